Context: an optimization exercise on an open-source flow, tuned for small area, a short achievable clock period and few clock cycles per item. The choices shown serve that exercise and are no tape-out recipe. Where RTL was checked, it was by simulation tests only, not by an equivalence proof against the original. Order is by start time. A run may have started before the one above it ended, and the first run may already hold edits. Not every run is shown, and edits may drop behaviour that the tests do not exercise. Only the layout flow was run in runs 1 to 4, 7 and 13 to 17; the RTL was not checked for function there. No activity file was given, so power comes from the tool's default toggle rates.

[flow/run.sh]
#!/bin/bash
# synth_recipe.tcl (not shown) runs the flow's synth.tcl, then flattens the netlist and writes it again
# the make line also repeats each setting of config.mk as NAME=value (left out here)
make -C /OpenROAD-flow-scripts/flow DESIGN_CONFIG=/design/flow/config.mk WORK_HOME=/design/flow/orfs CLKGATE_MAP_FILE= SYNTH_SCRIPT=/design/flow/synth_recipe.tcl finish
[flow/config.mk]
export PLATFORM = sky130hd
export DESIGN_NAME = scalar_kalman_filter
export DESIGN_NICKNAME = scalar_kalman_filter
export VERILOG_FILES = /design/flow/design.v
export SDC_FILE = /design/flow/constraint.sdc
export NUM_CORES = 4
export LEC_CHECK = 0
export CAP_MARGIN = 20
export CORE_MARGIN = 2
export CORE_UTILIZATION = 40
export SETUP_SLACK_MARGIN = 5
export SLEW_MARGIN = 20
[flow/constraint.sdc]
create_clock -name core_clock -period 11.0 [get_ports {clk_i}]
set_input_delay 2.2000 -clock core_clock [delete_from_list [all_inputs] [get_ports {clk_i}]]
set_output_delay 2.2000 -clock core_clock [all_outputs]
set_load 0.01 [all_outputs]
[flow/design.v]
package skf_pkg;
  localparam int unsigned DataW   = 32;
  localparam int unsigned CfgIdxW = 1;
  localparam logic [DataW-1:0] ProcessNoiseRst     = 32'd655;
  localparam logic [DataW-1:0] MeasurementNoiseRst = 32'd6554;
endpackage
module scalar_kalman_filter #(
  parameter int unsigned FRAC_BITS = 16
) (
  input  logic        clk_i,
  input  logic        rst_ni,
  input  logic        cfg_valid_i,
  output logic        cfg_ready_o,
  input  logic [0:0]  cfg_index_i,
  input  logic [31:0] cfg_data_i,
  input  logic        s_axis_tvalid,
  output logic        s_axis_tready,
  input  logic [31:0] s_axis_tdata,
  input  logic        s_axis_tuser,
  output logic        m_axis_tvalid,
  input  logic        m_axis_tready,
  output logic [31:0] m_axis_tdata
);
  typedef enum logic [1:0] {
    S_IDLE,
    S_FIRST,
    S_STEP,
    S_LAST
  } state_e;
  state_e      state_q, state_d;
  logic [3:0]  cnt_q;
  logic        tready_q, out_valid_q, primed_q, pone_q, pass_q;
  logic [31:0] q_q, r_q;
  logic [32:0] zd_q;
  logic [31:0] pp_q;
  logic [33:0] rem_q;
  logic [47:0] accp_q, accx_q;
  logic        is_first, is_step, is_last, is_s2;
  logic        stall, take, rz, force_one, b, sub;
  logic [31:0] p_cur, x_cur, pp_now;
  logic [33:0] da, db, dc, dsum, dcar, dres, rem_d;
  logic [47:0] xa, xt, xs, pa, pt, ps;
  logic        xcin, pcin, pcout;
  assign cfg_ready_o   = 1'b1;
  assign s_axis_tready = tready_q;
  assign m_axis_tvalid = out_valid_q;
  assign m_axis_tdata  = accx_q[47:16];
  assign is_first = (state_q == S_FIRST);
  assign is_step  = (state_q == S_STEP);
  assign is_last  = (state_q == S_LAST);
  assign is_s2    = is_step && (cnt_q == 4'd0);
  assign stall = out_valid_q && !m_axis_tready;
  assign take  = tready_q && s_axis_tvalid;
  assign rz        = (r_q == 32'd0);
  assign force_one = rz || pass_q;
  assign p_cur     = pone_q ? 32'h0001_0000 : accp_q[47:16];
  assign x_cur     = accx_q[47:16];
  assign sub = is_first || !rem_q[33];
  assign da  = is_first ? {2'b00, p_cur} : {rem_q[32:0], 1'b0};
  assign db  = is_first ? {2'b00, q_q}   : ({2'b00, pp_q} ^ {34{sub}});
  assign dc  = {2'b00, r_q} ^ {34{sub}};
  assign dsum = da ^ db ^ dc;
  assign dcar = {(da[32:0] & db[32:0]) | (da[32:0] & dc[32:0]) | (db[32:0] & dc[32:0]),
                 sub && !is_first};
  skf_add #(.W(34)) u_dadd (.a_i(dsum), .b_i(dcar), .c_i(sub), .s_o(dres), .c_o());
  assign rem_d = (is_first && pcout) ? {2'b00, ~r_q} : dres;
  assign b = !rem_q[33] && !force_one;
  always_comb begin
    xcin = 1'b0;
    if (is_first) begin
      xa   = {{15{zd_q[32]}}, zd_q};
      xt   = ~{{16{x_cur[31]}}, x_cur};
      xcin = 1'b1;
    end else begin
      xa = is_s2 ? {{15{x_cur[31]}}, x_cur, 1'b0} : {accx_q[46:0], 1'b0};
      xt = (is_s2 && force_one) ? {{14{zd_q[32]}}, zd_q, 1'b0}
         : (b ? {{15{zd_q[32]}}, zd_q} : 48'd0);
    end
  end
  skf_add #(.W(48)) u_xadd (.a_i(xa), .b_i(xt), .c_i(xcin), .s_o(xs), .c_o());
  always_comb begin
    if (is_first) begin
      pa   = {16'd0, p_cur};
      pt   = {16'd0, q_q};
      pcin = 1'b0;
    end else begin
      pa   = is_s2 ? (rz ? 48'd0 : {15'd0, pp_q, 1'b0}) : {accp_q[46:0], 1'b0};
      pt   = b ? ~{16'd0, pp_q} : 48'd0;
      pcin = b;
    end
  end
  skf_add #(.W(48)) u_padd (.a_i(pa), .b_i(pt), .c_i(pcin), .s_o(ps), .c_o());
  assign pcout  = ps[32];
  assign pp_now = pcout ? 32'hFFFF_FFFF : ps[31:0];
  always_comb begin
    state_d = state_q;
    case (state_q)
      S_IDLE, S_LAST: begin
        if (take && !s_axis_tuser) state_d = S_FIRST;
        else                       state_d = S_IDLE;
      end
      S_FIRST: if (!stall) state_d = S_STEP;
      S_STEP:  if (cnt_q == 4'd14) state_d = S_LAST;
      default: state_d = S_IDLE;
    endcase
  end
  always_ff @(posedge clk_i or negedge rst_ni) begin
    if (!rst_ni) begin
      state_q     <= S_IDLE;
      cnt_q       <= 4'd0;
      tready_q    <= 1'b1;
      out_valid_q <= 1'b0;
      primed_q    <= 1'b0;
      pone_q      <= 1'b1;
      pass_q      <= 1'b0;
      q_q         <= skf_pkg::ProcessNoiseRst;
      r_q         <= skf_pkg::MeasurementNoiseRst;
    end else begin
      state_q  <= state_d;
      tready_q <= (state_d == S_IDLE) || (state_d == S_LAST);
      cnt_q    <= is_step ? cnt_q + 4'd1 : 4'd0;
      if (cfg_valid_i) begin
        if (cfg_index_i[0]) r_q <= cfg_data_i;
        else                q_q <= cfg_data_i;
      end
      if (is_last)             out_valid_q <= 1'b1;
      else if (m_axis_tready)  out_valid_q <= 1'b0;
      if (take) begin
        if (s_axis_tuser) begin
          primed_q <= 1'b0;
          pone_q   <= 1'b1;
        end else begin
          primed_q <= 1'b1;
          pass_q   <= !primed_q;
        end
      end
      if (is_first && !stall && !pass_q) pone_q <= 1'b0;
    end
  end
  always_ff @(posedge clk_i) begin
    rem_q <= rem_d;
    if (tready_q) zd_q <= {s_axis_tdata[31], s_axis_tdata};
    else if (is_first && !stall) zd_q <= xs[32:0];
    if (is_first) pp_q <= pp_now;
    if (is_step || is_last) begin
      accx_q <= xs;
      if (!pass_q) accp_q <= ps;
    end
  end
endmodule
module skf_add #(
  parameter int unsigned W = 32
) (
  input  logic [W-1:0] a_i,
  input  logic [W-1:0] b_i,
  input  logic         c_i,
  output logic [W-1:0] s_o,
  output logic         c_o
);
  logic [W:0] g, p;
  always_comb begin
    g = {a_i & b_i, c_i};
    p = {a_i ^ b_i, 1'b0};
    for (int d = 1; d <= W; d = d * 2) begin
      for (int i = 2 * d - 1; i <= W; i = i + 2 * d) begin
        g[i] = g[i] | (p[i] & g[i - d]);
        p[i] = p[i] & p[i - d];
      end
    end
    for (int d = 64; d >= 1; d = d / 2) begin
      for (int i = 3 * d - 1; i <= W; i = i + 2 * d) begin
        g[i] = g[i] | (p[i] & g[i - d]);
        p[i] = p[i] & p[i - d];
      end
    end
  end
  assign s_o = a_i ^ b_i ^ g[W-1:0];
  assign c_o = g[W];
endmodule
==> results of run 1 <==
==> cell families after synthesis <==
family | Yosys count
AOI/OAI and AO/OA | 476
xor gates and xnor gates | 132
adders and majority gates | 226
buffers and inverters | 227
DFF | 270
muxes | 127
other | 1
and+or+nand+nor | 354
==> layer usage <==
layer / global-route usage / vias up
li1: - / 6590
met1: 0.278 / 7074
met2: 0.339 / 430
met3: 0.0399 / 76
met4: 0.0630 / 0
met5: 0 / -
==> layout by cell type, fill, tap and decap left out, types with 33 or more instances in the layout <==
master,count
sky130_fd_sc_hd__xnor2_1,51
sky130_fd_sc_hd__ha_1,129
sky130_fd_sc_hd__clkdlybuf4s50_1,103
sky130_fd_sc_hd__xor2_1,80
sky130_fd_sc_hd__mux2_2,91
sky130_fd_sc_hd__clkbuf_16,36
sky130_fd_sc_hd__inv_1,104
sky130_fd_sc_hd__fa_1,96
sky130_fd_sc_hd__a221oi_1,34
sky130_fd_sc_hd__nor2_1,36
sky130_fd_sc_hd__dfxtp_1,33
sky130_fd_sc_hd__mux2i_1,34
sky130_fd_sc_hd__o21ai_0,201
sky130_fd_sc_hd__nand2_1,179
sky130_fd_sc_hd__a21o_1,48
sky130_fd_sc_hd__dfrtp_1,60
sky130_fd_sc_hd__edfxtp_1,161
sky130_fd_sc_hd__a21oi_1,79
==> final timing paths <==
check                                            end  slack (ns)
worst max-delay path            accx_q[42]$_DFFE_PN_        5.32
worst min-delay path              pass_q$_DFFE_PN0P_        0.47
worst max register to register  accx_q[42]$_DFFE_PN_        5.32
worst min register to register    pass_q$_DFFE_PN0P_        0.47
max in group asynchronous         q_q[6]$_DFFE_PN0P_        8.70
min in group asynchronous        q_q[19]$_DFFE_PN0P_        1.43
==> sequential cells by signal, summed over array words and instances, names as in the netlist <==
name / flops
pone_q: 1
cnt_q: 4
state_q: 2
pp_q: 32
tready_q: 1
q_q: 32
rem_q: 34
accp_q: 48
primed_q: 1
out_valid_q: 1
zd_q: 33
r_q: 32
pass_q: 1
accx_q: 48
==> worst max-delay path: cells and delay by family, from the launching register on <==
kind	cells	cell delay, ns
AOI/OAI and AO/OA	10	2.30
xor gates and xnor gates	1	0.16
adders and majority gates	2	0.72
buffers and inverters	2	0.51
DFF	1	0.44
and+or+nand+nor	5	1.27
==> power by group through the flow <==
| stage | sequential (µW) | clock (µW) | combinational, µW |
|---|---|---|---|
| after global routing | 1540 | 1140 | 4390 |
| after detailed placement | 1540 | 0 | 3700 |
| final | 1520 | 1070 | 3810 |
| after global placement | 1540 | 0 | 3600 |
| after floorplan | 1490 | 0 | 2890 |
| after CTS | 1520 | 1100 | 3750 |
==> through the flow <==
| step | setup WS, ns | instances | total power, µW | hold slack (ns) | util |
|---|---|---|---|---|---|
| final | 5.32 | 2500 | 6410 | 0.470 | 0.462 |
| after global routing | 4.97 | 2500 | 7070 | 0.488 | 0.462 |
| after CTS | 5.01 | 2496 | 6370 | 0.450 | 0.459 |
| after detailed placement | 4.20 | 2431 | 5240 | 0.444 | 0.435 |
| after global placement | 4.36 | 2431 | 5140 | 0.434 | 0.435 |
| after floorplan | 5.34 | 1813 | 4370 | 0.418 | - |
==> area by class of cell <==
cell class | count | area share
Multi-Input combinational cell | 1317 | 0.502
Clock buffer | 46 | 0.0435
Sequential cell | 270 | 0.336
Tap cell | 615 | 0.0349
Clock inverter | 16 | 0.00420
Timing Repair Buffer | 129 | 0.0605
Timing Repair inverter | 1 | 0.000227
Inverter | 106 | 0.0183
==> repair_timing <==
action | CTS | global route
gates resized for setup | 13 | 20
hold buffers | 0 | 0
gates cloned | 2 | 1
pin swaps | 0 | 2
endpoints found under the setup margin | 68 | 87
setup buffers | 1 | 2
==> reports/results.tsv, run 1 <==
metric	value	unit
worstSkewPairLatency	0.54	ns
critical-path-slowest-cell	sky130_fd_sc_hd__dfrtp_1	
die_area	49900	µm²
cp_cell_sequence	nor4_2, nand4_1, buf_4, o21bai_2, and2_1, buf_6, a221oi_1, a21oi_1, ha_1, a21o_1, a21o_1, a221oi_2, o21bai_1, a211o_1, or2_2, nand2_1, o21ai_0, a31o_2, fa_1, xor2_1	
yosys_reg_bits	270	
route.detailed.vias_per_inst	5.67	
first_global_vias	14600	
avgSynthCellArea	10.6	µm²
area_delta_synth_final	14.5	%
slowest_delay	0.44	ns
synthesis.nets	2110	
cp_data_arrival_time	5.97	ns
synth-xor-area-share	0.0601	
layout.cell_area.non_filler	22000	µm²
post_synth_main_area_contributors	sky130_fd_sc_hd__edfxtp_1 25%, sky130_fd_sc_hd__fa_1 10%, sky130_fd_sc_hd__ha_1 8.5%, sky130_fd_sc_hd__dfrtp_1 7.8%, sky130_fd_sc_hd__mux2_2 5.3%	
synthesized_area_fraction_occupied_by_and_or_nand_nor_cells	0.0877	
startpoint_of_the_worst_register_to_register_path	r_q[24]$_DFFE_PN0P_	
power_density	291	nW/µm²
post_synth_edffs	161	
dr_wl_met3	3230	µm
synth-seq-area-share	0.385	
number_of_buffers_created_by_cts	34	
combinational_family_with_the_most_area_after_synthesis	adder cells	
vdd.ir_drop.worst	0.000143	V
post_synth_fa_ha_maj_area_fraction	0.184	
critical_path.startpoint	r_q[24]$_DFFE_PN0P_	
layout_net_count	2156	
largest_net_degree_at_the_start_of_global_routing	93	
clock-skew-final	0.0155	ns
drt_pass1_iterations	6	
leakagePower	0.00926	µW
combined_area_of_all_synthesized_cells	19200	µm²
clock_power_share	0.168	
end_kind	register	
met2_wirelength	24300	µm
grt_remaining_overflow	0	
start_util	0.404	
finalHoldViolations	0	
final_period_minus_worst_setup_slack	5.68	ns
critical_path.most_common_cell	sky130_fd_sc_hd__a21o_1	
grt_first_pass_wirelength	81100	µm
switching_share	0.424	
comb_power_share	0.595	
fp.dieH	223	µm
rows	80	
reg2reg_depth	20	
cts_root_buffer	sky130_fd_sc_hd__clkbuf_16	
vias	14200	
setup_viol_count_final	0	
synthesis.yosys.warnings	3	
cts.clk_slew.worst_paths	0.06	ns
gpl.final_weighted_congestion	0.888	
sequentialPowerShare	0.238	
max_freq	0.176	GHz
multi_input_area	11100	µm²
numPortBuffers	104	
cts-root-to-sink-buffers	3	
yosys_cell_types	72	
run_status	no timing/DRC/antenna violations	
hold_path_depth	1	
startpoint_type_of_the_worst_setup_path	register	
synth_most_common_cell	sky130_fd_sc_hd__o21ai_0	
worstHoldPathType	register to register	
cts_tree	built	
seqCellArea	7410	µm²
path_class	register to register	
met1_length	23000	µm
postSynth.topFlopCell	sky130_fd_sc_hd__edfxtp_1	
synthArstFlopShare	0.278	
grt_setup_unrepaired	no	
coreArea	47600	µm²
final.period_utilization	0.517	
min-delay-start	primed_q$_DFFE_PN0P_	
timing_worst_slew_pin_value	1.03	ns
total_switching_power	2720	µW
highest_layer	met4	
drt-initial-drc-count	1073	
synth_compound_area_frac	0.159	
drv_slew	0	
placed_area	20700	µm²
drv.max_cap_violation_count	0	
cts.sink_count	270	
num_antenna_cells	0	
finalSetupTns	0	ns
dp.final_hpwl	36000	µm
synthMuxAreaShare	0.0720	
clock_tree.htree_level_count	2	
post_synth_inst_count	1813	
internal-power	3690	µW
synth_top_cells_by_count	201 x sky130_fd_sc_hd__o21ai_0, 180 x sky130_fd_sc_hd__nand2_1, 161 x sky130_fd_sc_hd__edfxtp_1	
yosys.area.top_type	sky130_fd_sc_hd__edfxtp_1	
wirelength	51900	µm
die_width	223	µm
io-pin-count	106	
detail_route.drc_violations	0	
timing.critical_path.required	11.29	ns
drive_above_1_share	0.131	
grt_antenna_before_repair	0	
number_of_fill_cells	4482	
routedWlPerCell	20.8	µm
max_transition_margin	0.314	
crit_fanout	32	
post-synth-top-area-fraction	0.251	
remaining_number_of_nets_flagged_by_the_antenna_check_after_routing	0	
grtUsageTotal	0.207	
==> run 2: changes to the inputs <==
==> flow/design.v (replaced) <==
package skf_pkg;
  localparam int unsigned DataW   = 32;
  localparam int unsigned CfgIdxW = 1;
  localparam logic [DataW-1:0] ProcessNoiseRst     = 32'd655;
  localparam logic [DataW-1:0] MeasurementNoiseRst = 32'd6554;
endpackage
module scalar_kalman_filter #(
  parameter int unsigned FRAC_BITS = 16
) (
  input  logic        clk_i,
  input  logic        rst_ni,
  input  logic        cfg_valid_i,
  output logic        cfg_ready_o,
  input  logic [0:0]  cfg_index_i,
  input  logic [31:0] cfg_data_i,
  input  logic        s_axis_tvalid,
  output logic        s_axis_tready,
  input  logic [31:0] s_axis_tdata,
  input  logic        s_axis_tuser,
  output logic        m_axis_tvalid,
  input  logic        m_axis_tready,
  output logic [31:0] m_axis_tdata
);
  typedef enum logic [1:0] {
    S_IDLE,
    S_FIRST,
    S_STEP,
    S_LAST
  } state_e;
  state_e      state_q, state_d;
  logic [2:0]  cnt_q;
  logic        tready_q, out_valid_q, primed_q, pone_q, pass_q;
  logic [31:0] q_q, r_q;
  logic [32:0] zd_q;
  logic [31:0] pp_q;
  logic [33:0] rem_q;
  logic        bh_q;
  logic [47:0] accp_q, accx_q;
  logic        is_first, is_step, is_last, is_s2;
  logic        stall, take, rz, force_one, bhi, blo, sub1, sub2;
  logic [31:0] p_cur, x_cur, pp_now, pp_div;
  logic [33:0] d1a, d1b, rem1, rem1_sat, rem2;
  logic [47:0] xa, xb, xc, xs, pa, pb, pc, ps;
  logic        xcin, pcin1, pcin2, pcout;
  assign cfg_ready_o   = 1'b1;
  assign s_axis_tready = tready_q;
  assign m_axis_tvalid = out_valid_q;
  assign m_axis_tdata  = accx_q[47:16];
  assign is_first = (state_q == S_FIRST);
  assign is_step  = (state_q == S_STEP);
  assign is_last  = (state_q == S_LAST);
  assign is_s2    = is_step && (cnt_q == 3'd0);
  assign stall = out_valid_q && !m_axis_tready;
  assign take  = tready_q && s_axis_tvalid;
  assign rz        = (r_q == 32'd0);
  assign force_one = rz || pass_q;
  assign p_cur     = pone_q ? 32'h0001_0000 : accp_q[47:16];
  assign x_cur     = accx_q[47:16];
  assign sub1 = is_first || !rem_q[33];
  assign d1a  = is_first ? {2'b00, p_cur} : {rem_q[32:0], 1'b0};
  assign d1b  = is_first ? {2'b00, q_q}   : ({2'b00, pp_q} ^ {34{sub1}});
  skf_csadd #(.W(34)) u_div1 (
    .a_i(d1a), .b_i(d1b), .c_i({2'b00, r_q} ^ {34{sub1}}),
    .ci1_i(sub1 && !is_first), .ci2_i(sub1), .s_o(rem1)
  );
  assign rem1_sat = (is_first && pcout) ? {2'b00, ~r_q} : rem1;
  assign sub2     = !rem1_sat[33];
  assign pp_div   = is_first ? pp_now : pp_q;
  skf_csadd #(.W(34)) u_div2 (
    .a_i({rem1_sat[32:0], 1'b0}), .b_i({2'b00, pp_div} ^ {34{sub2}}),
    .c_i({2'b00, r_q} ^ {34{sub2}}), .ci1_i(sub2), .ci2_i(sub2), .s_o(rem2)
  );
  assign bhi = bh_q && !force_one;
  assign blo = !rem_q[33] && !force_one;
  always_comb begin
    xcin = 1'b0;
    xc   = 48'd0;
    if (is_first) begin
      xa   = {{15{zd_q[32]}}, zd_q};
      xb   = ~{{16{x_cur[31]}}, x_cur};
      xcin = 1'b1;
    end else begin
      xa = is_s2 ? {{14{x_cur[31]}}, x_cur, 2'b00} : {accx_q[45:0], 2'b00};
      xb = (is_s2 && force_one) ? {{13{zd_q[32]}}, zd_q, 2'b00}
         : (bhi ? {{14{zd_q[32]}}, zd_q, 1'b0} : 48'd0);
      xc = blo ? {{15{zd_q[32]}}, zd_q} : 48'd0;
    end
  end
  skf_csadd #(.W(48)) u_xadd (
    .a_i(xa), .b_i(xb), .c_i(xc), .ci1_i(1'b0), .ci2_i(xcin), .s_o(xs)
  );
  always_comb begin
    pc    = 48'd0;
    pcin1 = 1'b0;
    pcin2 = 1'b0;
    if (is_first) begin
      pa = {16'd0, p_cur};
      pb = {16'd0, q_q};
    end else begin
      pa    = is_s2 ? (rz ? 48'd0 : {14'd0, pp_q, 2'b00}) : {accp_q[45:0], 2'b00};
      pb    = bhi ? ~{15'd0, pp_q, 1'b0} : 48'd0;
      pc    = blo ? ~{16'd0, pp_q} : 48'd0;
      pcin1 = bhi;
      pcin2 = blo;
    end
  end
  skf_csadd #(.W(48)) u_padd (
    .a_i(pa), .b_i(pb), .c_i(pc), .ci1_i(pcin1), .ci2_i(pcin2), .s_o(ps)
  );
  assign pcout  = ps[32];
  assign pp_now = pcout ? 32'hFFFF_FFFF : ps[31:0];
  always_comb begin
    state_d = state_q;
    case (state_q)
      S_IDLE, S_LAST: begin
        if (take && !s_axis_tuser) state_d = S_FIRST;
        else                       state_d = S_IDLE;
      end
      S_FIRST: if (!stall) state_d = S_STEP;
      S_STEP:  if (cnt_q == 3'd6) state_d = S_LAST;
      default: state_d = S_IDLE;
    endcase
  end
  always_ff @(posedge clk_i or negedge rst_ni) begin
    if (!rst_ni) begin
      state_q     <= S_IDLE;
      cnt_q       <= 3'd0;
      tready_q    <= 1'b1;
      out_valid_q <= 1'b0;
      primed_q    <= 1'b0;
      pone_q      <= 1'b1;
      pass_q      <= 1'b0;
      q_q         <= skf_pkg::ProcessNoiseRst;
      r_q         <= skf_pkg::MeasurementNoiseRst;
    end else begin
      state_q  <= state_d;
      tready_q <= (state_d == S_IDLE) || (state_d == S_LAST);
      cnt_q    <= is_step ? cnt_q + 3'd1 : 3'd0;
      if (cfg_valid_i) begin
        if (cfg_index_i[0]) r_q <= cfg_data_i;
        else                q_q <= cfg_data_i;
      end
      if (is_last)             out_valid_q <= 1'b1;
      else if (m_axis_tready)  out_valid_q <= 1'b0;
      if (take) begin
        if (s_axis_tuser) begin
          primed_q <= 1'b0;
          pone_q   <= 1'b1;
        end else begin
          primed_q <= 1'b1;
          pass_q   <= !primed_q;
        end
      end
      if (is_first && !stall && !pass_q) pone_q <= 1'b0;
    end
  end
  always_ff @(posedge clk_i) begin
    rem_q <= rem2;
    bh_q  <= sub2;
    if (tready_q) zd_q <= {s_axis_tdata[31], s_axis_tdata};
    else if (is_first && !stall) zd_q <= xs[32:0];
    if (is_first) pp_q <= pp_now;
    if (is_step || is_last) begin
      accx_q <= xs;
      if (!pass_q) accp_q <= ps;
    end
  end
endmodule
module skf_csadd #(
  parameter int unsigned W = 32
) (
  input  logic [W-1:0] a_i,
  input  logic [W-1:0] b_i,
  input  logic [W-1:0] c_i,
  input  logic         ci1_i,
  input  logic         ci2_i,
  output logic [W-1:0] s_o
);
  logic [W-1:0] x, y;
  logic [W:0]   g, p;
  assign x = a_i ^ b_i ^ c_i;
  assign y = {(a_i[W-2:0] & b_i[W-2:0]) | (a_i[W-2:0] & c_i[W-2:0]) |
              (b_i[W-2:0] & c_i[W-2:0]), ci1_i};
  always_comb begin
    g = {x & y, ci2_i};
    p = {x ^ y, 1'b0};
    for (int d = 1; d <= W; d = d * 2) begin
      for (int i = 2 * d - 1; i <= W; i = i + 2 * d) begin
        g[i] = g[i] | (p[i] & g[i - d]);
        p[i] = p[i] & p[i - d];
      end
    end
    for (int d = 64; d >= 1; d = d / 2) begin
      for (int i = 3 * d - 1; i <= W; i = i + 2 * d) begin
        g[i] = g[i] | (p[i] & g[i - d]);
        p[i] = p[i] & p[i - d];
      end
    end
  end
  assign s_o = x ^ y ^ g[W-1:0];
endmodule
==> run 2 against run 1 <==
Effect of this change:
- still clean
- maximum frequency shrank 38%
- design area grew 39%
- die area grew 26%
- clock skew grew 0.0094 ns
- area after synthesis grew 27%
- critical path type unchanged
- critical endpoint is now rem_q[31]$_DFF_P_
- largest cell class unchanged
==> reports/results.tsv, run 2 <==
metric	value	unit	change
clock-skew-final	0.0250	ns	was 0.0155 ns
grt_first_pass_wirelength	117000	µm	was 81100 µm
worstSkewPairLatency	0.57	ns	was 0.54 ns
drt_pass1_iterations	8		was 6
rows	90		was 80
post_synth_inst_count	2348		was 1813
route.detailed.vias_per_inst	5.68		was 5.67
drv.max_cap_violation_count	0		unchanged
synthArstFlopShare	0.274		was 0.278
fp.dieH	251	µm	was 223 µm
timing.critical_path.required	11.45	ns	was 11.29 ns
number_of_fill_cells	5281		was 4482
cts_tree	built		unchanged
timing_worst_slew_pin_value	1.01	ns	was 1.03 ns
number_of_buffers_created_by_cts	38		was 34
routedWlPerCell	22.8	µm	was 20.8 µm
layout_common_cells	209 x sky130_fd_sc_hd__inv_1, 194 x sky130_fd_sc_hd__fa_1, 149 x sky130_fd_sc_hd__nand2_1		was 201 x sky130_fd_sc_hd__o21ai_0, 179 x sky130_fd_sc_hd__nand2_1, 161 x sky130_fd_sc_hd__edfxtp_1
vias	19000		was 14200
post_synth_main_area_contributors	sky130_fd_sc_hd__fa_1 19%, sky130_fd_sc_hd__edfxtp_1 16%, sky130_fd_sc_hd__ha_1 8.4%, sky130_fd_sc_hd__dfrtp_1 6.1%, sky130_fd_sc_hd__dfxtp_1 5.5%		was sky130_fd_sc_hd__edfxtp_1 25%, sky130_fd_sc_hd__fa_1 10%, sky130_fd_sc_hd__ha_1 8.5%, sky130_fd_sc_hd__dfrtp_1 7.8%, sky130_fd_sc_hd__mux2_2 5.3%
finalSetupTns	0	ns	unchanged
cp_data_arrival_time	9.56	ns	was 5.97 ns
coreArea	60400	µm²	was 47600 µm²
most_common_cell_after_layout_fill_and_taps_aside	sky130_fd_sc_hd__inv_1		was sky130_fd_sc_hd__o21ai_0
layout_top_registers	accp_q: 48 flops, accx_q: 48 flops, rem_q: 34 flops		unchanged
multi_input_area	17500	µm²	was 11100 µm²
worstHoldPathType	register to register		unchanged
postSynth.topFlopCell	sky130_fd_sc_hd__edfxtp_1		unchanged
critical-path-slowest-cell	sky130_fd_sc_hd__fa_1		was sky130_fd_sc_hd__dfrtp_1
post-synth-top-area-fraction	0.194		was 0.251
largest_net_degree_at_the_start_of_global_routing	82		was 93
final.period_utilization	0.828		was 0.517
synthesis.nets	2819		was 2110
end_kind	register		unchanged
cts_root_buffer	sky130_fd_sc_hd__clkbuf_16		unchanged
gpl.final_weighted_congestion	0.925		was 0.888
clock_tree.htree_level_count	2		unchanged
layout.cell_area.non_filler	30600	µm²	was 22000 µm²
drive_above_1_share	0.245		was 0.131
final_period_minus_worst_setup_slack	9.11	ns	was 5.68 ns
synth-seq-area-share	0.291		was 0.385
cts.sink_count	270		unchanged
detail_route.drc_violations	0		unchanged
combined_area_of_all_synthesized_cells	24400	µm²	was 19200 µm²
startpoint_type_of_the_worst_setup_path	register		unchanged
io-pin-count	106		unchanged
synthesis.yosys.warnings	3		unchanged
synth_most_common_cell	sky130_fd_sc_hd__fa_1		was sky130_fd_sc_hd__o21ai_0
crit_fanout	7		was 32
avgSynthCellArea	10.4	µm²	was 10.6 µm²
placed_area	26400	µm²	was 20700 µm²
synth_top_cells_by_count	236 x sky130_fd_sc_hd__fa_1, 230 x sky130_fd_sc_hd__inv_1, 164 x sky130_fd_sc_hd__ha_1		was 201 x sky130_fd_sc_hd__o21ai_0, 180 x sky130_fd_sc_hd__nand2_1, 161 x sky130_fd_sc_hd__edfxtp_1
die_area	63000	µm²	was 49900 µm²
die_width	251	µm	was 223 µm
yosys_cell_types	72		unchanged
cts-root-to-sink-buffers	3		unchanged
grt_antenna_before_repair	1		was 0
grt_setup_unrepaired	yes		was no
run_status	no timing/DRC/antenna violations		unchanged
slowest_delay	0.55	ns	was 0.44 ns
layout.core_utilization	0.508		was 0.462
grt_remaining_overflow	0		unchanged
first_global_vias	19700		was 14600
grtUsageTotal	0.238		was 0.207
wirelength	76200	µm	was 51900 µm
path_class	register to register		unchanged
drv_slew	0		unchanged
max_freq	0.110	GHz	was 0.176 GHz
dp.final_hpwl	53500	µm	was 36000 µm
yosys_reg_bits	270		unchanged
drt-initial-drc-count	1776		was 1073
yosys.area.top_type	sky130_fd_sc_hd__fa_1		was sky130_fd_sc_hd__edfxtp_1
area_delta_synth_final	25.6	%	was 14.5%
numPortBuffers	104		unchanged
cts.clk_slew.worst_paths	0.06	ns	about the same
start_util	0.404		about the same
remaining_number_of_nets_flagged_by_the_antenna_check_after_routing	0		unchanged
seqCellArea	7090	µm²	was 7410 µm²
finalHoldViolations	0		unchanged
post_synth_edffs	129		was 161
whs	0.446	ns	was 0.470 ns
setup_viol_count_final	0		unchanged
max_transition_margin	0.327		was 0.314
num_antenna_cells	0		unchanged
layout_net_count	2998		was 2156
==> run 2: path summary, 6_finish.rpt <==
path | to | startpoint | cells after the start | slack, ns
hold reg to reg | pass_q$_DFFE_PN0P_ | primed_q$_DFFE_PN0P_ | 1 | 0.45
max in group asynchronous | r_q[17]$_DFFE_PN0P_ | rst_ni | 2 | 8.41
min in group asynchronous | r_q[27]$_DFFE_PN0P_ | rst_ni | 1 | 1.55
setup / recovery | rem_q[31]$_DFF_P_ | r_q[28]$_DFFE_PN0P_ | 38 | 1.89
setup reg to reg | rem_q[31]$_DFF_P_ | r_q[28]$_DFFE_PN0P_ | 38 | 1.89
hold / removal | pass_q$_DFFE_PN0P_ | primed_q$_DFFE_PN0P_ | 1 | 0.45
==> run 2: through the flow <==
stage / cells / setup WS, ns
floorplan: 2348 / 2.56
global placement: 3126 / 0.401
detailed placement: 3126 / 0.262
CTS: 3283 / 1.95
global route: 3339 / 1.63
finish: 3339 / 1.89
==> run 2: timing repair <==
action / in CTS / in global routing
resized for setup: 177 / 146
pin swaps: 115 / 130
endpoints found under the setup margin: 156 / 75
cloned: 13 / 2
hold buffers: 0 / 0
setup buffers: 74 / 53
==> run 2: routing by layer <==
metal	track usage	wire length, µm	vias up
met1	0.319	31800	9609
met5	0	0	-
met3	0.0304	4850	152
met4	0.0823	2880	0
li1	-	-	8478
met2	0.399	36700	723
==> run 2: cells by family (layout without fill, tap and decap cells) <==
| logic type | after synthesis | after routing | share of synthesized area |
|---|---|---|---|
| AOI/OAI and AO/OA | 536 | 536 | 0.151 |
| xor gates and xnor gates | 216 | 216 | 0.0776 |
| adders and majority gates | 400 | 400 | 0.278 |
| buffers and inverters | 374 | 580 | 0.0634 |
| DFF | 270 | 270 | 0.291 |
| muxes | 129 | 129 | 0.0583 |
| other | 1 | 1 | 0.000154 |
| and+or+nand+nor | 422 | 425 | 0.0817 |
==> run 2: cell type report <==
class                      instances  area share
clock buffer                      58      0.0378
clock inverter                    12     0.00523
inverter                         232      0.0293
multi-input combinational       1707       0.571
sequential                       270       0.232
tap                              782      0.0319
timing repair buffer             273      0.0899
timing repair inverter             5     0.00331
==> run 2: critical path, delay by kind of cell (launching register included) <==
kind / cells / cell delay (ns)
adders and majority gates: 6 / 2.37
and+or+nand+nor: 11 / 2.41
DFF: 1 / 0.45
buffers and inverters: 8 / 0.94
xor gates and xnor gates: 2 / 0.30
AOI/OAI and AO/OA: 11 / 2.45
Power of run 2 is not shown: default switching activity piles up to over one toggle a cycle in this logic, so the estimate is an artifact.
==> run 3: changes to the inputs <==
==> flow/design.v (replaced) <==
package skf_pkg;
  localparam int unsigned DataW   = 32;
  localparam int unsigned CfgIdxW = 1;
  localparam logic [DataW-1:0] ProcessNoiseRst     = 32'd655;
  localparam logic [DataW-1:0] MeasurementNoiseRst = 32'd6554;
endpackage
module scalar_kalman_filter #(
  parameter int unsigned FRAC_BITS = 16
) (
  input  logic        clk_i,
  input  logic        rst_ni,
  input  logic        cfg_valid_i,
  output logic        cfg_ready_o,
  input  logic [0:0]  cfg_index_i,
  input  logic [31:0] cfg_data_i,
  input  logic        s_axis_tvalid,
  output logic        s_axis_tready,
  input  logic [31:0] s_axis_tdata,
  input  logic        s_axis_tuser,
  output logic        m_axis_tvalid,
  input  logic        m_axis_tready,
  output logic [31:0] m_axis_tdata
);
  logic        first_q, step_q, last_q, s2_q;
  logic        first_d, step_d, last_d;
  logic [3:0]  cnt_q;
  logic        tready_q, out_valid_q, primed_q, pone_q, pass_q, rz_q, force_q;
  logic [31:0] q_q, r_q;
  logic [32:0] zd_q;
  logic [31:0] pp_q;
  logic [33:0] rem_q;
  logic [47:0] accp_q, accx_q;
  logic        is_first, is_step, is_last, is_s2;
  logic        stall, take, rz, force_one, b, sub;
  logic [31:0] p_cur, x_cur, pp_now;
  logic [33:0] da, db, dc, dsum, dcar, dres, rem_d;
  logic [47:0] xa, xt, xs, pa, pt, ps;
  logic        xcin, pcin, pcout;
  assign cfg_ready_o   = 1'b1;
  assign s_axis_tready = tready_q;
  assign m_axis_tvalid = out_valid_q;
  assign m_axis_tdata  = accx_q[47:16];
  assign is_first = first_q;
  assign is_step  = step_q;
  assign is_last  = last_q;
  assign is_s2    = s2_q;
  assign stall = out_valid_q && !m_axis_tready;
  assign take  = tready_q && s_axis_tvalid;
  assign rz        = rz_q;
  assign force_one = force_q;
  assign p_cur     = pone_q ? 32'h0001_0000 : accp_q[47:16];
  assign x_cur     = accx_q[47:16];
  assign sub = is_first || !rem_q[33];
  assign da  = is_first ? {2'b00, p_cur} : {rem_q[32:0], 1'b0};
  assign db  = is_first ? {2'b00, q_q}   : ({2'b00, pp_q} ^ {34{sub}});
  assign dc  = {2'b00, r_q} ^ {34{sub}};
  assign dsum = da ^ db ^ dc;
  assign dcar = {(da[32:0] & db[32:0]) | (da[32:0] & dc[32:0]) | (db[32:0] & dc[32:0]),
                 sub && !is_first};
  skf_add #(.W(34)) u_dadd (.a_i(dsum), .b_i(dcar), .c_i(sub), .s_o(dres), .c_o());
  assign rem_d = (is_first && pcout) ? {2'b00, ~r_q} : dres;
  assign b = !rem_q[33] && !force_one;
  always_comb begin
    xcin = 1'b0;
    if (is_first) begin
      xa   = {{15{zd_q[32]}}, zd_q};
      xt   = ~{{16{x_cur[31]}}, x_cur};
      xcin = 1'b1;
    end else begin
      xa = is_s2 ? {{15{x_cur[31]}}, x_cur, 1'b0} : {accx_q[46:0], 1'b0};
      xt = (is_s2 && force_one) ? {{14{zd_q[32]}}, zd_q, 1'b0}
         : (b ? {{15{zd_q[32]}}, zd_q} : 48'd0);
    end
  end
  skf_add #(.W(48)) u_xadd (.a_i(xa), .b_i(xt), .c_i(xcin), .s_o(xs), .c_o());
  always_comb begin
    if (is_first) begin
      pa   = {16'd0, p_cur};
      pt   = {16'd0, q_q};
      pcin = 1'b0;
    end else begin
      pa   = is_s2 ? (rz ? 48'd0 : {15'd0, pp_q, 1'b0}) : {accp_q[46:0], 1'b0};
      pt   = b ? ~{16'd0, pp_q} : 48'd0;
      pcin = b;
    end
  end
  skf_add #(.W(48)) u_padd (.a_i(pa), .b_i(pt), .c_i(pcin), .s_o(ps), .c_o());
  assign pcout  = ps[32];
  assign pp_now = pcout ? 32'hFFFF_FFFF : ps[31:0];
  assign first_d = (take && !s_axis_tuser) || (first_q && stall);
  assign step_d  = (first_q && !stall) || (step_q && (cnt_q != 4'd14));
  assign last_d  = step_q && (cnt_q == 4'd14);
  always_ff @(posedge clk_i or negedge rst_ni) begin
    if (!rst_ni) begin
      first_q     <= 1'b0;
      step_q      <= 1'b0;
      last_q      <= 1'b0;
      s2_q        <= 1'b0;
      cnt_q       <= 4'd0;
      rz_q        <= 1'b0;
      force_q     <= 1'b0;
      tready_q    <= 1'b1;
      out_valid_q <= 1'b0;
      primed_q    <= 1'b0;
      pone_q      <= 1'b1;
      pass_q      <= 1'b0;
      q_q         <= skf_pkg::ProcessNoiseRst;
      r_q         <= skf_pkg::MeasurementNoiseRst;
    end else begin
      first_q  <= first_d;
      step_q   <= step_d;
      last_q   <= last_d;
      s2_q     <= first_q && !stall;
      tready_q <= !first_d && !step_d;
      cnt_q    <= is_step ? cnt_q + 4'd1 : 4'd0;
      if (cfg_valid_i) begin
        if (cfg_index_i[0]) begin
          r_q  <= cfg_data_i;
          rz_q <= (cfg_data_i == 32'd0);
        end else begin
          q_q <= cfg_data_i;
        end
      end
      if (is_last)             out_valid_q <= 1'b1;
      else if (m_axis_tready)  out_valid_q <= 1'b0;
      if (take) begin
        if (s_axis_tuser) begin
          primed_q <= 1'b0;
          pone_q   <= 1'b1;
        end else begin
          primed_q <= 1'b1;
          pass_q   <= !primed_q;
          force_q  <= !primed_q || rz_q;
        end
      end
      if (is_first && !stall && !pass_q) pone_q <= 1'b0;
    end
  end
  always_ff @(posedge clk_i) begin
    rem_q <= rem_d;
    if (tready_q) zd_q <= {s_axis_tdata[31], s_axis_tdata};
    else if (is_first && !stall) zd_q <= xs[32:0];
    if (is_first) pp_q <= pp_now;
    if (is_step || is_last) begin
      accx_q <= xs;
      if (!pass_q) accp_q <= ps;
    end
  end
endmodule
module skf_add #(
  parameter int unsigned W = 32
) (
  input  logic [W-1:0] a_i,
  input  logic [W-1:0] b_i,
  input  logic         c_i,
  output logic [W-1:0] s_o,
  output logic         c_o
);
  logic [W:0] g, p;
  always_comb begin
    g = {a_i & b_i, c_i};
    p = {a_i ^ b_i, 1'b0};
    for (int d = 1; d <= W; d = d * 2) begin
      for (int i = 2 * d - 1; i <= W; i = i + 2 * d) begin
        g[i] = g[i] | (p[i] & g[i - d]);
        p[i] = p[i] & p[i - d];
      end
    end
    for (int d = 64; d >= 1; d = d / 2) begin
      for (int i = 3 * d - 1; i <= W; i = i + 2 * d) begin
        g[i] = g[i] | (p[i] & g[i - d]);
        p[i] = p[i] & p[i - d];
      end
    end
  end
  assign s_o = a_i ^ b_i ^ g[W-1:0];
  assign c_o = g[W];
endmodule
==> run 3 against run 2 <==
Effect of this change:
- critical path depth fell by 19
- utilization fell by 4.8 points
- final cell count fell by 24%
- die area is 19% lower
- flip-flop and latch count is 4 higher
- critical path type unchanged
==> reports/results.tsv, run 3 <==
metric	value	unit	change
yosys_reg_bits	274		was 270
number_of_fill_cells	4511		was 5281
grtUsageTotal	0.213		was 0.238
yosys_cell_types	84		was 72
final_period_minus_worst_setup_slack	5.75	ns	was 9.11 ns
avgSynthCellArea	10.6	µm²	was 10.4 µm²
grt_remaining_overflow	0		unchanged
route.detailed.vias_per_inst	5.61		was 5.68
vias	14300		was 19000
finalSetupTns	0	ns	unchanged
die_width	225	µm	was 251 µm
largest_net_degree_at_the_start_of_global_routing	106		was 82
synthesis.nets	2137		was 2819
remaining_number_of_nets_flagged_by_the_antenna_check_after_routing	0		unchanged
cts.clk_slew.worst_paths	0.06	ns	about the same
worstHoldPathType	register to register		unchanged
synth_most_common_cell	sky130_fd_sc_hd__edfxtp_1		was sky130_fd_sc_hd__fa_1
drv.max_cap_violation_count	0		unchanged
placed_area	21100	µm²	was 26400 µm²
layout.cell_area.non_filler	22300	µm²	was 30600 µm²
cp_data_arrival_time	6.18	ns	was 9.56 ns
synthArstFlopShare	0.288		was 0.274
cts_tree	built		unchanged
finalHoldViolations	0		unchanged
dp.final_hpwl	38500	µm	was 53500 µm
area_delta_synth_final	14.1	%	was 25.6%
coreArea	48600	µm²	was 60400 µm²
routedWlPerCell	21.1	µm	was 22.8 µm
hold_fix_buffers_at_cts	0		unchanged
detail_route.drc_violations	0		unchanged
timing.critical_path.required	11.43	ns	was 11.45 ns
layout_net_count	2194		was 2998
post_synth_main_area_contributors	sky130_fd_sc_hd__edfxtp_1 25%, sky130_fd_sc_hd__fa_1 9.6%, sky130_fd_sc_hd__dfrtp_1 8.2%, sky130_fd_sc_hd__ha_1 8.1%, sky130_fd_sc_hd__mux2_2 4.9%		was sky130_fd_sc_hd__fa_1 19%, sky130_fd_sc_hd__edfxtp_1 16%, sky130_fd_sc_hd__ha_1 8.4%, sky130_fd_sc_hd__dfrtp_1 6.1%, sky130_fd_sc_hd__dfxtp_1 5.5%
most_common_cell_after_layout_fill_and_taps_aside	sky130_fd_sc_hd__edfxtp_1		was sky130_fd_sc_hd__inv_1
drv_slew	0		unchanged
grt_setup_unrepaired	no		was yes
synth-seq-area-share	0.384		was 0.291
setup_viol_count_final	0		unchanged
post_synth_edffs	161		was 129
fp.dieH	225	µm	was 251 µm
cts_root_buffer	sky130_fd_sc_hd__clkbuf_16		unchanged
startpoint_type_of_the_worst_setup_path	register		unchanged
synth_top_cells_by_count	161 x sky130_fd_sc_hd__edfxtp_1, 158 x sky130_fd_sc_hd__nand2_1, 142 x sky130_fd_sc_hd__inv_1		was 236 x sky130_fd_sc_hd__fa_1, 230 x sky130_fd_sc_hd__inv_1, 164 x sky130_fd_sc_hd__ha_1
timing_worst_slew_pin_value	1.01	ns	about the same
wirelength	53900	µm	was 76200 µm
crit_fanout	46		was 7
path_class	register to register		unchanged
grt_antenna_before_repair	1		unchanged
max_transition_margin	0.327		about the same
clock_tree.htree_level_count	2		unchanged
cts.sink_count	274		was 270
max_freq	0.174	GHz	was 0.110 GHz
worstSkewPairLatency	0.54	ns	was 0.57 ns
drt-initial-drc-count	1265		was 1776
final.period_utilization	0.523		was 0.828
yosys.area.top_type	sky130_fd_sc_hd__edfxtp_1		was sky130_fd_sc_hd__fa_1
layout.core_utilization	0.459		was 0.508
end_kind	register		unchanged
postSynth.topFlopCell	sky130_fd_sc_hd__edfxtp_1		unchanged
layout_common_cells	161 x sky130_fd_sc_hd__edfxtp_1, 157 x sky130_fd_sc_hd__nand2_1, 141 x sky130_fd_sc_hd__inv_1		was 209 x sky130_fd_sc_hd__inv_1, 194 x sky130_fd_sc_hd__fa_1, 149 x sky130_fd_sc_hd__nand2_1
gpl.final_weighted_congestion	0.869		was 0.925
start_util	0.403		was 0.404
run_status	no timing/DRC/antenna violations		unchanged
post-synth-top-area-fraction	0.247		was 0.194
io-pin-count	106		unchanged
grt_first_pass_wirelength	83400	µm	was 117000 µm
drt_pass1_iterations	5		was 8
die_area	50700	µm²	was 63000 µm²
synthesis.yosys.warnings	3		unchanged
numPortBuffers	104		unchanged
first_global_vias	14600		was 19700
layout_top_registers	accp_q: 48 flops, accx_q: 48 flops, rem_q: 34 flops		unchanged
combined_area_of_all_synthesized_cells	19600	µm²	was 24400 µm²
rows	81		was 90
clock-skew-final	0.0253	ns	was 0.0250 ns
post_synth_inst_count	1845		was 2348
cts-root-to-sink-buffers	3		unchanged
drive_above_1_share	0.121		was 0.245
number_of_buffers_created_by_cts	36		was 38
run 3: final cells by class:
cell class / instances / area (µm²) / share of cell area
well taps: 622 / 778 / 0.0348
multi-input cells: 1312 / 11000 / 0.493
repair buffers: 133 / 1320 / 0.0589
flip-flops and latches: 274 / 7520 / 0.336
clock buffers: 56 / 1090 / 0.0487
repair inverters: 1 / 5.00 / 0.000224
inverters: 144 / 549 / 0.0246
diodes: 1 / 2.50 / 0.000112
clock inverters: 8 / 63.8 / 0.00286
run 3: through the flow:
step | worst slack [ns] | hold WS [ns] | cells
2_1_floorplan | 5.44 | 0.425 | 1845
3_3_place_gp | 4.71 | 0.464 | 2479
3_5_place_dp | 4.52 | 0.465 | 2479
4_1_cts | 5.06 | 0.474 | 2543
5_1_grt | 5.02 | 0.489 | 2551
6_report | 5.25 | 0.478 | 2551
run 3: final timing paths:
| check | from | endpoint | slack, ns | depth (start not counted) |
|---|---|---|---|---|
| worst max register to register | first_q$_DFF_PN0_ | rem_q[30]$_DFF_P_ | 5.25 | 19 |
| max in group asynchronous | rst_ni | q_q[24]$_DFFE_PN0P_ | 8.33 | 2 |
| worst min register to register | last_q$_DFF_PN0_ | out_valid_q$_DFFE_PN0P_ | 0.48 | 1 |
| worst min-delay path | last_q$_DFF_PN0_ | out_valid_q$_DFFE_PN0P_ | 0.48 | 1 |
| min in group asynchronous | rst_ni | r_q[2]$_DFFE_PN0P_ | 1.65 | 1 |
| worst max-delay path | first_q$_DFF_PN0_ | rem_q[30]$_DFF_P_ | 5.25 | 19 |
run 3: cell families after synthesis:
logic type	count (synthesis)	share of synthesized area
fa+ha+maj	221	0.177
xor+xnor	134	0.0606
compound gates	452	0.157
mux	138	0.0760
simple gates	366	0.0892
buf+inv	259	0.0563
flops	274	0.384
other cells	1	0.000192
run 3: what timing repair did:
| item | in CTS | in global routing |
|---|---|---|
| setup buffers | 0 | 5 |
| endpoints found under the setup margin | 36 | 36 |
| pin swaps | 1 | 3 |
| resized for setup | 6 | 7 |
| cloned | 0 | 1 |
| endpoints found under the hold margin | 0 | 0 |
run 3: metal layers:
metal | wire length [µm] | track usage
met3 | 3130 | 0.0356
met1 | 25600 | 0.305
met4 | 1220 | 0.0558
met5 | 0 | 0
met2 | 24000 | 0.333
run 3: critical path, stage by stage (launching register included):
cell	delay (ns)
sky130_fd_sc_hd__dfrtp_4	0.63
sky130_fd_sc_hd__inv_6	0.23
sky130_fd_sc_hd__buf_8	0.33
sky130_fd_sc_hd__nor2_2	0.07
sky130_fd_sc_hd__buf_4	0.30
sky130_fd_sc_hd__a222oi_1	0.53
sky130_fd_sc_hd__inv_1	0.09
sky130_fd_sc_hd__ha_1	0.29
sky130_fd_sc_hd__nor3_1	0.07
sky130_fd_sc_hd__a211oi_4	0.34
sky130_fd_sc_hd__a32oi_2	0.15
sky130_fd_sc_hd__a2111oi_4	0.50
sky130_fd_sc_hd__nor2_2	0.14
sky130_fd_sc_hd__fa_1	0.53
sky130_fd_sc_hd__xor2_4	0.37
sky130_fd_sc_hd__inv_1	0.30
sky130_fd_sc_hd__nand2_1	0.16
sky130_fd_sc_hd__buf_6	0.32
sky130_fd_sc_hd__nand2_1	0.10
sky130_fd_sc_hd__o21ai_0	0.11
Power of run 3 is not shown: the default activity estimate is doubtful for this run.
==> run 4: changes to the inputs <==
==> flow/design.v (replaced) <==
package skf_pkg;
  localparam int unsigned DataW   = 32;
  localparam int unsigned CfgIdxW = 1;
  localparam logic [DataW-1:0] ProcessNoiseRst     = 32'd655;
  localparam logic [DataW-1:0] MeasurementNoiseRst = 32'd6554;
endpackage
module scalar_kalman_filter #(
  parameter int unsigned FRAC_BITS = 16
) (
  input  logic        clk_i,
  input  logic        rst_ni,
  input  logic        cfg_valid_i,
  output logic        cfg_ready_o,
  input  logic [0:0]  cfg_index_i,
  input  logic [31:0] cfg_data_i,
  input  logic        s_axis_tvalid,
  output logic        s_axis_tready,
  input  logic [31:0] s_axis_tdata,
  input  logic        s_axis_tuser,
  output logic        m_axis_tvalid,
  input  logic        m_axis_tready,
  output logic [31:0] m_axis_tdata
);
  logic        first_q, step_q, last_q, s2_q;
  logic        first_d, step_d, last_d;
  logic [2:0]  cnt_q;
  logic        tready_q, out_valid_q, primed_q, pone_q, pass_q, rz_q, force_q;
  logic [31:0] q_q, r_q;
  logic [32:0] zd_q;
  logic [31:0] pp_q;
  logic [33:0] rem_q;
  logic        bh_q;
  logic [47:0] accp_q, accx_q;
  logic        is_first, is_step, is_last, is_s2;
  logic        stall, take, rz, force_one, bhi, blo, sub1, sub2;
  logic [31:0] p_cur, x_cur, pp_now, pp_div;
  logic [33:0] d1a, d1b, rem1, rem1_sat, rem2;
  logic [47:0] xa, xb, xc, xs, pa, pb, pc, ps;
  logic        xcin, pcin1, pcin2, pcout;
  assign cfg_ready_o   = 1'b1;
  assign s_axis_tready = tready_q;
  assign m_axis_tvalid = out_valid_q;
  assign m_axis_tdata  = accx_q[47:16];
  assign is_first = first_q;
  assign is_step  = step_q;
  assign is_last  = last_q;
  assign is_s2    = s2_q;
  assign stall = out_valid_q && !m_axis_tready;
  assign take  = tready_q && s_axis_tvalid;
  assign rz        = rz_q;
  assign force_one = force_q;
  assign p_cur     = pone_q ? 32'h0001_0000 : accp_q[47:16];
  assign x_cur     = accx_q[47:16];
  assign sub1 = is_first || !rem_q[33];
  assign d1a  = is_first ? {2'b00, p_cur} : {rem_q[32:0], 1'b0};
  assign d1b  = is_first ? {2'b00, q_q}   : ({2'b00, pp_q} ^ {34{sub1}});
  skf_csadd #(.W(34)) u_div1 (
    .a_i(d1a), .b_i(d1b), .c_i({2'b00, r_q} ^ {34{sub1}}),
    .ci1_i(sub1 && !is_first), .ci2_i(sub1), .s_o(rem1)
  );
  assign rem1_sat = (is_first && pcout) ? {2'b00, ~r_q} : rem1;
  assign sub2     = !rem1[33];
  assign pp_div   = is_first ? pp_now : pp_q;
  skf_csadd #(.W(34)) u_div2 (
    .a_i({rem1_sat[32:0], 1'b0}), .b_i({2'b00, pp_div} ^ {34{sub2}}),
    .c_i({2'b00, r_q} ^ {34{sub2}}), .ci1_i(sub2), .ci2_i(sub2), .s_o(rem2)
  );
  assign bhi = bh_q && !force_one;
  assign blo = !rem_q[33] && !force_one;
  always_comb begin
    xcin = 1'b0;
    xc   = 48'd0;
    if (is_first) begin
      xa   = {{15{zd_q[32]}}, zd_q};
      xb   = ~{{16{x_cur[31]}}, x_cur};
      xcin = 1'b1;
    end else begin
      xa = is_s2 ? {{14{x_cur[31]}}, x_cur, 2'b00} : {accx_q[45:0], 2'b00};
      xb = (is_s2 && force_one) ? {{13{zd_q[32]}}, zd_q, 2'b00}
         : (bhi ? {{14{zd_q[32]}}, zd_q, 1'b0} : 48'd0);
      xc = blo ? {{15{zd_q[32]}}, zd_q} : 48'd0;
    end
  end
  skf_csadd #(.W(48)) u_xadd (
    .a_i(xa), .b_i(xb), .c_i(xc), .ci1_i(1'b0), .ci2_i(xcin), .s_o(xs)
  );
  always_comb begin
    pc    = 48'd0;
    pcin1 = 1'b0;
    pcin2 = 1'b0;
    if (is_first) begin
      pa = {16'd0, p_cur};
      pb = {16'd0, q_q};
    end else begin
      pa    = is_s2 ? (rz ? 48'd0 : {14'd0, pp_q, 2'b00}) : {accp_q[45:0], 2'b00};
      pb    = bhi ? ~{15'd0, pp_q, 1'b0} : 48'd0;
      pc    = blo ? ~{16'd0, pp_q} : 48'd0;
      pcin1 = bhi;
      pcin2 = blo;
    end
  end
  skf_csadd #(.W(48)) u_padd (
    .a_i(pa), .b_i(pb), .c_i(pc), .ci1_i(pcin1), .ci2_i(pcin2), .s_o(ps)
  );
  assign pcout  = ps[32];
  assign pp_now = pcout ? 32'hFFFF_FFFF : ps[31:0];
  assign first_d = (take && !s_axis_tuser) || (first_q && stall);
  assign step_d  = (first_q && !stall) || (step_q && (cnt_q != 3'd6));
  assign last_d  = step_q && (cnt_q == 3'd6);
  always_ff @(posedge clk_i or negedge rst_ni) begin
    if (!rst_ni) begin
      first_q     <= 1'b0;
      step_q      <= 1'b0;
      last_q      <= 1'b0;
      s2_q        <= 1'b0;
      cnt_q       <= 3'd0;
      rz_q        <= 1'b0;
      force_q     <= 1'b0;
      tready_q    <= 1'b1;
      out_valid_q <= 1'b0;
      primed_q    <= 1'b0;
      pone_q      <= 1'b1;
      pass_q      <= 1'b0;
      q_q         <= skf_pkg::ProcessNoiseRst;
      r_q         <= skf_pkg::MeasurementNoiseRst;
    end else begin
      first_q  <= first_d;
      step_q   <= step_d;
      last_q   <= last_d;
      s2_q     <= first_q && !stall;
      tready_q <= !first_d && !step_d;
      cnt_q    <= is_step ? cnt_q + 3'd1 : 3'd0;
      if (cfg_valid_i) begin
        if (cfg_index_i[0]) begin
          r_q  <= cfg_data_i;
          rz_q <= (cfg_data_i == 32'd0);
        end else begin
          q_q <= cfg_data_i;
        end
      end
      if (is_last)             out_valid_q <= 1'b1;
      else if (m_axis_tready)  out_valid_q <= 1'b0;
      if (take) begin
        if (s_axis_tuser) begin
          primed_q <= 1'b0;
          pone_q   <= 1'b1;
        end else begin
          primed_q <= 1'b1;
          pass_q   <= !primed_q;
          force_q  <= !primed_q || rz_q;
        end
      end
      if (is_first && !stall && !pass_q) pone_q <= 1'b0;
    end
  end
  always_ff @(posedge clk_i) begin
    rem_q <= rem2;
    bh_q  <= sub2;
    if (tready_q) zd_q <= {s_axis_tdata[31], s_axis_tdata};
    else if (is_first && !stall) zd_q <= xs[32:0];
    if (is_first) pp_q <= pp_now;
    if (is_step || is_last) begin
      accx_q <= xs;
      if (!pass_q) accp_q <= ps;
    end
  end
endmodule
module skf_csadd #(
  parameter int unsigned W = 32
) (
  input  logic [W-1:0] a_i,
  input  logic [W-1:0] b_i,
  input  logic [W-1:0] c_i,
  input  logic         ci1_i,
  input  logic         ci2_i,
  output logic [W-1:0] s_o
);
  logic [W-1:0] x, y;
  logic [W:0]   g, p;
  assign x = a_i ^ b_i ^ c_i;
  assign y = {(a_i[W-2:0] & b_i[W-2:0]) | (a_i[W-2:0] & c_i[W-2:0]) |
              (b_i[W-2:0] & c_i[W-2:0]), ci1_i};
  always_comb begin
    g = {x & y, ci2_i};
    p = {x ^ y, 1'b0};
    for (int d = 1; d <= W; d = d * 2) begin
      for (int i = 2 * d - 1; i <= W; i = i + 2 * d) begin
        g[i] = g[i] | (p[i] & g[i - d]);
        p[i] = p[i] & p[i - d];
      end
    end
    for (int d = 64; d >= 1; d = d / 2) begin
      for (int i = 3 * d - 1; i <= W; i = i + 2 * d) begin
        g[i] = g[i] | (p[i] & g[i - d]);
        p[i] = p[i] & p[i - d];
      end
    end
  end
  assign s_o = x ^ y ^ g[W-1:0];
endmodule
==> run 4 against run 3 <==
Effect of this change:
- wire length increased by 36%
- largest cell class unchanged
- area after synthesis increased by 25%
- non-clock buffer count increased by 86
==> reports/results.tsv, run 4 <==
metric	value	unit	change
highest_layer	met5		was met4
number_of_buffers_created_by_cts	38		was 36
worstSkewPairLatency	0.58	ns	was 0.54 ns
largest_net_degree_at_the_start_of_global_routing	97		was 106
drv_slew	0		unchanged
final.period_utilization	0.732		was 0.523
first_global_vias	19200		was 14600
finalSetupTns	0	ns	unchanged
combined_area_of_all_synthesized_cells	24500	µm²	was 19600 µm²
numPortBuffers	104		unchanged
critical_path.startpoint	first_q$_DFF_PN0_		unchanged
path_class	register to register		unchanged
layout_net_count	2947		was 2194
layout_top_registers	accp_q: 48 flops, accx_q: 48 flops, rem_q: 34 flops		unchanged
synthesis.nets	2827		was 2137
dr_wl_met3	5380	µm	was 3130 µm
synth-seq-area-share	0.293		was 0.384
synth_top_cells_by_count	245 x sky130_fd_sc_hd__inv_1, 234 x sky130_fd_sc_hd__fa_1, 160 x sky130_fd_sc_hd__ha_1		was 161 x sky130_fd_sc_hd__edfxtp_1, 158 x sky130_fd_sc_hd__nand2_1, 142 x sky130_fd_sc_hd__inv_1
post_synth_main_area_contributors	sky130_fd_sc_hd__fa_1 19%, sky130_fd_sc_hd__edfxtp_1 16%, sky130_fd_sc_hd__ha_1 8.2%, sky130_fd_sc_hd__dfrtp_1 6.4%, sky130_fd_sc_hd__dfxtp_1 5.5%		was sky130_fd_sc_hd__edfxtp_1 25%, sky130_fd_sc_hd__fa_1 9.6%, sky130_fd_sc_hd__dfrtp_1 8.2%, sky130_fd_sc_hd__ha_1 8.1%, sky130_fd_sc_hd__mux2_2 4.9%
most_common_cell_after_layout_fill_and_taps_aside	sky130_fd_sc_hd__inv_1		was sky130_fd_sc_hd__edfxtp_1
met2_wirelength	34100	µm	was 24000 µm
max_freq	0.124	GHz	was 0.174 GHz
drv.max_cap_violation_count	0		unchanged
clock-skew-final	0.0254	ns	was 0.0253 ns
synthesis.yosys.warnings	3		unchanged
die_width	252	µm	was 225 µm
hold_fix_buffers_at_cts	0		unchanged
routedWlPerCell	22.3	µm	was 21.1 µm
setup_viol_count_final	0		unchanged
max_transition_margin	0.315		was 0.327
startpoint_of_the_worst_register_to_register_path	first_q$_DFF_PN0_		unchanged
critical-path-slowest-cell	sky130_fd_sc_hd__fa_1		was sky130_fd_sc_hd__dfrtp_4
slowest_delay	0.55	ns	was 0.63 ns
synth_most_common_cell	sky130_fd_sc_hd__inv_1		was sky130_fd_sc_hd__edfxtp_1
grt_setup_unrepaired	yes		was no
drt-initial-drc-count	1548		was 1265
remaining_number_of_nets_flagged_by_the_antenna_check_after_routing	0		unchanged
detail_route.drc_violations	0		unchanged
timing.critical_path.required	11.46	ns	was 11.43 ns
cts-root-to-sink-buffers	3		unchanged
crit_path_end	rem_q[32]$_DFF_P_		was rem_q[30]$_DFF_P_
yosys_cell_types	69		was 84
dp.final_hpwl	52900	µm	was 38500 µm
grt_first_pass_wirelength	114000	µm	was 83400 µm
crit_fanout	6		was 46
grt_antenna_before_repair	2		was 1
cts_root_buffer	sky130_fd_sc_hd__clkbuf_16		unchanged
startpoint_type_of_the_worst_setup_path	register		unchanged
cp_data_arrival_time	8.51	ns	was 6.18 ns
worstHoldPathType	register to register		unchanged
yosys.area.top_type	sky130_fd_sc_hd__fa_1		was sky130_fd_sc_hd__edfxtp_1
met1_length	31400	µm	was 25600 µm
post-synth-top-area-fraction	0.191		was 0.247
drive_above_1_share	0.170		was 0.121
end_kind	register		unchanged
grt_remaining_overflow	0		unchanged
avgSynthCellArea	10.4	µm²	was 10.6 µm²
final_period_minus_worst_setup_slack	8.05	ns	was 5.75 ns
coreArea	60500	µm²	was 48600 µm²
rows	90		was 81
layout_common_cells	234 x sky130_fd_sc_hd__inv_1, 218 x sky130_fd_sc_hd__fa_1, 143 x sky130_fd_sc_hd__ha_1		was 161 x sky130_fd_sc_hd__edfxtp_1, 157 x sky130_fd_sc_hd__nand2_1, 141 x sky130_fd_sc_hd__inv_1
grtUsageTotal	0.233		was 0.213
area_delta_synth_final	19.0	%	was 14.1%
hold_path_depth	1		unchanged
start_util	0.405		was 0.403
yosys_reg_bits	274		unchanged
postSynth.topFlopCell	sky130_fd_sc_hd__edfxtp_1		unchanged
number_of_fill_cells	5447		was 4511
clock_tree.htree_level_count	2		unchanged
fp.dieH	252	µm	was 225 µm
reg2reg_depth	36		was 19
post_synth_inst_count	2362		was 1845
synthArstFlopShare	0.285		was 0.288
wirelength	73400	µm	was 53900 µm
ff2ff_setup_slack	2.95	ns	was 5.25 ns
die_area	63300	µm²	was 50700 µm²
cts_tree	built		unchanged
gpl.final_weighted_congestion	0.913		was 0.869
post_synth_edffs	129		was 161
num_antenna_cells	0		was 1
run_status	no timing/DRC/antenna violations		unchanged
route.detailed.vias_per_inst	5.62		was 5.61
finalHoldViolations	0		unchanged
r2r-end	rem_q[32]$_DFF_P_		was rem_q[30]$_DFF_P_
cts.sink_count	274		unchanged
drt_pass1_iterations	7		was 5
vias	18500		was 14300
io-pin-count	106		unchanged
cts.clk_slew.worst_paths	0.06	ns	about the same
timing_worst_slew_pin_value	1.02	ns	was 1.01 ns
## run 4: critical path: cells and delay by family (launching register included)
family / cells / cell delay [ns]
adder cells (fa/ha/maj): 6 / 2.36
AO/OA/AOI/OAI: 10 / 2.17
AND/OR/NAND/NOR: 9 / 1.46
buffers and inverters: 8 / 0.90
XOR/XNOR: 3 / 0.56
flip-flops: 1 / 0.51
## run 4: cells by family after synthesis
kind of cell | count (synthesis) | synth area share
compound gates | 516 | 0.144
simple gates | 428 | 0.0832
fa+ha+maj | 395 | 0.273
buf+inv | 391 | 0.0660
flops | 274 | 0.293
xor+xnor | 219 | 0.0788
mux | 138 | 0.0615
other cells | 1 | 0.000153
## run 4: layout make-up
type | instances | area, µm² | share of cell area
Multi-Input combinational cell | 1700 | 16500 | 0.567
Sequential cell | 274 | 7190 | 0.247
Timing Repair Buffer | 219 | 2250 | 0.0771
Clock buffer | 59 | 1100 | 0.0378
Tap cell | 782 | 978 | 0.0335
Inverter | 246 | 961 | 0.0329
Clock inverter | 10 | 106 | 0.00365
Timing Repair inverter | 3 | 32.5 | 0.00112
## run 4: worst min path at each step
stage                  startpoint                       to  slack, ns
2_1_floorplan    last_q$_DFF_PN0_  out_valid_q$_DFFE_PN0P_       0.43
3_3_place_gp   cnt_q[0]$_DFF_PN0_       cnt_q[0]$_DFF_PN0_       0.44
3_5_place_dp   cnt_q[0]$_DFF_PN0_       cnt_q[0]$_DFF_PN0_       0.46
4_1_cts        cnt_q[0]$_DFF_PN0_       cnt_q[0]$_DFF_PN0_       0.47
5_1_grt        cnt_q[0]$_DFF_PN0_       cnt_q[0]$_DFF_PN0_       0.49
6_report       cnt_q[0]$_DFF_PN0_       cnt_q[0]$_DFF_PN0_       0.46
## run 4: repair_timing
action | 4_1_cts | 5_1_grt
pin swaps | 42 | 45
resized for setup | 93 | 56
setup endpoints to repair | 100 | 43
gates cloned | 9 | 1
setup buffers | 51 | 36
## run 4: routing by layer
layer	track usage	up-vias
li1	-	8384
met1	0.315	9277
met2	0.380	704
met3	0.0419	130
met4	0.0764	4
met5	0	-
## run 4: per-stage QoR
stage	hold slack [ns]	instance area, µm²	setup WS [ns]	util	cells
global placement	0.445	26400	1.00	0.436	3126
finish	0.461	29200	2.95	0.482	3293
CTS	0.466	28600	3.11	0.473	3256
detailed placement	0.458	26400	0.776	0.436	3127
global route	0.489	29200	2.71	0.482	3293
floorplan	0.425	25000	3.53	-	2362
Power of run 4 is left out: the tool's default activity adds up to more than one toggle a clock period on the data nets, which glitch-free logic cannot reach.
==> run 5: changes to the inputs <==
==> flow/design.v (replaced) <==
package skf_pkg;
  localparam int unsigned DataW   = 32;
  localparam int unsigned CfgIdxW = 1;
  localparam logic [DataW-1:0] ProcessNoiseRst     = 32'd655;
  localparam logic [DataW-1:0] MeasurementNoiseRst = 32'd6554;
endpackage
module scalar_kalman_filter #(
  parameter int unsigned FRAC_BITS = 16
) (
  input  logic        clk_i,
  input  logic        rst_ni,
  input  logic        cfg_valid_i,
  output logic        cfg_ready_o,
  input  logic [0:0]  cfg_index_i,
  input  logic [31:0] cfg_data_i,
  input  logic        s_axis_tvalid,
  output logic        s_axis_tready,
  input  logic [31:0] s_axis_tdata,
  input  logic        s_axis_tuser,
  output logic        m_axis_tvalid,
  input  logic        m_axis_tready,
  output logic [31:0] m_axis_tdata
);
  localparam logic [32:0] RsRst = {1'b0, skf_pkg::MeasurementNoiseRst} + 33'h0_FFFF_FFFF;
  logic        prep_q, div_q, last_q, s2_q, hor;
  logic        prep_d, div_d, last_d;
  logic [2:0]  cnt_q;
  logic        tready_q, out_valid_q, primed_q, pone_q, pass_q, rz_q, force_q;
  logic [31:0] q_q;
  logic [32:0] rs_q;
  logic [32:0] zd_q;
  logic [31:0] pp_q;
  logic [32:0] den_q;
  logic [33:0] rem_q;
  logic        bh_q;
  logic [47:0] accp_q, accx_q;
  logic        stall, take, bhi, blo, s1, s2, sat;
  logic [31:0] p_cur, x_cur, pp_now;
  logic [33:0] ca, cb, cc, cand_sub, cand_add, rem1;
  logic        cci1, cci2;
  logic [47:0] xa, xb, xc, xs, pa, pb, pc, ps;
  logic        xcin, pcin1, pcin2;
  assign cfg_ready_o   = 1'b1;
  assign s_axis_tready = tready_q;
  assign m_axis_tvalid = out_valid_q;
  assign m_axis_tdata  = accx_q[47:16];
  assign stall = out_valid_q && !m_axis_tready;
  assign take  = tready_q && s_axis_tvalid;
  assign p_cur = pone_q ? 32'h0001_0000 : accp_q[47:16];
  assign x_cur = accx_q[47:16];
  assign hor   = (div_q && (cnt_q != 3'd0)) || last_q;
  assign s1 = !rem_q[33];
  skf_csadd #(.W(34)) u_step1 (
    .a_i({rem_q[32:0], 1'b0}), .b_i({1'b0, den_q} ^ {34{s1}}), .c_i(34'd0),
    .ci1_i(1'b0), .ci2_i(s1), .s_o(rem1)
  );
  assign s2 = !rem1[33];
  always_comb begin
    if (prep_q) begin
      ca   = {2'b11, p_cur};
      cb   = {2'b00, q_q};
      cc   = {1'b0, rs_q};
      cci1 = 1'b0;
      cci2 = 1'b1;
    end else begin
      ca   = {rem_q[31:0], 2'b00};
      cb   = {den_q, 1'b0} ^ {34{s1}};
      cc   = ~{1'b0, den_q};
      cci1 = s1;
      cci2 = 1'b1;
    end
  end
  skf_csadd #(.W(34)) u_sub (
    .a_i(ca), .b_i(cb), .c_i(cc), .ci1_i(cci1), .ci2_i(cci2), .s_o(cand_sub)
  );
  skf_csadd #(.W(34)) u_add (
    .a_i({rem_q[31:0], 2'b00}), .b_i({den_q, 1'b0} ^ {34{s1}}), .c_i({1'b0, den_q}),
    .ci1_i(s1), .ci2_i(1'b0), .s_o(cand_add)
  );
  assign bhi = bh_q && !force_q;
  assign blo = !rem_q[33] && !force_q;
  always_comb begin
    xcin = 1'b0;
    xc   = 48'd0;
    if (prep_q) begin
      xa   = {{15{zd_q[32]}}, zd_q};
      xb   = ~{{16{x_cur[31]}}, x_cur};
      xcin = 1'b1;
    end else begin
      xa = s2_q ? {{14{x_cur[31]}}, x_cur, 2'b00} : {accx_q[45:0], 2'b00};
      xb = (s2_q && force_q) ? {{13{zd_q[32]}}, zd_q, 2'b00}
         : (bhi ? {{14{zd_q[32]}}, zd_q, 1'b0} : 48'd0);
      xc = blo ? {{15{zd_q[32]}}, zd_q} : 48'd0;
    end
  end
  skf_csadd #(.W(48)) u_xadd (
    .a_i(xa), .b_i(xb), .c_i(xc), .ci1_i(1'b0), .ci2_i(xcin), .s_o(xs)
  );
  always_comb begin
    pc    = 48'd0;
    pcin1 = 1'b0;
    pcin2 = 1'b0;
    if (prep_q) begin
      pa = {16'd0, p_cur};
      pb = {16'd0, q_q};
    end else begin
      pa    = s2_q ? (rz_q ? 48'd0 : {14'd0, pp_q, 2'b00}) : {accp_q[45:0], 2'b00};
      pb    = bhi ? ~{15'd0, pp_q, 1'b0} : 48'd0;
      pc    = blo ? ~{16'd0, pp_q} : 48'd0;
      pcin1 = bhi;
      pcin2 = blo;
    end
  end
  skf_csadd #(.W(48)) u_padd (
    .a_i(pa), .b_i(pb), .c_i(pc), .ci1_i(pcin1), .ci2_i(pcin2), .s_o(ps)
  );
  assign sat    = ps[32];
  assign pp_now = sat ? 32'hFFFF_FFFF : ps[31:0];
  assign prep_d = (take && !s_axis_tuser) || (prep_q && stall);
  assign div_d  = (prep_q && !stall) || (div_q && (cnt_q != 3'd7));
  assign last_d = div_q && (cnt_q == 3'd7);
  always_ff @(posedge clk_i or negedge rst_ni) begin
    if (!rst_ni) begin
      prep_q      <= 1'b0;
      div_q       <= 1'b0;
      last_q      <= 1'b0;
      s2_q        <= 1'b0;
      cnt_q       <= 3'd0;
      tready_q    <= 1'b1;
      out_valid_q <= 1'b0;
      primed_q    <= 1'b0;
      pone_q      <= 1'b1;
      pass_q      <= 1'b0;
      rz_q        <= 1'b0;
      force_q     <= 1'b0;
      q_q         <= skf_pkg::ProcessNoiseRst;
      rs_q        <= RsRst;
    end else begin
      prep_q   <= prep_d;
      div_q    <= div_d;
      last_q   <= last_d;
      s2_q     <= div_q && (cnt_q == 3'd0);
      tready_q <= !prep_d && !div_d;
      cnt_q    <= div_q ? cnt_q + 3'd1 : 3'd0;
      if (cfg_valid_i) begin
        if (cfg_index_i[0]) begin
          rs_q <= {1'b0, cfg_data_i} + 33'h0_FFFF_FFFF;
          rz_q <= (cfg_data_i == 32'd0);
        end else begin
          q_q <= cfg_data_i;
        end
      end
      if (last_q)              out_valid_q <= 1'b1;
      else if (m_axis_tready)  out_valid_q <= 1'b0;
      if (take) begin
        if (s_axis_tuser) begin
          primed_q <= 1'b0;
          pone_q   <= 1'b1;
        end else begin
          primed_q <= 1'b1;
          pass_q   <= !primed_q;
          force_q  <= !primed_q || rz_q;
        end
      end
      if (prep_q && !stall && !pass_q) pone_q <= 1'b0;
    end
  end
  always_ff @(posedge clk_i) begin
    bh_q <= s2;
    if (prep_q) begin
      rem_q <= {2'b00, pp_now};
      den_q <= sat ? rs_q : cand_sub[32:0];
      pp_q  <= pp_now;
    end else begin
      rem_q <= s2 ? cand_sub : cand_add;
    end
    if (tready_q) zd_q <= {s_axis_tdata[31], s_axis_tdata};
    else if (prep_q && !stall) zd_q <= xs[32:0];
    if (hor) begin
      accx_q <= xs;
      if (!pass_q) accp_q <= ps;
    end
  end
endmodule
module skf_csadd #(
  parameter int unsigned W = 32
) (
  input  logic [W-1:0] a_i,
  input  logic [W-1:0] b_i,
  input  logic [W-1:0] c_i,
  input  logic         ci1_i,
  input  logic         ci2_i,
  output logic [W-1:0] s_o
);
  logic [W-1:0] x, y;
  logic [W:0]   g, p;
  assign x = a_i ^ b_i ^ c_i;
  assign y = {(a_i[W-2:0] & b_i[W-2:0]) | (a_i[W-2:0] & c_i[W-2:0]) |
              (b_i[W-2:0] & c_i[W-2:0]), ci1_i};
  always_comb begin
    g = {x & y, ci2_i};
    p = {x ^ y, 1'b0};
    for (int d = 1; d <= W; d = d * 2) begin
      for (int i = 2 * d - 1; i <= W; i = i + 2 * d) begin
        g[i] = g[i] | (p[i] & g[i - d]);
        p[i] = p[i] & p[i - d];
      end
    end
    for (int d = 64; d >= 1; d = d / 2) begin
      for (int i = 3 * d - 1; i <= W; i = i + 2 * d) begin
        g[i] = g[i] | (p[i] & g[i - d]);
        p[i] = p[i] & p[i - d];
      end
    end
  end
  assign s_o = x ^ y ^ g[W-1:0];
endmodule
==> flow/flow/run.sh (new file) <==
#!/bin/bash
set -euo pipefail
bash standard.sh SETUP_SLACK_MARGIN=7.5 finish > standard.log 2>&1
==> flow/standard.sh (new file) <==
#!/bin/bash
# synth_recipe.tcl (not shown) runs the flow's synth.tcl, then flattens the netlist and writes it again
# the make line also repeats each setting of config.mk as NAME=value (left out here)
make -C /OpenROAD-flow-scripts/flow DESIGN_CONFIG=/design/flow/config.mk WORK_HOME=/design/flow/orfs CLKGATE_MAP_FILE= SYNTH_SCRIPT=/design/flow/synth_recipe.tcl "${@:-finish}"
removed: flow/run.sh
==> run 5 against run 4 <==
Effect of this change:
- still clean
- count of clock-buffer cells in the layout down 10
- area after synthesis is 13% higher
- sequential share of layout area is 1.7 points lower
- via count rose by 25%
- maximum frequency rose by 63%
- hold slack better by 0.022 ns
- wire length is 32% higher
- register-to-register slack improved by 3.1 ns
- global-route usage is 3.6 points higher
- non-clock buffer count increased by 167
- flip-flop and latch count up 34
- design area is 27% higher
- highest routed layer unchanged
==> reports/results.tsv, run 5 <==
metric	value	unit	change
die_width	268	µm	was 252 µm
max_transition_margin	0.467		was 0.315
slowest_delay	0.51	ns	was 0.55 ns
synth_most_common_cell	sky130_fd_sc_hd__inv_1		unchanged
number_of_fill_cells	5867		was 5447
ff2ff_setup_slack	6.07	ns	was 2.95 ns
synthesis.nets	3374		was 2827
wirelength	96600	µm	was 73400 µm
cp_data_arrival_time	5.28	ns	was 8.51 ns
synthesis.yosys.warnings	3		unchanged
die_area	71600	µm²	was 63300 µm²
grt_setup_unrepaired	yes		unchanged
rows	96		was 90
io-pin-count	106		unchanged
grt_first_pass_wirelength	146000	µm	was 114000 µm
gpl.final_weighted_congestion	0.882		was 0.913
layout_common_cells	378 x sky130_fd_sc_hd__inv_1, 194 x sky130_fd_sc_hd__ha_1, 194 x sky130_fd_sc_hd__edfxtp_1		was 234 x sky130_fd_sc_hd__inv_1, 218 x sky130_fd_sc_hd__fa_1, 143 x sky130_fd_sc_hd__ha_1
post_synth_edffs	194		was 129
grtUsageTotal	0.269		was 0.233
yosys_reg_bits	308		was 274
worstSkewPairLatency	0.59	ns	was 0.58 ns
drv.max_cap_violation_count	0		unchanged
reg2reg_depth	25		was 36
seqCellArea	8530	µm²	was 7190 µm²
post-synth-top-area-fraction	0.210		was 0.191
timing_worst_slew_pin_value	0.799	ns	was 1.02 ns
most_common_cell_after_layout_fill_and_taps_aside	sky130_fd_sc_hd__inv_1		unchanged
cts_root_buffer	sky130_fd_sc_hd__clkbuf_16		unchanged
vias	23100		was 18500
fp.dieH	268	µm	was 252 µm
start_util	0.404		was 0.405
timing.critical_path.required	11.34	ns	was 11.46 ns
post_synth_main_area_contributors	sky130_fd_sc_hd__edfxtp_1 21%, sky130_fd_sc_hd__fa_1 17%, sky130_fd_sc_hd__ha_1 10%, sky130_fd_sc_hd__dfrtp_1 5.7%, sky130_fd_sc_hd__inv_1 5.6%		was sky130_fd_sc_hd__fa_1 19%, sky130_fd_sc_hd__edfxtp_1 16%, sky130_fd_sc_hd__ha_1 8.2%, sky130_fd_sc_hd__dfrtp_1 6.4%, sky130_fd_sc_hd__dfxtp_1 5.5%
hold_fix_buffers_at_cts	0		unchanged
largest_net_degree_at_the_start_of_global_routing	61		was 97
clock-skew-final	0.0261	ns	was 0.0254 ns
detail_route.drc_violations	0		unchanged
path_class	register to register		unchanged
cts_tree	built		unchanged
postSynth.topFlopCell	sky130_fd_sc_hd__edfxtp_1		unchanged
number_of_buffers_created_by_cts	39		was 38
end_kind	register		unchanged
dp.final_hpwl	58800	µm	was 52900 µm
drv_slew	0		unchanged
clock_tree.htree_level_count	2		unchanged
drive_above_1_share	0.311		was 0.170
critical-path-slowest-cell	sky130_fd_sc_hd__dfrtp_4		was sky130_fd_sc_hd__fa_1
synth-seq-area-share	0.307		was 0.293
multi_input_area	19700	µm²	was 16500 µm²
routedWlPerCell	23.6	µm	was 22.3 µm
route.detailed.vias_per_inst	5.64		was 5.62
r2r-end	den_q[25]$_DFFE_PP_		was rem_q[32]$_DFF_P_
cts.clk_slew.worst_paths	0.06	ns	about the same
numPortBuffers	104		unchanged
cts.sink_count	308		was 274
coreArea	68700	µm²	was 60500 µm²
yosys.area.top_type	sky130_fd_sc_hd__edfxtp_1		was sky130_fd_sc_hd__fa_1
layout_top_registers	accp_q: 48 flops, accx_q: 48 flops, rem_q: 34 flops		unchanged
layout_net_count	3665		was 2947
cts-root-to-sink-buffers	3		unchanged
drt_pass1_iterations	8		was 7
avgSynthCellArea	9.79	µm²	was 10.4 µm²
grt_remaining_overflow	0		unchanged
max_freq	0.203	GHz	was 0.124 GHz
crit_fanout	8		was 6
finalSetupTns	0	ns	unchanged
area_delta_synth_final	33.7	%	was 19.0%
finalHoldViolations	0		unchanged
startpoint_of_the_worst_register_to_register_path	prep_q$_DFF_PN0_		was first_q$_DFF_PN0_
critical_path.most_common_cell	sky130_fd_sc_hd__buf_16		
yosys_cell_types	69		unchanged
final.period_utilization	0.448		was 0.732
startpoint_type_of_the_worst_setup_path	register		unchanged
final_period_minus_worst_setup_slack	4.93	ns	was 8.05 ns
post_synth_inst_count	2839		was 2362
remaining_number_of_nets_flagged_by_the_antenna_check_after_routing	0		unchanged
first_global_vias	24400		was 19200
synth_top_cells_by_count	411 x sky130_fd_sc_hd__inv_1, 242 x sky130_fd_sc_hd__nand2_1, 236 x sky130_fd_sc_hd__fa_1		was 245 x sky130_fd_sc_hd__inv_1, 234 x sky130_fd_sc_hd__fa_1, 160 x sky130_fd_sc_hd__ha_1
worstHoldPathType	register to register		unchanged
setup_viol_count_final	0		unchanged
crit_path_end	den_q[25]$_DFFE_PP_		was rem_q[32]$_DFF_P_
run_status	no timing/DRC/antenna violations		unchanged
combined_area_of_all_synthesized_cells	27800	µm²	was 24500 µm²
critical_path.startpoint	prep_q$_DFF_PN0_		was first_q$_DFF_PN0_
grt_antenna_before_repair	2		unchanged
synthArstFlopShare	0.256		was 0.285
drt-initial-drc-count	2057		was 1548
==> run 5: worst max-delay path: cells and delay by family (launching register included) <==
family | cells | cell delay (ns)
AO/OA/AOI/OAI | 6 | 1.15
AND/OR/NAND/NOR | 4 | 0.24
adder cells (fa/ha/maj) | 3 | 1.11
buffers and inverters | 11 | 1.50
XOR/XNOR | 1 | 0.15
flip-flops | 1 | 0.51
==> run 5: repair_timing <==
item                       4_1_cts  5_1_grt
resized for setup              717      199
cloned                          35        3
setup buffers                  194       40
pin swaps                      229      135
setup endpoints to repair      321      255
==> run 5: how the worst min path moves through the flow <==
stage | to | slack, ns | cells after the start | startpoint
after floorplan | cnt_q[0]$_DFF_PN0_ | 0.43 | 1 | cnt_q[0]$_DFF_PN0_
after global placement | cnt_q[0]$_DFF_PN0_ | 0.44 | 1 | cnt_q[0]$_DFF_PN0_
after detailed placement | cnt_q[0]$_DFF_PN0_ | 0.48 | 1 | cnt_q[0]$_DFF_PN0_
after CTS | cnt_q[0]$_DFF_PN0_ | 0.48 | 1 | cnt_q[0]$_DFF_PN0_
after global routing | q_q[0]$_DFFE_PN1P_ | 0.52 | 2 | q_q[0]$_DFFE_PN1P_
final | cnt_q[0]$_DFF_PN0_ | 0.48 | 1 | cnt_q[0]$_DFF_PN0_
==> run 5: through the flow <==
stage	setup WS [ns]	area, µm²	instances	utilization	hold WS, ns
after global placement	3.75	30100	3748	0.438	0.444
after floorplan	6.18	28800	2839	-	0.430
final	6.07	37200	4092	0.541	0.483
after global routing	5.95	37200	4090	0.541	0.516
after CTS	6.12	36100	4047	0.525	0.483
after detailed placement	3.61	30100	3748	0.438	0.476
==> run 5: routing by layer <==
layer	track usage	routed length, µm
met1	0.333	37000
met3	0.0427	6860
met5	0	11
met2	0.456	46500
met4	0.136	6170
==> run 5: cell type report <==
| cell class | count | area share |
|---|---|---|
| Multi-Input combinational cell | 1972 | 0.530 |
| Clock buffer | 49 | 0.0278 |
| Tap cell | 931 | 0.0313 |
| Antenna cell | 2 | 0.000135 |
| Timing Repair Buffer | 386 | 0.126 |
| Timing Repair inverter | 10 | 0.00636 |
| Inverter | 413 | 0.0435 |
| Sequential cell | 308 | 0.230 |
| Clock inverter | 21 | 0.00525 |
==> run 5: cell families (layout without fill, tap and decap cells) <==
| logic type | Yosys count | after routing | share of synthesized area |
|---|---|---|---|
| AOI/OAI and AO/OA | 630 | 630 | 0.145 |
| DFF | 308 | 308 | 0.307 |
| other | 1 | 3 | 0.000135 |
| buffers and inverters | 560 | 879 | 0.0805 |
| muxes | 110 | 110 | 0.0424 |
| adders and majority gates | 464 | 464 | 0.273 |
| xor gates and xnor gates | 152 | 152 | 0.0479 |
| and+or+nand+nor | 614 | 615 | 0.105 |
Testbench counts for the RTL of run 5, summed over its fixed seeds: cycles 16,016, items 1,600.
Power of run 5 is left out for the same reason.
==> run 6: changes to the inputs <==
==> flow/run.sh (new file) <==
#!/bin/bash
# synth_recipe.tcl (not shown) runs the flow's synth.tcl, then flattens the netlist and writes it again
# the make line also repeats each setting of config.mk as NAME=value (left out here)
make -C /OpenROAD-flow-scripts/flow DESIGN_CONFIG=/design/flow/config.mk WORK_HOME=/design/flow/orfs CLKGATE_MAP_FILE= SYNTH_SCRIPT=/design/flow/synth_recipe.tcl finish
removed: flow/flow/run.sh
removed: flow/standard.sh
==> run 6 against run 5 <==
Effect of this change:
- global-route usage down 4.7 points
- still clean
- highest routed layer is now met4
- critical path type unchanged
- first-iteration DRC count down 27%
- via count down 10%
- worst setup slack worse by 0.75 ns
- maximum frequency down 13%
- register-to-register slack worse by 0.75 ns
==> reports/results.tsv, run 6 <==
metric	value	unit	change
run_status	no timing/DRC/antenna violations		unchanged
max_freq	0.176	GHz	was 0.203 GHz
post_synth_main_area_contributors	sky130_fd_sc_hd__edfxtp_1 21%, sky130_fd_sc_hd__fa_1 17%, sky130_fd_sc_hd__ha_1 10%, sky130_fd_sc_hd__dfrtp_1 5.7%, sky130_fd_sc_hd__inv_1 5.6%		unchanged
clock-skew-final	0.0212	ns	was 0.0261 ns
setup_viol_count_final	0		unchanged
yosys_reg_bits	308		unchanged
area_delta_synth_final	12.0	%	was 33.7%
combined_area_of_all_synthesized_cells	27800	µm²	unchanged
post_layout_nonfiller_instances	3832		was 4092
synth_compound_area_frac	0.145		unchanged
cts-root-to-sink-buffers	3		unchanged
io-pin-count	106		unchanged
rows	96		unchanged
postSynth.topFlopCell	sky130_fd_sc_hd__edfxtp_1		unchanged
layout_common_cells	410 x sky130_fd_sc_hd__inv_1, 241 x sky130_fd_sc_hd__nand2_1, 236 x sky130_fd_sc_hd__fa_1		was 378 x sky130_fd_sc_hd__inv_1, 194 x sky130_fd_sc_hd__ha_1, 194 x sky130_fd_sc_hd__edfxtp_1
final_period_minus_worst_setup_slack	5.68	ns	was 4.93 ns
timing.critical_path.required	11.32	ns	was 11.34 ns
die_area	71600	µm²	unchanged
drt-initial-drc-count	1498		was 2057
avgSynthCellArea	9.79	µm²	unchanged
synthesis.nets	3374		unchanged
fp.dieH	268	µm	unchanged
remaining_number_of_nets_flagged_by_the_antenna_check_after_routing	0		unchanged
number_of_fill_cells	6561		was 5867
dp.final_hpwl	57700	µm	was 58800 µm
combinational_family_with_the_most_area_after_synthesis	adder cells		unchanged
post_synth_fa_ha_maj_area_fraction	0.273		unchanged
coreArea	68700	µm²	unchanged
synth_top_cells_by_count	411 x sky130_fd_sc_hd__inv_1, 242 x sky130_fd_sc_hd__nand2_1, 236 x sky130_fd_sc_hd__fa_1		unchanged
synth-xor-area-share	0.0479		unchanged
num_antenna_cells	0		was 2
grt_remaining_overflow	0		unchanged
largest_net_degree_at_the_start_of_global_routing	87		was 61
layout_net_count	3405		was 3665
detail_route.drc_violations	0		unchanged
number_of_buffers_created_by_cts	40		was 39
clock_tree.htree_level_count	2		unchanged
wirelength	78400	µm	was 96600 µm
cp_data_arrival_time	6.00	ns	was 5.28 ns
gpl.final_weighted_congestion	0.895		was 0.882
drv_slew	0		unchanged
cts_tree	built		unchanged
cp_cell_sequence	or3_1, buf_4, inv_2, buf_12, nand2_1, fa_1, inv_1, ha_1, a211oi_2, nor4_1, or3_1, or2_2, a31o_2, a21o_1, a21oi_2, o21ai_1, a31oi_1, fa_1, xnor2_1, mux2_2		
numPortBuffers	104		unchanged
synthArstFlopShare	0.256		unchanged
start_util	0.404		unchanged
timing_worst_slew_pin_value	1.08	ns	was 0.799 ns
grt_first_pass_wirelength	123000	µm	was 146000 µm
drive_above_1_share	0.0876		was 0.311
routedWlPerCell	20.4	µm	was 23.6 µm
vias	20700		was 23100
slowest_delay	0.60	ns	was 0.51 ns
most_common_cell_after_layout_fill_and_taps_aside	sky130_fd_sc_hd__inv_1		unchanged
worstHoldPathType	register to register		unchanged
grt_setup_unrepaired	no		was yes
critical-path-slowest-cell	sky130_fd_sc_hd__fa_1		was sky130_fd_sc_hd__dfrtp_4
first_global_vias	21700		was 24400
cts_root_buffer	sky130_fd_sc_hd__clkbuf_16		unchanged
layout_top_registers	accp_q: 48 flops, accx_q: 48 flops, rem_q: 34 flops		unchanged
finalSetupTns	0	ns	unchanged
synthesis.yosys.warnings	3		unchanged
finalHoldViolations	0		unchanged
drt_pass1_iterations	6		was 8
synthMuxAreaShare	0.0424		unchanged
post-synth-top-area-fraction	0.210		unchanged
cts.sink_count	308		unchanged
die_width	268	µm	unchanged
path_class	register to register		unchanged
yosys.area.top_type	sky130_fd_sc_hd__edfxtp_1		unchanged
max_transition_margin	0.279		was 0.467
worstSkewPairLatency	0.58	ns	was 0.59 ns
crit_fanout	47		was 8
grt_antenna_before_repair	1		was 2
placedCellCount	3752		was 3748
yosys_cell_types	69		unchanged
drv.max_cap_violation_count	0		unchanged
startpoint_type_of_the_worst_setup_path	register		unchanged
synthesized_area_fraction_occupied_by_and_or_nand_nor_cells	0.105		unchanged
final.period_utilization	0.516		was 0.448
synth-seq-area-share	0.307		unchanged
end_kind	register		unchanged
route.detailed.vias_per_inst	5.41		was 5.64
post_synth_edffs	194		unchanged
post_synth_inst_count	2839		unchanged
synth_most_common_cell	sky130_fd_sc_hd__inv_1		unchanged
grtUsageTotal	0.222		was 0.269
cts.clk_slew.worst_paths	0.06	ns	about the same
run 6: cell types whose count changed in the layout (fill, tap and decap cells not counted), moves of 30 or more:
cell,previous run,this run
sky130_fd_sc_hd__buf_4,123,18
sky130_fd_sc_hd__nand2_2,53,3
sky130_fd_sc_hd__nand2_1,155,241
sky130_fd_sc_hd__clkdlybuf4s50_1,52,103
sky130_fd_sc_hd__buf_6,119,4
sky130_fd_sc_hd__o21ai_0,73,145
sky130_fd_sc_hd__ha_1,194,228
sky130_fd_sc_hd__o21ai_2,41,1
sky130_fd_sc_hd__ha_4,30,0
sky130_fd_sc_hd__fa_2,55,0
sky130_fd_sc_hd__fa_1,181,236
sky130_fd_sc_hd__inv_1,378,410
sky130_fd_sc_hd__nand2_4,36,0
sky130_fd_sc_hd__a21oi_1,146,178
run 6: cells by family after synthesis:
kind of cell / Yosys count
flops: 308
fa+ha+maj: 464
simple gates: 614
xor+xnor: 152
buf+inv: 560
mux: 110
compound gates: 630
other cells: 1
run 6: area by class of cell:
class | count | area (µm²) | area share
Clock buffer | 58 | 1170 | 0.0376
Clock inverter | 15 | 164 | 0.00527
Inverter | 413 | 1550 | 0.0498
Multi-Input combinational cell | 1971 | 17100 | 0.549
Sequential cell | 308 | 8530 | 0.274
Tap cell | 931 | 1160 | 0.0374
Timing Repair Buffer | 136 | 1450 | 0.0465
run 6: worst paths after layout:
path / start / to / slack, ns / cells after the start
setup / recovery: prep_q$_DFF_PN0_ / zd_q[22]$_DFFE_PP_ / 5.32 / 20
hold / removal: primed_q$_DFFE_PN0P_ / pass_q$_DFFE_PN0P_ / 0.47 / 1
setup reg to reg: prep_q$_DFF_PN0_ / zd_q[22]$_DFFE_PP_ / 5.32 / 20
hold reg to reg: primed_q$_DFFE_PN0P_ / pass_q$_DFFE_PN0P_ / 0.47 / 1
max in group asynchronous: rst_ni / q_q[24]$_DFFE_PN0P_ / 8.29 / 2
min in group asynchronous: rst_ni / cnt_q[1]$_DFF_PN0_ / 1.56 / 1
run 6: worst max-delay path: cells and delay by family (launching register included):
kind	cells	cell delay, ns
simple gates	5	1.22
xor+xnor	1	0.09
buf+inv	4	0.75
flops	1	0.56
mux	1	0.26
fa+ha+maj	3	1.14
compound gates	6	1.35
run 6: stage by stage:
step / util / hold WS [ns] / worst slack [ns] / cell area [µm²]
final: 0.453 / 0.472 / 5.32 / 31100
after global routing: 0.453 / 0.486 / 4.98 / 31100
after CTS: 0.451 / 0.473 / 5.01 / 31000
after detailed placement: 0.430 / 0.466 / 3.74 / 29500
after global placement: 0.430 / 0.445 / 3.97 / 29500
after floorplan: - / 0.430 / 5.24 / 27800
run 6: layer usage:
metal / vias up / track usage / part of all wire
met1: 10400 / 0.288 / 0.43
li1: 9688 / - / -
met5: - / 0 / 0
met3: 113 / 0.0266 / 0.049
met2: 548 / 0.380 / 0.49
met4: 0 / 0.0830 / 0.036
run 6: repair_timing:
action                                  in CTS  in global routing
hold buffers                                 0                  0
hold endpoints to repair                     0                  0
gates resized for setup                     23                 14
endpoints found under the setup margin     140                107
gates cloned                                 0                  2
setup buffers                                2                  3
Power of run 6 is left out for the same reason.
==> run 7: changes to the inputs <==
--- a/flow/design.v
+++ b/flow/design.v
@@ -193,25 +193,8 @@
   output logic [W-1:0] s_o
 );
   logic [W-1:0] x, y;
-  logic [W:0]   g, p;
   assign x = a_i ^ b_i ^ c_i;
   assign y = {(a_i[W-2:0] & b_i[W-2:0]) | (a_i[W-2:0] & c_i[W-2:0]) |
               (b_i[W-2:0] & c_i[W-2:0]), ci1_i};
-  always_comb begin
-    g = {x & y, ci2_i};
-    p = {x ^ y, 1'b0};
-    for (int d = 1; d <= W; d = d * 2) begin
-      for (int i = 2 * d - 1; i <= W; i = i + 2 * d) begin
-        g[i] = g[i] | (p[i] & g[i - d]);
-        p[i] = p[i] & p[i - d];
-      end
-    end
-    for (int d = 64; d >= 1; d = d / 2) begin
-      for (int i = 3 * d - 1; i <= W; i = i + 2 * d) begin
-        g[i] = g[i] | (p[i] & g[i - d]);
-        p[i] = p[i] & p[i - d];
-      end
-    end
-  end
-  assign s_o = x ^ y ^ g[W-1:0];
+  assign s_o = x + y + {{(W-1){1'b0}}, ci2_i};
 endmodule
==> run 7 against run 6 <==
Effect of this change:
- critical path depth shrank 4
- first-iteration DRC count grew 24%
- maximum frequency down 0.61%
- wire length grew 14%
- worst setup slack got worse by 0.035 ns
- flip-flop and latch count is the same
- clock skew grew 0.022 ns
- count of clock-buffer cells in the layout did not move
==> reports/results.tsv, run 7 <==
metric	value	unit	change
slowest_delay	0.73	ns	was 0.60 ns
post_synth_inst_count	3231		was 2839
area_delta_synth_final	11.1	%	was 12.0%
cp_data_arrival_time	6.14	ns	was 6.00 ns
path_class	register to register		unchanged
finalSetupTns	0	ns	unchanged
synthArstFlopShare	0.256		unchanged
first_global_vias	23600		was 21700
layout_top_registers	accp_q: 48 flops, accx_q: 48 flops, rem_q: 34 flops		unchanged
worstHoldPathType	register to register		unchanged
numPortBuffers	104		unchanged
final_period_minus_worst_setup_slack	5.71	ns	was 5.68 ns
drt_pass1_iterations	6		unchanged
layout_net_count	3705		was 3405
crit_fanout	40		was 47
cp_cell_sequence	buf_6, xor2_1, inv_1, ha_1, ha_1, a31oi_1, o21ai_0, nand2_1, a221oi_1, o41ai_2, a221o_1, xnor2_2, buf_4, inv_1, nand2_1, o221ai_1		was or3_1, buf_4, inv_2, buf_12, nand2_1, fa_1, inv_1, ha_1, a211oi_2, nor4_1, or3_1, or2_2, a31o_2, a21o_1, a21oi_2, o21ai_1, a31oi_1, fa_1, xnor2_1, mux2_2
setup_viol_count_final	0		unchanged
grt_antenna_before_repair	1		unchanged
combined_area_of_all_synthesized_cells	29100	µm²	was 27800 µm²
synth_most_common_cell	sky130_fd_sc_hd__inv_1		unchanged
vias	23400		was 20700
start_util	0.405		was 0.404
max_transition_margin	0.326		was 0.279
postSynth.topFlopCell	sky130_fd_sc_hd__edfxtp_1		unchanged
startpoint_type_of_the_worst_setup_path	register		unchanged
cts.clk_slew.worst_paths	0.06	ns	about the same
whs	0.468	ns	was 0.472 ns
post-synth-top-area-fraction	0.200		was 0.210
routedWlPerCell	21.1	µm	was 20.4 µm
worstSkewPairLatency	0.60	ns	was 0.58 ns
grt_remaining_overflow	0		unchanged
cts_tree	built		unchanged
drt-initial-drc-count	1860		was 1498
remaining_number_of_nets_flagged_by_the_antenna_check_after_routing	0		unchanged
largest_net_degree_at_the_start_of_global_routing	85		was 87
synth_top_cells_by_count	372 x sky130_fd_sc_hd__inv_1, 300 x sky130_fd_sc_hd__nand2_1, 242 x sky130_fd_sc_hd__a21oi_1		was 411 x sky130_fd_sc_hd__inv_1, 242 x sky130_fd_sc_hd__nand2_1, 236 x sky130_fd_sc_hd__fa_1
avgSynthCellArea	9.00	µm²	was 9.79 µm²
drv.max_cap_violation_count	0		unchanged
cts-root-to-sink-buffers	3		unchanged
die_area	74900	µm²	was 71600 µm²
clock_tree.htree_level_count	2		unchanged
wirelength	89000	µm	was 78400 µm
drive_above_1_share	0.0824		was 0.0876
post_synth_edffs	194		unchanged
drv_slew	0		unchanged
synth-seq-area-share	0.293		was 0.307
detail_route.drc_violations	0		unchanged
fp.dieH	274	µm	was 268 µm
die_width	274	µm	was 268 µm
layout_common_cells	370 x sky130_fd_sc_hd__inv_1, 298 x sky130_fd_sc_hd__nand2_1, 241 x sky130_fd_sc_hd__a21oi_1		was 410 x sky130_fd_sc_hd__inv_1, 241 x sky130_fd_sc_hd__nand2_1, 236 x sky130_fd_sc_hd__fa_1
post_synth_main_area_contributors	sky130_fd_sc_hd__edfxtp_1 20%, sky130_fd_sc_hd__fa_1 11%, sky130_fd_sc_hd__ha_1 9.9%, sky130_fd_sc_hd__dfrtp_1 5.4%, sky130_fd_sc_hd__inv_1 4.8%		was sky130_fd_sc_hd__edfxtp_1 21%, sky130_fd_sc_hd__fa_1 17%, sky130_fd_sc_hd__ha_1 10%, sky130_fd_sc_hd__dfrtp_1 5.7%, sky130_fd_sc_hd__inv_1 5.6%
synthesis.nets	3689		was 3374
most_common_cell_after_layout_fill_and_taps_aside	sky130_fd_sc_hd__inv_1		unchanged
num_antenna_cells	0		unchanged
grt_first_pass_wirelength	137000	µm	was 123000 µm
yosys.area.top_type	sky130_fd_sc_hd__edfxtp_1		unchanged
cts.sink_count	308		unchanged
gpl.final_weighted_congestion	0.899		was 0.895
critical-path-slowest-cell	sky130_fd_sc_hd__a221oi_1		was sky130_fd_sc_hd__fa_1
final.period_utilization	0.519		was 0.516
io-pin-count	106		unchanged
end_kind	register		unchanged
yosys_cell_types	89		was 69
coreArea	71700	µm²	was 68700 µm²
route.detailed.vias_per_inst	5.54		was 5.41
grtUsageTotal	0.236		was 0.222
max_freq	0.175	GHz	was 0.176 GHz
cts_root_buffer	sky130_fd_sc_hd__clkbuf_16		unchanged
timing_worst_slew_pin_value	1.01	ns	was 1.08 ns
dp.final_hpwl	66300	µm	was 57700 µm
grt_setup_unrepaired	no		unchanged
synthesis.yosys.warnings	1		was 3
rows	98		was 96
number_of_buffers_created_by_cts	40		unchanged
timing.critical_path.required	11.42	ns	was 11.32 ns
finalHoldViolations	0		unchanged
yosys_reg_bits	308		unchanged
run_status	no timing/DRC/antenna violations		unchanged
clock-skew-final	0.0433	ns	was 0.0212 ns
run 7: changes by cell type in the layout (fill, tap and decap cells not counted), sizes merged, moves of 33 or more:
cell   previous run  this run
a21oi           179       243
and3              3        36
fa              236       158
inv             413       372
nand2           244       301
nor2            170       211
o21ai           154       241
xnor2            85       128
run 7: path summary, 6_finish.rpt:
check | start | endpoint | slack, ns | cells after the start
min in group asynchronous | rst_ni | q_q[8]$_DFFE_PN0P_ | 1.54 | 1
min reg2reg | cnt_q[0]$_DFF_PN0_ | cnt_q[0]$_DFF_PN0_ | 0.47 | 1
max in group asynchronous | rst_ni | prep_q$_DFF_PN0_ | 8.25 | 2
max reg2reg | rem_q[33]$_SDFF_PP0_ | rem_q[29]$_DFF_P_ | 5.29 | 16
max | rem_q[33]$_SDFF_PP0_ | rem_q[29]$_DFF_P_ | 5.29 | 16
min | cnt_q[0]$_DFF_PN0_ | cnt_q[0]$_DFF_PN0_ | 0.47 | 1
run 7: repair_timing:
item | in CTS | in global routing
gates resized for setup | 15 | 18
setup buffers | 3 | 5
setup endpoints to repair | 166 | 68
hold endpoints to repair | 0 | 0
pin swaps | 0 | 3
hold buffers | 0 | 0
gates cloned | 0 | 2
run 7: kinds of logic after synthesis:
logic type / share of synthesized area
and+or+nand+nor: 0.129
AOI/OAI and AO/OA: 0.183
xor gates and xnor gates: 0.0666
DFF: 0.293
adders and majority gates: 0.207
muxes: 0.0461
buffers and inverters: 0.0752
other: 0.000129
run 7: worst max-delay path, delay by kind of cell, from the launching register on:
family | cells | cell delay (ns)
buffers and inverters | 4 | 1.46
and+or+nand+nor | 2 | 0.56
DFF | 1 | 0.33
AOI/OAI and AO/OA | 6 | 2.12
adders and majority gates | 2 | 0.56
xor gates and xnor gates | 2 | 0.49
run 7: through the flow:
step / setup slack (ns) / cells / instance area (µm²) / utilization
floorplan: 5.47 / 3231 / 29100 / -
global placement: 3.80 / 4145 / 30800 / 0.429
detailed placement: 3.61 / 4145 / 30800 / 0.429
CTS: 5.00 / 4220 / 32200 / 0.449
global route: 4.99 / 4227 / 32300 / 0.450
finish: 5.29 / 4227 / 32300 / 0.450
run 7: final cells by class:
cell class                      count  area (µm²)
Multi-Input combinational cell   2383       18500
Clock buffer                       58        1180
Sequential cell                   308        8530
Fill cell                        7090       39400
Timing Repair Buffer              140        1420
Clock inverter                     14         101
Inverter                          374        1410
Tap cell                          950        1190
run 7: layer usage:
metal	track usage	up-vias	share of wire
met3	0.0344	119	0.065
met4	0.0636	2	0.028
li1	-	11300	-
met2	0.402	655	0.47
met5	0	-	0.00012
met1	0.313	11400	0.43
Power of run 7 is left out for the same reason.
==> run 8: changes to the inputs <==
--- a/flow/design.v
+++ b/flow/design.v
@@ -193,8 +193,25 @@
   output logic [W-1:0] s_o
 );
   logic [W-1:0] x, y;
+  logic [W:0]   g, p;
   assign x = a_i ^ b_i ^ c_i;
   assign y = {(a_i[W-2:0] & b_i[W-2:0]) | (a_i[W-2:0] & c_i[W-2:0]) |
               (b_i[W-2:0] & c_i[W-2:0]), ci1_i};
-  assign s_o = x + y + {{(W-1){1'b0}}, ci2_i};
+  always_comb begin
+    g = {x & y, ci2_i};
+    p = {x ^ y, 1'b0};
+    for (int d = 1; d <= W; d = d * 2) begin
+      for (int i = 2 * d - 1; i <= W; i = i + 2 * d) begin
+        g[i] = g[i] | (p[i] & g[i - d]);
+        p[i] = p[i] & p[i - d];
+      end
+    end
+    for (int d = 64; d >= 1; d = d / 2) begin
+      for (int i = 3 * d - 1; i <= W; i = i + 2 * d) begin
+        g[i] = g[i] | (p[i] & g[i - d]);
+        p[i] = p[i] & p[i - d];
+      end
+    end
+  end
+  assign s_o = x ^ y ^ g[W-1:0];
 endmodule
--- a/flow/config.mk
+++ b/flow/config.mk
@@ -7,6 +7,6 @@
 export LEC_CHECK = 0
 export CAP_MARGIN = 20
 export CORE_MARGIN = 2
-export CORE_UTILIZATION = 40
+export CORE_UTILIZATION = 65
 export SETUP_SLACK_MARGIN = 5
 export SLEW_MARGIN = 20
==> run 8 against run 7 <==
Effect of this change:
- area after synthesis shrank 4.5%
- register-to-register slack got worse by 0.04 ns
- clock skew shrank 0.017 ns
- first-iteration DRC count up 5.1%
- final cell count is 19% lower
- synthesized cell count fell by 12%
- critical path depth up 4
- maximum frequency decreased by 0.74%
- sequential share of layout area is 1.5 points higher
- largest cell class unchanged
- still clean
- non-clock buffer count fell by 9
- utilization rose by 28 points
==> reports/results.tsv, run 8 <==
metric	value	unit	change
layout_net_count	3400		was 3705
max_transition_margin	0.293		was 0.326
end_kind	register		unchanged
cts_root_buffer	sky130_fd_sc_hd__clkbuf_16		unchanged
layout_common_cells	410 x sky130_fd_sc_hd__inv_1, 241 x sky130_fd_sc_hd__nand2_1, 236 x sky130_fd_sc_hd__fa_1		was 370 x sky130_fd_sc_hd__inv_1, 298 x sky130_fd_sc_hd__nand2_1, 241 x sky130_fd_sc_hd__a21oi_1
drt_pass1_iterations	10		was 6
area_delta_synth_final	9.88	%	was 11.1%
drt-initial-drc-count	1954		was 1860
crit_fanout	35		was 40
dp.final_hpwl	55500	µm	was 66300 µm
timing.critical_path.required	11.51	ns	was 11.42 ns
synthArstFlopShare	0.256		unchanged
post_synth_edffs	194		unchanged
route.detailed.vias_per_inst	6.19		was 5.54
synth_most_common_cell	sky130_fd_sc_hd__inv_1		unchanged
cp_data_arrival_time	6.27	ns	was 6.14 ns
path_class	register to register		unchanged
worstHoldPathType	register to register		unchanged
grt_setup_unrepaired	no		unchanged
start_util	0.661		was 0.405
avgSynthCellArea	9.79	µm²	was 9.00 µm²
numPortBuffers	104		unchanged
post-synth-top-area-fraction	0.210		was 0.200
coreArea	42000	µm²	was 71700 µm²
rows	75		was 98
drv_slew	0		unchanged
combined_area_of_all_synthesized_cells	27800	µm²	was 29100 µm²
finalHoldViolations	0		unchanged
timing_worst_slew_pin_value	1.06	ns	was 1.01 ns
yosys_cell_types	69		was 89
drive_above_1_share	0.0853		was 0.0824
cts-root-to-sink-buffers	3		unchanged
startpoint_type_of_the_worst_setup_path	register		unchanged
die_area	44400	µm²	was 74900 µm²
yosys_reg_bits	308		unchanged
largest_net_degree_at_the_start_of_global_routing	172		was 85
vias	21300		was 23400
num_antenna_cells	0		unchanged
grt_remaining_overflow	0		unchanged
finalSetupTns	0	ns	unchanged
wirelength	74800	µm	was 89000 µm
post_synth_inst_count	2839		was 3231
drv.max_cap_violation_count	0		unchanged
max_freq	0.174	GHz	was 0.175 GHz
layout_top_registers	accp_q: 48 flops, accx_q: 48 flops, rem_q: 34 flops		unchanged
fp.dieH	211	µm	was 274 µm
final_period_minus_worst_setup_slack	5.76	ns	was 5.71 ns
grtUsageTotal	0.348		was 0.236
cts.sink_count	308		unchanged
yosys.area.top_type	sky130_fd_sc_hd__edfxtp_1		unchanged
synthesis.yosys.warnings	3		was 1
io-pin-count	106		unchanged
synth-seq-area-share	0.307		was 0.293
synthesis.nets	3374		was 3689
number_of_buffers_created_by_cts	39		was 40
detail_route.drc_violations	0		unchanged
setup_viol_count_final	0		unchanged
remaining_number_of_nets_flagged_by_the_antenna_check_after_routing	0		unchanged
worstSkewPairLatency	0.58	ns	was 0.60 ns
clock_tree.htree_level_count	2		unchanged
gpl.final_weighted_congestion	0.936		was 0.899
run_status	no timing/DRC/antenna violations		unchanged
grt_antenna_before_repair	0		was 1
hold_fix_buffers_at_cts	0		unchanged
postSynth.topFlopCell	sky130_fd_sc_hd__edfxtp_1		unchanged
post_synth_main_area_contributors	sky130_fd_sc_hd__edfxtp_1 21%, sky130_fd_sc_hd__fa_1 17%, sky130_fd_sc_hd__ha_1 10%, sky130_fd_sc_hd__dfrtp_1 5.7%, sky130_fd_sc_hd__inv_1 5.6%		was sky130_fd_sc_hd__edfxtp_1 20%, sky130_fd_sc_hd__fa_1 11%, sky130_fd_sc_hd__ha_1 9.9%, sky130_fd_sc_hd__dfrtp_1 5.4%, sky130_fd_sc_hd__inv_1 4.8%
routedWlPerCell	21.8	µm	was 21.1 µm
clock-skew-final	0.0264	ns	was 0.0433 ns
most_common_cell_after_layout_fill_and_taps_aside	sky130_fd_sc_hd__inv_1		unchanged
die_width	211	µm	was 274 µm
first_global_vias	21800		was 23600
final.period_utilization	0.523		was 0.519
cts.clk_slew.worst_paths	0.06	ns	about the same
synth_top_cells_by_count	411 x sky130_fd_sc_hd__inv_1, 242 x sky130_fd_sc_hd__nand2_1, 236 x sky130_fd_sc_hd__fa_1		was 372 x sky130_fd_sc_hd__inv_1, 300 x sky130_fd_sc_hd__nand2_1, 242 x sky130_fd_sc_hd__a21oi_1
cts_tree	built		unchanged
grt_first_pass_wirelength	120000	µm	was 137000 µm
run 8: cell families (layout without fill, tap and decap cells):
logic type	count (synthesis)	in the layout	synth area share
fa+ha+maj	464	464	0.273
other cells	1	1	0.000135
compound gates	630	630	0.145
buf+inv	560	616	0.0805
simple gates	614	615	0.105
mux	110	110	0.0424
flops	308	308	0.307
xor+xnor	152	152	0.0479
run 8: area by class of cell:
cell class / count / area (µm²)
Sequential cell: 308 / 8530
Multi-Input combinational cell: 1972 / 17100
Clock buffer: 61 / 1170
Tap cell: 539 / 674
Inverter: 413 / 1560
Timing Repair Buffer: 131 / 1350
Clock inverter: 11 / 126
Fill cell: 3132 / 11500
run 8: final timing paths:
check / from / to / slack (ns) / cells after the start
worst max register to register: rem_q[33]$_SDFF_PP0_ / rem_q[30]$_DFF_P_ / 5.24 / 20
worst min-delay path: cnt_q[0]$_DFF_PN0_ / cnt_q[0]$_DFF_PN0_ / 0.47 / 1
max in group asynchronous: rst_ni / rs_q[23]$_DFFE_PN0P_ / 8.34 / 2
min in group asynchronous: rst_ni / out_valid_q$_DFFE_PN0P_ / 1.56 / 1
worst min register to register: cnt_q[0]$_DFF_PN0_ / cnt_q[0]$_DFF_PN0_ / 0.47 / 1
worst max-delay path: rem_q[33]$_SDFF_PP0_ / rem_q[30]$_DFF_P_ / 5.24 / 20
run 8: worst max-delay path: stages, from the launching register on:
cell,delay (ns)
sky130_fd_sc_hd__dfxtp_2,0.35
sky130_fd_sc_hd__buf_12,0.28
sky130_fd_sc_hd__inv_1,0.22
sky130_fd_sc_hd__ha_1,0.36
sky130_fd_sc_hd__inv_1,0.07
sky130_fd_sc_hd__mux2_2,0.28
sky130_fd_sc_hd__fa_1,0.56
sky130_fd_sc_hd__ha_1,0.23
sky130_fd_sc_hd__nor2b_1,0.14
sky130_fd_sc_hd__o2111ai_1,0.37
sky130_fd_sc_hd__a31oi_1,0.24
sky130_fd_sc_hd__a211oi_1,0.29
sky130_fd_sc_hd__buf_4,0.20
sky130_fd_sc_hd__o31a_1,0.33
sky130_fd_sc_hd__o21ai_0,0.27
sky130_fd_sc_hd__a21o_1,0.24
sky130_fd_sc_hd__a21o_1,0.19
sky130_fd_sc_hd__fa_1,0.45
sky130_fd_sc_hd__xnor2_1,0.16
sky130_fd_sc_hd__mux2_2,0.28
sky130_fd_sc_hd__a21oi_1,0.15
run 8: routing by layer:
layer	GRT usage	wire (µm)	share of wire
met1	0.455	30500	0.41
met3	0.0546	5050	0.068
met4	0.144	3410	0.046
met2	0.582	35800	0.48
met5	0	0	0
run 8: repair_timing:
action                     CTS  global route
cloned                       1             0
setup buffers                3             2
setup endpoints to repair  132           111
pin swaps                    1             1
resized for setup           13            17
run 8: through the flow:
step           setup slack (ns)  hold WS, ns  std cells  cell area, µm²   util
4_1_cts                    5.01        0.483       3433           30500  0.724
3_5_place_dp               3.55        0.469       3357           29100  0.691
6_report                   5.24        0.474       3435           30500  0.726
3_3_place_gp               3.79        0.449       3356           29100  0.691
5_1_grt                    4.99        0.491       3435           30500  0.726
2_1_floorplan              5.24        0.430       2839           27800      -
Testbench counts for the RTL of run 8, summed over its fixed seeds: cycles 16,016, items 1,600.
Power of run 8 is left out for the same reason.
==> run 9: changes to the inputs <==
--- a/flow/config.mk
+++ b/flow/config.mk
@@ -5,8 +5,9 @@
 export SDC_FILE = /design/flow/constraint.sdc
 export NUM_CORES = 4
 export LEC_CHECK = 0
+export ABC_AREA = 1
 export CAP_MARGIN = 20
 export CORE_MARGIN = 2
-export CORE_UTILIZATION = 65
+export CORE_UTILIZATION = 40
 export SETUP_SLACK_MARGIN = 5
 export SLEW_MARGIN = 20
==> run 9 against run 8 <==
Effect of this change:
- critical path type unchanged
- maximum frequency up 1.5%
- synthesized cell count is 23% higher
- wire length increased by 11%
- area after synthesis up 3.8%
- design area up 5.0%
- die area is 67% higher
- count of clock-buffer cells in the layout is 11 lower
- clock skew rose by 0.013 ns
- utilization decreased by 28 points
- still clean on timing, DRC and antenna
- critical path depth is the same
- flip-flop and latch count unchanged
- first-iteration DRC count is 14% lower
- largest cell class unchanged
==> reports/results.tsv, run 9 <==
metric	value	unit	change
synth-seq-area-share	0.296		was 0.307
hold_path_depth	1		unchanged
number_of_buffers_created_by_cts	39		unchanged
final_period_minus_worst_setup_slack	5.67	ns	was 5.76 ns
routedWlPerCell	18.5	µm	was 21.8 µm
critical_path.startpoint	prep_q$_DFF_PN0_		was rem_q[33]$_SDFF_PP0_
io-pin-count	106		unchanged
numPortBuffers	104		unchanged
clock_tree.htree_level_count	2		unchanged
synth-xor-area-share	0.0368		was 0.0479
finalHoldViolations	0		unchanged
setup_viol_count_final	0		unchanged
start_util	0.403		was 0.661
grt_antenna_before_repair	2		was 0
run_status	no timing/DRC/antenna violations		unchanged
drv_slew	0		unchanged
largest_net_degree_at_the_start_of_global_routing	123		was 172
grt_setup_unrepaired	no		unchanged
drive_above_1_share	0.0569		was 0.0853
dp.final_hpwl	62700	µm	was 55500 µm
most_common_cell_after_layout_fill_and_taps_aside	sky130_fd_sc_hd__nand2_1		was sky130_fd_sc_hd__inv_1
layout_net_count	4037		was 3400
startpoint_of_the_worst_register_to_register_path	prep_q$_DFF_PN0_		was rem_q[33]$_SDFF_PP0_
grt_first_pass_wirelength	130000	µm	was 120000 µm
end_kind	register		unchanged
synth_compound_area_frac	0.109		was 0.145
wirelength	82800	µm	was 74800 µm
first_global_vias	22800		was 21800
drv.max_cap_violation_count	0		unchanged
post_synth_edffs	194		unchanged
drt_pass1_iterations	6		was 10
gpl.final_weighted_congestion	0.916		was 0.936
fp.dieH	273	µm	was 211 µm
cts_root_buffer	sky130_fd_sc_hd__clkbuf_16		unchanged
cts-root-to-sink-buffers	3		unchanged
max_transition_margin	0.206		was 0.293
postSynth.topFlopCell	sky130_fd_sc_hd__edfxtp_1		unchanged
num_antenna_cells	0		unchanged
drt-initial-drc-count	1673		was 1954
avgSynthCellArea	8.29	µm²	was 9.79 µm²
cp_data_arrival_time	5.97	ns	was 6.27 ns
startpoint_type_of_the_worst_setup_path	register		unchanged
combined_area_of_all_synthesized_cells	28800	µm²	was 27800 µm²
reg2reg_depth	20		unchanged
yosys.area.top_type	sky130_fd_sc_hd__edfxtp_1		unchanged
worstSkewPairLatency	0.60	ns	was 0.58 ns
layout_common_cells	730 x sky130_fd_sc_hd__nand2_1, 720 x sky130_fd_sc_hd__inv_1, 236 x sky130_fd_sc_hd__fa_1		was 410 x sky130_fd_sc_hd__inv_1, 241 x sky130_fd_sc_hd__nand2_1, 236 x sky130_fd_sc_hd__fa_1
remaining_number_of_nets_flagged_by_the_antenna_check_after_routing	0		unchanged
synthesis.yosys.warnings	3		unchanged
grtUsageTotal	0.226		was 0.348
min-delay-start	cnt_q[0]$_DFF_PN0_		unchanged
final.period_utilization	0.516		was 0.523
cts_tree	built		unchanged
cts.clk_slew.worst_paths	0.06	ns	about the same
vias	23000		was 21300
die_width	273	µm	was 211 µm
max_freq	0.176	GHz	was 0.174 GHz
clock-skew-final	0.0391	ns	was 0.0264 ns
post_synth_main_area_contributors	sky130_fd_sc_hd__edfxtp_1 20%, sky130_fd_sc_hd__fa_1 16%, sky130_fd_sc_hd__ha_1 9.9%, sky130_fd_sc_hd__nand2_1 9.5%, sky130_fd_sc_hd__inv_1 9.4%		was sky130_fd_sc_hd__edfxtp_1 21%, sky130_fd_sc_hd__fa_1 17%, sky130_fd_sc_hd__ha_1 10%, sky130_fd_sc_hd__dfrtp_1 5.7%, sky130_fd_sc_hd__inv_1 5.6%
detail_route.drc_violations	0		unchanged
layout_top_registers	accp_q: 48 flops, accx_q: 48 flops, rem_q: 34 flops		unchanged
post_synth_fa_ha_maj_area_fraction	0.263		was 0.273
timing.critical_path.required	11.30	ns	was 11.51 ns
synthMuxAreaShare	0.00234		was 0.0424
post-synth-top-area-fraction	0.202		was 0.210
combinational_family_with_the_most_area_after_synthesis	adder cells		unchanged
die_area	74300	µm²	was 44400 µm²
crit_fanout	72		was 35
worstHoldPathType	register to register		unchanged
post_synth_inst_count	3478		was 2839
coreArea	71500	µm²	was 42000 µm²
synth_top_cells_by_count	733 x sky130_fd_sc_hd__nand2_1, 721 x sky130_fd_sc_hd__inv_1, 236 x sky130_fd_sc_hd__fa_1		was 411 x sky130_fd_sc_hd__inv_1, 242 x sky130_fd_sc_hd__nand2_1, 236 x sky130_fd_sc_hd__fa_1
rows	98		was 75
grt_remaining_overflow	0		unchanged
cts.sink_count	308		unchanged
yosys_cell_types	64		was 69
synth_most_common_cell	sky130_fd_sc_hd__nand2_1		was sky130_fd_sc_hd__inv_1
synthArstFlopShare	0.256		unchanged
synthesis.nets	4013		was 3374
synthesized_area_fraction_occupied_by_and_or_nand_nor_cells	0.173		was 0.105
yosys_reg_bits	308		unchanged
timing_worst_slew_pin_value	1.18	ns	was 1.06 ns
route.detailed.vias_per_inst	5.13		was 6.19
area_delta_synth_final	11.2	%	was 9.88%
path_class	register to register		unchanged
finalSetupTns	0	ns	unchanged
[run 9: cell types whose count changed after synthesis, sizes merged, moves of 38 or more]
cell   before  now
inv       412  729
o21ai     154  229
mux2       62    6
a21o      106   20
nand2     244  754
and2       39    1
mux2i      48    0
nand3       6  171
xnor2      85   42
a21oi     179  105
[run 9: worst paths after layout]
check,endpoint,slack [ns]
setup / recovery,den_q[26]$_DFFE_PP_,5.33
hold / removal,cnt_q[0]$_DFF_PN0_,0.46
setup reg to reg,den_q[26]$_DFFE_PP_,5.33
hold reg to reg,cnt_q[0]$_DFF_PN0_,0.46
max in group asynchronous,q_q[26]$_DFFE_PN0P_,8.38
min in group asynchronous,q_q[4]$_DFFE_PN0P_,1.55
[run 9: cells by family (layout without fill, tap and decap cells)]
group / after synthesis / in the layout
adder cells (fa/ha/maj): 464 / 464
AND/OR/NAND/NOR: 1172 / 1172
flip-flops: 308 / 308
other: 1 / 1
multiplexers: 6 / 6
AO/OA/AOI/OAI: 533 / 533
buffers and inverters: 877 / 931
XOR/XNOR: 117 / 117
[run 9: critical path, stage by stage (launching register included)]
cell and delay, ns:
sky130_fd_sc_hd__dfrtp_4 0.64, sky130_fd_sc_hd__inv_16 0.26, sky130_fd_sc_hd__buf_6 0.38, sky130_fd_sc_hd__nor2_1 0.18, sky130_fd_sc_hd__buf_4 0.23, sky130_fd_sc_hd__a221oi_1 0.47
sky130_fd_sc_hd__fa_1 0.49, sky130_fd_sc_hd__inv_1 0.07, sky130_fd_sc_hd__ha_1 0.26, sky130_fd_sc_hd__a21o_1 0.19, sky130_fd_sc_hd__nand2_1 0.05, sky130_fd_sc_hd__nand2_1 0.06
sky130_fd_sc_hd__a21oi_1 0.18, sky130_fd_sc_hd__nand2_2 0.14, sky130_fd_sc_hd__nand2_1 0.08, sky130_fd_sc_hd__nand2_1 0.16, sky130_fd_sc_hd__fa_1 0.47, sky130_fd_sc_hd__or2_2 0.31
sky130_fd_sc_hd__nand2_2 0.09, sky130_fd_sc_hd__buf_8 0.42, sky130_fd_sc_hd__o21ai_0 0.18
[run 9: metrics by stage]
| stage | worst slack, ns | hold slack (ns) | util | cell area, µm² | instances |
|---|---|---|---|---|---|
| after global routing | 5.00 | 0.476 | 0.448 | 32100 | 4482 |
| final | 5.33 | 0.462 | 0.448 | 32100 | 4482 |
| after CTS | 5.04 | 0.462 | 0.448 | 32000 | 4481 |
| after floorplan | 5.70 | 0.430 | - | 28800 | 3478 |
| after detailed placement | 4.29 | 0.448 | 0.427 | 30600 | 4410 |
| after global placement | 4.45 | 0.448 | 0.427 | 30600 | 4410 |
[run 9: repair_timing]
item | in CTS | in global routing
resized for setup | 7 | 8
setup buffers | 0 | 1
hold buffers | 0 | 0
endpoints found under the setup margin | 99 | 99
[run 9: cell type report]
class	instances	area, µm²
tap	950	1190
timing repair buffer	128	1260
sequential	308	8530
inverter	732	2770
clock buffer	50	1070
multi-input combinational	2293	16900
fill	7035	39400
clock inverter	21	382
[run 9: per-layer routing]
layer	share of wire	global-route usage	vias to the layer above
li1	-	-	11100
met1	0.45	0.312	11000
met2	0.45	0.364	738
met3	0.062	0.0315	152
met4	0.035	0.0791	0
met5	0	0	-
Power of run 9 is left out for the same reason.
==> run 10: changes to the inputs <==
--- a/flow/design.v
+++ b/flow/design.v
@@ -22,7 +22,7 @@
   output logic [31:0] m_axis_tdata
 );
   localparam logic [32:0] RsRst = {1'b0, skf_pkg::MeasurementNoiseRst} + 33'h0_FFFF_FFFF;
-  logic        prep_q, div_q, last_q, s2_q, hor;
+  logic        prep_q, div_q, last_q, s2_q, d1_q, hor;
   logic        prep_d, div_d, last_d;
   logic [2:0]  cnt_q;
   logic        tready_q, out_valid_q, primed_q, pone_q, pass_q, rz_q, force_q;
@@ -36,8 +36,7 @@
   logic [47:0] accp_q, accx_q;
   logic        stall, take, bhi, blo, s1, s2, sat;
   logic [31:0] p_cur, x_cur, pp_now;
-  logic [33:0] ca, cb, cc, cand_sub, cand_add, rem1;
-  logic        cci1, cci2;
+  logic [33:0] rem1, rem2;
   logic [47:0] xa, xb, xc, xs, pa, pb, pc, ps;
   logic        xcin, pcin1, pcin2;
   assign cfg_ready_o   = 1'b1;
@@ -50,32 +49,12 @@
   assign x_cur = accx_q[47:16];
   assign hor   = (div_q && (cnt_q != 3'd0)) || last_q;
   assign s1 = !rem_q[33];
-  skf_csadd #(.W(34)) u_step1 (
-    .a_i({rem_q[32:0], 1'b0}), .b_i({1'b0, den_q} ^ {34{s1}}), .c_i(34'd0),
-    .ci1_i(1'b0), .ci2_i(s1), .s_o(rem1)
+  skf_add #(.W(34)) u_step1 (
+    .a_i({rem_q[32:0], 1'b0}), .b_i({1'b0, den_q} ^ {34{s1}}), .c_i(s1), .s_o(rem1)
   );
   assign s2 = !rem1[33];
-  always_comb begin
-    if (prep_q) begin
-      ca   = {2'b11, p_cur};
-      cb   = {2'b00, q_q};
-      cc   = {1'b0, rs_q};
-      cci1 = 1'b0;
-      cci2 = 1'b1;
-    end else begin
-      ca   = {rem_q[31:0], 2'b00};
-      cb   = {den_q, 1'b0} ^ {34{s1}};
-      cc   = ~{1'b0, den_q};
-      cci1 = s1;
-      cci2 = 1'b1;
-    end
-  end
-  skf_csadd #(.W(34)) u_sub (
-    .a_i(ca), .b_i(cb), .c_i(cc), .ci1_i(cci1), .ci2_i(cci2), .s_o(cand_sub)
-  );
-  skf_csadd #(.W(34)) u_add (
-    .a_i({rem_q[31:0], 2'b00}), .b_i({den_q, 1'b0} ^ {34{s1}}), .c_i({1'b0, den_q}),
-    .ci1_i(s1), .ci2_i(1'b0), .s_o(cand_add)
+  skf_add #(.W(34)) u_step2 (
+    .a_i({rem1[32:0], 1'b0}), .b_i({1'b0, den_q} ^ {34{s2}}), .c_i(s2), .s_o(rem2)
   );
   assign bhi = bh_q && !force_q;
   assign blo = !rem_q[33] && !force_q;
@@ -83,6 +62,9 @@
     xcin = 1'b0;
     xc   = 48'd0;
     if (prep_q) begin
+      xa   = {16'd0, p_cur};
+      xb   = {16'd0, q_q};
+    end else if (d1_q) begin
       xa   = {{15{zd_q[32]}}, zd_q};
       xb   = ~{{16{x_cur[31]}}, x_cur};
       xcin = 1'b1;
@@ -101,8 +83,10 @@
     pcin1 = 1'b0;
     pcin2 = 1'b0;
     if (prep_q) begin
-      pa = {16'd0, p_cur};
-      pb = {16'd0, q_q};
+      pa    = {14'd0, 2'b11, p_cur};
+      pb    = {16'd0, q_q};
+      pc    = {15'd0, rs_q};
+      pcin2 = 1'b1;
     end else begin
       pa    = s2_q ? (rz_q ? 48'd0 : {14'd0, pp_q, 2'b00}) : {accp_q[45:0], 2'b00};
       pb    = bhi ? ~{15'd0, pp_q, 1'b0} : 48'd0;
@@ -114,8 +98,8 @@
   skf_csadd #(.W(48)) u_padd (
     .a_i(pa), .b_i(pb), .c_i(pc), .ci1_i(pcin1), .ci2_i(pcin2), .s_o(ps)
   );
-  assign sat    = ps[32];
-  assign pp_now = sat ? 32'hFFFF_FFFF : ps[31:0];
+  assign sat    = xs[32];
+  assign pp_now = sat ? 32'hFFFF_FFFF : xs[31:0];
   assign prep_d = (take && !s_axis_tuser) || (prep_q && stall);
   assign div_d  = (prep_q && !stall) || (div_q && (cnt_q != 3'd7));
   assign last_d = div_q && (cnt_q == 3'd7);
@@ -125,6 +109,7 @@
       div_q       <= 1'b0;
       last_q      <= 1'b0;
       s2_q        <= 1'b0;
+      d1_q        <= 1'b0;
       cnt_q       <= 3'd0;
       tready_q    <= 1'b1;
       out_valid_q <= 1'b0;
@@ -140,6 +125,7 @@
       div_q    <= div_d;
       last_q   <= last_d;
       s2_q     <= div_q && (cnt_q == 3'd0);
+      d1_q     <= prep_q && !stall;
       tready_q <= !prep_d && !div_d;
       cnt_q    <= div_q ? cnt_q + 3'd1 : 3'd0;
       if (cfg_valid_i) begin
@@ -169,18 +155,45 @@
     bh_q <= s2;
     if (prep_q) begin
       rem_q <= {2'b00, pp_now};
-      den_q <= sat ? rs_q : cand_sub[32:0];
+      den_q <= sat ? rs_q : ps[32:0];
       pp_q  <= pp_now;
     end else begin
-      rem_q <= s2 ? cand_sub : cand_add;
+      rem_q <= rem2;
     end
     if (tready_q) zd_q <= {s_axis_tdata[31], s_axis_tdata};
-    else if (prep_q && !stall) zd_q <= xs[32:0];
+    else if (d1_q) zd_q <= xs[32:0];
     if (hor) begin
       accx_q <= xs;
       if (!pass_q) accp_q <= ps;
     end
   end
+endmodule
+module skf_add #(
+  parameter int unsigned W = 32
+) (
+  input  logic [W-1:0] a_i,
+  input  logic [W-1:0] b_i,
+  input  logic         c_i,
+  output logic [W-1:0] s_o
+);
+  logic [W:0] g, p;
+  always_comb begin
+    g = {a_i & b_i, c_i};
+    p = {a_i ^ b_i, 1'b0};
+    for (int d = 1; d <= W; d = d * 2) begin
+      for (int i = 2 * d - 1; i <= W; i = i + 2 * d) begin
+        g[i] = g[i] | (p[i] & g[i - d]);
+        p[i] = p[i] & p[i - d];
+      end
+    end
+    for (int d = 64; d >= 1; d = d / 2) begin
+      for (int i = 3 * d - 1; i <= W; i = i + 2 * d) begin
+        g[i] = g[i] | (p[i] & g[i - d]);
+        p[i] = p[i] & p[i - d];
+      end
+    end
+  end
+  assign s_o = a_i ^ b_i ^ g[W-1:0];
 endmodule
 module skf_csadd #(
   parameter int unsigned W = 32
==> flow/flow/run.sh (new file) <==
#!/bin/bash
set -euo pipefail
bash standard.sh SETUP_SLACK_MARGIN=6 finish > standard.log 2>&1
==> flow/standard.sh (new file) <==
#!/bin/bash
# synth_recipe.tcl (not shown) runs the flow's synth.tcl, then flattens the netlist and writes it again
# the make line also repeats each setting of config.mk as NAME=value (left out here)
make -C /OpenROAD-flow-scripts/flow DESIGN_CONFIG=/design/flow/config.mk WORK_HOME=/design/flow/orfs CLKGATE_MAP_FILE= SYNTH_SCRIPT=/design/flow/synth_recipe.tcl "${@:-finish}"
--- a/flow/config.mk
+++ b/flow/config.mk
@@ -5,7 +5,6 @@
 export SDC_FILE = /design/flow/constraint.sdc
 export NUM_CORES = 4
 export LEC_CHECK = 0
-export ABC_AREA = 1
 export CAP_MARGIN = 20
 export CORE_MARGIN = 2
 export CORE_UTILIZATION = 40
removed: flow/run.sh
==> run 10 against run 9 <==
Effect of this change:
- non-clock buffer count is 202 higher
- sequential share of layout area barely moved
- area after synthesis fell by 16%
- maximum frequency shrank 3.3%
- global-route usage increased by 4.9 points
- register-to-register slack worse by 0.19 ns
- hold slack gained 0.00073 ns
- highest routed layer is now met5
- worst setup slack got worse by 0.19 ns
- count of clock-buffer cells in the layout rose by 9
- wire length increased by 6.0%
- design area rose by 0.30%
- synthesized cell count shrank 32%
==> reports/results.tsv, run 10 <==
metric	value	unit	change
worstSkewPairLatency	0.57	ns	was 0.60 ns
post-synth-top-area-fraction	0.240		was 0.202
post_synth_edffs	194		unchanged
yosys_cell_types	75		was 64
synthesis.yosys.warnings	3		unchanged
synth_compound_area_frac	0.153		was 0.109
io-pin-count	106		unchanged
layout_net_count	3022		was 4037
hold_fix_buffers_at_cts	0		unchanged
most_common_cell_after_layout_fill_and_taps_aside	sky130_fd_sc_hd__nand2_1		unchanged
dp.final_hpwl	57800	µm	was 62700 µm
highest_layer	met5		was met4
path_class	register to register		unchanged
cts_root_buffer	sky130_fd_sc_hd__clkbuf_16		unchanged
cts_tree	built		unchanged
finalHoldViolations	0		unchanged
synthesis.nets	2783		was 4013
max_transition_margin	0.296		was 0.206
drv_slew	0		unchanged
whs	0.462	ns	about the same
reg2reg_depth	25		was 20
met2_wirelength	39800	µm	was 37500 µm
clock_tree.htree_level_count	2		unchanged
synthMuxAreaShare	0.0452		was 0.00234
avgSynthCellArea	10.2	µm²	was 8.29 µm²
grt_remaining_overflow	0		unchanged
synth_top_cells_by_count	351 x sky130_fd_sc_hd__nand2_1, 194 x sky130_fd_sc_hd__edfxtp_1, 181 x sky130_fd_sc_hd__o21ai_0		was 733 x sky130_fd_sc_hd__nand2_1, 721 x sky130_fd_sc_hd__inv_1, 236 x sky130_fd_sc_hd__fa_1
routedWlPerCell	25.6	µm	was 18.5 µm
die_width	250	µm	was 273 µm
finalSetupTns	0	ns	unchanged
area_delta_synth_final	32.4	%	was 11.2%
timing_worst_slew_pin_value	1.06	ns	was 1.18 ns
yosys_reg_bits	309		was 308
drt_pass1_iterations	7		was 6
num_antenna_cells	0		unchanged
route.detailed.vias_per_inst	5.87		was 5.13
cts-root-to-sink-buffers	3		unchanged
largest_net_degree_at_the_start_of_global_routing	72		was 123
start_util	0.403		about the same
numPortBuffers	104		unchanged
grtUsageTotal	0.275		was 0.226
crit_fanout	6		was 72
post_synth_inst_count	2377		was 3478
combined_area_of_all_synthesized_cells	24300	µm²	was 28800 µm²
timing.critical_path.required	11.44	ns	was 11.30 ns
final_period_minus_worst_setup_slack	5.87	ns	was 5.67 ns
final.period_utilization	0.533		was 0.516
rows	90		was 98
hold_path_depth	1		unchanged
die_area	62700	µm²	was 74300 µm²
grt_first_pass_wirelength	129000	µm	was 130000 µm
fp.dieH	250	µm	was 273 µm
layout_common_cells	279 x sky130_fd_sc_hd__nand2_1, 194 x sky130_fd_sc_hd__edfxtp_1, 148 x sky130_fd_sc_hd__buf_4		was 730 x sky130_fd_sc_hd__nand2_1, 720 x sky130_fd_sc_hd__inv_1, 236 x sky130_fd_sc_hd__fa_1
worstHoldPathType	register to register		unchanged
met1_length	34700	µm	was 37200 µm
cts.sink_count	309		was 308
synth-seq-area-share	0.352		was 0.296
startpoint_type_of_the_worst_setup_path	register		unchanged
post_synth_fa_ha_maj_area_fraction	0.226		was 0.263
detail_route.drc_violations	0		unchanged
first_global_vias	20400		was 22800
post_synth_main_area_contributors	sky130_fd_sc_hd__edfxtp_1 24%, sky130_fd_sc_hd__fa_1 14%, sky130_fd_sc_hd__ha_1 8.3%, sky130_fd_sc_hd__dfrtp_1 6.6%, sky130_fd_sc_hd__nand2_1 5.4%		was sky130_fd_sc_hd__edfxtp_1 20%, sky130_fd_sc_hd__fa_1 16%, sky130_fd_sc_hd__ha_1 9.9%, sky130_fd_sc_hd__nand2_1 9.5%, sky130_fd_sc_hd__inv_1 9.4%
setup_viol_count_final	0		unchanged
cp_data_arrival_time	6.30	ns	was 5.97 ns
vias	20100		was 23000
combinational_family_with_the_most_area_after_synthesis	adder cells		unchanged
drive_above_1_share	0.291		was 0.0569
remaining_number_of_nets_flagged_by_the_antenna_check_after_routing	0		unchanged
grt_antenna_before_repair	2		unchanged
grt_setup_unrepaired	yes		was no
gpl.final_weighted_congestion	0.930		was 0.916
synthesized_area_fraction_occupied_by_and_or_nand_nor_cells	0.112		was 0.173
drv.max_cap_violation_count	0		unchanged
synth-xor-area-share	0.0651		was 0.0368
drt-initial-drc-count	2269		was 1673
yosys.area.top_type	sky130_fd_sc_hd__edfxtp_1		unchanged
synth_most_common_cell	sky130_fd_sc_hd__nand2_1		unchanged
cts.clk_slew.worst_paths	0.06	ns	about the same
end_kind	register		unchanged
dr_wl_met3	7760	µm	was 5170 µm
number_of_buffers_created_by_cts	38		was 39
run_status	no timing/DRC/antenna violations		unchanged
coreArea	60200	µm²	was 71500 µm²
wirelength	87700	µm	was 82800 µm
layout_top_registers	accp_q: 48 flops, accx_q: 48 flops, rem_q: 34 flops		unchanged
postSynth.topFlopCell	sky130_fd_sc_hd__edfxtp_1		unchanged
synthArstFlopShare	0.259		was 0.256
number_of_fill_cells	5094		was 7035
clock-skew-final	0.0231	ns	was 0.0391 ns
max_freq	0.170	GHz	was 0.176 GHz
[run 10: cell types whose count changed after synthesis, moves of 33 or more]
cell,before,now
sky130_fd_sc_hd__nand2_1,733,351
sky130_fd_sc_hd__xnor2_1,41,103
sky130_fd_sc_hd__a21o_1,20,85
sky130_fd_sc_hd__inv_1,721,125
sky130_fd_sc_hd__o21ai_0,224,181
sky130_fd_sc_hd__nand3_1,167,18
sky130_fd_sc_hd__fa_1,236,173
sky130_fd_sc_hd__nor2_1,158,83
sky130_fd_sc_hd__and2_1,1,34
sky130_fd_sc_hd__o22ai_1,42,3
sky130_fd_sc_hd__mux2_2,6,70
sky130_fd_sc_hd__ha_1,228,162
[run 10: critical path: stages (launching register included)]
cell	delay, ns
sky130_fd_sc_hd__dfxtp_4	0.49
sky130_fd_sc_hd__buf_12	0.17
sky130_fd_sc_hd__xnor2_2	0.07
sky130_fd_sc_hd__ha_1	0.31
sky130_fd_sc_hd__a21o_1	0.19
sky130_fd_sc_hd__a21o_1	0.16
sky130_fd_sc_hd__a221oi_2	0.28
sky130_fd_sc_hd__o211ai_2	0.21
sky130_fd_sc_hd__a21o_1	0.24
sky130_fd_sc_hd__a211oi_4	0.35
sky130_fd_sc_hd__xnor2_4	0.17
sky130_fd_sc_hd__buf_12	0.17
sky130_fd_sc_hd__xnor2_4	0.13
sky130_fd_sc_hd__ha_4	0.22
sky130_fd_sc_hd__a21o_1	0.17
sky130_fd_sc_hd__a21o_1	0.17
sky130_fd_sc_hd__a2111o_1	0.38
sky130_fd_sc_hd__a31o_2	0.21
sky130_fd_sc_hd__a21o_1	0.17
sky130_fd_sc_hd__o211a_1	0.23
sky130_fd_sc_hd__inv_2	0.07
sky130_fd_sc_hd__o31ai_4	0.11
sky130_fd_sc_hd__buf_4	0.16
sky130_fd_sc_hd__a31o_2	0.21
sky130_fd_sc_hd__fa_2	0.44
sky130_fd_sc_hd__mux2_2	0.26
[run 10: cells by family after synthesis]
family / Yosys count
simple gates: 611
flops: 309
fa+ha+maj: 335
buf+inv: 265
other cells: 1
mux: 101
xor+xnor: 178
compound gates: 577
[run 10: area by class of cell]
class	instances	area [µm²]	share of cell area
clock buffer	59	1210	0.0375
clock inverter	11	90.1	0.00280
inverter	126	529	0.0165
multi-input combinational	1804	16900	0.527
sequential	309	8560	0.266
tap	782	978	0.0304
timing repair buffer	330	3740	0.116
timing repair inverter	7	113	0.00350
[run 10: what timing repair did]
action                     in CTS  in global routing
resized for setup             356                213
pin swaps                     137                137
gates cloned                   29                  1
setup endpoints to repair     219                155
setup buffers                 121                 57
[run 10: layer usage]
metal,track usage,vias up
met1,0.358,10100
met4,0.138,4
met3,0.0565,243
met2,0.436,956
met5,0,-
li1,-,8834
[run 10: path summary, 6_finish.rpt]
check,from,end,slack [ns]
setup / recovery,rem_q[33]$_SDFF_PP0_,rem_q[31]$_DFF_P_,5.13
hold / removal,cnt_q[0]$_DFF_PN0_,cnt_q[0]$_DFF_PN0_,0.46
setup reg to reg,rem_q[33]$_SDFF_PP0_,rem_q[31]$_DFF_P_,5.13
hold reg to reg,cnt_q[0]$_DFF_PN0_,cnt_q[0]$_DFF_PN0_,0.46
max in group asynchronous,rst_ni,force_q$_DFFE_PN0P_,8.17
min in group asynchronous,rst_ni,q_q[4]$_DFFE_PN0P_,1.51
[run 10: stage by stage]
step	cell area, µm²	utilization	worst slack, ns	std cells
after floorplan	24600	-	5.32	2377
after global placement	26100	0.433	3.74	3150
after detailed placement	26100	0.433	3.65	3150
after CTS	30600	0.508	5.17	3370
after global routing	32200	0.534	4.93	3428
final	32200	0.534	5.13	3428
Testbench counts for the RTL of run 10, summed over its fixed seeds: cycles 16,016, items 1,600.
Power of run 10 is left out for the same reason.
==> run 11: changes to the inputs <==
==> flow/run.sh (new file) <==
#!/bin/bash
# synth_recipe.tcl (not shown) runs the flow's synth.tcl, then flattens the netlist and writes it again
# the make line also repeats each setting of config.mk as NAME=value (left out here)
make -C /OpenROAD-flow-scripts/flow DESIGN_CONFIG=/design/flow/config.mk WORK_HOME=/design/flow/orfs CLKGATE_MAP_FILE= SYNTH_SCRIPT=/design/flow/synth_recipe.tcl finish
removed: flow/flow/run.sh
removed: flow/standard.sh
==> run 11 against run 10 <==
Effect of this change:
- first-iteration DRC count down 8.0%
- area after synthesis unchanged
- hold slack better by 0.0022 ns
- count of clock-buffer cells in the layout down 10
- worst setup slack worse by 0.19 ns
- global-route usage down 2.1 points
- via count down 5.6%
- register-to-register slack worse by 0.19 ns
- non-clock buffer count down 146
==> reports/results.tsv, run 11 <==
metric	value	unit	change
routedWlPerCell	24.4	µm	was 25.6 µm
worst-path-stages	26		was 25
synth_top_cells_by_count	351 x sky130_fd_sc_hd__nand2_1, 194 x sky130_fd_sc_hd__edfxtp_1, 181 x sky130_fd_sc_hd__o21ai_0		unchanged
drv.max_cap_violation_count	0		unchanged
number_of_fill_cells	5529		was 5094
synth-seq-area-share	0.352		unchanged
layout_top_registers	accp_q: 48 flops, accx_q: 48 flops, rem_q: 34 flops		unchanged
area_delta_synth_final	16.8	%	was 32.4%
vias	19000		was 20100
coreArea	60200	µm²	unchanged
yosys_cell_types	75		unchanged
grtUsageTotal	0.254		was 0.275
grt_first_pass_wirelength	120000	µm	was 129000 µm
worstSkewPairLatency	0.57	ns	about the same
post_synth_edffs	194		unchanged
rows	90		unchanged
cts_tree	built		unchanged
io-pin-count	106		unchanged
cell_type_group_with_the_largest_total_delay_on_the_critical_path	compound AO/OA/AOI/OAI gates		unchanged
multi_input_area	15000	µm²	was 16900 µm²
route.detailed.vias_per_inst	5.79		was 5.87
fp.dieH	250	µm	unchanged
start_util	0.403		unchanged
reg2reg_depth	26		was 25
hold_fix_buffers_at_cts	0		unchanged
die_width	250	µm	unchanged
number_of_buffers_created_by_cts	39		was 38
seqCellArea	8560	µm²	about the same
end_kind	register		unchanged
largest_net_degree_at_the_start_of_global_routing	128		was 72
detail_route.drc_violations	0		unchanged
yosys.area.top_type	sky130_fd_sc_hd__edfxtp_1		unchanged
drt-initial-drc-count	2087		was 2269
die_area	62700	µm²	unchanged
slowest_delay	0.43	ns	was 0.49 ns
layout_common_cells	349 x sky130_fd_sc_hd__nand2_1, 194 x sky130_fd_sc_hd__edfxtp_1, 171 x sky130_fd_sc_hd__o21ai_0		was 279 x sky130_fd_sc_hd__nand2_1, 194 x sky130_fd_sc_hd__edfxtp_1, 148 x sky130_fd_sc_hd__buf_4
grt_setup_unrepaired	yes		unchanged
layout_net_count	2871		was 3022
timing.critical_path.required	11.44	ns	about the same
cts.sink_count	309		unchanged
clock_tree.htree_level_count	2		unchanged
startpoint_type_of_the_worst_setup_path	register		unchanged
clock-skew-final	0.0264	ns	was 0.0231 ns
timing_worst_slew_pin_value	0.975	ns	was 1.06 ns
final.period_utilization	0.551		was 0.533
worstHoldPathType	register to register		unchanged
crit_fanout	7		was 6
count_of_buffering_cells_on_the_critical_path_with_inverters_included	4		unchanged
remaining_number_of_nets_flagged_by_the_antenna_check_after_routing	0		unchanged
cts.clk_slew.worst_paths	0.06	ns	about the same
synthArstFlopShare	0.259		unchanged
most_common_cell_after_layout_fill_and_taps_aside	sky130_fd_sc_hd__nand2_1		unchanged
max_freq	0.165	GHz	was 0.170 GHz
synthesis.yosys.warnings	3		unchanged
dp.final_hpwl	58700	µm	was 57800 µm
finalHoldViolations	0		unchanged
placed_area	25900	µm²	was 26100 µm²
post-synth-top-area-fraction	0.240		unchanged
yosys_reg_bits	309		unchanged
first_global_vias	19400		was 20400
wirelength	80100	µm	was 87700 µm
numPortBuffers	104		unchanged
grt_remaining_overflow	0		unchanged
drt_pass1_iterations	8		was 7
max_transition_margin	0.350		was 0.296
final_period_minus_worst_setup_slack	6.06	ns	was 5.87 ns
path_class	register to register		unchanged
layout.cell_area.non_filler	28400	µm²	was 32200 µm²
cts-root-to-sink-buffers	3		unchanged
avgSynthCellArea	10.2	µm²	unchanged
critical_path.most_common_cell	sky130_fd_sc_hd__a21o_1		unchanged
cts_root_buffer	sky130_fd_sc_hd__clkbuf_16		unchanged
hold_path_depth	1		unchanged
run_status	no timing/DRC/antenna violations		unchanged
synth_most_common_cell	sky130_fd_sc_hd__nand2_1		unchanged
critical-path-slowest-cell	sky130_fd_sc_hd__a2111o_1		was sky130_fd_sc_hd__dfxtp_4
synthesis.nets	2783		unchanged
drive_above_1_share	0.133		was 0.291
post_synth_inst_count	2377		unchanged
finalSetupTns	0	ns	unchanged
drv_slew	0		unchanged
postSynth.topFlopCell	sky130_fd_sc_hd__edfxtp_1		unchanged
setup_viol_count_final	0		unchanged
gpl.final_weighted_congestion	0.930		about the same
cp_data_arrival_time	6.50	ns	was 6.30 ns
grt_antenna_before_repair	2		unchanged
layout.core_utilization	0.471		was 0.534
post_synth_main_area_contributors	sky130_fd_sc_hd__edfxtp_1 24%, sky130_fd_sc_hd__fa_1 14%, sky130_fd_sc_hd__ha_1 8.3%, sky130_fd_sc_hd__dfrtp_1 6.6%, sky130_fd_sc_hd__nand2_1 5.4%		unchanged
combined_area_of_all_synthesized_cells	24300	µm²	unchanged
==> run 11: cell count changes in the layout (fill, tap and decap cells not counted), sizes merged <==
cell and delta:
clkbuf -7, clkinvlp +2, bufinv +5, inv -2, diode +1, buf -144
bufbuf -5, clkdlybuf4s50 +1, dlymetal6s2s -1
==> run 11: cell type report <==
type                    instances  share of cell area
diodes                          1           0.0000882
clock buffers                  49              0.0379
clock inverters                22             0.00970
inverters                     126              0.0170
multi-input cells            1804               0.529
flip-flops and latches        309               0.302
well taps                     782              0.0345
repair buffers                184              0.0702
repair inverters                1            0.000176
==> run 11: metal layers <==
metal,vias to the layer above,wire (µm),track usage,share of wire
li1,8536,-,-,-
met1,9516,34600,0.349,0.43
met2,781,36100,0.399,0.45
met3,150,6150,0.0437,0.077
met4,2,3240,0.0982,0.040
met5,-,13,0,0.00016
==> run 11: logic make-up after synthesis <==
family | count (synthesis) | share of synthesized area
mux | 101 | 0.0452
fa+ha+maj | 335 | 0.226
buf+inv | 265 | 0.0462
flops | 309 | 0.352
xor+xnor | 178 | 0.0651
other cells | 1 | 0.000154
compound gates | 577 | 0.153
simple gates | 611 | 0.112
==> run 11: per-stage QoR <==
| step | hold WS, ns | worst slack, ns | std cells |
|---|---|---|---|
| 2_1_floorplan | 0.430 | 5.00 | 2377 |
| 3_3_place_gp | 0.448 | 3.86 | 3151 |
| 3_5_place_dp | 0.454 | 3.76 | 3151 |
| 4_1_cts | 0.461 | 5.00 | 3261 |
| 5_1_grt | 0.474 | 4.77 | 3277 |
| 6_report | 0.465 | 4.94 | 3278 |
==> run 11: what timing repair did <==
item,4_1_cts,5_1_grt
setup endpoints to repair,152,93
pin swaps,31,51
cloned,6,3
setup buffers,33,13
resized for setup,66,50
==> run 11: final timing paths <==
path / from / endpoint / slack, ns
max reg2reg: rem_q[33]$_SDFF_PP0_ / rem_q[29]$_DFF_P_ / 4.94
max in group asynchronous: rst_ni / prep_q$_DFF_PN0_ / 8.19
max: rem_q[33]$_SDFF_PP0_ / rem_q[29]$_DFF_P_ / 4.94
min in group asynchronous: rst_ni / q_q[5]$_DFFE_PN0P_ / 1.49
min reg2reg: cnt_q[0]$_DFF_PN0_ / cnt_q[0]$_DFF_PN0_ / 0.46
min: cnt_q[0]$_DFF_PN0_ / cnt_q[0]$_DFF_PN0_ / 0.46
Power of run 11 is left out for the same reason.
==> run 12: changes to the inputs <==
--- a/flow/design.v
+++ b/flow/design.v
@@ -49,13 +49,9 @@
   assign x_cur = accx_q[47:16];
   assign hor   = (div_q && (cnt_q != 3'd0)) || last_q;
   assign s1 = !rem_q[33];
-  skf_add #(.W(34)) u_step1 (
-    .a_i({rem_q[32:0], 1'b0}), .b_i({1'b0, den_q} ^ {34{s1}}), .c_i(s1), .s_o(rem1)
-  );
-  assign s2 = !rem1[33];
-  skf_add #(.W(34)) u_step2 (
-    .a_i({rem1[32:0], 1'b0}), .b_i({1'b0, den_q} ^ {34{s2}}), .c_i(s2), .s_o(rem2)
-  );
+  assign rem1 = {rem_q[32:0], 1'b0} + ({1'b0, den_q} ^ {34{s1}}) + {33'd0, s1};
+  assign s2   = !rem1[33];
+  assign rem2 = {rem1[32:0], 1'b0} + ({1'b0, den_q} ^ {34{s2}}) + {33'd0, s2};
   assign bhi = bh_q && !force_q;
   assign blo = !rem_q[33] && !force_q;
   always_comb begin
==> run 12 against run 11 <==
Effect of this change:
- still clean
- worst setup slack improved by 0.20 ns
- hold slack got worse by 0.011 ns
- critical path depth fell by 5
- area after synthesis rose by 1.9%
- final cell count rose by 5.5%
- synthesized cell count rose by 8.5%
==> reports/results.tsv, run 12 <==
metric	value	unit	change
wirelength	81100	µm	was 80100 µm
startpoint_type_of_the_worst_setup_path	register		unchanged
remaining_number_of_nets_flagged_by_the_antenna_check_after_routing	0		unchanged
route.detailed.vias_per_inst	5.82		was 5.79
io-pin-count	106		unchanged
clock_tree.htree_level_count	2		unchanged
numPortBuffers	104		unchanged
met3_usage	0.0403		was 0.0437
cp_cell_sequence	buf_16, buf_12, a211oi_2, a21oi_2, fa_1, inv_1, ha_4, a21o_1, a21o_1, a221o_1, a221o_1, a21o_2, a311oi_4, nand3b_1, o31ai_1, a21o_1, a21o_1, a21o_1, a21o_1, fa_1, xor2_1		
slowest_delay	0.59	ns	was 0.43 ns
number_of_buffers_created_by_cts	37		was 39
setup_viol_count_final	0		unchanged
final.period_utilization	0.532		was 0.551
area_delta_synth_final	14.9	%	was 16.8%
hold_fix_buffers_at_cts	0		unchanged
synthesis.yosys.warnings	2		was 3
synth_top_cells_by_count	341 x sky130_fd_sc_hd__nand2_1, 194 x sky130_fd_sc_hd__edfxtp_1, 178 x sky130_fd_sc_hd__a21oi_1		was 351 x sky130_fd_sc_hd__nand2_1, 194 x sky130_fd_sc_hd__edfxtp_1, 181 x sky130_fd_sc_hd__o21ai_0
rows	91		was 90
max_transition_margin	0.307		was 0.350
synthesis.nets	2956		was 2783
yosys_reg_bits	309		unchanged
drv_slew	0		unchanged
layout_top_registers	accp_q: 48 flops, accx_q: 48 flops, rem_q: 34 flops		unchanged
combined_area_of_all_synthesized_cells	24800	µm²	was 24300 µm²
whs	0.454	ns	was 0.465 ns
end_kind	register		unchanged
die_width	253	µm	was 250 µm
drv.max_cap_violation_count	0		unchanged
avgSynthCellArea	9.59	µm²	was 10.2 µm²
cts_tree	built		unchanged
placed_area	26400	µm²	was 25900 µm²
yosys.area.top_type	sky130_fd_sc_hd__edfxtp_1		unchanged
finalSetupTns	0	ns	unchanged
cts-root-to-sink-buffers	3		unchanged
die_area	63900	µm²	was 62700 µm²
detail_route.drc_violations	0		unchanged
largest_net_degree_at_the_start_of_global_routing	74		was 128
final_period_minus_worst_setup_slack	5.85	ns	was 6.06 ns
grtUsageMet1	0.355		was 0.349
gpl.final_weighted_congestion	0.959		was 0.930
drt-initial-drc-count	2093		was 2087
path_class	register to register		unchanged
fp.dieH	253	µm	was 250 µm
post-synth-top-area-fraction	0.235		was 0.240
met2_usage	0.387		was 0.399
synthArstFlopShare	0.259		unchanged
number_of_fill_cells	5838		was 5529
start_util	0.403		about the same
max_freq	0.171	GHz	was 0.165 GHz
drt_pass1_iterations	10		was 8
crit_fanout	49		was 7
first_global_vias	19700		was 19400
dp.final_hpwl	59500	µm	was 58700 µm
post_synth_main_area_contributors	sky130_fd_sc_hd__edfxtp_1 24%, sky130_fd_sc_hd__fa_1 12%, sky130_fd_sc_hd__ha_1 8.2%, sky130_fd_sc_hd__dfrtp_1 6.5%, sky130_fd_sc_hd__nand2_1 5.2%		was sky130_fd_sc_hd__edfxtp_1 24%, sky130_fd_sc_hd__fa_1 14%, sky130_fd_sc_hd__ha_1 8.3%, sky130_fd_sc_hd__dfrtp_1 6.6%, sky130_fd_sc_hd__nand2_1 5.4%
coreArea	61500	µm²	was 60200 µm²
layout.cell_area.non_filler	28400	µm²	about the same
routedWlPerCell	23.5	µm	was 24.4 µm
drive_above_1_share	0.0908		was 0.133
grtUsageTotal	0.248		was 0.254
vias	20100		was 19000
yosys_cell_types	76		was 75
run_status	no timing/DRC/antenna violations		unchanged
most_common_cell_after_layout_fill_and_taps_aside	sky130_fd_sc_hd__nand2_1		unchanged
synth-seq-area-share	0.345		was 0.352
layout_common_cells	339 x sky130_fd_sc_hd__nand2_1, 194 x sky130_fd_sc_hd__edfxtp_1, 177 x sky130_fd_sc_hd__a21oi_1		was 349 x sky130_fd_sc_hd__nand2_1, 194 x sky130_fd_sc_hd__edfxtp_1, 171 x sky130_fd_sc_hd__o21ai_0
critical_path.most_common_cell	sky130_fd_sc_hd__a21o_1		unchanged
worstSkewPairLatency	0.57	ns	about the same
min-delay-start	cnt_q[0]$_DFF_PN0_		unchanged
synth_most_common_cell	sky130_fd_sc_hd__nand2_1		unchanged
globalRoute.busiestLayer	met2		unchanged
layout_net_count	3014		was 2871
postSynth.topFlopCell	sky130_fd_sc_hd__edfxtp_1		unchanged
clock-skew-final	0.0264	ns	about the same
grt_antenna_before_repair	3		was 2
startpoint_of_the_worst_register_to_register_path	prep_q$_DFF_PN0_		was rem_q[33]$_SDFF_PP0_
timing_worst_slew_pin_value	1.04	ns	was 0.975 ns
post_synth_edffs	194		unchanged
grt_first_pass_wirelength	121000	µm	was 120000 µm
worstHoldPathType	register to register		unchanged
cts.clk_slew.worst_paths	0.06	ns	about the same
cp_data_arrival_time	6.16	ns	was 6.50 ns
critical-path-slowest-cell	sky130_fd_sc_hd__dfrtp_4		was sky130_fd_sc_hd__a2111o_1
cts.sink_count	309		unchanged
finalHoldViolations	0		unchanged
critical_path.startpoint	prep_q$_DFF_PN0_		was rem_q[33]$_SDFF_PP0_
post_synth_inst_count	2580		was 2377
timing.critical_path.required	11.31	ns	was 11.44 ns
cts_root_buffer	sky130_fd_sc_hd__clkbuf_16		unchanged
grt_setup_unrepaired	yes		unchanged
grt_remaining_overflow	0		unchanged
-- run 12: changes by cell type in the layout (fill, tap and decap cells not counted), sizes merged, moves of 28 or more --
cell,delta
fa,-30
inv,+48
nor2,+51
o21ai,+28
a21oi,+49
xnor2,+30
-- run 12: what timing repair did --
| action | CTS | global route |
|---|---|---|
| gates resized for setup | 44 | 43 |
| pin swaps | 1 | 10 |
| setup buffers | 9 | 16 |
| endpoints found under the hold margin | 0 | 0 |
| gates cloned | 2 | 7 |
| setup endpoints to repair | 117 | 87 |
-- run 12: worst paths after layout --
kind / cells past startpoint / slack [ns] / endpoint
max in group asynchronous: 2 / 8.19 / d1_q$_DFF_PN0_
worst min-delay path: 1 / 0.45 / cnt_q[0]$_DFF_PN0_
worst max register to register: 21 / 5.15 / accx_q[46]$_DFFE_PN_
worst max-delay path: 21 / 5.15 / accx_q[46]$_DFFE_PN_
min in group asynchronous: 1 / 1.52 / rs_q[1]$_DFFE_PN0P_
worst min register to register: 1 / 0.45 / cnt_q[0]$_DFF_PN0_
-- run 12: per-layer routing --
metal  share of wire  vias up
met5         0.00016        -
met4           0.033        2
met2            0.45      862
met3           0.077      112
li1                -     9191
met1            0.44     9966
-- run 12: critical path: cells and delay by family, from the launching register on --
family | cells | cell delay, ns
flip-flops | 1 | 0.59
AND/OR/NAND/NOR | 1 | 0.20
buffers and inverters | 3 | 0.45
XOR/XNOR | 1 | 0.15
AO/OA/AOI/OAI | 13 | 2.98
adder cells (fa/ha/maj) | 3 | 1.17
-- run 12: cells by family (layout without fill, tap and decap cells) --
logic type,after synthesis,count (layout),synth area share
buf+inv,322,407,0.0540
xor+xnor,201,201,0.0714
mux,75,75,0.0326
compound gates,692,692,0.177
simple gates,675,675,0.122
flops,309,309,0.345
fa+ha+maj,305,305,0.198
other cells,1,4,0.000151
-- run 12: area by class of cell --
cell class              count  area, µm²  area share
well taps                 790        988      0.0347
clock buffers              45        987      0.0347
multi-input cells        1949      15100       0.531
inverters                 175        681      0.0239
repair buffers            165       1890      0.0663
clock inverters            21        214     0.00752
flip-flops and latches    309       8560       0.301
repair inverters            1       7.51    0.000264
diodes                      3       7.51    0.000264
-- run 12: metrics by stage --
step	setup WS, ns	cells	util
2_1_floorplan	5.02	2580	-
3_3_place_gp	4.27	3354	0.429
3_5_place_dp	4.21	3354	0.429
4_1_cts	5.00	3431	0.454
5_1_grt	4.95	3455	0.463
6_report	5.15	3458	0.463
Testbench counts for the RTL of run 12, summed over its fixed seeds: cycles 16,016, items 1,600.
Power of run 12 is left out for the same reason.
==> run 13: changes to the inputs <==
--- a/flow/design.v
+++ b/flow/design.v
@@ -49,7 +49,8 @@
   assign x_cur = accx_q[47:16];
   assign hor   = (div_q && (cnt_q != 3'd0)) || last_q;
   assign s1 = !rem_q[33];
-  assign rem1 = {rem_q[32:0], 1'b0} + ({1'b0, den_q} ^ {34{s1}}) + {33'd0, s1};
+  assign rem1 = (d1_q ? {1'b0, pp_q, 1'b0} : {rem_q[32:0], 1'b0}) + ({1'b0, den_q} ^ {34{s1}})
+              + {33'd0, s1};
   assign s2   = !rem1[33];
   assign rem2 = {rem1[32:0], 1'b0} + ({1'b0, den_q} ^ {34{s2}}) + {33'd0, s2};
   assign bhi = bh_q && !force_q;
@@ -149,12 +150,10 @@
   end
   always_ff @(posedge clk_i) begin
     bh_q <= s2;
+    rem_q <= {rem2[33] && !prep_q, rem2[32:0]};
     if (prep_q) begin
-      rem_q <= {2'b00, pp_now};
       den_q <= sat ? rs_q : ps[32:0];
       pp_q  <= pp_now;
-    end else begin
-      rem_q <= rem2;
     end
     if (tready_q) zd_q <= {s_axis_tdata[31], s_axis_tdata};
     else if (d1_q) zd_q <= xs[32:0];
==> run 13 against run 12 <==
Effect of this change:
- sequential share of layout area decreased by 0.12 points
- maximum frequency increased by 0.69%
- critical path type unchanged
- largest cell class unchanged
- die area is 0.93% higher
- count of clock-buffer cells in the layout increased by 4
==> reports/results.tsv, run 13 <==
metric	value	unit	change
run_status	no timing/DRC/antenna violations		unchanged
detailedPlace.worstSlack	3.98	ns	was 4.21 ns
most_common_cell_after_layout_fill_and_taps_aside	sky130_fd_sc_hd__nand2_1		unchanged
yosys_reg_bits	309		unchanged
cts_root_buffer	sky130_fd_sc_hd__clkbuf_16		unchanged
layout_common_cells	383 x sky130_fd_sc_hd__nand2_1, 202 x sky130_fd_sc_hd__o21ai_0, 194 x sky130_fd_sc_hd__edfxtp_1		was 339 x sky130_fd_sc_hd__nand2_1, 194 x sky130_fd_sc_hd__edfxtp_1, 177 x sky130_fd_sc_hd__a21oi_1
max_freq	0.172	GHz	was 0.171 GHz
startpoint_type_of_the_worst_setup_path	register		unchanged
count_of_buffering_cells_on_the_critical_path_with_inverters_included	4		was 3
worstHoldPathType	register to register		unchanged
slowest_delay	0.50	ns	was 0.59 ns
io-pin-count	106		unchanged
layout_setup_ws	5.19	ns	was 5.15 ns
first_global_vias	19300		was 19700
startpoint_of_the_worst_register_to_register_path	d1_q$_DFF_PN0_		was prep_q$_DFF_PN0_
die_width	254	µm	was 253 µm
synth_most_common_cell	sky130_fd_sc_hd__nand2_1		unchanged
final_period_minus_worst_setup_slack	5.81	ns	was 5.85 ns
finalSetupTns	0	ns	unchanged
hold_fix_buffers_at_cts	0		unchanged
grt_remaining_overflow	0		unchanged
whs	0.478	ns	was 0.454 ns
cts-root-to-sink-buffers	3		unchanged
drv_slew	0		unchanged
avgSynthCellArea	9.74	µm²	was 9.59 µm²
yosys_cell_types	77		was 76
vias	19600		was 20100
cell_type_group_with_the_largest_total_delay_on_the_critical_path	compound AO/OA/AOI/OAI gates		unchanged
timing_worst_slew_pin_value	0.939	ns	was 1.04 ns
cts_tree	built		unchanged
clock-skew-final	0.0215	ns	was 0.0264 ns
critical-path-slowest-cell	sky130_fd_sc_hd__dfrtp_4		unchanged
critical_path.startpoint	d1_q$_DFF_PN0_		was prep_q$_DFF_PN0_
layout_top_registers	accp_q: 48 flops, accx_q: 48 flops, rem_q: 34 flops		unchanged
post-synth-top-area-fraction	0.233		was 0.235
end_kind	register		unchanged
path_class	register to register		unchanged
detail_route.drc_violations	0		unchanged
placedCellCount	3383		was 3354
worstSkewPairLatency	0.56	ns	was 0.57 ns
setup_viol_count_final	0		unchanged
yosys.area.top_type	sky130_fd_sc_hd__edfxtp_1		unchanged
cts.sink_count	309		unchanged
layout_net_count	2996		was 3014
post_synth_inst_count	2565		was 2580
drt_pass1_iterations	6		was 10
crit_fanout	14		was 49
coreArea	61700	µm²	was 61500 µm²
drt-initial-drc-count	2074		was 2093
clock_tree.htree_level_count	2		unchanged
postSynth.topFlopCell	sky130_fd_sc_hd__edfxtp_1		unchanged
grt_antenna_before_repair	0		was 3
grt_first_pass_wirelength	119000	µm	was 121000 µm
fp.dieH	254	µm	was 253 µm
final.period_utilization	0.529		was 0.532
min-delay-start	q_q[0]$_DFFE_PN1P_		was cnt_q[0]$_DFF_PN0_
dp.final_hpwl	59100	µm	was 59500 µm
critical_path.most_common_cell	sky130_fd_sc_hd__buf_4		was sky130_fd_sc_hd__a21o_1
largest_net_degree_at_the_start_of_global_routing	72		was 74
synthArstFlopShare	0.259		unchanged
synth_top_cells_by_count	384 x sky130_fd_sc_hd__nand2_1, 210 x sky130_fd_sc_hd__o21ai_0, 194 x sky130_fd_sc_hd__edfxtp_1		was 341 x sky130_fd_sc_hd__nand2_1, 194 x sky130_fd_sc_hd__edfxtp_1, 178 x sky130_fd_sc_hd__a21oi_1
drv.max_cap_violation_count	0		unchanged
post_synth_main_area_contributors	sky130_fd_sc_hd__edfxtp_1 23%, sky130_fd_sc_hd__fa_1 11%, sky130_fd_sc_hd__ha_1 8.2%, sky130_fd_sc_hd__dfrtp_1 6.4%, sky130_fd_sc_hd__nand2_1 5.8%		was sky130_fd_sc_hd__edfxtp_1 24%, sky130_fd_sc_hd__fa_1 12%, sky130_fd_sc_hd__ha_1 8.2%, sky130_fd_sc_hd__dfrtp_1 6.5%, sky130_fd_sc_hd__nand2_1 5.2%
routedWlPerCell	22.6	µm	was 23.5 µm
synth-seq-area-share	0.342		was 0.345
timing.critical_path.required	11.48	ns	was 11.31 ns
finalHoldViolations	0		unchanged
area_delta_synth_final	14.3	%	was 14.9%
die_area	64500	µm²	was 63900 µm²
grt_setup_unrepaired	yes		unchanged
rows	91		unchanged
route.detailed.vias_per_inst	5.64		was 5.82
gpl.final_weighted_congestion	0.907		was 0.959
max_transition_margin	0.374		was 0.307
numPortBuffers	104		unchanged
combined_area_of_all_synthesized_cells	25000	µm²	was 24800 µm²
synthesis.yosys.warnings	2		unchanged
wirelength	78800	µm	was 81100 µm
grtUsageTotal	0.243		was 0.248
cp_data_arrival_time	6.30	ns	was 6.16 ns
number_of_buffers_created_by_cts	37		unchanged
remaining_number_of_nets_flagged_by_the_antenna_check_after_routing	0		unchanged
start_util	0.405		was 0.403
cts.clk_slew.worst_paths	0.07	ns	was 0.06 ns
synthesis.nets	2942		was 2956
post_layout_nonfiller_instances	3483		was 3458
post_synth_edffs	194		unchanged
drive_above_1_share	0.110		was 0.0908
run 13: cell count changes after synthesis, sizes merged, moves of 8 or more:
| cell | change |
|---|---|
| nand2 | +43 |
| mux2 | +37 |
| or2 | +10 |
| nor2 | -50 |
| o21a | -14 |
| nand3 | +14 |
| o21ai | +9 |
| a21oi | -26 |
| inv | -34 |
| a31oi | -8 |
run 13: final timing paths:
| check | endpoint | slack (ns) | cells after the start |
|---|---|---|---|
| min in group asynchronous | cnt_q[2]$_DFF_PN0_ | 1.48 | 1 |
| setup reg to reg | rem_q[31]$_DFF_P_ | 5.19 | 25 |
| hold / removal | q_q[0]$_DFFE_PN1P_ | 0.48 | 2 |
| hold reg to reg | q_q[0]$_DFFE_PN1P_ | 0.48 | 2 |
| max in group asynchronous | rs_q[11]$_DFFE_PN1P_ | 8.45 | 3 |
| setup / recovery | rem_q[31]$_DFF_P_ | 5.19 | 25 |
run 13: layout make-up:
cell class | instances | area [µm²]
inverter | 141 | 538
tap | 837 | 1050
timing repair buffer | 163 | 1790
sequential | 309 | 8560
multi-input combinational | 1967 | 15500
antenna | 1 | 2.50
clock buffer | 49 | 981
clock inverter | 16 | 169
fill | 5914 | 33100
run 13: cells by family after synthesis:
family / after synthesis / share of synthesized area
DFF: 309 / 0.342
other: 1 / 0.000150
AOI/OAI and AO/OA: 641 / 0.164
buffers and inverters: 289 / 0.0489
xor gates and xnor gates: 206 / 0.0725
muxes: 113 / 0.0493
adders and majority gates: 306 / 0.196
and+or+nand+nor: 700 / 0.127
run 13: worst reg2reg max path, cell delays in order (launching register included):
cell	delay [ns]
sky130_fd_sc_hd__dfrtp_4	0.50
sky130_fd_sc_hd__buf_4	0.18
sky130_fd_sc_hd__buf_4	0.15
sky130_fd_sc_hd__mux2_2	0.27
sky130_fd_sc_hd__ha_1	0.34
sky130_fd_sc_hd__and3_2	0.29
sky130_fd_sc_hd__nand2_1	0.08
sky130_fd_sc_hd__a21o_1	0.13
sky130_fd_sc_hd__o2111a_2	0.25
sky130_fd_sc_hd__nor2_4	0.07
sky130_fd_sc_hd__a221oi_4	0.33
sky130_fd_sc_hd__xnor2_4	0.13
sky130_fd_sc_hd__buf_12	0.20
sky130_fd_sc_hd__buf_4	0.16
sky130_fd_sc_hd__xnor2_1	0.19
sky130_fd_sc_hd__ha_1	0.30
sky130_fd_sc_hd__nand4_1	0.17
sky130_fd_sc_hd__nor2_1	0.10
sky130_fd_sc_hd__a211oi_2	0.26
sky130_fd_sc_hd__o31ai_4	0.19
sky130_fd_sc_hd__a2111oi_4	0.50
sky130_fd_sc_hd__o31ai_4	0.14
sky130_fd_sc_hd__a221o_1	0.36
sky130_fd_sc_hd__a21o_1	0.20
sky130_fd_sc_hd__a21oi_2	0.14
sky130_fd_sc_hd__xnor2_1	0.12
run 13: per-layer routing:
metal | vias to the layer above | GRT usage | part of all wire
met3 | 133 | 0.0360 | 0.076
met1 | 9595 | 0.350 | 0.45
met4 | 0 | 0.105 | 0.045
met5 | - | 0 | 0
li1 | 9146 | - | -
met2 | 775 | 0.361 | 0.43
run 13: through the flow:
step	utilization	area (µm²)
detailed placement	0.432	26600
finish	0.463	28600
global route	0.463	28600
floorplan	-	25000
global placement	0.432	26600
CTS	0.455	28100
run 13: what timing repair did:
action                                  4_1_cts  5_1_grt
resized for setup                            44       48
endpoints found under the setup margin      125       91
pin swaps                                     2       15
cloned                                        1        4
setup buffers                                11       17
Power of run 13 is left out for the same reason.
==> run 14: changes to the inputs <==
--- a/flow/config.mk
+++ b/flow/config.mk
@@ -8,5 +8,7 @@
 export CAP_MARGIN = 20
 export CORE_MARGIN = 2
 export CORE_UTILIZATION = 40
+export CTS_BUF_LIST = sky130_fd_sc_hd__clkbuf_8
+export CTS_CLUSTER_SIZE = 30
 export SETUP_SLACK_MARGIN = 5
 export SLEW_MARGIN = 20
==> run 14 against run 13 <==
Effect of this change:
- synthesized cell count unchanged
- design area grew 1.1%
- still clean
- register-to-register slack about the same
- non-clock buffer count increased by 3
- maximum frequency about the same
- count of clock-buffer cells in the layout up 27
- utilization increased by 0.50 points
- critical path type unchanged
==> reports/results.tsv, run 14 <==
metric	value	unit	change
run_status	no timing/DRC/antenna violations		unchanged
fp.dieH	254	µm	unchanged
drt-initial-drc-count	2113		was 2074
cts-root-to-sink-buffers	3		unchanged
path_class	register to register		unchanged
postSynth.topFlopCell	sky130_fd_sc_hd__edfxtp_1		unchanged
timing_worst_slew_pin_value	0.938	ns	was 0.939 ns
die_area	64500	µm²	unchanged
final.period_utilization	0.528		was 0.529
post_synth_inst_count	2565		unchanged
synthesis.yosys.warnings	2		unchanged
vias	19800		was 19600
synth_top_cells_by_count	384 x sky130_fd_sc_hd__nand2_1, 210 x sky130_fd_sc_hd__o21ai_0, 194 x sky130_fd_sc_hd__edfxtp_1		unchanged
largest_net_degree_at_the_start_of_global_routing	72		unchanged
avgSynthCellArea	9.74	µm²	unchanged
startpoint_type_of_the_worst_setup_path	register		unchanged
cts_tree	built		unchanged
synthesis.nets	2942		unchanged
detail_route.drc_violations	0		unchanged
max_transition_margin	0.375		was 0.374
end_kind	register		unchanged
yosys_cell_types	77		unchanged
layout_net_count	3021		was 2996
wirelength	79400	µm	was 78800 µm
coreArea	61700	µm²	unchanged
post_synth_main_area_contributors	sky130_fd_sc_hd__edfxtp_1 23%, sky130_fd_sc_hd__fa_1 11%, sky130_fd_sc_hd__ha_1 8.2%, sky130_fd_sc_hd__dfrtp_1 6.4%, sky130_fd_sc_hd__nand2_1 5.8%		unchanged
drive_above_1_share	0.128		was 0.110
cts.sink_count	309		unchanged
clock_tree.htree_level_count	2		unchanged
number_of_buffers_created_by_cts	59		was 37
combined_area_of_all_synthesized_cells	25000	µm²	unchanged
drt_pass1_iterations	6		unchanged
timing.critical_path.required	11.52	ns	was 11.48 ns
cts_root_buffer	sky130_fd_sc_hd__clkbuf_8		was sky130_fd_sc_hd__clkbuf_16
grt_first_pass_wirelength	119000	µm	about the same
finalSetupTns	0	ns	unchanged
die_width	254	µm	unchanged
area_delta_synth_final	15.5	%	was 14.3%
remaining_number_of_nets_flagged_by_the_antenna_check_after_routing	0		unchanged
yosys_reg_bits	309		unchanged
gpl.final_weighted_congestion	0.907		unchanged
drv.max_cap_violation_count	0		unchanged
clock-skew-final	0.0345	ns	was 0.0215 ns
route.detailed.vias_per_inst	5.60		was 5.64
finalHoldViolations	0		unchanged
grt_setup_unrepaired	yes		unchanged
grt_remaining_overflow	0		unchanged
numPortBuffers	104		unchanged
dp.final_hpwl	59100	µm	unchanged
post-synth-top-area-fraction	0.233		unchanged
cp_data_arrival_time	6.34	ns	was 6.30 ns
synthArstFlopShare	0.259		unchanged
synth_most_common_cell	sky130_fd_sc_hd__nand2_1		unchanged
grt_antenna_before_repair	0		unchanged
most_common_cell_after_layout_fill_and_taps_aside	sky130_fd_sc_hd__nand2_1		unchanged
worstSkewPairLatency	0.67	ns	was 0.56 ns
crit_fanout	17		was 14
hold_fix_buffers_at_cts	0		unchanged
cts.clk_slew.worst_paths	0.06	ns	was 0.07 ns
setup_viol_count_final	0		unchanged
layout_common_cells	383 x sky130_fd_sc_hd__nand2_1, 202 x sky130_fd_sc_hd__o21ai_0, 194 x sky130_fd_sc_hd__edfxtp_1		unchanged
yosys.area.top_type	sky130_fd_sc_hd__edfxtp_1		unchanged
start_util	0.405		unchanged
layout_top_registers	accp_q: 48 flops, accx_q: 48 flops, rem_q: 34 flops		unchanged
final_period_minus_worst_setup_slack	5.81	ns	about the same
io-pin-count	106		unchanged
routedWlPerCell	22.5	µm	was 22.6 µm
drv_slew	0		unchanged
max_freq	0.172	GHz	about the same
synth-seq-area-share	0.342		unchanged
rows	91		unchanged
worstHoldPathType	register to register		unchanged
post_synth_edffs	194		unchanged
whs	0.481	ns	was 0.478 ns
grtUsageTotal	0.243		about the same
first_global_vias	19400		was 19300
run 14: cell counts after synthesis:
Identical to the previous run, type by type.
run 14: path summary, 6_finish.rpt:
check / start / to / slack, ns / cells after the start
worst max-delay path: d1_q$_DFF_PN0_ / rem_q[30]$_DFF_P_ / 5.19 / 23
worst min-delay path: cnt_q[0]$_DFF_PN0_ / cnt_q[0]$_DFF_PN0_ / 0.48 / 1
worst max register to register: d1_q$_DFF_PN0_ / rem_q[30]$_DFF_P_ / 5.19 / 23
worst min register to register: cnt_q[0]$_DFF_PN0_ / cnt_q[0]$_DFF_PN0_ / 0.48 / 1
max in group asynchronous: rst_ni / rs_q[8]$_DFFE_PN1P_ / 8.56 / 3
min in group asynchronous: rst_ni / cnt_q[0]$_DFF_PN0_ / 1.35 / 1
run 14: critical path, cell delays in order, from the launching register on:
cell and delay [ns]:
sky130_fd_sc_hd__dfrtp_4 0.44, sky130_fd_sc_hd__buf_8 0.20, sky130_fd_sc_hd__mux2_2 0.36, sky130_fd_sc_hd__ha_1 0.45, sky130_fd_sc_hd__nand3_1 0.17, sky130_fd_sc_hd__or3_1 0.43
sky130_fd_sc_hd__nor4_4 0.28, sky130_fd_sc_hd__a221oi_4 0.14, sky130_fd_sc_hd__xnor2_4 0.29, sky130_fd_sc_hd__buf_12 0.19, sky130_fd_sc_hd__inv_1 0.07, sky130_fd_sc_hd__ha_1 0.22
sky130_fd_sc_hd__inv_1 0.09, sky130_fd_sc_hd__fa_1 0.23, sky130_fd_sc_hd__nor2b_2 0.07, sky130_fd_sc_hd__o21ai_2 0.23, sky130_fd_sc_hd__a2111oi_4 0.11, sky130_fd_sc_hd__o41a_1 0.39
sky130_fd_sc_hd__o21ai_2 0.29, sky130_fd_sc_hd__o21bai_4 0.11, sky130_fd_sc_hd__or4_1 0.43, sky130_fd_sc_hd__a31oi_1 0.17, sky130_fd_sc_hd__o21ai_0 0.13, sky130_fd_sc_hd__xor2_1 0.15
run 14: layer usage:
layer	GRT usage	vias up	routed length, µm	part of all wire
li1	-	9223	-	-
met1	0.349	9581	35100	0.44
met2	0.363	843	34200	0.43
met3	0.0383	151	6460	0.081
met4	0.101	0	3620	0.046
met5	0	-	0	0
run 14: cells by family (layout without fill, tap and decap cells):
logic type | after synthesis | count (layout) | share of synthesized area
AO/OA/AOI/OAI | 641 | 641 | 0.164
XOR/XNOR | 206 | 206 | 0.0725
adder cells (fa/ha/maj) | 306 | 306 | 0.196
buffers and inverters | 289 | 418 | 0.0489
flip-flops | 309 | 309 | 0.342
multiplexers | 113 | 113 | 0.0493
other | 1 | 3 | 0.000150
AND/OR/NAND/NOR | 700 | 700 | 0.127
run 14: cell type report:
type	count	area, µm²
timing repair buffer	166	1820
multi-input combinational	1967	15500
clock buffer	76	1050
tap	837	1050
inverter	141	538
fill	5898	32800
sequential	309	8560
clock inverter	35	340
antenna	2	5.00
run 14: stage by stage:
stage	utilization	cells	area (µm²)	worst slack [ns]
floorplan	-	2565	25000	5.05
global placement	0.432	3383	26600	4.00
detailed placement	0.432	3383	26600	3.98
CTS	0.459	3507	28300	5.01
global route	0.468	3531	28900	4.92
finish	0.468	3533	28900	5.19
run 14: repair_timing:
item                                    CTS  global route
endpoints found under the setup margin  124            89
setup buffers                            12            18
resized for setup                        46            52
pin swaps                                 2            22
cloned                                    1             5
Power of run 14 is left out for the same reason.
==> run 15: changes to the inputs <==
--- a/flow/design.v
+++ b/flow/design.v
@@ -163,33 +163,6 @@
     end
   end
 endmodule
-module skf_add #(
-  parameter int unsigned W = 32
-) (
-  input  logic [W-1:0] a_i,
-  input  logic [W-1:0] b_i,
-  input  logic         c_i,
-  output logic [W-1:0] s_o
-);
-  logic [W:0] g, p;
-  always_comb begin
-    g = {a_i & b_i, c_i};
-    p = {a_i ^ b_i, 1'b0};
-    for (int d = 1; d <= W; d = d * 2) begin
-      for (int i = 2 * d - 1; i <= W; i = i + 2 * d) begin
-        g[i] = g[i] | (p[i] & g[i - d]);
-        p[i] = p[i] & p[i - d];
-      end
-    end
-    for (int d = 64; d >= 1; d = d / 2) begin
-      for (int i = 3 * d - 1; i <= W; i = i + 2 * d) begin
-        g[i] = g[i] | (p[i] & g[i - d]);
-        p[i] = p[i] & p[i - d];
-      end
-    end
-  end
-  assign s_o = a_i ^ b_i ^ g[W-1:0];
-endmodule
 module skf_csadd #(
   parameter int unsigned W = 32
 ) (
--- a/flow/config.mk
+++ b/flow/config.mk
@@ -8,7 +8,5 @@
 export CAP_MARGIN = 20
 export CORE_MARGIN = 2
 export CORE_UTILIZATION = 40
-export CTS_BUF_LIST = sky130_fd_sc_hd__clkbuf_8
-export CTS_CLUSTER_SIZE = 30
-export SETUP_SLACK_MARGIN = 5
+export SETUP_SLACK_MARGIN = 4.5
 export SLEW_MARGIN = 20
==> run 15 against run 14 <==
Effect of this change:
- final cell count decreased by 2.1%
- first-iteration DRC count shrank 6.1%
- die area unchanged
==> reports/results.tsv, run 15 <==
metric	value	unit	change
cts.clk_slew.worst_paths	0.06	ns	about the same
die_area	64500	µm²	unchanged
post_synth_main_area_contributors	sky130_fd_sc_hd__edfxtp_1 23%, sky130_fd_sc_hd__fa_1 11%, sky130_fd_sc_hd__ha_1 8.2%, sky130_fd_sc_hd__dfrtp_1 6.4%, sky130_fd_sc_hd__nand2_1 5.8%		unchanged
startpoint_type_of_the_worst_setup_path	register		unchanged
synth-seq-area-share	0.342		unchanged
yosys.area.top_type	sky130_fd_sc_hd__edfxtp_1		unchanged
gpl.final_weighted_congestion	0.942		was 0.907
drt_pass1_iterations	7		was 6
worstHoldPathType	register to register		unchanged
yosys_reg_bits	309		unchanged
path_class	register to register		unchanged
max_transition_margin	0.321		was 0.375
final.period_utilization	0.565		was 0.528
largest_net_degree_at_the_start_of_global_routing	140		was 72
drive_above_1_share	0.0954		was 0.128
synthesis.yosys.warnings	2		unchanged
remaining_number_of_nets_flagged_by_the_antenna_check_after_routing	0		unchanged
combined_area_of_all_synthesized_cells	25000	µm²	unchanged
startpoint_of_the_worst_register_to_register_path	d1_q$_DFF_PN0_		unchanged
hold_path_depth	1		unchanged
min-delay-start	last_q$_DFF_PN0_		was cnt_q[0]$_DFF_PN0_
worstSkewPairLatency	0.57	ns	was 0.67 ns
area_delta_synth_final	12.5	%	was 15.5%
fp.dieH	254	µm	unchanged
finalHoldViolations	0		unchanged
layout_common_cells	383 x sky130_fd_sc_hd__nand2_1, 209 x sky130_fd_sc_hd__o21ai_0, 194 x sky130_fd_sc_hd__edfxtp_1		was 383 x sky130_fd_sc_hd__nand2_1, 202 x sky130_fd_sc_hd__o21ai_0, 194 x sky130_fd_sc_hd__edfxtp_1
grt_first_pass_wirelength	118000	µm	was 119000 µm
end_kind	register		unchanged
grt_antenna_before_repair	1		was 0
critical_path.most_common_cell	sky130_fd_sc_hd__o21ai_0		
drt-initial-drc-count	1985		was 2113
grt_setup_unrepaired	yes		unchanged
first_global_vias	19400		about the same
post_layout_nonfiller_instances	3458		was 3533
cell_type_group_with_the_largest_total_delay_on_the_critical_path	compound AO/OA/AOI/OAI gates		unchanged
drv.max_cap_violation_count	0		unchanged
clock_tree.htree_level_count	2		unchanged
crit_fanout	34		was 17
rows	91		unchanged
synth_most_common_cell	sky130_fd_sc_hd__nand2_1		unchanged
most_common_cell_after_layout_fill_and_taps_aside	sky130_fd_sc_hd__nand2_1		unchanged
yosys_cell_types	77		unchanged
finalSetupTns	0	ns	unchanged
coreArea	61700	µm²	unchanged
post_synth_inst_count	2565		unchanged
numPortBuffers	104		unchanged
grtUsageTotal	0.241		was 0.243
final_period_minus_worst_setup_slack	6.22	ns	was 5.81 ns
run_status	no timing/DRC/antenna violations		unchanged
cts_root_buffer	sky130_fd_sc_hd__clkbuf_16		was sky130_fd_sc_hd__clkbuf_8
max_freq	0.161	GHz	was 0.172 GHz
routedWlPerCell	22.2	µm	was 22.5 µm
critical-path-slowest-cell	sky130_fd_sc_hd__dfrtp_4		was sky130_fd_sc_hd__ha_1
dp.final_hpwl	58100	µm	was 59100 µm
vias	19500		was 19800
grt_remaining_overflow	0		unchanged
drv_slew	0		unchanged
synthesis.nets	2942		unchanged
die_width	254	µm	unchanged
slowest_delay	0.56	ns	was 0.45 ns
synthArstFlopShare	0.259		unchanged
route.detailed.vias_per_inst	5.65		was 5.60
timing.critical_path.required	11.43	ns	was 11.52 ns
hold_fix_buffers_at_cts	0		unchanged
timing_worst_slew_pin_value	1.02	ns	was 0.938 ns
avgSynthCellArea	9.74	µm²	unchanged
hold-path-endpoint	out_valid_q$_DFFE_PN0P_		was cnt_q[0]$_DFF_PN0_
cts-root-to-sink-buffers	3		unchanged
number_of_buffers_created_by_cts	38		was 59
placedCellCount	3383		unchanged
post_synth_edffs	194		unchanged
postSynth.topFlopCell	sky130_fd_sc_hd__edfxtp_1		unchanged
reg2reg_depth	25		was 23
detail_route.drc_violations	0		unchanged
layout_net_count	2969		was 3021
r2r-end	rem_q[32]$_DFF_P_		was rem_q[30]$_DFF_P_
start_util	0.405		unchanged
num_antenna_cells	0		was 2
cp_data_arrival_time	6.64	ns	was 6.34 ns
wirelength	76700	µm	was 79400 µm
cts.sink_count	309		unchanged
ff2ff_setup_slack	4.78	ns	was 5.19 ns
setup_viol_count_final	0		unchanged
synth_top_cells_by_count	384 x sky130_fd_sc_hd__nand2_1, 210 x sky130_fd_sc_hd__o21ai_0, 194 x sky130_fd_sc_hd__edfxtp_1		unchanged
cts_tree	built		unchanged
layout_top_registers	accp_q: 48 flops, accx_q: 48 flops, rem_q: 34 flops		unchanged
count_of_buffering_cells_on_the_critical_path_with_inverters_included	4		unchanged
post-synth-top-area-fraction	0.233		unchanged
io-pin-count	106		unchanged
clock-skew-final	0.0307	ns	was 0.0345 ns
run 15: cell counts after synthesis:
No cell type changed its count.
run 15: metrics by stage:
step	utilization	worst slack, ns	hold WS (ns)	instance area (µm²)
2_1_floorplan	-	4.66	0.430	25000
3_3_place_gp	0.432	3.82	0.446	26600
3_5_place_dp	0.432	3.72	0.459	26600
4_1_cts	0.454	4.50	0.470	28000
5_1_grt	0.455	4.44	0.480	28100
6_report	0.455	4.78	0.476	28100
run 15: cell type report:
class	instances	area (µm²)
fillers	5965	33600
multi-input cells	1967	15300
flip-flops and latches	309	8560
repair buffers	135	1390
clock buffers	48	1050
well taps	837	1050
inverters	141	533
clock inverters	21	194
run 15: cell families after synthesis:
logic type | synth area share
compound gates | 0.164
xor+xnor | 0.0725
fa+ha+maj | 0.196
buf+inv | 0.0489
flops | 0.342
mux | 0.0493
other cells | 0.000150
simple gates | 0.127
run 15: worst max path at each step:
stage / end / cells after the start / slack (ns) / from
global route: rem_q[32]$_DFF_P_ / 25 / 4.44 / d1_q$_DFF_PN0_
finish: rem_q[32]$_DFF_P_ / 25 / 4.78 / d1_q$_DFF_PN0_
floorplan: pp_q[25]$_SDFFCE_PP1P_ / 21 / 4.66 / prep_q$_DFF_PN0_
CTS: rem_q[32]$_DFF_P_ / 22 / 4.50 / d1_q$_DFF_PN0_
detailed placement: den_q[3]$_DFFE_PP_ / 22 / 3.72 / prep_q$_DFF_PN0_
global placement: den_q[15]$_DFFE_PP_ / 22 / 3.82 / prep_q$_DFF_PN0_
run 15: what timing repair did:
item,in CTS,in global routing
setup buffers,5,1
endpoints found under the setup margin,95,87
gates cloned,0,0
pin swaps,0,1
gates resized for setup,9,18
run 15: routing by layer:
metal / vias up / GRT usage / wire, µm
met5: - / 0 / 0
met4: 0 / 0.0951 / 3250
met3: 142 / 0.0427 / 6430
met2: 783 / 0.372 / 33900
met1: 9513 / 0.336 / 33100
li1: 9100 / - / -
Power of run 15 is left out for the same reason.
==> run 16: changes to the inputs <==
--- a/flow/design.v
+++ b/flow/design.v
@@ -22,9 +22,16 @@
   output logic [31:0] m_axis_tdata
 );
   localparam logic [32:0] RsRst = {1'b0, skf_pkg::MeasurementNoiseRst} + 33'h0_FFFF_FFFF;
-  logic        prep_q, div_q, last_q, s2_q, d1_q, hor;
+  logic        prep_q, div_q, last_q, s2_q, hor;
   logic        prep_d, div_d, last_d;
   logic [2:0]  cnt_q;
+  logic        cd_q, cl_q, cc_q, hfirst_q;
+  logic        cd_d, cl_d, cc_d;
+  logic [1:0]  lc_q;
+  logic        conv_q, gv_q, pkv_q, hit_q, go_conv, start;
+  logic [31:0] pk_q;
+  logic [15:0] g_q;
+  logic        th, tl, ph, pl;
   logic        tready_q, out_valid_q, primed_q, pone_q, pass_q, rz_q, force_q;
   logic [31:0] q_q;
   logic [32:0] rs_q;
@@ -45,31 +52,49 @@
   assign m_axis_tdata  = accx_q[47:16];
   assign stall = out_valid_q && !m_axis_tready;
   assign take  = tready_q && s_axis_tvalid;
-  assign p_cur = pone_q ? 32'h0001_0000 : accp_q[47:16];
+  assign start = take && !s_axis_tuser;
+  assign p_cur = pone_q ? 32'h0001_0000 : (pkv_q ? pk_q : accp_q[47:16]);
   assign x_cur = accx_q[47:16];
-  assign hor   = (div_q && (cnt_q != 3'd0)) || last_q;
+  assign hor   = div_q || last_q;
   assign s1 = !rem_q[33];
-  assign rem1 = (d1_q ? {1'b0, pp_q, 1'b0} : {rem_q[32:0], 1'b0}) + ({1'b0, den_q} ^ {34{s1}})
+  assign rem1 = (cd_q ? {1'b0, pp_q, 1'b0} : {rem_q[32:0], 1'b0}) + ({1'b0, den_q} ^ {34{s1}})
               + {33'd0, s1};
   assign s2   = !rem1[33];
   assign rem2 = {rem1[32:0], 1'b0} + ({1'b0, den_q} ^ {34{s2}}) + {33'd0, s2};
   assign bhi = bh_q && !force_q;
   assign blo = !rem_q[33] && !force_q;
   always_comb begin
+    th = bhi;
+    tl = blo;
+    ph = 1'b0;
+    pl = 1'b0;
+    if (cl_q) begin
+      case (lc_q)
+        2'd0:    begin th = g_q[15]; tl = g_q[14]; ph = g_q[7]; pl = g_q[6]; end
+        2'd1:    begin th = g_q[13]; tl = g_q[12]; ph = g_q[5]; pl = g_q[4]; end
+        2'd2:    begin th = g_q[11]; tl = g_q[10]; ph = g_q[3]; pl = g_q[2]; end
+        default: begin th = g_q[9];  tl = g_q[8];  ph = g_q[1]; pl = g_q[0]; end
+      endcase
+    end
+  end
+  always_comb begin
     xcin = 1'b0;
     xc   = 48'd0;
     if (prep_q) begin
       xa   = {16'd0, p_cur};
       xb   = {16'd0, q_q};
-    end else if (d1_q) begin
+    end else if (cd_q) begin
       xa   = {{15{zd_q[32]}}, zd_q};
       xb   = ~{{16{x_cur[31]}}, x_cur};
       xcin = 1'b1;
+    end else if (cc_q) begin
+      xa   = {accx_q[39:0], 8'd0};
+      xb   = accp_q;
     end else begin
-      xa = s2_q ? {{14{x_cur[31]}}, x_cur, 2'b00} : {accx_q[45:0], 2'b00};
+      xa = hfirst_q ? {{14{x_cur[31]}}, x_cur, 2'b00} : {accx_q[45:0], 2'b00};
       xb = (s2_q && force_q) ? {{13{zd_q[32]}}, zd_q, 2'b00}
-         : (bhi ? {{14{zd_q[32]}}, zd_q, 1'b0} : 48'd0);
-      xc = blo ? {{15{zd_q[32]}}, zd_q} : 48'd0;
+         : (th ? {{14{zd_q[32]}}, zd_q, 1'b0} : 48'd0);
+      xc = tl ? {{15{zd_q[32]}}, zd_q} : 48'd0;
     end
   end
   skf_csadd #(.W(48)) u_xadd (
@@ -84,6 +109,10 @@
       pb    = {16'd0, q_q};
       pc    = {15'd0, rs_q};
       pcin2 = 1'b1;
+    end else if (cl_q) begin
+      pa    = hfirst_q ? 48'd0 : {accp_q[45:0], 2'b00};
+      pb    = ph ? {{14{zd_q[32]}}, zd_q, 1'b0} : 48'd0;
+      pc    = pl ? {{15{zd_q[32]}}, zd_q} : 48'd0;
     end else begin
       pa    = s2_q ? (rz_q ? 48'd0 : {14'd0, pp_q, 2'b00}) : {accp_q[45:0], 2'b00};
       pb    = bhi ? ~{15'd0, pp_q, 1'b0} : 48'd0;
@@ -97,17 +126,29 @@
   );
   assign sat    = xs[32];
   assign pp_now = sat ? 32'hFFFF_FFFF : xs[31:0];
-  assign prep_d = (take && !s_axis_tuser) || (prep_q && stall);
-  assign div_d  = (prep_q && !stall) || (div_q && (cnt_q != 3'd7));
+  assign go_conv = conv_q || hit_q;
+  assign prep_d = (start && !conv_q) || (prep_q && stall);
+  assign cd_d   = (start && conv_q) || (prep_q && !stall) || (cd_q && stall);
+  assign div_d  = (cd_q && !stall && !go_conv) || (div_q && (cnt_q != 3'd7));
   assign last_d = div_q && (cnt_q == 3'd7);
+  assign cl_d   = (cd_q && !stall && go_conv) || (cl_q && (lc_q != 2'd3));
+  assign cc_d   = cl_q && (lc_q == 2'd3);
   always_ff @(posedge clk_i or negedge rst_ni) begin
     if (!rst_ni) begin
       prep_q      <= 1'b0;
       div_q       <= 1'b0;
       last_q      <= 1'b0;
       s2_q        <= 1'b0;
-      d1_q        <= 1'b0;
+      hit_q       <= 1'b0;
       cnt_q       <= 3'd0;
+      cd_q        <= 1'b0;
+      cl_q        <= 1'b0;
+      cc_q        <= 1'b0;
+      hfirst_q    <= 1'b0;
+      lc_q        <= 2'd0;
+      conv_q      <= 1'b0;
+      gv_q        <= 1'b0;
+      pkv_q       <= 1'b0;
       tready_q    <= 1'b1;
       out_valid_q <= 1'b0;
       primed_q    <= 1'b0;
@@ -121,11 +162,26 @@
       prep_q   <= prep_d;
       div_q    <= div_d;
       last_q   <= last_d;
-      s2_q     <= div_q && (cnt_q == 3'd0);
-      d1_q     <= prep_q && !stall;
-      tready_q <= !prep_d && !div_d;
-      cnt_q    <= div_q ? cnt_q + 3'd1 : 3'd0;
+      s2_q     <= cd_q && !stall && !go_conv;
+      hit_q    <= prep_q && gv_q && (pp_now == pp_q);
+      cd_q     <= cd_d;
+      cl_q     <= cl_d;
+      cc_q     <= cc_d;
+      hfirst_q <= cd_q && !stall;
+      tready_q <= !prep_d && !div_d && !cd_d && !cl_d;
+      cnt_q    <= div_q ? cnt_q + 3'd1 : 3'd1;
+      lc_q     <= cl_q ? lc_q + 2'd1 : 2'd0;
+      if (cd_q && !stall && hit_q) begin
+        conv_q <= 1'b1;
+        pkv_q  <= 1'b1;
+      end
+      if (last_q && !pass_q) begin
+        pkv_q <= 1'b0;
+        gv_q  <= !force_q;
+      end
       if (cfg_valid_i) begin
+        conv_q <= 1'b0;
+        gv_q   <= 1'b0;
         if (cfg_index_i[0]) begin
           rs_q <= {1'b0, cfg_data_i} + 33'h0_FFFF_FFFF;
           rz_q <= (cfg_data_i == 32'd0);
@@ -133,12 +189,14 @@
           q_q <= cfg_data_i;
         end
       end
-      if (last_q)              out_valid_q <= 1'b1;
+      if (last_q || cc_q)      out_valid_q <= 1'b1;
       else if (m_axis_tready)  out_valid_q <= 1'b0;
       if (take) begin
         if (s_axis_tuser) begin
           primed_q <= 1'b0;
           pone_q   <= 1'b1;
+          conv_q   <= 1'b0;
+          gv_q     <= 1'b0;
         end else begin
           primed_q <= 1'b1;
           pass_q   <= !primed_q;
@@ -151,16 +209,16 @@
   always_ff @(posedge clk_i) begin
     bh_q <= s2;
     rem_q <= {rem2[33] && !prep_q, rem2[32:0]};
-    if (prep_q) begin
+    if (prep_q && !stall) begin
       den_q <= sat ? rs_q : ps[32:0];
       pp_q  <= pp_now;
     end
     if (tready_q) zd_q <= {s_axis_tdata[31], s_axis_tdata};
-    else if (d1_q) zd_q <= xs[32:0];
-    if (hor) begin
-      accx_q <= xs;
-      if (!pass_q) accp_q <= ps;
-    end
+    else if (cd_q && !stall) zd_q <= xs[32:0];
+    if (hor || cl_q || cc_q) accx_q <= xs;
+    if ((hor && !pass_q) || cl_q) accp_q <= ps;
+    if (hor) g_q <= {g_q[13:0], bh_q, !rem_q[33]};
+    if (prep_q && !stall) pk_q <= p_cur;
   end
 endmodule
 module skf_csadd #(
--- a/flow/config.mk
+++ b/flow/config.mk
@@ -8,5 +8,5 @@
 export CAP_MARGIN = 20
 export CORE_MARGIN = 2
 export CORE_UTILIZATION = 40
-export SETUP_SLACK_MARGIN = 4.5
+export SETUP_SLACK_MARGIN = 5
 export SLEW_MARGIN = 20
==> run 16 against run 15 <==
Effect of this change:
- critical path type unchanged
- highest routed layer is now met5
- largest cell class unchanged
- via count increased by 26%
- area after synthesis increased by 17%
- design area increased by 26%
- still clean
- final cell count increased by 21%
- die area increased by 17%
- maximum frequency decreased by 0.59%
- wire length increased by 36%
- critical endpoint is now hit_q$_DFF_PN0_
- count of clock-buffer cells in the layout increased by 7
==> reports/results.tsv, run 16 <==
metric	value	unit	change
run_status	no timing/DRC/antenna violations		unchanged
start_util	0.403		was 0.405
critical_path.startpoint	lc_q[1]$_DFF_PN0_		was d1_q$_DFF_PN0_
layout_net_count	3585		was 2969
hold_path_depth	1		unchanged
cts.sink_count	366		was 309
cts_tree	built		unchanged
yosys_cell_types	75		was 77
rows	99		was 91
number_of_buffers_created_by_cts	44		was 38
area_delta_synth_final	20.7	%	was 12.5%
min-delay-start	cnt_q[0]$_DFF_PN0_		was last_q$_DFF_PN0_
synthesis.yosys.warnings	2		unchanged
first_global_vias	23500		was 19400
synthArstFlopShare	0.243		was 0.259
drv_slew	0		unchanged
post-synth-top-area-fraction	0.248		was 0.233
grt_antenna_before_repair	5		was 1
cp_data_arrival_time	6.74	ns	was 6.64 ns
wirelength	105000	µm	was 76700 µm
startpoint_type_of_the_worst_setup_path	register		unchanged
gpl.final_weighted_congestion	1.00		was 0.942
worstHoldPathType	register to register		unchanged
io-pin-count	106		unchanged
timing.critical_path.required	11.49	ns	was 11.43 ns
path_class	register to register		unchanged
globalRoute.busiestLayer	met2		unchanged
startpoint_of_the_worst_register_to_register_path	lc_q[1]$_DFF_PN0_		was d1_q$_DFF_PN0_
grtUsageTotal	0.274		was 0.241
grt_setup_unrepaired	yes		unchanged
combined_area_of_all_synthesized_cells	29300	µm²	was 25000 µm²
synth-seq-area-share	0.348		was 0.342
die_area	75500	µm²	was 64500 µm²
fp.dieH	275	µm	was 254 µm
hold_fix_buffers_at_cts	0		unchanged
crit_fanout	7		was 34
drive_above_1_share	0.174		was 0.0954
postSynth.topFlopCell	sky130_fd_sc_hd__edfxtp_1		unchanged
grt_first_pass_wirelength	154000	µm	was 118000 µm
drt-initial-drc-count	2365		was 1985
drt_pass1_iterations	5		was 7
setup_viol_count_final	0		unchanged
route.detailed.vias_per_inst	5.86		was 5.65
r2r-end	hit_q$_DFF_PN0_		was rem_q[32]$_DFF_P_
num_antenna_cells	0		unchanged
max_freq	0.160	GHz	was 0.161 GHz
finalSetupTns	0	ns	unchanged
cts-root-to-sink-buffers	3		unchanged
final.period_utilization	0.568		was 0.565
dp.final_hpwl	74500	µm	was 58100 µm
post_synth_edffs	242		was 194
placedCellCount	3989		was 3383
routedWlPerCell	24.9	µm	was 22.2 µm
drv.max_cap_violation_count	0		unchanged
vias	24600		was 19500
remaining_number_of_nets_flagged_by_the_antenna_check_after_routing	0		unchanged
clock_tree.htree_level_count	2		unchanged
max_transition_margin	0.315		was 0.321
reg2reg_depth	27		was 25
clock-skew-final	0.0199	ns	was 0.0307 ns
cts.clk_slew.worst_paths	0.07	ns	was 0.06 ns
numPortBuffers	104		unchanged
timing_worst_slew_pin_value	1.03	ns	was 1.02 ns
post_layout_nonfiller_instances	4197		was 3458
grtUsageMet1	0.400		was 0.336
synthesis.nets	3456		was 2942
grt_remaining_overflow	0		unchanged
yosys_reg_bits	366		was 309
cts_root_buffer	sky130_fd_sc_hd__clkbuf_16		unchanged
post_synth_inst_count	3076		was 2565
end_kind	register		unchanged
avgSynthCellArea	9.53	µm²	was 9.74 µm²
die_width	275	µm	was 254 µm
yosys.area.top_type	sky130_fd_sc_hd__edfxtp_1		unchanged
detail_route.drc_violations	0		unchanged
final_period_minus_worst_setup_slack	6.25	ns	was 6.22 ns
layout_common_cells	399 x sky130_fd_sc_hd__nand2_1, 242 x sky130_fd_sc_hd__edfxtp_1, 217 x sky130_fd_sc_hd__a21oi_1		was 383 x sky130_fd_sc_hd__nand2_1, 209 x sky130_fd_sc_hd__o21ai_0, 194 x sky130_fd_sc_hd__edfxtp_1
met2_usage	0.408		was 0.372
worstSkewPairLatency	0.58	ns	was 0.57 ns
coreArea	72700	µm²	was 61700 µm²
met3_usage	0.0512		was 0.0427
hold-path-endpoint	cnt_q[0]$_DFF_PN0_		was out_valid_q$_DFFE_PN0P_
most_common_cell_after_layout_fill_and_taps_aside	sky130_fd_sc_hd__nand2_1		unchanged
post_synth_main_area_contributors	sky130_fd_sc_hd__edfxtp_1 25%, sky130_fd_sc_hd__fa_1 9.8%, sky130_fd_sc_hd__ha_1 7.1%, sky130_fd_sc_hd__dfrtp_1 6.2%, sky130_fd_sc_hd__nand2_1 5.2%		was sky130_fd_sc_hd__edfxtp_1 23%, sky130_fd_sc_hd__fa_1 11%, sky130_fd_sc_hd__ha_1 8.2%, sky130_fd_sc_hd__dfrtp_1 6.4%, sky130_fd_sc_hd__nand2_1 5.8%
synth_top_cells_by_count	409 x sky130_fd_sc_hd__nand2_1, 242 x sky130_fd_sc_hd__edfxtp_1, 239 x sky130_fd_sc_hd__o21ai_0		was 384 x sky130_fd_sc_hd__nand2_1, 210 x sky130_fd_sc_hd__o21ai_0, 194 x sky130_fd_sc_hd__edfxtp_1
layout_top_registers	accp_q: 48 flops, accx_q: 48 flops, rem_q: 34 flops		unchanged
synth_most_common_cell	sky130_fd_sc_hd__nand2_1		unchanged
finalHoldViolations	0		unchanged
largest_net_degree_at_the_start_of_global_routing	87		was 140
ff2ff_setup_slack	4.75	ns	was 4.78 ns
## run 16: area by class of cell
| class | count | area (µm²) |
|---|---|---|
| clock buffer | 55 | 1200 |
| clock inverter | 24 | 259 |
| fill | 6662 | 37300 |
| inverter | 137 | 520 |
| multi-input combinational | 2391 | 19100 |
| sequential | 366 | 10200 |
| tap | 959 | 1200 |
| timing repair buffer | 265 | 2830 |
## run 16: routing by layer
layer | routed length, µm | up-vias
li1 | - | 11100
met1 | 45700 | 12100
met2 | 44700 | 1207
met5 | 17 | -
met4 | 3670 | 4
met3 | 10500 | 175
## run 16: critical path, cell delays in order (launching register included)
cell and delay, ns:
sky130_fd_sc_hd__dfrtp_2 0.46, sky130_fd_sc_hd__ha_4 0.20, sky130_fd_sc_hd__nand2b_4 0.16, sky130_fd_sc_hd__a21oi_1 0.24, sky130_fd_sc_hd__a2111oi_4 0.11, sky130_fd_sc_hd__buf_4 0.18
sky130_fd_sc_hd__buf_12 0.14, sky130_fd_sc_hd__buf_12 0.12, sky130_fd_sc_hd__and2_1 0.16, sky130_fd_sc_hd__fa_1 0.58, sky130_fd_sc_hd__ha_4 0.23, sky130_fd_sc_hd__a2111oi_4 0.35
sky130_fd_sc_hd__o21ai_2 0.14, sky130_fd_sc_hd__a211oi_2 0.19, sky130_fd_sc_hd__buf_4 0.17, sky130_fd_sc_hd__o311ai_4 0.13, sky130_fd_sc_hd__nand2_2 0.13, sky130_fd_sc_hd__o21bai_4 0.08
sky130_fd_sc_hd__fa_2 0.38, sky130_fd_sc_hd__xnor2_4 0.22, sky130_fd_sc_hd__buf_12 0.17, sky130_fd_sc_hd__buf_8 0.12, sky130_fd_sc_hd__nand2b_1 0.11, sky130_fd_sc_hd__xor2_1 0.19
sky130_fd_sc_hd__nor4_2 0.31, sky130_fd_sc_hd__nand4_1 0.15, sky130_fd_sc_hd__or4_1 0.54, sky130_fd_sc_hd__nor4_2 0.15
## run 16: cells by family after synthesis
kind of cell | after synthesis | share of synthesized area
compound gates | 829 | 0.178
xor+xnor | 223 | 0.0673
fa+ha+maj | 309 | 0.168
buf+inv | 320 | 0.0457
flops | 366 | 0.348
mux | 154 | 0.0562
other cells | 1 | 0.000128
simple gates | 874 | 0.136
## run 16: repair_timing
item | CTS | global route
setup buffers | 91 | 29
cloned | 8 | 1
gates resized for setup | 231 | 85
setup endpoints to repair | 151 | 35
pin swaps | 97 | 68
## run 16: how the worst max path moves through the flow
stage | endpoint | slack (ns) | cells after the start
2_1_floorplan | hit_q$_DFF_PN0_ | 5.01 | 27
3_3_place_gp | hit_q$_DFF_PN0_ | 3.10 | 25
3_5_place_dp | hit_q$_DFF_PN0_ | 3.00 | 25
4_1_cts | hit_q$_DFF_PN0_ | 4.71 | 29
5_1_grt | rem_q[33]$_DFF_P_ | 4.53 | 28
6_report | hit_q$_DFF_PN0_ | 4.75 | 27
## run 16: through the flow
stage | hold slack [ns] | instance area, µm² | utilization | setup WS, ns
6_report | 0.446 | 35400 | 0.487 | 4.75
5_1_grt | 0.463 | 35400 | 0.487 | 4.53
3_3_place_gp | 0.431 | 31100 | 0.428 | 3.10
3_5_place_dp | 0.437 | 31100 | 0.428 | 3.00
2_1_floorplan | 0.399 | 29400 | - | 5.01
4_1_cts | 0.449 | 34800 | 0.478 | 4.71
Power of run 16 is left out for the same reason.
==> run 17: changes to the inputs <==
--- a/flow/design.v
+++ b/flow/design.v
@@ -28,8 +28,7 @@
   logic        cd_q, cl_q, cc_q, hfirst_q;
   logic        cd_d, cl_d, cc_d;
   logic [1:0]  lc_q;
-  logic        conv_q, gv_q, pkv_q, hit_q, go_conv, start;
-  logic [31:0] pk_q;
+  logic        conv_q, gv_q, pkv_q, hit_q, go_conv, start, nx_q, hold0;
   logic [15:0] g_q;
   logic        th, tl, ph, pl;
   logic        tready_q, out_valid_q, primed_q, pone_q, pass_q, rz_q, force_q;
@@ -44,7 +43,8 @@
   logic        stall, take, bhi, blo, s1, s2, sat;
   logic [31:0] p_cur, x_cur, pp_now;
   logic [33:0] rem1, rem2;
-  logic [47:0] xa, xb, xc, xs, pa, pb, pc, ps;
+  logic [47:0] xa, xb, xc, xs;
+  logic [48:0] pa, pb, pc, ps;
   logic        xcin, pcin1, pcin2;
   assign cfg_ready_o   = 1'b1;
   assign s_axis_tready = tready_q;
@@ -53,7 +53,7 @@
   assign stall = out_valid_q && !m_axis_tready;
   assign take  = tready_q && s_axis_tvalid;
   assign start = take && !s_axis_tuser;
-  assign p_cur = pone_q ? 32'h0001_0000 : (pkv_q ? pk_q : accp_q[47:16]);
+  assign p_cur = pone_q ? 32'h0001_0000 : (pkv_q ? den_q[31:0] : accp_q[47:16]);
   assign x_cur = accx_q[47:16];
   assign hor   = div_q || last_q;
   assign s1 = !rem_q[33];
@@ -101,37 +101,44 @@
     .a_i(xa), .b_i(xb), .c_i(xc), .ci1_i(1'b0), .ci2_i(xcin), .s_o(xs)
   );
   always_comb begin
-    pc    = 48'd0;
+    pc    = 49'd0;
     pcin1 = 1'b0;
     pcin2 = 1'b0;
     if (prep_q) begin
-      pa    = {14'd0, 2'b11, p_cur};
-      pb    = {16'd0, q_q};
-      pc    = {15'd0, rs_q};
+      pa    = {15'd0, 2'b11, p_cur};
+      pb    = {17'd0, q_q};
+      pc    = {16'd0, rs_q};
+      pcin2 = 1'b1;
+    end else if (cc_q) begin
+      pa    = {zd_q[31], zd_q[31:0], 16'hFFFF};
+      pb    = ~{accx_q[39], accx_q[39:0], 8'd0};
+      pc    = ~{accp_q[47], accp_q};
+      pcin1 = 1'b1;
       pcin2 = 1'b1;
     end else if (cl_q) begin
-      pa    = hfirst_q ? 48'd0 : {accp_q[45:0], 2'b00};
-      pb    = ph ? {{14{zd_q[32]}}, zd_q, 1'b0} : 48'd0;
-      pc    = pl ? {{15{zd_q[32]}}, zd_q} : 48'd0;
+      pa    = hfirst_q ? 49'd0 : {1'b0, accp_q[45:0], 2'b00};
+      pb    = ph ? {{15{zd_q[32]}}, zd_q, 1'b0} : 49'd0;
+      pc    = pl ? {{16{zd_q[32]}}, zd_q} : 49'd0;
     end else begin
-      pa    = s2_q ? (rz_q ? 48'd0 : {14'd0, pp_q, 2'b00}) : {accp_q[45:0], 2'b00};
-      pb    = bhi ? ~{15'd0, pp_q, 1'b0} : 48'd0;
-      pc    = blo ? ~{16'd0, pp_q} : 48'd0;
+      pa    = s2_q ? (rz_q ? 49'd0 : {15'd0, pp_q, 2'b00}) : {1'b0, accp_q[45:0], 2'b00};
+      pb    = bhi ? ~{16'd0, pp_q, 1'b0} : 49'd0;
+      pc    = blo ? ~{17'd0, pp_q} : 49'd0;
       pcin1 = bhi;
       pcin2 = blo;
     end
   end
-  skf_csadd #(.W(48)) u_padd (
+  skf_csadd #(.W(49)) u_padd (
     .a_i(pa), .b_i(pb), .c_i(pc), .ci1_i(pcin1), .ci2_i(pcin2), .s_o(ps)
   );
   assign sat    = xs[32];
   assign pp_now = sat ? 32'hFFFF_FFFF : xs[31:0];
   assign go_conv = conv_q || hit_q;
   assign prep_d = (start && !conv_q) || (prep_q && stall);
-  assign cd_d   = (start && conv_q) || (prep_q && !stall) || (cd_q && stall);
+  assign cd_d   = (start && conv_q && !cl_q) || (prep_q && !stall) || (cd_q && stall);
   assign div_d  = (cd_q && !stall && !go_conv) || (div_q && (cnt_q != 3'd7));
   assign last_d = div_q && (cnt_q == 3'd7);
-  assign cl_d   = (cd_q && !stall && go_conv) || (cl_q && (lc_q != 2'd3));
+  assign hold0  = cl_q && (lc_q == 2'd0) && stall;
+  assign cl_d   = (cd_q && !stall && go_conv) || (cl_q && (lc_q != 2'd3)) || (cc_q && nx_q);
   assign cc_d   = cl_q && (lc_q == 2'd3);
   always_ff @(posedge clk_i or negedge rst_ni) begin
     if (!rst_ni) begin
@@ -146,6 +153,7 @@
       cc_q        <= 1'b0;
       hfirst_q    <= 1'b0;
       lc_q        <= 2'd0;
+      nx_q        <= 1'b0;
       conv_q      <= 1'b0;
       gv_q        <= 1'b0;
       pkv_q       <= 1'b0;
@@ -167,10 +175,12 @@
       cd_q     <= cd_d;
       cl_q     <= cl_d;
       cc_q     <= cc_d;
-      hfirst_q <= cd_q && !stall;
-      tready_q <= !prep_d && !div_d && !cd_d && !cl_d;
+      hfirst_q <= (cd_q && !stall) || (cc_q && nx_q) || hold0;
+      tready_q <= !prep_d && !div_d && !cd_d && !(cl_d && !(cl_q && (lc_q == 2'd2)))
+                  && !(cc_d && start);
+      nx_q     <= cc_d && start;
       cnt_q    <= div_q ? cnt_q + 3'd1 : 3'd1;
-      lc_q     <= cl_q ? lc_q + 2'd1 : 2'd0;
+      lc_q     <= (cl_q && !hold0) ? lc_q + 2'd1 : 2'd0;
       if (cd_q && !stall && hit_q) begin
         conv_q <= 1'b1;
         pkv_q  <= 1'b1;
@@ -212,13 +222,15 @@
     if (prep_q && !stall) begin
       den_q <= sat ? rs_q : ps[32:0];
       pp_q  <= pp_now;
+    end else if (cd_q && !stall && hit_q) begin
+      den_q <= {1'b0, p_cur};
     end
     if (tready_q) zd_q <= {s_axis_tdata[31], s_axis_tdata};
     else if (cd_q && !stall) zd_q <= xs[32:0];
-    if (hor || cl_q || cc_q) accx_q <= xs;
-    if ((hor && !pass_q) || cl_q) accp_q <= ps;
+    else if (cc_q && nx_q) zd_q <= ps[48:16];
+    if (hor || (cl_q && !hold0) || cc_q) accx_q <= xs;
+    if ((hor && !pass_q) || (cl_q && !hold0)) accp_q <= ps[47:0];
     if (hor) g_q <= {g_q[13:0], bh_q, !rem_q[33]};
-    if (prep_q && !stall) pk_q <= p_cur;
   end
 endmodule
 module skf_csadd #(
==> run 17 against run 16 <==
Effect of this change:
- still clean
- critical path depth increased by 4
- via count increased by 11%
- first-iteration DRC count increased by 45%
- wire length increased by 23%
- synthesized cell count increased by 7.5%
- global-route usage increased by 5.3 points
- final cell count increased by 5.6%
- non-clock buffer count increased by 36
- utilization increased by 0.78 points
- clock skew increased by 0.0044 ns
- critical endpoint unchanged
==> reports/results.tsv, run 17 <==
metric	value	unit	change
run_status	no timing/DRC/antenna violations		unchanged
finalHoldViolations	0		unchanged
critical-path-slowest-cell	sky130_fd_sc_hd__fa_1		unchanged
grt_setup_unrepaired	yes		unchanged
grt_antenna_before_repair	6		was 5
synthesis.nets	3690		was 3456
combined_area_of_all_synthesized_cells	29700	µm²	was 29300 µm²
reg2reg_depth	31		was 27
hold_path_depth	0		was 1
largest_net_degree_at_the_start_of_global_routing	96		was 87
setup_viol_count_final	0		unchanged
detail_route.drc_violations	0		unchanged
remaining_number_of_nets_flagged_by_the_antenna_check_after_routing	0		unchanged
avgSynthCellArea	8.99	µm²	was 9.53 µm²
drv.max_cap_violation_count	0		unchanged
number_of_fill_cells	6915		was 6662
cts.clk_slew.worst_paths	0.06	ns	was 0.07 ns
die_area	76500	µm²	was 75500 µm²
crit_fanout	6		was 7
cts_tree	built		unchanged
worst-path-stages	31		was 27
clock-skew-final	0.0243	ns	was 0.0199 ns
rows	99		unchanged
gpl.final_weighted_congestion	1.05		was 1.00
first_global_vias	26200		was 23500
post-synth-top-area-fraction	0.212		was 0.248
synth-seq-area-share	0.312		was 0.348
synth_most_common_cell	sky130_fd_sc_hd__nand2_1		unchanged
drive_above_1_share	0.187		was 0.174
grt_remaining_overflow	0		unchanged
vias	27400		was 24600
fp.dieH	277	µm	was 275 µm
routedWlPerCell	29.0	µm	was 24.9 µm
area_delta_synth_final	22.0	%	was 20.7%
layout_top_registers	accp_q: 48 flops, accx_q: 48 flops, rem_q: 34 flops		unchanged
final_period_minus_worst_setup_slack	6.61	ns	was 6.25 ns
drv_slew	0		unchanged
drt-initial-drc-count	3420		was 2365
coreArea	73300	µm²	was 72700 µm²
most_common_cell_after_layout_fill_and_taps_aside	sky130_fd_sc_hd__nand2_1		unchanged
synthArstFlopShare	0.269		was 0.243
dp.final_hpwl	91300	µm	was 74500 µm
worstSkewPairLatency	0.60	ns	was 0.58 ns
yosys_cell_types	83		was 75
post_synth_main_area_contributors	sky130_fd_sc_hd__edfxtp_1 21%, sky130_fd_sc_hd__fa_1 9.8%, sky130_fd_sc_hd__ha_1 7.0%, sky130_fd_sc_hd__dfrtp_1 6.2%, sky130_fd_sc_hd__o21ai_0 6.2%		was sky130_fd_sc_hd__edfxtp_1 25%, sky130_fd_sc_hd__fa_1 9.8%, sky130_fd_sc_hd__ha_1 7.1%, sky130_fd_sc_hd__dfrtp_1 6.2%, sky130_fd_sc_hd__nand2_1 5.2%
post_synth_edffs	210		was 242
cell_type_group_with_the_largest_total_delay_on_the_critical_path	simple AND/OR/NAND/NOR gates		unchanged
postSynth.topFlopCell	sky130_fd_sc_hd__edfxtp_1		unchanged
timing_worst_slew_pin_value	1.10	ns	was 1.03 ns
hold_fix_buffers_at_cts	0		unchanged
cts-root-to-sink-buffers	3		unchanged
max_transition_margin	0.259		was 0.315
yosys.area.top_type	sky130_fd_sc_hd__edfxtp_1		unchanged
yosys_reg_bits	335		was 366
layout_common_cells	377 x sky130_fd_sc_hd__nand2_1, 329 x sky130_fd_sc_hd__o21ai_0, 246 x sky130_fd_sc_hd__a21oi_1		was 399 x sky130_fd_sc_hd__nand2_1, 242 x sky130_fd_sc_hd__edfxtp_1, 217 x sky130_fd_sc_hd__a21oi_1
number_of_buffers_created_by_cts	42		was 44
path_class	register to register		unchanged
cts_root_buffer	sky130_fd_sc_hd__clkbuf_16		unchanged
drt_pass1_iterations	8		was 5
timing.critical_path.required	11.51	ns	was 11.49 ns
end_kind	register		unchanged
io-pin-count	106		unchanged
post_synth_inst_count	3308		was 3076
grt_first_pass_wirelength	184000	µm	was 154000 µm
max_freq	0.151	GHz	was 0.160 GHz
numPortBuffers	104		unchanged
finalSetupTns	0	ns	unchanged
clock_tree.htree_level_count	2		unchanged
wirelength	129000	µm	was 105000 µm
route.detailed.vias_per_inst	6.19		was 5.86
synth_top_cells_by_count	384 x sky130_fd_sc_hd__nand2_1, 370 x sky130_fd_sc_hd__o21ai_0, 283 x sky130_fd_sc_hd__a21oi_1		was 409 x sky130_fd_sc_hd__nand2_1, 242 x sky130_fd_sc_hd__edfxtp_1, 239 x sky130_fd_sc_hd__o21ai_0
startpoint_type_of_the_worst_setup_path	register		unchanged
critical_path.most_common_cell	sky130_fd_sc_hd__buf_12		unchanged
layout_net_count	3817		was 3585
start_util	0.405		was 0.403
worstHoldPathType	register to register		unchanged
cts.sink_count	335		was 366
cp_data_arrival_time	7.11	ns	was 6.74 ns
slowest_delay	0.60	ns	was 0.58 ns
final.period_utilization	0.601		was 0.568
die_width	277	µm	was 275 µm
grtUsageTotal	0.327		was 0.274
count_of_buffering_cells_on_the_critical_path_with_inverters_included	8		was 6
synthesis.yosys.warnings	3		was 2
[run 17: cell count changes after synthesis, sizes merged, moves of 22 or more]
cell / before / now
a21oi: 239 / 285
a22o: 1 / 29
a21boi: 36 / 7
a221o: 36 / 4
clkbuf: 123 / 158
edfxtp: 242 / 210
nand2: 409 / 384
inv: 137 / 173
a211oi: 26 / 68
o21a: 39 / 17
o21ai: 243 / 372
a221oi: 7 / 32
[run 17: through the flow]
| step | hold slack [ns] | instances | setup slack [ns] | utilization | instance area (µm²) |
|---|---|---|---|---|---|
| finish | 0.448 | 4431 | 4.39 | 0.495 | 36300 |
| global route | 0.455 | 4429 | 4.18 | 0.494 | 36300 |
| CTS | 0.448 | 4388 | 4.48 | 0.483 | 35400 |
| detailed placement | 0.431 | 4194 | 3.02 | 0.430 | 31500 |
| global placement | 0.433 | 4194 | 3.03 | 0.430 | 31500 |
| floorplan | 0.416 | 3308 | 5.01 | - | 29900 |
[run 17: final timing paths]
kind / startpoint / to / slack [ns]
min in group asynchronous: rst_ni / rs_q[6]$_DFFE_PN0P_ / 1.53
max: lc_q[0]$_DFF_PN0_ / hit_q$_DFF_PN0_ / 4.39
max reg2reg: lc_q[0]$_DFF_PN0_ / hit_q$_DFF_PN0_ / 4.39
min reg2reg: g_q[0]$_DFFE_PN_ / g_q[2]$_DFFE_PN_ / 0.45
min: g_q[0]$_DFFE_PN_ / g_q[2]$_DFFE_PN_ / 0.45
max in group asynchronous: rst_ni / hfirst_q$_DFF_PN0_ / 8.13
[run 17: area by class of cell]
type	count	area, µm²	area share
multi-input cells	2581	20600	0.567
clock buffers	56	1210	0.0333
clock inverters	22	205	0.00566
repair buffers	301	3120	0.0862
inverters	174	664	0.0183
flip-flops and latches	335	9300	0.256
diodes	3	7.51	0.000207
well taps	959	1200	0.0331
[run 17: kinds of logic (layout without fill, tap and decap cells)]
logic type / count (synthesis) / after routing / share of synthesized area
other cells: 1 / 4 / 0.000126
simple gates: 840 / 842 / 0.127
flops: 335 / 335 / 0.312
compound gates: 1030 / 1030 / 0.210
xor+xnor: 237 / 238 / 0.0709
buf+inv: 395 / 553 / 0.0548
mux: 159 / 159 / 0.0567
fa+ha+maj: 311 / 311 / 0.167
[run 17: worst reg2reg max path: cells and delay by family (launching register included)]
kind / cells / cell delay [ns]
and+or+nand+nor: 12 / 2.26
adders and majority gates: 4 / 1.30
AOI/OAI and AO/OA: 5 / 1.09
DFF: 1 / 0.47
xor gates and xnor gates: 2 / 0.30
buffers and inverters: 8 / 1.08
[run 17: what timing repair did]
action                     4_1_cts  5_1_grt
setup endpoints to repair      185       89
pin swaps                      103      114
gates cloned                    11        1
gates resized for setup        254      121
setup buffers                  105       39
[run 17: layer usage]
layer	track usage	vias to the layer above	part of all wire
met5	0	-	0.00012
li1	-	12000	-
met2	0.469	1825	0.40
met3	0.0992	390	0.13
met4	0.172	2	0.072
met1	0.442	13200	0.39
Power of run 17 is left out for the same reason.
==> run 18: changes to the inputs <==
--- a/flow/design.v
+++ b/flow/design.v
@@ -28,7 +28,8 @@
   logic        cd_q, cl_q, cc_q, hfirst_q;
   logic        cd_d, cl_d, cc_d;
   logic [1:0]  lc_q;
-  logic        conv_q, gv_q, pkv_q, hit_q, go_conv, start, nx_q, hold0;
+  logic        conv_q, gv_q, pkv_q, hit_q, go_conv, start, nx_q, hold0, hit_d;
+  logic [32:0] eq_a, eq_b, eq_k, eq_c;
   logic [15:0] g_q;
   logic        th, tl, ph, pl;
   logic        tready_q, out_valid_q, primed_q, pone_q, pass_q, rz_q, force_q;
@@ -132,6 +133,11 @@
   );
   assign sat    = xs[32];
   assign pp_now = sat ? 32'hFFFF_FFFF : xs[31:0];
+  assign eq_a = {1'b0, p_cur};
+  assign eq_b = {1'b0, q_q};
+  assign eq_k = {1'b0, pp_q};
+  assign eq_c = {(eq_a[31:0] & eq_b[31:0]) | ((eq_a[31:0] | eq_b[31:0]) & ~eq_k[31:0]), 1'b0};
+  assign hit_d = gv_q && ((&(~(eq_a ^ eq_b ^ eq_k ^ eq_c))) || (sat && (&pp_q)));
   assign go_conv = conv_q || hit_q;
   assign prep_d = (start && !conv_q) || (prep_q && stall);
   assign cd_d   = (start && conv_q && !cl_q) || (prep_q && !stall) || (cd_q && stall);
@@ -171,7 +177,7 @@
       div_q    <= div_d;
       last_q   <= last_d;
       s2_q     <= cd_q && !stall && !go_conv;
-      hit_q    <= prep_q && gv_q && (pp_now == pp_q);
+      hit_q    <= prep_q && hit_d;
       cd_q     <= cd_d;
       cl_q     <= cl_d;
       cc_q     <= cc_d;
==> run 18 against run 17 <==
Effect of this change:
- still clean
- maximum frequency fell by 0.75%
- synthesized cell count rose by 2.2%
- global-route usage rose by 0.52 points
- sequential share of layout area fell by 0.65 points
- utilization fell by 0.64 points
- die area rose by 3.7%
- area after synthesis rose by 3.8%
- register-to-register slack got worse by 0.05 ns
- wire length rose by 5.7%
- final cell count rose by 2.7%
- design area rose by 2.6%
- critical path depth did not move
- largest cell class unchanged
==> reports/results.tsv, run 18 <==
metric	value	unit	change
rows	101		was 99
synthesized_area_fraction_occupied_by_and_or_nand_nor_cells	0.113		was 0.127
synth_top_cells_by_count	344 x sky130_fd_sc_hd__a21oi_1, 326 x sky130_fd_sc_hd__nand2_1, 307 x sky130_fd_sc_hd__inv_1		was 384 x sky130_fd_sc_hd__nand2_1, 370 x sky130_fd_sc_hd__o21ai_0, 283 x sky130_fd_sc_hd__a21oi_1
combinational_family_with_the_most_area_after_synthesis	compound AO/OA/AOI/OAI gates		unchanged
cts_tree	built		unchanged
start_util	0.405		about the same
yosys.area.top_type	sky130_fd_sc_hd__edfxtp_1		unchanged
number_of_buffers_created_by_cts	44		was 42
post_synth_edffs	210		unchanged
synthMuxAreaShare	0.0487		was 0.0567
crit_fanout	8		was 6
cts.sink_count	335		unchanged
clock_tree.htree_level_count	2		unchanged
max_freq	0.150	GHz	was 0.151 GHz
remaining_number_of_nets_flagged_by_the_antenna_check_after_routing	0		unchanged
hold_fix_buffers_at_cts	0		unchanged
layout_top_registers	accp_q: 48 flops, accx_q: 48 flops, rem_q: 34 flops		unchanged
final_period_minus_worst_setup_slack	6.66	ns	was 6.61 ns
worstHoldPathType	register to register		unchanged
setup_viol_count_final	0		unchanged
die_width	282	µm	was 277 µm
clock-skew-final	0.0383	ns	was 0.0243 ns
wirelength	136000	µm	was 129000 µm
cell_type_group_with_the_largest_total_delay_on_the_critical_path	compound AO/OA/AOI/OAI gates		was simple AND/OR/NAND/NOR gates
fp.dieH	282	µm	was 277 µm
grt_remaining_overflow	0		unchanged
area_delta_synth_final	20.5	%	was 22.0%
synthArstFlopShare	0.269		unchanged
post_synth_inst_count	3382		was 3308
most_common_cell_after_layout_fill_and_taps_aside	sky130_fd_sc_hd__a21oi_1		was sky130_fd_sc_hd__nand2_1
cp_data_arrival_time	6.97	ns	was 7.11 ns
synth-seq-area-share	0.301		was 0.312
largest_net_degree_at_the_start_of_global_routing	80		was 96
critical-path-slowest-cell	sky130_fd_sc_hd__fa_1		unchanged
slowest_delay	0.45	ns	was 0.60 ns
first_global_vias	26900		was 26200
numPortBuffers	104		unchanged
grt_first_pass_wirelength	190000	µm	was 184000 µm
grt_antenna_before_repair	7		was 6
finalHoldViolations	0		unchanged
timing_worst_slew_pin_value	0.958	ns	was 1.10 ns
cts_root_buffer	sky130_fd_sc_hd__clkbuf_16		unchanged
routedWlPerCell	29.9	µm	was 29.0 µm
synth-xor-area-share	0.0754		was 0.0709
route.detailed.vias_per_inst	6.27		was 6.19
postSynth.topFlopCell	sky130_fd_sc_hd__edfxtp_1		unchanged
path_class	register to register		unchanged
max_transition_margin	0.358		was 0.259
cts-root-to-sink-buffers	3		unchanged
run_status	no timing/DRC/antenna violations		unchanged
drive_above_1_share	0.181		was 0.187
drv_slew	0		unchanged
layout_common_cells	318 x sky130_fd_sc_hd__a21oi_1, 316 x sky130_fd_sc_hd__nand2_1, 293 x sky130_fd_sc_hd__inv_1		was 377 x sky130_fd_sc_hd__nand2_1, 329 x sky130_fd_sc_hd__o21ai_0, 246 x sky130_fd_sc_hd__a21oi_1
critical_path.most_common_cell	sky130_fd_sc_hd__a21o_1		was sky130_fd_sc_hd__buf_12
final.period_utilization	0.605		was 0.601
synthesis.yosys.warnings	3		unchanged
startpoint_type_of_the_worst_setup_path	register		unchanged
worstSkewPairLatency	0.62	ns	was 0.60 ns
drt-initial-drc-count	3940		was 3420
timing.critical_path.required	11.31	ns	was 11.51 ns
post-synth-top-area-fraction	0.204		was 0.212
drt_pass1_iterations	9		was 8
grtUsageTotal	0.332		was 0.327
cts.clk_slew.worst_paths	0.06	ns	about the same
dp.final_hpwl	94100	µm	was 91300 µm
synth_most_common_cell	sky130_fd_sc_hd__a21oi_1		was sky130_fd_sc_hd__nand2_1
gpl.final_weighted_congestion	0.993		was 1.05
io-pin-count	106		unchanged
avgSynthCellArea	9.12	µm²	was 8.99 µm²
end_kind	register		unchanged
combined_area_of_all_synthesized_cells	30900	µm²	was 29700 µm²
drv.max_cap_violation_count	0		unchanged
yosys_reg_bits	335		unchanged
detail_route.drc_violations	0		unchanged
layout_net_count	3895		was 3817
die_area	79400	µm²	was 76500 µm²
coreArea	76200	µm²	was 73300 µm²
post_synth_fa_ha_maj_area_fraction	0.182		was 0.167
vias	28500		was 27400
count_of_buffering_cells_on_the_critical_path_with_inverters_included	6		was 8
post_synth_main_area_contributors	sky130_fd_sc_hd__edfxtp_1 20%, sky130_fd_sc_hd__fa_1 11%, sky130_fd_sc_hd__ha_1 6.7%, sky130_fd_sc_hd__dfrtp_1 6.0%, sky130_fd_sc_hd__a21oi_1 5.6%		was sky130_fd_sc_hd__edfxtp_1 21%, sky130_fd_sc_hd__fa_1 9.8%, sky130_fd_sc_hd__ha_1 7.0%, sky130_fd_sc_hd__dfrtp_1 6.2%, sky130_fd_sc_hd__o21ai_0 6.2%
grt_setup_unrepaired	yes		unchanged
finalSetupTns	0	ns	unchanged
synth_compound_area_frac	0.210		about the same
yosys_cell_types	82		was 83
synthesis.nets	3796		was 3690
run 18: cell types whose count changed in the layout (fill, tap and decap cells not counted), sizes merged, moves of 18 or more:
cell,delta
nand2,-58
nand4,+18
xnor2,+32
fa,+32
o21ai,-116
inv,+129
xor2,-33
buf,-29
a221oi,+61
a21oi,+60
a221o,+28
run 18: final cells by class:
type                    count  area [µm²]
repair inverters            1        5.00
inverters                 308        1180
well taps                1030        1290
flip-flops and latches    335        9300
repair buffers            278        3030
diodes                      2        5.00
clock inverters            20         151
multi-input cells        2513       21000
clock buffers              62        1280
fillers                  7178       39000
run 18: logic make-up (layout without fill, tap and decap cells):
logic type	after synthesis	after routing
compound gates	1026	1026
simple gates	763	764
buf+inv	536	669
fa+ha+maj	343	343
flops	335	335
xor+xnor	237	238
mux	141	141
other cells	1	3
run 18: metal layers:
metal | part of all wire | GRT usage
met1 | 0.38 | 0.438
met5 | 0.00050 | 0
met4 | 0.073 | 0.179
met2 | 0.41 | 0.485
met3 | 0.13 | 0.104
run 18: final timing paths:
check	startpoint	end	slack (ns)	cells after the start
min	cnt_q[0]$_DFF_PN0_	cnt_q[0]$_DFF_PN0_	0.45	1
min reg2reg	cnt_q[0]$_DFF_PN0_	cnt_q[0]$_DFF_PN0_	0.45	1
max reg2reg	lc_q[1]$_DFF_PN0_	zd_q[32]$_DFFE_PP_	4.34	31
min in group asynchronous	rst_ni	q_q[13]$_DFFE_PN0P_	1.63	1
max in group asynchronous	rst_ni	cc_q$_DFF_PN0_	8.13	2
max	lc_q[1]$_DFF_PN0_	zd_q[32]$_DFFE_PP_	4.34	31
run 18: worst reg2reg max path, delay by kind of cell, from the launching register on:
kind / cells / cell delay, ns
AOI/OAI and AO/OA: 16 / 3.11
adders and majority gates: 4 / 1.20
buffers and inverters: 6 / 0.81
xor gates and xnor gates: 4 / 0.59
DFF: 1 / 0.42
and+or+nand+nor: 1 / 0.21
run 18: what timing repair did:
action                     CTS  global route
setup endpoints to repair  191           123
pin swaps                   73            49
setup buffers               66            38
gates cloned                10             8
gates resized for setup    145           170
run 18: through the flow:
stage	std cells	hold slack, ns	utilization	worst slack, ns	cell area, µm²
5_1_grt	4547	0.456	0.488	4.19	37200
2_1_floorplan	3382	0.416	-	5.00	31100
3_5_place_dp	4343	0.434	0.432	2.99	32900
3_3_place_gp	4343	0.430	0.432	3.11	32900
4_1_cts	4501	0.447	0.471	4.44	35900
6_report	4549	0.446	0.488	4.34	37200
Testbench counts for the RTL of run 18, summed over its fixed seeds: cycles 9,297, items 1,600.
Power of run 18 is left out for the same reason.
==> run 19: changes to the inputs <==
--- a/flow/design.v
+++ b/flow/design.v
@@ -32,6 +32,8 @@
   logic [32:0] eq_a, eq_b, eq_k, eq_c;
   logic [15:0] g_q;
   logic        th, tl, ph, pl;
+  logic [3:0]  lb_q, lb_d;
+  logic [1:0]  lc_n;
   logic        tready_q, out_valid_q, primed_q, pone_q, pass_q, rz_q, force_q;
   logic [31:0] q_q;
   logic [32:0] rs_q;
@@ -65,19 +67,17 @@
   assign bhi = bh_q && !force_q;
   assign blo = !rem_q[33] && !force_q;
   always_comb begin
-    th = bhi;
-    tl = blo;
-    ph = 1'b0;
-    pl = 1'b0;
-    if (cl_q) begin
-      case (lc_q)
-        2'd0:    begin th = g_q[15]; tl = g_q[14]; ph = g_q[7]; pl = g_q[6]; end
-        2'd1:    begin th = g_q[13]; tl = g_q[12]; ph = g_q[5]; pl = g_q[4]; end
-        2'd2:    begin th = g_q[11]; tl = g_q[10]; ph = g_q[3]; pl = g_q[2]; end
-        default: begin th = g_q[9];  tl = g_q[8];  ph = g_q[1]; pl = g_q[0]; end
-      endcase
-    end
-  end
+    case (lc_n)
+      2'd0:    lb_d = {g_q[15], g_q[14], g_q[7], g_q[6]};
+      2'd1:    lb_d = {g_q[13], g_q[12], g_q[5], g_q[4]};
+      2'd2:    lb_d = {g_q[11], g_q[10], g_q[3], g_q[2]};
+      default: lb_d = {g_q[9],  g_q[8],  g_q[1], g_q[0]};
+    endcase
+  end
+  assign th = cl_q ? lb_q[3] : bhi;
+  assign tl = cl_q ? lb_q[2] : blo;
+  assign ph = lb_q[1];
+  assign pl = lb_q[0];
   always_comb begin
     xcin = 1'b0;
     xc   = 48'd0;
@@ -146,6 +146,7 @@
   assign hold0  = cl_q && (lc_q == 2'd0) && stall;
   assign cl_d   = (cd_q && !stall && go_conv) || (cl_q && (lc_q != 2'd3)) || (cc_q && nx_q);
   assign cc_d   = cl_q && (lc_q == 2'd3);
+  assign lc_n   = (cl_q && !hold0) ? lc_q + 2'd1 : 2'd0;
   always_ff @(posedge clk_i or negedge rst_ni) begin
     if (!rst_ni) begin
       prep_q      <= 1'b0;
@@ -186,7 +187,7 @@
                   && !(cc_d && start);
       nx_q     <= cc_d && start;
       cnt_q    <= div_q ? cnt_q + 3'd1 : 3'd1;
-      lc_q     <= (cl_q && !hold0) ? lc_q + 2'd1 : 2'd0;
+      lc_q     <= lc_n;
       if (cd_q && !stall && hit_q) begin
         conv_q <= 1'b1;
         pkv_q  <= 1'b1;
@@ -237,6 +238,7 @@
     if (hor || (cl_q && !hold0) || cc_q) accx_q <= xs;
     if ((hor && !pass_q) || (cl_q && !hold0)) accp_q <= ps[47:0];
     if (hor) g_q <= {g_q[13:0], bh_q, !rem_q[33]};
+    lb_q <= lb_d;
   end
 endmodule
 module skf_csadd #(
@@ -250,25 +252,8 @@
   output logic [W-1:0] s_o
 );
   logic [W-1:0] x, y;
-  logic [W:0]   g, p;
   assign x = a_i ^ b_i ^ c_i;
   assign y = {(a_i[W-2:0] & b_i[W-2:0]) | (a_i[W-2:0] & c_i[W-2:0]) |
               (b_i[W-2:0] & c_i[W-2:0]), ci1_i};
-  always_comb begin
-    g = {x & y, ci2_i};
-    p = {x ^ y, 1'b0};
-    for (int d = 1; d <= W; d = d * 2) begin
-      for (int i = 2 * d - 1; i <= W; i = i + 2 * d) begin
-        g[i] = g[i] | (p[i] & g[i - d]);
-        p[i] = p[i] & p[i - d];
-      end
-    end
-    for (int d = 64; d >= 1; d = d / 2) begin
-      for (int i = 3 * d - 1; i <= W; i = i + 2 * d) begin
-        g[i] = g[i] | (p[i] & g[i - d]);
-        p[i] = p[i] & p[i - d];
-      end
-    end
-  end
-  assign s_o = x ^ y ^ g[W-1:0];
+  assign s_o = x + y + {{(W-1){1'b0}}, ci2_i};
 endmodule
==> run 19 against run 18 <==
Effect of this change:
- first-iteration DRC count shrank 2.1%
- synthesized cell count grew 9.3%
- area after synthesis grew 3.1%
- still clean
- critical path depth shrank 5
- hold slack lost 0.0083 ns
- count of clock-buffer cells in the layout grew 3
- critical path type unchanged
- design area shrank 2.9%
==> reports/results.tsv, run 19 <==
metric	value	unit	change
cp_data_arrival_time	6.56	ns	was 6.97 ns
timing_worst_slew_pin_value	1.12	ns	was 0.958 ns
post-synth-top-area-fraction	0.198		was 0.204
cts-root-to-sink-buffers	3		unchanged
numPortBuffers	104		unchanged
remaining_number_of_nets_flagged_by_the_antenna_check_after_routing	0		unchanged
synth_most_common_cell	sky130_fd_sc_hd__nand2_1		was sky130_fd_sc_hd__a21oi_1
hold_fix_buffers_at_cts	0		unchanged
startpoint_type_of_the_worst_setup_path	register		unchanged
final.period_utilization	0.555		was 0.605
multi_input_area	21100	µm²	was 21000 µm²
synthesized_area_fraction_occupied_by_and_or_nand_nor_cells	0.132		was 0.113
grt_setup_unrepaired	yes		unchanged
combinational_family_with_the_most_area_after_synthesis	compound AO/OA/AOI/OAI gates		unchanged
area_delta_synth_final	13.6	%	was 20.5%
layout_net_count	4068		was 3895
setup_viol_count_final	0		unchanged
vias	29600		was 28500
run_status	no timing/DRC/antenna violations		unchanged
post_synth_edffs	210		unchanged
clock_tree.htree_level_count	2		unchanged
die_width	286	µm	was 282 µm
yosys.area.top_type	sky130_fd_sc_hd__edfxtp_1		unchanged
gpl.final_weighted_congestion	0.999		was 0.993
grt_first_pass_wirelength	192000	µm	was 190000 µm
postSynth.topFlopCell	sky130_fd_sc_hd__edfxtp_1		unchanged
yosys_reg_bits	339		was 335
number_of_buffers_created_by_cts	45		was 44
grtUsageMet1	0.445		was 0.438
num_antenna_cells	0		was 2
synth_top_cells_by_count	406 x sky130_fd_sc_hd__nand2_1, 405 x sky130_fd_sc_hd__a21oi_1, 360 x sky130_fd_sc_hd__o21ai_0		was 344 x sky130_fd_sc_hd__a21oi_1, 326 x sky130_fd_sc_hd__nand2_1, 307 x sky130_fd_sc_hd__inv_1
globalRoute.busiestLayer	met2		unchanged
seqCellArea	9380	µm²	was 9300 µm²
most_common_cell_after_layout_fill_and_taps_aside	sky130_fd_sc_hd__nand2_1		was sky130_fd_sc_hd__a21oi_1
grt_antenna_before_repair	2		was 7
max_freq	0.164	GHz	was 0.150 GHz
cts_root_buffer	sky130_fd_sc_hd__clkbuf_16		unchanged
routedWlPerCell	27.7	µm	was 29.9 µm
post_synth_fa_ha_maj_area_fraction	0.148		was 0.182
max_transition_margin	0.245		was 0.358
synthesis.nets	4065		was 3796
drt_pass1_iterations	6		was 9
post_synth_main_area_contributors	sky130_fd_sc_hd__edfxtp_1 20%, sky130_fd_sc_hd__fa_1 8.3%, sky130_fd_sc_hd__ha_1 6.5%, sky130_fd_sc_hd__a21oi_1 6.4%, sky130_fd_sc_hd__dfrtp_1 5.8%		was sky130_fd_sc_hd__edfxtp_1 20%, sky130_fd_sc_hd__fa_1 11%, sky130_fd_sc_hd__ha_1 6.7%, sky130_fd_sc_hd__dfrtp_1 6.0%, sky130_fd_sc_hd__a21oi_1 5.6%
largest_net_degree_at_the_start_of_global_routing	97		was 80
path_class	register to register		unchanged
cts.sink_count	339		was 335
coreArea	78900	µm²	was 76200 µm²
route.detailed.vias_per_inst	6.20		was 6.27
io-pin-count	106		unchanged
layout_common_cells	401 x sky130_fd_sc_hd__nand2_1, 399 x sky130_fd_sc_hd__a21oi_1, 348 x sky130_fd_sc_hd__o21ai_0		was 318 x sky130_fd_sc_hd__a21oi_1, 316 x sky130_fd_sc_hd__nand2_1, 293 x sky130_fd_sc_hd__inv_1
wirelength	132000	µm	was 136000 µm
synthesis.yosys.warnings	1		was 3
avgSynthCellArea	8.61	µm²	was 9.12 µm²
slowest_delay	0.51	ns	was 0.45 ns
synth_compound_area_frac	0.238		was 0.210
detail_route.drc_violations	0		unchanged
synthMuxAreaShare	0.0504		was 0.0487
critical-path-slowest-cell	sky130_fd_sc_hd__dfrtp_4		was sky130_fd_sc_hd__fa_1
crit_fanout	7		was 8
met3_usage	0.0879		was 0.104
grtUsageTotal	0.316		was 0.332
post_synth_inst_count	3696		was 3382
worstHoldPathType	register to register		unchanged
cts.clk_slew.worst_paths	0.06	ns	about the same
number_of_fill_cells	7787		was 7178
yosys_cell_types	77		was 82
end_kind	register		unchanged
critical_path.most_common_cell	sky130_fd_sc_hd__xnor2_1		was sky130_fd_sc_hd__a21o_1
met2_usage	0.450		was 0.485
clock-skew-final	0.0368	ns	was 0.0383 ns
timing.critical_path.required	11.45	ns	was 11.31 ns
finalHoldViolations	0		unchanged
combined_area_of_all_synthesized_cells	31800	µm²	was 30900 µm²
drv_slew	0		unchanged
final_period_minus_worst_setup_slack	6.11	ns	was 6.66 ns
drive_above_1_share	0.103		was 0.181
worstSkewPairLatency	0.62	ns	about the same
synth-seq-area-share	0.294		was 0.301
cts_tree	built		unchanged
layout_top_registers	accp_q: 48 flops, accx_q: 48 flops, rem_q: 34 flops		unchanged
synth-xor-area-share	0.0769		was 0.0754
cell_type_group_with_the_largest_total_delay_on_the_critical_path	compound AO/OA/AOI/OAI gates		unchanged
fp.dieH	286	µm	was 282 µm
dp.final_hpwl	98400	µm	was 94100 µm
synthArstFlopShare	0.265		was 0.269
drv.max_cap_violation_count	0		unchanged
drt-initial-drc-count	3857		was 3940
rows	103		was 101
count_of_buffering_cells_on_the_critical_path_with_inverters_included	4		was 6
first_global_vias	28100		was 26900
finalSetupTns	0	ns	unchanged
grt_remaining_overflow	0		unchanged
start_util	0.403		was 0.405
die_area	81800	µm²	was 79400 µm²
run 19: path summary, 6_finish.rpt:
path                                     from                       to  slack, ns  cells after the start
max in group asynchronous              rst_ni     rs_q[27]$_DFFE_PN0P_       8.23                      2
hold reg to reg            cnt_q[0]$_DFF_PN0_       cnt_q[0]$_DFF_PN0_       0.44                      1
hold / removal             cnt_q[0]$_DFF_PN0_       cnt_q[0]$_DFF_PN0_       0.44                      1
min in group asynchronous              rst_ni  out_valid_q$_DFFE_PN0P_       1.52                      1
setup reg to reg               cd_q$_DFF_PN0_        rem_q[33]$_DFF_P_       4.89                     26
setup / recovery               cd_q$_DFF_PN0_        rem_q[33]$_DFF_P_       4.89                     26
run 19: final cells by class:
cell class,count,share of cell area
repair buffers,197,0.0562
well taps,1050,0.0364
clock inverters,15,0.00391
inverters,224,0.0236
flip-flops and latches,339,0.260
multi-input cells,2892,0.584
clock buffers,65,0.0367
run 19: logic make-up (layout without fill, tap and decap cells):
logic type,Yosys count,after routing
XOR/XNOR,277,277
multiplexers,151,151
buffers and inverters,466,501
AND/OR/NAND/NOR,928,929
adder cells (fa/ha/maj),298,298
other,1,1
flip-flops,339,339
AO/OA/AOI/OAI,1236,1236
run 19: per-stage QoR:
stage | instances | worst slack [ns] | hold WS, ns | area, µm² | utilization
floorplan | 3696 | 5.02 | 0.416 | 32000 | -
global placement | 4649 | 3.46 | 0.426 | 33600 | 0.426
detailed placement | 4649 | 3.28 | 0.432 | 33600 | 0.426
CTS | 4758 | 5.00 | 0.445 | 35600 | 0.452
global route | 4782 | 4.68 | 0.454 | 36100 | 0.458
finish | 4782 | 4.89 | 0.437 | 36100 | 0.458
run 19: repair_timing:
item | 4_1_cts | 5_1_grt
hold endpoints to repair | 0 | 0
resized for setup | 71 | 62
setup endpoints to repair | 163 | 86
pin swaps | 27 | 36
setup buffers | 27 | 22
cloned | 2 | 2
run 19: layer usage:
metal | vias up | share of wire
li1 | 13200 | -
met1 | 14300 | 0.41
met2 | 1813 | 0.40
met3 | 344 | 0.13
met4 | 4 | 0.054
met5 | - | 0.00017
run 19: worst reg2reg max path: stages (launching register included):
cell and delay [ns]:
sky130_fd_sc_hd__dfrtp_4 0.51, sky130_fd_sc_hd__buf_12 0.17, sky130_fd_sc_hd__buf_4 0.13, sky130_fd_sc_hd__mux2_2 0.26
sky130_fd_sc_hd__ha_1 0.37, sky130_fd_sc_hd__o211a_1 0.17, sky130_fd_sc_hd__a221o_1 0.34, sky130_fd_sc_hd__o31a_1 0.33
sky130_fd_sc_hd__a2111o_1 0.48, sky130_fd_sc_hd__a311oi_2 0.28, sky130_fd_sc_hd__o21bai_2 0.15, sky130_fd_sc_hd__xnor2_4 0.26
sky130_fd_sc_hd__buf_4 0.20, sky130_fd_sc_hd__buf_16 0.14, sky130_fd_sc_hd__xnor2_1 0.08, sky130_fd_sc_hd__ha_2 0.37
sky130_fd_sc_hd__o21a_1 0.13, sky130_fd_sc_hd__o21a_1 0.16, sky130_fd_sc_hd__nand3_2 0.12, sky130_fd_sc_hd__o21ai_2 0.31
sky130_fd_sc_hd__a31oi_4 0.15, sky130_fd_sc_hd__a21oi_2 0.21, sky130_fd_sc_hd__nand4_1 0.11, sky130_fd_sc_hd__nand4b_1 0.17
sky130_fd_sc_hd__xnor2_1 0.16, sky130_fd_sc_hd__xnor2_1 0.14, sky130_fd_sc_hd__nor2_1 0.06
Testbench counts for the RTL of run 19, summed over its fixed seeds: cycles 9,297, items 1,600.
Power of run 19 is left out for the same reason.
==> run 20: changes to the inputs <==
--- a/flow/config.mk
+++ b/flow/config.mk
@@ -7,6 +7,6 @@
 export LEC_CHECK = 0
 export CAP_MARGIN = 20
 export CORE_MARGIN = 2
-export CORE_UTILIZATION = 40
+export CORE_UTILIZATION = 30
 export SETUP_SLACK_MARGIN = 5
 export SLEW_MARGIN = 20
==> run 20 against run 19 <==
Effect of this change:
- worst setup slack gained 0.016 ns
- hold slack gained 0.0010 ns
- count of clock-buffer cells in the layout fell by 5
- clock skew grew 0.0059 ns
- die area increased by 33%
- wire length increased by 4.1%
- synthesized cell count unchanged
- maximum frequency grew 0.26%
- area after synthesis unchanged
- register-to-register slack improved by 0.02 ns
- flip-flop and latch count did not move
==> reports/results.tsv, run 20 <==
metric	value	unit	change
run_status	no timing/DRC/antenna violations		unchanged
clock_tree.htree_level_count	2		unchanged
setup_viol_count_final	0		unchanged
grtUsageTotal	0.247		was 0.316
max_freq	0.164	GHz	about the same
worstSkewPairLatency	0.61	ns	was 0.62 ns
drv_slew	0		unchanged
detail_route.drc_violations	0		unchanged
drt-initial-drc-count	4018		was 3857
yosys_reg_bits	339		unchanged
largest_net_degree_at_the_start_of_global_routing	89		was 97
cts-root-to-sink-buffers	3		unchanged
post_synth_edffs	210		unchanged
synth-seq-area-share	0.294		unchanged
route.detailed.vias_per_inst	5.85		was 6.20
drt_pass1_iterations	6		unchanged
max_transition_margin	0.235		was 0.245
drv.max_cap_violation_count	0		unchanged
avgSynthCellArea	8.61	µm²	unchanged
drive_above_1_share	0.122		was 0.103
clock-skew-final	0.0428	ns	was 0.0368 ns
synthesis.nets	4065		unchanged
postSynth.topFlopCell	sky130_fd_sc_hd__edfxtp_1		unchanged
cp_data_arrival_time	6.55	ns	was 6.56 ns
critical_path.startpoint	cd_q$_DFF_PN0_		unchanged
hold_fix_buffers_at_cts	0		unchanged
worstHoldPathType	register to register		unchanged
end_kind	register		unchanged
start_util	0.302		was 0.403
grt_remaining_overflow	0		unchanged
synth_most_common_cell	sky130_fd_sc_hd__nand2_1		unchanged
finalSetupTns	0	ns	unchanged
post_synth_inst_count	3696		unchanged
grt_antenna_before_repair	5		was 2
post-synth-top-area-fraction	0.198		unchanged
yosys.area.top_type	sky130_fd_sc_hd__edfxtp_1		unchanged
count_of_buffering_cells_on_the_critical_path_with_inverters_included	5		was 4
area_delta_synth_final	16.8	%	was 13.6%
vias	30100		was 29600
layout_net_count	4093		was 4068
dp.final_hpwl	102000	µm	was 98400 µm
finalHoldViolations	0		unchanged
synthesis.yosys.warnings	1		unchanged
final_period_minus_worst_setup_slack	6.09	ns	was 6.11 ns
layout.core_utilization	0.353		was 0.458
yosys_cell_types	77		unchanged
startpoint_type_of_the_worst_setup_path	register		unchanged
layout_top_registers	accp_q: 48 flops, accx_q: 48 flops, rem_q: 34 flops		unchanged
cell_type_group_with_the_largest_total_delay_on_the_critical_path	compound AO/OA/AOI/OAI gates		unchanged
grt_first_pass_wirelength	199000	µm	was 192000 µm
synthArstFlopShare	0.265		unchanged
grt_setup_unrepaired	yes		unchanged
number_of_buffers_created_by_cts	44		was 45
layout_common_cells	400 x sky130_fd_sc_hd__nand2_1, 394 x sky130_fd_sc_hd__a21oi_1, 348 x sky130_fd_sc_hd__o21ai_0		was 401 x sky130_fd_sc_hd__nand2_1, 399 x sky130_fd_sc_hd__a21oi_1, 348 x sky130_fd_sc_hd__o21ai_0
startpoint_of_the_worst_register_to_register_path	cd_q$_DFF_PN0_		unchanged
routedWlPerCell	26.8	µm	was 27.7 µm
die_area	109000	µm²	was 81800 µm²
most_common_cell_after_layout_fill_and_taps_aside	sky130_fd_sc_hd__nand2_1		unchanged
cts_tree	built		unchanged
wirelength	138000	µm	was 132000 µm
cts.sink_count	339		unchanged
die_width	330	µm	was 286 µm
path_class	register to register		unchanged
crit_fanout	7		unchanged
critical-path-slowest-cell	sky130_fd_sc_hd__dfrtp_4		unchanged
coreArea	105000	µm²	was 78900 µm²
timing_worst_slew_pin_value	1.14	ns	was 1.12 ns
cts.clk_slew.worst_paths	0.06	ns	about the same
min-delay-start	cnt_q[0]$_DFF_PN0_		unchanged
synth_top_cells_by_count	406 x sky130_fd_sc_hd__nand2_1, 405 x sky130_fd_sc_hd__a21oi_1, 360 x sky130_fd_sc_hd__o21ai_0		unchanged
cts_root_buffer	sky130_fd_sc_hd__clkbuf_16		unchanged
remaining_number_of_nets_flagged_by_the_antenna_check_after_routing	0		unchanged
io-pin-count	106		unchanged
placed_area	34000	µm²	was 33600 µm²
timing.critical_path.required	11.46	ns	was 11.45 ns
rows	119		was 103
numPortBuffers	104		unchanged
first_global_vias	28600		was 28100
layout.cell_area.non_filler	37200	µm²	was 36100 µm²
post_synth_main_area_contributors	sky130_fd_sc_hd__edfxtp_1 20%, sky130_fd_sc_hd__fa_1 8.3%, sky130_fd_sc_hd__ha_1 6.5%, sky130_fd_sc_hd__a21oi_1 6.4%, sky130_fd_sc_hd__dfrtp_1 5.8%		unchanged
fp.dieH	330	µm	was 286 µm
gpl.final_weighted_congestion	0.997		was 0.999
combined_area_of_all_synthesized_cells	31800	µm²	unchanged
final.period_utilization	0.554		was 0.555
slowest_delay	0.55	ns	was 0.51 ns
## run 20: changes by cell type in the layout (fill, tap and decap cells not counted), sizes merged
cell / previous run / this run
diode: 0 / 1
bufbuf: 0 / 3
buf: 93 / 116
clkinvlp: 1 / 3
clkinv: 10 / 13
clkbuf: 66 / 60
## run 20: kinds of logic (layout without fill, tap and decap cells)
family	Yosys count	in the layout	synth area share
flip-flops	339	339	0.294
multiplexers	151	151	0.0504
buffers and inverters	466	526	0.0598
AO/OA/AOI/OAI	1236	1236	0.238
other	1	2	0.000118
AND/OR/NAND/NOR	928	929	0.132
adder cells (fa/ha/maj)	298	298	0.148
XOR/XNOR	277	277	0.0769
## run 20: worst register-to-register path: cells and delay by family, from the launching register on
family          cells  cell delay, ns
compound gates     14            3.08
xor+xnor            3            0.52
fa+ha+maj           2            0.59
buf+inv             5            0.67
flops               1            0.55
mux                 1            0.30
simple gates        2            0.22
## run 20: routing by layer
layer	vias to the layer above	GRT usage	share of wire
met5	-	0	0.00041
met4	10	0.117	0.059
met3	382	0.0652	0.12
met2	1887	0.359	0.41
met1	14600	0.340	0.41
li1	13200	-	-
## run 20: path summary, 6_finish.rpt
kind                                        to  slack (ns)  cells past startpoint
hold reg to reg             cnt_q[0]$_DFF_PN0_        0.44                      1
max in group asynchronous  q_q[27]$_DFFE_PN0P_        8.44                      2
hold / removal              cnt_q[0]$_DFF_PN0_        0.44                      1
setup / recovery             rem_q[30]$_DFF_P_        4.91                     27
min in group asynchronous       nx_q$_DFF_PN0_        1.45                      1
setup reg to reg             rem_q[30]$_DFF_P_        4.91                     27
## run 20: cell type report
class	count	area [µm²]
Timing Repair inverter	1	5.00
Multi-Input combinational cell	2892	21400
Clock inverter	19	170
Sequential cell	339	9380
Antenna cell	1	2.50
Tap cell	1391	1740
Inverter	224	858
Timing Repair Buffer	222	2310
Clock buffer	60	1270
Fill cell	10700	68100
## run 20: through the flow
stage                     hold WS, ns  worst slack (ns)  std cells
after floorplan                 0.416              5.02       3696
after global placement          0.427              3.27       4990
after detailed placement        0.432              3.10       4990
after CTS                       0.443              4.96       5123
after global routing            0.456              4.67       5148
final                           0.438              4.91       5149
## run 20: repair_timing
action                     CTS  global route
pin swaps                   37            33
setup buffers               47            25
gates resized for setup     90           102
setup endpoints to repair  177           110
cloned                       7             0
Power of run 20 is left out for the same reason.
==> run 21: changes to the inputs <==
--- a/flow/config.mk
+++ b/flow/config.mk
@@ -7,6 +7,6 @@
 export LEC_CHECK = 0
 export CAP_MARGIN = 20
 export CORE_MARGIN = 2
-export CORE_UTILIZATION = 30
+export CORE_UTILIZATION = 50
 export SETUP_SLACK_MARGIN = 5
 export SLEW_MARGIN = 20
==> run 21 against run 20 <==
Effect of this change:
- maximum frequency fell by 1.9%
- wire length rose by 5.4%
- final cell count fell by 9.4%
- clock skew rose by 0.0060 ns
- area after synthesis did not move
- largest cell class unchanged
- highest routed layer unchanged
==> reports/results.tsv, run 21 <==
metric	value	unit	change
run_status	no timing/DRC/antenna violations		unchanged
post_synth_edffs	210		unchanged
cts_root_buffer	sky130_fd_sc_hd__clkbuf_16		unchanged
critical_path.most_common_cell	sky130_fd_sc_hd__buf_12		
numPortBuffers	104		unchanged
number_of_buffers_created_by_cts	43		was 44
postSynth.topFlopCell	sky130_fd_sc_hd__edfxtp_1		unchanged
layout_common_cells	399 x sky130_fd_sc_hd__nand2_1, 393 x sky130_fd_sc_hd__a21oi_1, 341 x sky130_fd_sc_hd__o21ai_0		was 400 x sky130_fd_sc_hd__nand2_1, 394 x sky130_fd_sc_hd__a21oi_1, 348 x sky130_fd_sc_hd__o21ai_0
globalRoute.busiestLayer	met1		was met2
grt_first_pass_wirelength	204000	µm	was 199000 µm
end_kind	register		unchanged
grt_antenna_before_repair	4		was 5
worstHoldPathType	register to register		unchanged
vias	31300		was 30100
grt_setup_unrepaired	yes		unchanged
startpoint_of_the_worst_register_to_register_path	cd_q$_DFF_PN0_		unchanged
crit_path_end	rem_q[33]$_DFF_P_		was rem_q[30]$_DFF_P_
layout_net_count	4149		was 4093
drive_above_1_share	0.139		was 0.122
yosys_cell_types	77		unchanged
grt_remaining_overflow	0		unchanged
yosys_reg_bits	339		unchanged
route.detailed.vias_per_inst	6.71		was 5.85
avgSynthCellArea	8.61	µm²	unchanged
timing_worst_slew_pin_value	1.25	ns	was 1.14 ns
first_global_vias	29400		was 28600
final.period_utilization	0.564		was 0.554
cts.clk_slew.worst_paths	0.06	ns	about the same
r2r-end	rem_q[33]$_DFF_P_		was rem_q[30]$_DFF_P_
reg2reg_depth	28		was 27
met3_usage	0.147		was 0.0652
synthesis.nets	4065		unchanged
dp.final_hpwl	103000	µm	was 102000 µm
timing.critical_path.required	11.45	ns	was 11.46 ns
yosys.area.top_type	sky130_fd_sc_hd__edfxtp_1		unchanged
combined_area_of_all_synthesized_cells	31800	µm²	unchanged
cts.sink_count	339		unchanged
largest_net_degree_at_the_start_of_global_routing	91		was 89
routedWlPerCell	31.1	µm	was 26.8 µm
cts_tree	built		unchanged
drt-initial-drc-count	4620		was 4018
clock_tree.htree_level_count	2		unchanged
critical_path.startpoint	cd_q$_DFF_PN0_		unchanged
synth_top_cells_by_count	406 x sky130_fd_sc_hd__nand2_1, 405 x sky130_fd_sc_hd__a21oi_1, 360 x sky130_fd_sc_hd__o21ai_0		unchanged
layout_top_registers	accp_q: 48 flops, accx_q: 48 flops, rem_q: 34 flops		unchanged
grtUsageMet1	0.592		was 0.340
finalHoldViolations	0		unchanged
ff2ff_setup_slack	4.79	ns	was 4.91 ns
io-pin-count	106		unchanged
drv.max_cap_violation_count	0		unchanged
max_freq	0.161	GHz	was 0.164 GHz
critical-path-slowest-cell	sky130_fd_sc_hd__dfrtp_4		unchanged
gpl.final_weighted_congestion	1.01		was 0.997
cp_data_arrival_time	6.66	ns	was 6.55 ns
slowest_delay	0.57	ns	was 0.55 ns
final_period_minus_worst_setup_slack	6.21	ns	was 6.09 ns
cts-root-to-sink-buffers	3		unchanged
path_class	register to register		unchanged
synth-seq-area-share	0.294		unchanged
post_synth_main_area_contributors	sky130_fd_sc_hd__edfxtp_1 20%, sky130_fd_sc_hd__fa_1 8.3%, sky130_fd_sc_hd__ha_1 6.5%, sky130_fd_sc_hd__a21oi_1 6.4%, sky130_fd_sc_hd__dfrtp_1 5.8%		unchanged
startpoint_type_of_the_worst_setup_path	register		unchanged
synthArstFlopShare	0.265		unchanged
post_synth_inst_count	3696		unchanged
post-synth-top-area-fraction	0.198		unchanged
met2_usage	0.583		was 0.359
hold_fix_buffers_at_cts	0		unchanged
die_width	256	µm	was 330 µm
die_area	65700	µm²	was 109000 µm²
crit_fanout	8		was 7
area_delta_synth_final	17.4	%	was 16.8%
wirelength	145000	µm	was 138000 µm
layout_setup_ws	4.79	ns	was 4.91 ns
most_common_cell_after_layout_fill_and_taps_aside	sky130_fd_sc_hd__nand2_1		unchanged
worstSkewPairLatency	0.63	ns	was 0.61 ns
remaining_number_of_nets_flagged_by_the_antenna_check_after_routing	0		unchanged
drv_slew	0		unchanged
detail_route.drc_violations	0		unchanged
detailedPlace.worstSlack	2.91	ns	was 3.10 ns
rows	92		was 119
grtUsageTotal	0.424		was 0.247
drt_pass1_iterations	7		was 6
start_util	0.505		was 0.302
synthesis.yosys.warnings	1		unchanged
synth_most_common_cell	sky130_fd_sc_hd__nand2_1		unchanged
coreArea	63000	µm²	was 105000 µm²
setup_viol_count_final	0		unchanged
fp.dieH	256	µm	was 330 µm
clock-skew-final	0.0488	ns	was 0.0428 ns
finalSetupTns	0	ns	unchanged
max_transition_margin	0.160		was 0.235
## run 21: cell counts after synthesis
No cell type changed its count.
## run 21: worst min-delay path by stage
| stage | startpoint | to | slack [ns] | depth (start not counted) |
|---|---|---|---|---|
| 6_report | cnt_q[0]$_DFF_PN0_ | cnt_q[0]$_DFF_PN0_ | 0.44 | 1 |
| 5_1_grt | cnt_q[0]$_DFF_PN0_ | cnt_q[0]$_DFF_PN0_ | 0.46 | 1 |
| 4_1_cts | cnt_q[0]$_DFF_PN0_ | cnt_q[0]$_DFF_PN0_ | 0.44 | 1 |
| 3_5_place_dp | g_q[3]$_DFFE_PN_ | g_q[5]$_DFFE_PN_ | 0.43 | 0 |
| 3_3_place_gp | cnt_q[0]$_DFF_PN0_ | cnt_q[0]$_DFF_PN0_ | 0.43 | 1 |
| 2_1_floorplan | cnt_q[0]$_DFF_PN0_ | cnt_q[0]$_DFF_PN0_ | 0.42 | 1 |
## run 21: worst max-delay path, delay by kind of cell, from the launching register on
kind                       cells  cell delay, ns
AOI/OAI and AO/OA             13            2.90
buffers and inverters          4            0.69
xor gates and xnor gates       4            0.65
DFF                            1            0.57
adders and majority gates      2            0.53
and+or+nand+nor                4            0.34
muxes                          1            0.32
## run 21: cell families after synthesis
group,count (synthesis),share of synthesized area
compound gates,1236,0.238
buf+inv,466,0.0598
simple gates,928,0.132
fa+ha+maj,298,0.148
xor+xnor,277,0.0769
mux,151,0.0504
flops,339,0.294
other cells,1,0.000118
## run 21: metal layers
metal	vias up	share of wire	routed length [µm]
li1	13400	-	-
met1	15100	0.40	57900
met2	2432	0.39	57200
met3	445	0.15	21500
met4	4	0.059	8550
met5	-	0.00025	37
## run 21: what timing repair did
action	CTS	global route
setup endpoints to repair	192	128
setup buffers	66	63
cloned	8	4
pin swaps	63	49
resized for setup	129	109
## run 21: layout make-up
cell class,instances,area [µm²]
fillers,5475,25600
repair buffers,279,2930
multi-input cells,2893,21600
flip-flops and latches,339,9380
clock inverters,23,313
clock buffers,57,1210
well taps,846,1060
inverters,224,881
diodes,3,7.51
## run 21: per-stage QoR
| step | instances | utilization | hold WS, ns | instance area [µm²] |
|---|---|---|---|---|
| 2_1_floorplan | 3696 | - | 0.416 | 32000 |
| 3_3_place_gp | 4440 | 0.529 | 0.429 | 33300 |
| 3_5_place_dp | 4440 | 0.529 | 0.433 | 33300 |
| 4_1_cts | 4594 | 0.575 | 0.443 | 36200 |
| 5_1_grt | 4661 | 0.593 | 0.456 | 37300 |
| 6_report | 4664 | 0.593 | 0.439 | 37400 |
Power of run 21 is left out for the same reason.

[afterwards: timing with drivers on the ports]
Ports are ideal in the flow. The routed layouts listed here were re-timed in OpenROAD. Step 1, drivers: a clkbuf_16 drives clk_i and a buf_2 each remaining input, both assumed. Step 2, shift: input delay + t, output delay - t, t = (earliest + latest rising clock arrival at the registers) / 2. This alone moves slack from input paths to output paths. a / b / c = ideal ports / drivers / drivers and shift; a / b = the first two.
run | shift t [ns] | setup slack, ns | worst setup path at the end | slew at the worst register clock pin (ns)
run 1 | 0.592 | 5.317 / 5.317 / 5.317 | register to register | 0.06 / 0.06
run 2 | 0.613 | 1.893 / 1.893 / 1.893 | register to register | 0.06 / 0.06
run 3 | 0.582 | 5.251 / 5.251 / 5.251 | register to register | 0.06 / 0.06
run 4 | 0.624 | 2.949 / 2.949 / 2.949 | register to register | 0.06 / 0.06
run 5 | 0.635 | 6.067 / 6.067 / 6.067 | register to register | 0.07 / 0.07
run 6 | 0.629 | 5.321 / 5.321 / 5.321 | register to register | 0.06 / 0.06
run 7 | 0.641 | 5.286 / 5.286 / 5.092 | input to register | 0.07 / 0.07
run 8 | 0.628 | 5.244 / 5.244 / 5.244 | register to register | 0.06 / 0.06
run 9 | 0.653 | 5.326 / 5.326 / 5.326 | register to register | 0.07 / 0.07
run 10 | 0.619 | 5.134 / 5.134 / 5.134 | register to register | 0.07 / 0.07
run 11 | 0.619 | 4.942 / 4.942 / 4.942 | register to register | 0.07 / 0.07
run 12 | 0.612 | 5.145 / 5.145 / 5.120 | input to register | 0.07 / 0.07
run 13 | 0.610 | 5.185 / 5.185 / 5.185 | register to register | 0.07 / 0.07
run 14 | 0.715 | 5.187 / 5.187 / 5.187 | register to register | 0.07 / 0.07
run 15 | 0.613 | 4.785 / 4.785 / 4.785 | register to register | 0.06 / 0.06
run 16 | 0.636 | 4.748 / 4.748 / 4.748 | register to register | 0.07 / 0.07
run 17 | 0.656 | 4.394 / 4.394 / 4.394 | register to register | 0.07 / 0.07
run 18 | 0.672 | 4.344 / 4.344 / 4.344 | register to register | 0.07 / 0.07
run 19 | 0.663 | 4.895 / 4.895 / 4.895 | register to register | 0.07 / 0.07
run 20 | 0.659 | 4.911 / 4.911 / 4.911 | register to register | 0.07 / 0.07
run 21 | 0.674 | 4.794 / 4.794 / 4.794 | register to register | 0.07 / 0.07
After both steps setup and hold are still met in every run listed. The setup slack of run 7, which loses most, moves by 0.000 ns with the drivers and by -0.194 ns with both steps.
